What follows belongs to an exercise in optimizing a design on an open flow for a short achievable clock period and few clock cycles per item; a production flow would make more cautious choices.
At most, simulation tests tie the RTL to the original design; equivalence was not proved.
The runs stand in the order in which they began. Some may have run side by side, so a run need not build on the results above it, and the first need not be the original design.
The series may have gaps, and a smaller design here may also do less where the tests do not look.
For runs 2 and 3, only the layout was checked, not whether the RTL still works.
The clock port is modelled as an ideal driver; clocking choices that lean on that would not hold on a real chip.
Power is estimated from default activity; no workload was simulated.

$ cat run.sh
#!/bin/bash
# synth_recipe.tcl (not shown) runs the flow's synth.tcl, then flattens the netlist and writes it again
# the make line also repeats each setting of config.mk as NAME=value (left out here)
make -C /OpenROAD-flow-scripts/flow DESIGN_CONFIG=/design/flow/config.mk WORK_HOME=/design/flow/orfs CLKGATE_MAP_FILE= SYNTH_SCRIPT=/design/flow/synth_recipe.tcl finish
$ cat config.mk
export PLATFORM = sky130hd
export DESIGN_NAME = mem_arbiter_n
export DESIGN_NICKNAME = mem_arbiter_n
export VERILOG_FILES = /design/flow/design.v
export SDC_FILE = /design/flow/constraint.sdc
export NUM_CORES = 4
export LEC_CHECK = 0
export CAP_MARGIN = 20
export CORE_AREA = 10 10 570 570
export DIE_AREA = 0 0 580 580
export SLEW_MARGIN = 20
$ cat constraint.sdc
create_clock -name core_clock -period 4.5 [get_ports {clk}]
set_input_delay 0.9000 -clock core_clock [delete_from_list [all_inputs] [get_ports {clk}]]
set_output_delay 0.9000 -clock core_clock [all_outputs]
set_load 0.01 [all_outputs]
$ cat design.v
module mem_arbiter_n #(
  parameter int NUM_CH  = 4,
  parameter int ADDR_W  = 32,
  parameter int LINE_W  = 256,
  parameter int BURST_W = 64
) (
  input  logic                       clk,
  input  logic                       reset_n,
  input  logic [NUM_CH-1:0]          ch_read_i,
  input  logic [NUM_CH-1:0]          ch_write_i,
  input  logic [NUM_CH*ADDR_W-1:0]   ch_addr_i,
  input  logic [NUM_CH*LINE_W-1:0]   ch_wline_i,
  output logic [LINE_W-1:0]          ch_rline_o,
  output logic [NUM_CH-1:0]          ch_resp_o,
  output logic                       stall_o,
  input  logic                       resp_i,
  input  logic [BURST_W-1:0]         burst_i,
  output logic [BURST_W-1:0]         burst_o,
  output logic [ADDR_W-1:0]          address_o,
  output logic                       read_o,
  output logic                       write_o
);
  localparam int BEATS = LINE_W / BURST_W;
  localparam int CNT_W = $clog2(BEATS);
  localparam int CH_W  = (NUM_CH > 1) ? $clog2(NUM_CH) : 1;
  localparam int OFF_W = $clog2(LINE_W / 8);
  localparam int LA_W  = ADDR_W - OFF_W;
  localparam logic [CNT_W-1:0] CNT_LAST = CNT_W'(BEATS - 1);
  logic [NUM_CH-1:0] req;
  assign req = ch_read_i | ch_write_i;
  logic [NUM_CH-1:0] granted_q, req_q, wr_q;
  logic [NUM_CH-1:0] resp_q;           
  logic              resp_any_q;       
  assign stall_o = (|req) & ~resp_any_q;
  logic              sel_v_q;
  logic [CH_W-1:0]   sel_ch_q;
  logic [NUM_CH-1:0] elig;
  logic              elig_any;
  logic [CH_W-1:0]   choice;
  logic              can_choose, do_choose;
  logic [1:0]        v_q;
  logic              wp_q, rp_q;
  logic [LA_W-1:0]   s_addr_q [2];
  logic [LINE_W-1:0] s_line_q [2];
  logic              s_wr_q   [2];
  logic [CH_W-1:0]   s_ch_q   [2];
  assign elig       = req_q & ~granted_q;
  assign elig_any   = |elig;
  assign can_choose = !v_q[0] && !v_q[1] || !sel_v_q && !(v_q[0] && v_q[1]);
  assign do_choose  = can_choose && elig_any;
  logic [CH_W-1:0] rr_ptr_q;
  int              cand;
  always_comb begin
    choice = '0;
    cand   = 0;
    for (int i = NUM_CH - 1; i >= 0; i--) begin
      cand = int'(rr_ptr_q) + i;
      if (cand >= NUM_CH) cand = cand - NUM_CH;
      if (elig[cand[CH_W-1:0]]) choice = cand[CH_W-1:0];
    end
  end
  always_ff @(posedge clk or negedge reset_n) begin
    if (!reset_n) begin
      rr_ptr_q <= '0;
    end else if (do_choose) begin
      rr_ptr_q <= (int'(choice) == NUM_CH - 1) ? '0 : choice + 1'b1;
    end
  end
  always_ff @(posedge clk or negedge reset_n) begin
    if (!reset_n) begin
      granted_q <= '0;
      req_q     <= '0;
      wr_q      <= '0;
      sel_v_q   <= 1'b0;
      sel_ch_q  <= '0;
    end else begin
      req_q   <= req & ~granted_q;
      wr_q    <= ch_write_i;
      sel_v_q <= do_choose;
      if (do_choose) sel_ch_q <= choice;
      for (int c = 0; c < NUM_CH; c++) begin
        if (do_choose && choice == CH_W'(c)) granted_q[c] <= 1'b1;
        else if (resp_q[c])                  granted_q[c] <= 1'b0;
      end
    end
  end
  always_ff @(posedge clk) begin
    for (int s = 0; s < 2; s++) begin
      if (sel_v_q && wp_q == s[0]) begin
        s_addr_q[s] <= ch_addr_i[int'(sel_ch_q)*ADDR_W + OFF_W +: LA_W];
        s_line_q[s] <= ch_wline_i[int'(sel_ch_q)*LINE_W +: LINE_W];
        s_wr_q[s]   <= wr_q[sel_ch_q];
        s_ch_q[s]   <= sel_ch_q;
      end
    end
  end
  logic              act_q;
  logic [CNT_W-1:0]  cnt_q;
  logic [LA_W-1:0]   addr_q;
  logic [BURST_W-1:0] beat_q;
  logic              last_q;
  assign last_q    = (cnt_q == CNT_LAST);
  assign address_o = {addr_q, {OFF_W{1'b0}}};
  assign burst_o   = beat_q;
  logic              h_act, h_rd, h_wr, h_rp, t_act, t_rd, t_wr, t_rp;
  logic [CNT_W-1:0]  h_cnt, t_cnt;
  logic [LA_W-1:0]   h_addr, t_addr;
  logic [BURST_W-1:0] h_beat, t_beat;
  logic [1:0]        t_v_clr;
  always_comb begin
    h_act  = act_q;
    h_rd   = read_o;
    h_wr   = write_o;
    h_rp   = rp_q;
    h_cnt  = cnt_q;
    h_addr = addr_q;
    h_beat = beat_q;
    if (!act_q && v_q[rp_q]) begin
      h_act  = 1'b1;
      h_rd   = !s_wr_q[rp_q];
      h_wr   = s_wr_q[rp_q];
      h_cnt  = '0;
      h_addr = s_addr_q[rp_q];
      h_beat = s_line_q[rp_q][BURST_W-1:0];
    end
  end
  always_comb begin
    t_act   = h_act;
    t_rd    = h_rd;
    t_wr    = h_wr;
    t_rp    = h_rp;
    t_cnt   = h_cnt;
    t_addr  = h_addr;
    t_beat  = h_beat;
    t_v_clr = '0;
    if (act_q) begin
      if (last_q) begin
        t_v_clr[rp_q] = 1'b1;
        t_rp   = !rp_q;
        t_act  = v_q[!rp_q];
        t_rd   = v_q[!rp_q] && !s_wr_q[!rp_q];
        t_wr   = v_q[!rp_q] && s_wr_q[!rp_q];
        t_cnt  = '0;
        t_addr = s_addr_q[!rp_q];
        t_beat = s_line_q[!rp_q][BURST_W-1:0];
      end else begin
        t_cnt  = cnt_q + 1'b1;
        t_beat = s_line_q[rp_q][int'(cnt_q + 1'b1)*BURST_W +: BURST_W];
      end
    end
  end
  always_ff @(posedge clk or negedge reset_n) begin
    if (!reset_n) begin
      act_q   <= 1'b0;
      read_o  <= 1'b0;
      write_o <= 1'b0;
      rp_q    <= 1'b0;
      wp_q    <= 1'b0;
      cnt_q   <= '0;
      v_q     <= '0;
    end else begin
      act_q   <= resp_i ? t_act : h_act;
      read_o  <= resp_i ? t_rd  : h_rd;
      write_o <= resp_i ? t_wr  : h_wr;
      rp_q    <= resp_i ? t_rp  : h_rp;
      cnt_q   <= resp_i ? t_cnt : h_cnt;
      if (sel_v_q) wp_q <= !wp_q;
      for (int s = 0; s < 2; s++) begin
        if (sel_v_q && wp_q == s[0])       v_q[s] <= 1'b1;
        else if (resp_i && t_v_clr[s])     v_q[s] <= 1'b0;
      end
    end
  end
  always_ff @(posedge clk) begin
    addr_q <= resp_i ? t_addr : h_addr;
    beat_q <= resp_i ? t_beat : h_beat;
  end
  logic               st_v_q, st_last_q;
  logic [BURST_W-1:0] st_d_q;
  logic [CH_W-1:0]    st_ch_q;
  logic [LINE_W-1:0]  rline_q;
  assign ch_rline_o = rline_q;
  assign ch_resp_o  = resp_q;
  always_ff @(posedge clk or negedge reset_n) begin
    if (!reset_n) begin
      st_v_q     <= 1'b0;
      st_last_q  <= 1'b0;
      resp_q     <= '0;
      resp_any_q <= 1'b0;
    end else begin
      st_v_q     <= resp_i && act_q;
      st_last_q  <= resp_i && act_q && last_q;
      resp_q     <= st_last_q ? (NUM_CH'(1) << st_ch_q) : '0;
      resp_any_q <= st_last_q;
    end
  end
  always_ff @(posedge clk) begin
    st_d_q  <= write_o ? beat_q : burst_i;
    st_ch_q <= s_ch_q[rp_q];
    if (st_v_q) rline_q <= {st_d_q, rline_q[LINE_W-1:BURST_W]};
  end
endmodule
==> impl_metrics.yaml, run 1 <==
route:
  drtIter0Drc: 3650
  drc: 0
  vias_per_cell: 4.036
  postRouteAntennaNets: 0
  drt-total-wl_um: 325100
  vias: 33470
  first_pass_iters: 5
  wl_per_cell_um: 39.20
timing:
  slew_headroom: 0.2333
  setup_viol: 0
  skew_ns: 0.06118
  fmax_mhz: 290.4
  timing_hold_violations_final: 0
  post-route-min-period_ns: 3.444
  rsz0062_at_grt: "false"
  timing.final.crit_share: 0.7653
  worstMarginPinSlew_ns: 1.150
  final_max_slew_viol_count: 0
power_and_ir_drop:
  seq_power_share: 0.376
  swShare: 0.3613
  p_comb_frac: 0.394
  ir_drop_v: 0.0004123
  internal-power_mw: 26.84
  p_switching_mw: 15.19
  clock_power_share: 0.230
  powerDensity_mw_per_mm2: 611.0
  leakage_nw: 22.25
critical_path:
  worstSetupPathType: "in -> out"
  critPathLaunchType: "input port"
  crit_arrival_ns: 2.54
  crit_required_ns: 3.60
  reg2reg_slack_ns: 1.13
  end_kind: "primary output"
  path_max_fanout: 2
synthesis:
  yosys_warnings: 5
  netlist_instances: 2337
  synth_top_area_share: 0.5711
  seq_area_frac_synth: 0.6623
  synth_edf_count: 828
  netlist_top_cells_area: "edfxtp_1 57%, mux4_2 18%, dfxtp_1 7.2%"
  synth_top_flop_cell: "edfxtp_1"
  syn_area_mm2: 0.04353
  ys_ff_latch: 1018
  synth_top_cell_by_area: "edfxtp_1"
  ys_async_sr_fraction: 0.03242
  avgSynthCellArea_um2: 18.63
  ys_types: 44
floorplanning:
  die_h_um: 580
  start_util: 0.1395
  dieArea_mm2: 0.3364
  core_area_mm2: 0.3122
  io_pins: 1586
  die_x_um: 580
  row_count: 205
layout:
  fin_nets: 5154
  final_common_cell: "clkdlybuf4s50_1"
  drive_gt1_frac: 0.1930
  final_util: 0.2204
  area_delta_synth_final_pct: 58.00
  fin_cells: 8293
  layout_common_cells: "1,559 x clkdlybuf4s50_1, 828 x edfxtp_1, 348 x mux4_2, 157 x dfxtp_1, 131 x mux2_2"
global_route:
  grt_first_pass_wirelength_um: 398100
  track_usage: 0.1834
  grt_pass1_vias: 32690
  antenna_found_initial: 380
  grt_max_degree: 109
  grt_overflow: 0
clock_tree:
  insertion_delay_ns: 0.85
  cts_tree: "done"
  cts_setup_buffers: 0
  clock-sinks: 1018
  clk_path_buf_depth: 4
  path_clk_slew_ns: 0.06
  postCtsHoldBufs: 0
  htreeDepth: 3
  cts_buffers: 121
  root_buffer: "clkbuf_16"
  cts_resized: 0
job:
  cap_viol_max_count: 0
min_path:
  hold_path_class: "in -> async"
placement:
  dp_hpwl_um: 279400
  numPortBuffers: 1560
  gp_congestion: 1.005
  dp.cells: 7943
outcome:
  status: "complete, no violations"
-- flip-flops by register name, summed over array words and instances (netlist names), 27 cells and up --
register,flops
s_line_q,512
rline_q,256
beat_q,64
st_d_q,64
s_addr_q,54
addr_q,27
-- critical path, cell delays in order --
cell and delay, ns:
clkdlybuf4s50_1 0.49, nor2_1 0.07, a41oi_1 0.44, clkdlybuf4s50_1 0.64
-- power groups by stage --
stage                     logic (mW)  clock network [mW]  registers [mW]
final                           16.5                9.67            15.8
after global placement          16.5                   0            16.0
after detailed placement        16.7                   0            16.1
after global routing            17.4                10.3            16.1
after floorplan                 7.93                   0            15.3
after CTS                       16.7                9.93            15.9
-- synth_stat cells, types with 5 or more instances --
| cell | n |
|---|---|
| buf_1 | 9 |
| dfxtp_1 | 157 |
| mux4_2 | 348 |
| a221oi_1 | 63 |
| o22ai_1 | 59 |
| o21ai_0 | 68 |
| buf_4 | 11 |
| a21oi_1 | 98 |
| nand2b_1 | 5 |
| clkbuf_1 | 104 |
| nor2_1 | 81 |
| dfrtp_1 | 33 |
| buf_2 | 61 |
| o22a_1 | 27 |
| inv_1 | 9 |
| a211o_1 | 63 |
| mux2i_1 | 129 |
| nor2b_1 | 5 |
| mux2_2 | 131 |
| nand2_1 | 12 |
| edfxtp_1 | 828 |
-- cell families (layout without fill, tap and decap cells) --
group                      Yosys count  count (layout)  share of synthesized area
adders and majority gates            2               2                  0.0005173
xor gates and xnor gates             3               3                  0.0006037
AOI/OAI and AO/OA                  393             393                    0.06136
buffers and inverters              198            1882                    0.02046
muxes                              608             608                     0.2436
other                                1             133                 0.00008614
DFF                               1018            1018                     0.6623
and+or+nand+nor                    114             114                    0.01109
-- cell type report --
type                            instances  area, um2
Clock buffer                          164       3428
Multi-Input combinational cell       1125      13930
Sequential cell                      1018      28860
Tap cell                             4140       5180
Timing Repair Buffer                 1651      16560
Fill cell                           32550     243400
Clock inverter                         58      475.5
Antenna cell                          128      320.3
Inverter                                9      38.79
-- routing by layer --
metal	vias to the layer above	track usage	share of wire
li1	13210	-	-
met1	17110	0.2137	0.38
met2	2270	0.2872	0.45
met3	691	0.09696	0.13
met4	184	0.06368	0.035
met5	-	0	0.0037
-- final timing paths --
kind | from | endpoint | depth (start not counted)
setup / recovery | ch_write_i[3] | stall_o | 4
hold / removal | reset_n | wr_q[3] | 1
setup reg to reg | rp_q | beat_q[25] | 6
hold reg to reg | st_d_q[40] | rline_q[232] | 0
max in group asynchronous | reset_n | cnt_q[0] | 1
min in group core_clock | st_d_q[40] | rline_q[232] | 0
-- per-stage QoR --
step	TNS (ns)	cell area [um2]	power (mW)	hold WS, ns	setup WS, ns
6_report	0	68780	42.03	0.1301	1.056
5_1_grt	0	68600	43.81	0.1283	0.9845
4_1_cts	0	68450	42.61	0.05234	1.018
3_5_place_dp	0	64550	32.80	0.3887	1.078
3_3_place_gp	0	64550	32.52	0.3857	1.087
2_1_floorplan	-188.39	43560	23.24	0.3855	-0.6569
Testbench counts, summed over its fixed seeds: cycles 7,169, items 1,536.
==> inputs of run 2 (changes only) <==
==> design.v (replaced) <==
module mem_arbiter_n #(
  parameter int NUM_CH  = 4,
  parameter int ADDR_W  = 32,
  parameter int LINE_W  = 256,
  parameter int BURST_W = 64
) (
  input  logic                       clk,
  input  logic                       reset_n,
  input  logic [NUM_CH-1:0]          ch_read_i,
  input  logic [NUM_CH-1:0]          ch_write_i,
  input  logic [NUM_CH*ADDR_W-1:0]   ch_addr_i,
  input  logic [NUM_CH*LINE_W-1:0]   ch_wline_i,
  output logic [LINE_W-1:0]          ch_rline_o,
  output logic [NUM_CH-1:0]          ch_resp_o,
  output logic                       stall_o,
  input  logic                       resp_i,
  input  logic [BURST_W-1:0]         burst_i,
  output logic [BURST_W-1:0]         burst_o,
  output logic [ADDR_W-1:0]          address_o,
  output logic                       read_o,
  output logic                       write_o
);
  localparam int BEATS = LINE_W / BURST_W;
  localparam int CNT_W = $clog2(BEATS);
  localparam int CH_W  = (NUM_CH > 1) ? $clog2(NUM_CH) : 1;
  localparam int OFF_W = $clog2(LINE_W / 8);
  localparam int LA_W  = ADDR_W - OFF_W;
  localparam logic [CNT_W-1:0] CNT_LAST = CNT_W'(BEATS - 1);
  logic [NUM_CH-1:0] req;
  assign req = ch_read_i | ch_write_i;
  logic [NUM_CH-1:0] granted_q, req_q, wr_q;
  logic [NUM_CH-1:0] resp_q;           
  logic              resp_any_q;       
  assign stall_o = (|req) & ~resp_any_q;
  logic              nxt_v_q, nxt_wr_q;
  logic [CH_W-1:0]   nxt_ch_q;
  logic [NUM_CH-1:0] elig;
  logic [CH_W-1:0]   choice;
  logic              do_choose;
  assign elig      = req_q & ~granted_q;
  assign do_choose = !nxt_v_q && (|elig);
  logic [CH_W-1:0] rr_ptr_q;
  int              cand;
  always_comb begin
    choice = '0;
    cand   = 0;
    for (int i = NUM_CH - 1; i >= 0; i--) begin
      cand = int'(rr_ptr_q) + i;
      if (cand >= NUM_CH) cand = cand - NUM_CH;
      if (elig[cand[CH_W-1:0]]) choice = cand[CH_W-1:0];
    end
  end
  always_ff @(posedge clk or negedge reset_n) begin
    if (!reset_n) begin
      rr_ptr_q <= '0;
    end else if (do_choose) begin
      rr_ptr_q <= (int'(choice) == NUM_CH - 1) ? '0 : choice + 1'b1;
    end
  end
  logic              act_q;
  logic [CH_W-1:0]   act_ch_q;
  logic [CNT_W-1:0]  cnt_q;
  logic [LA_W-1:0]   addr_q;
  logic [BURST_W-1:0] beat_q;
  logic              last_q, start_h, start_t, take_nxt;
  assign last_q    = (cnt_q == CNT_LAST);
  assign address_o = {addr_q, {OFF_W{1'b0}}};
  assign burst_o   = beat_q;
  assign start_h  = !act_q && nxt_v_q;
  assign start_t  = act_q ? (last_q && nxt_v_q) : nxt_v_q;
  assign take_nxt = resp_i ? start_t : start_h;
  logic [CH_W-1:0]    src_ch_h, src_ch_t;
  logic [CNT_W-1:0]   src_bt_h, src_bt_t;
  logic [BURST_W-1:0] beat_h, beat_t;
  always_comb begin
    src_ch_h = act_q ? act_ch_q : nxt_ch_q;
    src_bt_h = act_q ? cnt_q : '0;
    src_ch_t = (act_q && !last_q) ? act_ch_q : nxt_ch_q;
    src_bt_t = (act_q && !last_q) ? cnt_q + 1'b1 : '0;
  end
  assign beat_h = ch_wline_i[int'(src_ch_h)*LINE_W + int'(src_bt_h)*BURST_W +: BURST_W];
  assign beat_t = ch_wline_i[int'(src_ch_t)*LINE_W + int'(src_bt_t)*BURST_W +: BURST_W];
  always_ff @(posedge clk) begin
    beat_q <= resp_i ? beat_t : beat_h;
    if (take_nxt) addr_q <= ch_addr_i[int'(nxt_ch_q)*ADDR_W + OFF_W +: LA_W];
    if (take_nxt) act_ch_q <= nxt_ch_q;
  end
  always_ff @(posedge clk or negedge reset_n) begin
    if (!reset_n) begin
      granted_q <= '0;
      req_q     <= '0;
      wr_q      <= '0;
      nxt_v_q   <= 1'b0;
      nxt_wr_q  <= 1'b0;
      nxt_ch_q  <= '0;
      act_q     <= 1'b0;
      read_o    <= 1'b0;
      write_o   <= 1'b0;
      cnt_q     <= '0;
    end else begin
      req_q <= req & ~granted_q;
      wr_q  <= ch_write_i;
      for (int c = 0; c < NUM_CH; c++) begin
        if (do_choose && choice == CH_W'(c)) granted_q[c] <= 1'b1;
        else if (resp_q[c])                  granted_q[c] <= 1'b0;
      end
      if (do_choose) begin
        nxt_v_q  <= 1'b1;
        nxt_ch_q <= choice;
        nxt_wr_q <= wr_q[choice];
      end else if (take_nxt) begin
        nxt_v_q  <= 1'b0;
      end
      if (take_nxt) begin
        act_q   <= 1'b1;
        read_o  <= !nxt_wr_q;
        write_o <= nxt_wr_q;
        cnt_q   <= '0;
      end else if (resp_i && act_q) begin
        cnt_q   <= cnt_q + 1'b1;
        if (last_q) begin
          act_q   <= 1'b0;
          read_o  <= 1'b0;
          write_o <= 1'b0;
        end
      end
    end
  end
  logic               st_v_q, st_last_q;
  logic [BURST_W-1:0] st_d_q;
  logic [CH_W-1:0]    st_ch_q;
  logic [LINE_W-1:0]  rline_q;
  assign ch_rline_o = rline_q;
  assign ch_resp_o  = resp_q;
  always_ff @(posedge clk or negedge reset_n) begin
    if (!reset_n) begin
      st_v_q     <= 1'b0;
      st_last_q  <= 1'b0;
      resp_q     <= '0;
      resp_any_q <= 1'b0;
    end else begin
      st_v_q     <= resp_i && act_q;
      st_last_q  <= resp_i && act_q && last_q;
      resp_q     <= st_last_q ? (NUM_CH'(1) << st_ch_q) : '0;
      resp_any_q <= st_last_q;
    end
  end
  always_ff @(posedge clk) begin
    st_d_q  <= write_o ? beat_q : burst_i;
    st_ch_q <= act_ch_q;
    if (st_v_q) rline_q <= {st_d_q, rline_q[LINE_W-1:BURST_W]};
  end
endmodule
--- a/config.mk
+++ b/config.mk
@@ -5,7 +5,9 @@
 export SDC_FILE = /design/flow/constraint.sdc
 export NUM_CORES = 4
 export LEC_CHECK = 0
+export ABC_CLOCK_PERIOD_IN_PS = 2000
 export CAP_MARGIN = 20
 export CORE_AREA = 10 10 570 570
 export DIE_AREA = 0 0 580 580
+export SETUP_SLACK_MARGIN = 2.2
 export SLEW_MARGIN = 20
==> run 2 against run 1 <==
- die area is the same
- non-clock buffer count increased by 263
- clock skew decreased by 0.013 ns
- area after synthesis is 50% lower
- via count decreased by 22%
==> impl_metrics.yaml, run 2 <==
synthesis:
  synth_xor_area_frac: 0
  synth_edf_count: 285
  ys_async_sr_fraction: 0.06742
  ys_types: 45
  yosys.cell_count.top_type: "mux2i_1"
  ys_ff_latch: 445
  syn_area_mm2: 0.02187
  synth_top_area_share: 0.3913
  synth_top_flop_cell: "edfxtp_1"
  avgSynthCellArea_um2: 12.08
  synth-simple-area-share: 0.07322
  synthMuxAreaShare: 0.2411
  synth-compound-area-share: 0.1028
  netlist_top_cells_area: "edfxtp_1 39%, mux2i_1 18%, dfxtp_1 12%"
  yosys_warnings: 1
  synth_top_cell_by_area: "edfxtp_1"
  netlist_instances: 1810
  synth_comb_area_leader: "multiplexers"
  seq_area_frac_synth: 0.5446
  synthTopCellsByCount: "387 x mux2i_1, 285 x edfxtp_1, 270 x nand2_1"
  synthAdderAreaFrac: 0.002860
route:
  first_pass_iters: 5
  drtIter0Drc: 2300
  wl_per_cell_um: 36.43
  drc: 0
  postRouteAntennaNets: 0
  vias: 26080
  drt-total-wl_um: 288700
  vias_per_cell: 3.291
power_and_ir_drop:
  powerDensity_mw_per_mm2: 641.9
  ir_drop_v: 0.0003239
  leakage_nw: 17.91
  p_total_mw: 32.82
timing:
  timing_hold_violations_final: 0
  fin_ws_ns: 1.388
  setup_viol: 0
  whs_ns: 0.2175
  skew_ns: 0.04804
  fin_tns_setup_ns: 0
  post-route-min-period_ns: 3.112
  slew_headroom: 0.3574
  worstMarginPinSlew_ns: 0.9371
  rsz0062_at_grt: "true"
  fmax_mhz: 321.4
  final_max_slew_viol_count: 0
  timing.final.crit_share: 0.6914
critical_path:
  crit_required_ns: 5.09
  cp_slowest_cell: "dfrtp_2"
  crit_arrival_ns: 3.70
  end_kind: "register"
  cpPeakStageDelay_ns: 0.44
  critPathLaunchType: "register"
  worstSetupPathType: "reg -> reg"
  path_max_fanout: 7
  path_cells: "ha_4 > and3b_2 > o21a_4 > buf_6 > buf_12 > buf_16 > buf_12 > buf_16 > buf_6 > mux2i_4 > o22ai_2 > nor4_2 > o221ai_1"
clock_tree:
  cts_tree: "done"
  clock-sinks: 445
  cts_buffers: 60
  clk_path_buf_depth: 3
  insertion_delay_ns: 0.73
  htreeDepth: 2
  root_buffer: "clkbuf_16"
  path_clk_slew_ns: 0.07
placement:
  gp_congestion: 0.9558
  dp.cells: 7487
  dpl-instance-area_mm2: 0.04350
  dp_hpwl_um: 247800
  numPortBuffers: 1560
  dp_slack_ns: -0.5056
floorplanning:
  die_h_um: 580
  io_pins: 1586
  die_x_um: 580
  row_count: 205
  dieArea_mm2: 0.3364
  core_area_mm2: 0.3122
  start_util: 0.07007
layout:
  final_common_cell: "clkdlybuf4s50_1"
  ff_latch_area_mm2: 0.01208
  fin_cells: 7924
  largest_reg_flops: 256
  final_util: 0.1638
  drive_gt1_frac: 0.3688
  multiInputGateArea_mm2: 0.01276
  top_regs: "rline_q: 256 flops, beat_q: 64 flops, st_d_q: 64 flops"
  fillers: 34340
  fin_area_mm2: 0.05113
  area_delta_synth_final_pct: 133.7
  largest-register: "rline_q"
  fin_nets: 4881
  layout_common_cells: "1,196 x clkdlybuf4s50_1, 285 x edfxtp_1, 262 x nand2_1, 253 x buf_2, 214 x buf_4"
global_route:
  grt_overflow: 0
  grt_pass1_vias: 26610
  grt_first_pass_wirelength_um: 347500
  antenna_found_initial: 224
  grt_max_degree: 113
  track_usage: 0.1624
min_path:
  hold_path_class: "in -> async"
outcome:
  status: "complete, no violations"
job:
  cap_viol_max_count: 0
run 2: cell types whose count changed in the layout (fill, tap and decap cells not counted), moves of 64 or more:
cell and change:
buf_2 +252, mux2i_1 +74, edfxtp_1 -543, nand2_1 +252, buf_6 +119, dfxtp_1 -78
mux2_2 -64, clkdlybuf4s50_1 -363, buf_4 +144, mux2i_4 +147, nor2_1 -68, mux4_2 -320
run 2: worst paths after layout:
kind	from	depth (start not counted)	end	slack [ns]
max	cnt_q[0]	13	beat_q[20]	1.39
min	reset_n	1	wr_q[0]	0.22
max reg2reg	cnt_q[0]	13	beat_q[20]	1.39
min reg2reg	st_d_q[32]	0	rline_q[224]	0.40
max in group asynchronous	reset_n	1	write_o	3.76
min in group core_clock	ch_write_i[0]	1	wr_q[0]	0.34
run 2: layer usage:
layer,GRT usage,wire length (um)
met5,0,897
met4,0.05508,10900
met3,0.09167,38290
met2,0.2549,127900
met1,0.1853,110700
run 2: area by class of cell:
type,instances,share of cell area
antenna,83,0.004062
clock buffer,74,0.03181
clock inverter,40,0.008663
inverter,10,0.0007342
multi-input combinational,1218,0.2495
sequential,445,0.2363
tap,4140,0.1013
timing repair buffer,1914,0.3676
run 2: kinds of logic (layout without fill, tap and decap cells):
logic type / count (synthesis) / in the layout
DFF: 445 / 445
buffers and inverters: 152 / 2038
adders and majority gates: 5 / 5
and+or+nand+nor: 370 / 371
AOI/OAI and AO/OA: 354 / 354
other: 1 / 88
muxes: 483 / 483
run 2: report_power, final:
part,internal (mW),switching (mW),total [mW]
Combinational,9.61,10.9,20.5
Sequential,5.90,1.27,7.17
Clock,2.90,2.25,5.15
Total,18.4,14.4,32.8
run 2: worst max-delay path, delay by kind of cell, from the launching register on:
family | cells | cell delay [ns]
buf+inv | 6 | 0.82
compound gates | 3 | 0.57
simple gates | 2 | 0.53
flops | 1 | 0.44
mux | 1 | 0.33
fa+ha+maj | 1 | 0.25
run 2: repair_timing:
| item | 4_1_cts | 5_1_grt |
|---|---|---|
| setup buffers | 179 | 37 |
| resized for setup | 2207 | 199 |
| endpoints found under the setup margin | 418 | 133 |
| pin swaps | 82 | 75 |
| cloned | 21 | 3 |
| hold buffers | 0 | 0 |
==> inputs of run 3 (changes only) <==
--- a/config.mk
+++ b/config.mk
@@ -5,9 +5,7 @@
 export SDC_FILE = /design/flow/constraint.sdc
 export NUM_CORES = 4
 export LEC_CHECK = 0
-export ABC_CLOCK_PERIOD_IN_PS = 2000
 export CAP_MARGIN = 20
 export CORE_AREA = 10 10 570 570
 export DIE_AREA = 0 0 580 580
-export SETUP_SLACK_MARGIN = 2.2
 export SLEW_MARGIN = 20
==> run 3 against run 2 <==
- still clean on timing, DRC and antenna
- first-iteration DRC count rose by 4.8%
- register-to-register slack worse by 0.97 ns
- routed wire length fell by 8.1%
- via count is 4.2% lower
- non-clock buffer count fell by 87
- clock power about the same
==> impl_metrics.yaml, run 3 <==
critical_path:
  critPathLaunchType: "input port"
  cpPeakStageDelay_ns: 0.93
  path_common_cell: "buf_12"
  worstSetupPathType: "in -> reg"
  reg2reg_slack_ns: 0.42
  path_cells: "clkdlybuf4s50_1 > nor2b_1 > o21a_4 > buf_12 > buf_12 > mux2i_1 > buf_4 > o22ai_1 > nor4_1 > o221ai_1"
  crit_arrival_ns: 4.60
  end_kind: "register"
  path_max_fanout: 25
  cp_slowest_cell: "nor4_1"
  crit_required_ns: 4.97
clock_tree:
  cts_setup_buffers: 0
  cts_buffers: 59
  cts_tree: "done"
  path_clk_slew_ns: 0.06
  root_buffer: "clkbuf_16"
  clock-sinks: 445
  cts_resized: 0
  insertion_delay_ns: 0.72
  postCtsHoldBufs: 0
  clk_path_buf_depth: 3
  htreeDepth: 2
synthesis:
  yosys_warnings: 1
  ys_ff_latch: 445
  netlist_top_cells_area: "edfxtp_1 39%, mux2i_1 18%, dfxtp_1 12%"
  netlist_instances: 1810
  synth_top_flop_cell: "edfxtp_1"
  ys_types: 45
  synthTopCellsByCount: "387 x mux2i_1, 285 x edfxtp_1, 270 x nand2_1"
  yosys.cell_count.top_type: "mux2i_1"
  synth_top_cell_by_area: "edfxtp_1"
  ys_async_sr_fraction: 0.06742
  seq_area_frac_synth: 0.5446
  synth_top_area_share: 0.3913
  synth_edf_count: 285
  syn_area_mm2: 0.02187
  avgSynthCellArea_um2: 12.08
floorplanning:
  io_pins: 1586
  row_count: 205
  die_h_um: 580
  core_area_mm2: 0.3122
  start_util: 0.07007
  dieArea_mm2: 0.3364
  die_x_um: 580
timing:
  worstMarginPinSlew_ns: 1.146
  fin_tns_setup_ns: 0
  rsz0062_at_grt: "false"
  whs_ns: 0.3000
  setup_viol: 0
  timing.final.crit_share: 0.9174
  final_max_slew_viol_count: 0
  post-route-min-period_ns: 4.128
  slew_headroom: 0.2288
  timing_hold_violations_final: 0
  fmax_mhz: 242.2
  skew_ns: 0.03669
global_route:
  grt_max_degree: 92
  track_usage: 0.1496
  grt_overflow: 0
  grt_first_pass_wirelength_um: 322400
  grt_pass1_vias: 25840
  antenna_found_initial: 232
layout:
  area_delta_synth_final_pct: 114.3
  fillers: 34700
  largest_reg_flops: 256
  fin_nets: 4792
  fin_cells: 7826
  top_regs: "rline_q: 256 flops, beat_q: 64 flops, st_d_q: 64 flops"
  layout_common_cells: "1,559 x clkdlybuf4s50_1, 372 x mux2i_1, 285 x edfxtp_1, 270 x nand2_1, 227 x buf_4"
  final_common_cell: "clkdlybuf4s50_1"
  largest-register: "rline_q"
  drive_gt1_frac: 0.1402
placement:
  dp.cells: 7639
  gp_congestion: 0.9225
  numPortBuffers: 1560
  dp_hpwl_um: 238100
route:
  wl_per_cell_um: 33.89
  first_pass_iters: 5
  vias_per_cell: 3.191
  drc: 0
  vias: 24980
  postRouteAntennaNets: 0
  drtIter0Drc: 2411
  drt-total-wl_um: 265200
outcome:
  status: "complete, no violations"
power_and_ir_drop:
  powerDensity_mw_per_mm2: 579.5
  leakage_nw: 16.47
  ir_drop_v: 0.0003457
min_path:
  hold_path_class: "in -> async"
job:
  cap_viol_max_count: 0
-- run 3: cell count changes in the layout (fill, tap and decap cells not counted), moves of 47 or more --
cell | before | now
a21oi_1 | 82 | 133
buf_2 | 253 | 1
buf_6 | 119 | 0
clkdlybuf4s50_1 | 1196 | 1559
dfxtp_1 | 79 | 130
mux2i_1 | 203 | 372
mux2i_4 | 147 | 0
nor4_1 | 16 | 63
o22ai_1 | 61 | 126
o22ai_2 | 55 | 2
-- run 3: layout make-up --
class / instances / area (um2) / area share
sequential: 445 / 11920 / 0.2543
timing repair buffer: 1827 / 18110 / 0.3865
antenna: 76 / 190.2 / 0.004057
multi-input combinational: 1217 / 9370 / 0.1999
inverter: 10 / 37.54 / 0.0008008
tap: 4140 / 5180 / 0.1105
clock inverter: 43 / 490.5 / 0.01046
clock buffer: 68 / 1572 / 0.03353
-- run 3: metrics by stage --
stage / setup WS [ns] / util / total power, mW / area, um2
after global placement: -0.3966 / 0.1429 / 22.25 / 44610
final: 0.3717 / 0.1502 / 27.16 / 46880
after CTS: 0.3608 / 0.1496 / 27.68 / 46680
after global routing: 0.3914 / 0.1497 / 28.35 / 46740
after floorplan: 0.8896 / - / 12.30 / 21890
after detailed placement: -0.3807 / 0.1430 / 22.33 / 44620
-- run 3: final timing paths --
check	start	to	cells past startpoint
worst max-delay path	resp_i	beat_q[49]	10
worst min-delay path	reset_n	wr_q[2]	1
worst max register to register	cnt_q[0]	beat_q[49]	10
worst min register to register	st_d_q[27]	rline_q[219]	0
max in group asynchronous	reset_n	st_v_q	1
min in group core_clock	st_d_q[27]	rline_q[219]	0
-- run 3: per-layer routing --
layer	track usage	up-vias	routed length [um]
met5	0	-	667
met3	0.07334	453	31110
met1	0.1786	11970	106900
met4	0.04804	98	9985
li1	-	10560	-
met2	0.2345	1897	116600
-- run 3: cell families after synthesis --
family	after synthesis	synth area share
mux	483	0.2411
flops	445	0.5446
simple gates	370	0.07322
compound gates	354	0.1028
buf+inv	152	0.03529
fa+ha+maj	5	0.002860
other cells	1	0.0001714
-- run 3: worst max-delay path, delay by kind of cell --
| family | cells | cell delay [ns] |
|---|---|---|
| buffers and inverters | 4 | 1.26 |
| multiplexers | 1 | 0.22 |
| AND/OR/NAND/NOR | 2 | 1.36 |
| AO/OA/AOI/OAI | 3 | 0.74 |
-- run 3: power breakdown --
group          switching, mW  internal [mW]  total [mW]  leakage, nW
Clock                   2.24           2.90        5.14         1.01
Sequential              1.46           5.77        7.23         4.23
Combinational           8.35           6.44        14.8         11.2
Total                   12.1           15.1        27.2         16.5
==> inputs of run 4 (changes only) <==
==> design.v (replaced) <==
module mem_arbiter_n #(
  parameter int NUM_CH  = 4,
  parameter int ADDR_W  = 32,
  parameter int LINE_W  = 256,
  parameter int BURST_W = 64
) (
  input  logic                       clk,
  input  logic                       reset_n,
  input  logic [NUM_CH-1:0]          ch_read_i,
  input  logic [NUM_CH-1:0]          ch_write_i,
  input  logic [NUM_CH*ADDR_W-1:0]   ch_addr_i,
  input  logic [NUM_CH*LINE_W-1:0]   ch_wline_i,
  output logic [LINE_W-1:0]          ch_rline_o,
  output logic [NUM_CH-1:0]          ch_resp_o,
  output logic                       stall_o,
  input  logic                       resp_i,
  input  logic [BURST_W-1:0]         burst_i,
  output logic [BURST_W-1:0]         burst_o,
  output logic [ADDR_W-1:0]          address_o,
  output logic                       read_o,
  output logic                       write_o
);
  localparam int BEATS = LINE_W / BURST_W;
  localparam int CNT_W = $clog2(BEATS);
  localparam int CH_W  = (NUM_CH > 1) ? $clog2(NUM_CH) : 1;
  localparam int OFF_W = $clog2(LINE_W / 8);
  localparam int LA_W  = ADDR_W - OFF_W;
  localparam int NSRC  = NUM_CH * BEATS;           
  localparam logic [CNT_W-1:0] CNT_LAST = CNT_W'(BEATS - 1);
  logic [NUM_CH-1:0] req;
  assign req = ch_read_i | ch_write_i;
  logic [NUM_CH-1:0] granted_q, req_q, wr_q, resp_q;
  logic              resp_any_q;                     
  logic              nxt_v_q, nxt_wr_q;              
  logic [CH_W-1:0]   nxt_ch_q;
  logic              act_q;                          
  logic [CH_W-1:0]   act_ch_q;
  logic [CNT_W-1:0]  cnt_q;                          
  logic [CH_W-1:0]   rr_ptr_q;
  logic [NUM_CH-1:0] granted_d;
  logic              nxt_v_d, nxt_wr_d, act_d, rd_d, wr_d, last_q, last_d, take, xfer;
  logic [CH_W-1:0]   nxt_ch_d, act_ch_d, rr_ptr_d;
  logic [CNT_W-1:0]  cnt_d;
  assign stall_o   = (|req) & ~resp_any_q;
  assign ch_resp_o = resp_q;
  assign last_q    = (cnt_q == CNT_LAST);
  assign xfer      = resp_i && act_q;
  logic [NUM_CH-1:0] elig;
  logic [CH_W-1:0]   choice;
  logic              do_choose;
  assign elig      = req_q & ~granted_q;
  assign do_choose = !nxt_v_q && (|elig);
  int cand;
  always_comb begin
    choice = '0;
    cand   = 0;
    for (int i = NUM_CH - 1; i >= 0; i--) begin
      cand = int'(rr_ptr_q) + i;
      if (cand >= NUM_CH) cand = cand - NUM_CH;
      if (elig[cand[CH_W-1:0]]) choice = cand[CH_W-1:0];
    end
  end
  always_comb begin
    granted_d = granted_q & ~resp_q;
    nxt_v_d   = nxt_v_q;
    nxt_ch_d  = nxt_ch_q;
    nxt_wr_d  = nxt_wr_q;
    act_d     = act_q;
    act_ch_d  = act_ch_q;
    cnt_d     = cnt_q;
    rd_d      = read_o;
    wr_d      = write_o;
    rr_ptr_d  = rr_ptr_q;
    take = act_q ? (resp_i && last_q && nxt_v_q) : nxt_v_q;
    if (take) begin
      act_d    = 1'b1;
      act_ch_d = nxt_ch_q;
      cnt_d    = '0;
      rd_d     = !nxt_wr_q;
      wr_d     = nxt_wr_q;
      nxt_v_d  = 1'b0;
    end else if (xfer) begin
      cnt_d = cnt_q + 1'b1;
      if (last_q) begin
        act_d = 1'b0;
        rd_d  = 1'b0;
        wr_d  = 1'b0;
      end
    end
    if (do_choose) begin
      nxt_v_d           = 1'b1;
      nxt_ch_d          = choice;
      nxt_wr_d          = wr_q[choice];
      granted_d[choice] = 1'b1;
      rr_ptr_d          = (int'(choice) == NUM_CH - 1) ? '0 : choice + 1'b1;
    end
  end
  assign last_d = (cnt_d == CNT_LAST);
  always_ff @(posedge clk or negedge reset_n) begin
    if (!reset_n) begin
      granted_q  <= '0;
      req_q      <= '0;
      wr_q       <= '0;
      resp_q     <= '0;
      resp_any_q <= 1'b0;
      nxt_v_q    <= 1'b0;
      nxt_wr_q   <= 1'b0;
      nxt_ch_q   <= '0;
      act_q      <= 1'b0;
      act_ch_q   <= '0;
      cnt_q      <= '0;
      read_o     <= 1'b0;
      write_o    <= 1'b0;
      rr_ptr_q   <= '0;
    end else begin
      granted_q  <= granted_d;
      req_q      <= req & ~granted_q;
      wr_q       <= ch_write_i;
      resp_q     <= (xfer && last_q) ? (NUM_CH'(1) << act_ch_q) : '0;
      resp_any_q <= xfer && last_q;
      nxt_v_q    <= nxt_v_d;
      nxt_wr_q   <= nxt_wr_d;
      nxt_ch_q   <= nxt_ch_d;
      act_q      <= act_d;
      act_ch_q   <= act_ch_d;
      cnt_q      <= cnt_d;
      read_o     <= rd_d;
      write_o    <= wr_d;
      rr_ptr_q   <= rr_ptr_d;
    end
  end
  logic [CH_W-1:0]   ch_h, ch_t;
  logic [CNT_W-1:0]  bt_h, bt_t;
  logic [NSRC-1:0]   selb_h_q, selb_t_q;
  logic [NUM_CH-1:0] sela_h_q, sela_t_q;
  always_comb begin
    ch_h = act_d ? act_ch_d : nxt_ch_d;
    bt_h = act_d ? cnt_d : '0;
    ch_t = (act_d && !last_d) ? act_ch_d : nxt_ch_d;
    bt_t = (act_d && !last_d) ? cnt_d + 1'b1 : '0;
  end
  always_ff @(posedge clk) begin
    selb_h_q <= NSRC'(1) << (int'(ch_h) * BEATS + int'(bt_h));
    selb_t_q <= NSRC'(1) << (int'(ch_t) * BEATS + int'(bt_t));
    sela_h_q <= NUM_CH'(1) << ch_h;
    sela_t_q <= NUM_CH'(1) << ch_t;
  end
  logic [BURST_W-1:0] beat_h, beat_t, beat_q;
  logic [LA_W-1:0]    addr_h, addr_t, addr_q;
  always_comb begin
    beat_h = '0;
    beat_t = '0;
    for (int s = 0; s < NSRC; s++) begin
      beat_h = beat_h | ({BURST_W{selb_h_q[s]}} & ch_wline_i[s*BURST_W +: BURST_W]);
      beat_t = beat_t | ({BURST_W{selb_t_q[s]}} & ch_wline_i[s*BURST_W +: BURST_W]);
    end
    addr_h = '0;
    addr_t = '0;
    for (int c = 0; c < NUM_CH; c++) begin
      addr_h = addr_h | ({LA_W{sela_h_q[c]}} & ch_addr_i[c*ADDR_W + OFF_W +: LA_W]);
      addr_t = addr_t | ({LA_W{sela_t_q[c]}} & ch_addr_i[c*ADDR_W + OFF_W +: LA_W]);
    end
  end
  always_ff @(posedge clk) begin
    beat_q <= resp_i ? beat_t : beat_h;
    addr_q <= resp_i ? addr_t : addr_h;
  end
  assign burst_o   = beat_q;
  assign address_o = {addr_q, {OFF_W{1'b0}}};
  localparam int ASM_W = LINE_W - BURST_W;
  logic [BURST_W-1:0] new_beat;
  logic [ASM_W-1:0]   asm_q;
  logic [LINE_W-1:0]  rline_q;
  assign new_beat   = write_o ? beat_q : burst_i;
  assign ch_rline_o = rline_q;
  always_ff @(posedge clk) begin
    if (xfer) asm_q <= {new_beat, asm_q[ASM_W-1:BURST_W]};
    rline_q <= {new_beat, asm_q};
  end
endmodule
--- a/config.mk
+++ b/config.mk
@@ -5,7 +5,9 @@
 export SDC_FILE = /design/flow/constraint.sdc
 export NUM_CORES = 4
 export LEC_CHECK = 0
+export ABC_CLOCK_PERIOD_IN_PS = 2000
 export CAP_MARGIN = 20
 export CORE_AREA = 10 10 570 570
 export DIE_AREA = 0 0 580 580
+export SETUP_SLACK_MARGIN = 2.2
 export SLEW_MARGIN = 20
==> run 4 against run 3 <==
- utilization grew 2.0 points
- non-clock buffer count shrank 105
- highest routed layer unchanged
- global-route usage grew 6.7 points
- sequential power grew 41%
- clock power grew 34%
- power grew 16%
- via count grew 61%
- sequential cell count grew 164
- synthesized cell count grew 49%
- hold slack lost 0.093 ns
==> impl_metrics.yaml, run 4 <==
placement:
  numPortBuffers: 1560
  dp_hpwl_um: 319400
  gp_congestion: 1.000
route:
  drt-total-wl_um: 391300
  wl_per_cell_um: 45.19
  vias_per_cell: 4.656
  vias: 40320
  postRouteAntennaNets: 0
  drtIter0Drc: 8573
  drc: 0
  first_pass_iters: 13
timing:
  timing_hold_violations_final: 0
  whs_ns: 0.2068
  worstMarginPinSlew_ns: 1.009
  final_max_slew_viol_count: 0
  post-route-min-period_ns: 2.529
  slew_headroom: 0.3267
  setup_viol: 0
  timing.final.crit_share: 0.5621
  rsz0062_at_grt: "true"
  fmax_mhz: 395.3
  fin_tns_setup_ns: 0
  skew_ns: 0.05420
power_and_ir_drop:
  p_total_mw: 31.60
  ir_drop_v: 0.0003298
  powerDensity_mw_per_mm2: 594.2
  leakage_nw: 18.05
clock_tree:
  path_clk_slew_ns: 0.06
  htreeDepth: 3
  insertion_delay_ns: 0.77
  clock-sinks: 609
  root_buffer: "clkbuf_16"
  cts_tree: "done"
  postCtsHoldBufs: 0
  clk_path_buf_depth: 4
  cts_buffers: 81
critical_path:
  end_kind: "primary output"
  worstSetupEndpoint: "stall_o"
  cp_slowest_cell: "clkdlybuf4s15_2"
  path_cells: "clkdlybuf4s15_2 > nor2_2 > a41oi_4 > buf_6"
  critPathLaunchType: "input port"
  r2r_cells: 5
  path_max_fanout: 2
  cpPeakStageDelay_ns: 0.22
  r2r-end: "beat_q[41]"
  rr_startpoint: "selb_h_q[10]"
  reg2reg_slack_ns: 2.04
  worstSetupPathType: "in -> out"
  crit_required_ns: 3.60
  cp-startpoint: "ch_read_i[1]"
  crit_arrival_ns: 1.63
synthesis:
  synth_edf_count: 192
  ys_ff_latch: 609
  ys_async_sr_fraction: 0.04926
  yosys_warnings: 1
  synth_top_area_share: 0.2728
  synth_top_cell_by_area: "dfxtp_1"
  netlist_top_cells_area: "dfxtp_1 27%, edfxtp_1 20%, a22oi_1 16%"
  avgSynthCellArea_um2: 10.52
  synth_top_flop_cell: "dfxtp_1"
  seq_area_frac_synth: 0.5022
  netlist_instances: 2700
  ys_types: 63
  syn_area_mm2: 0.02840
  synthTopCellsByCount: "620 x a22oi_1, 387 x dfxtp_1, 231 x nand3_1"
  yosys.cell_count.top_type: "a22oi_1"
layout:
  area_delta_synth_final_pct: 87.23
  layout_common_cells: "1,196 x clkdlybuf4s50_1, 620 x a22oi_1, 290 x dfxtp_1, 231 x nand3_1, 192 x edfxtp_1"
  final_util: 0.1704
  final_common_cell: "clkdlybuf4s50_1"
  top_regs: "rline_q: 256 flops, asm_q: 192 flops, beat_q: 64 flops"
  drive_gt1_frac: 0.1712
  fin_nets: 5459
  largest-register: "rline_q"
  largest_reg_flops: 256
floorplanning:
  row_count: 205
  die_x_um: 580
  io_pins: 1586
  dieArea_mm2: 0.3364
  core_area_mm2: 0.3122
  die_h_um: 580
  start_util: 0.09099
job:
  cap_viol_max_count: 0
global_route:
  track_usage: 0.2165
  grt_overflow: 0
  grt_pass1_vias: 37350
  antenna_found_initial: 438
  grt_first_pass_wirelength_um: 475400
  grt_max_degree: 83
min_path:
  hold_path_class: "in -> async"
outcome:
  status: "complete, no violations"
[run 4: cell types whose count changed after synthesis, sizes merged, moves of 127 or more]
cell / change
a22o: +156
a21oi: -127
mux2i: -386
nand3: +229
a22oi: +620
nand2: -186
o22ai: -127
dfxtp: +257
a222oi: +128
[run 4: routing by layer]
layer	track usage	wire, um
met5	0.0001417	1971
met3	0.1459	66140
met2	0.3315	166600
met1	0.2237	130100
met4	0.1142	26550
[run 4: timing repair]
item                       in CTS  in global routing
cloned                          2                  0
setup endpoints to repair     463                 66
setup buffers                  31                 22
gates resized for setup      1202                 48
pin swaps                       5                 11
[run 4: report_power, final]
group	switching (mW)	internal, mW
Clock	2.89	4.01
Sequential	2.60	7.58
Combinational	8.50	6.02
[run 4: critical path: cells and delay by family]
kind | cells | cell delay, ns
buffers and inverters | 2 | 0.39
AND/OR/NAND/NOR | 1 | 0.15
AO/OA/AOI/OAI | 1 | 0.18
[run 4: kinds of logic after synthesis]
logic type                 after synthesis  share of synthesized area
adders and majority gates                6                   0.002643
muxes                                   68                    0.02692
buffers and inverters                  302                    0.04176
other                                    1                  0.0001320
AOI/OAI and AO/OA                     1202                     0.3402
DFF                                    609                     0.5022
and+or+nand+nor                        511                    0.08590
xor gates and xnor gates                 1                  0.0003084
[run 4: metrics by stage]
stage	setup slack (ns)	cells	instance area, um2
after floorplan	1.696	2704	28550
after global routing	1.905	8556	52920
after global placement	0.7867	8228	49490
after detailed placement	0.7471	8228	49490
final	1.971	8660	53180
after CTS	1.872	8406	52350
[run 4: how the worst min path moves through the flow]
stage	from	end	slack [ns]	depth (start not counted)
floorplan	asm_q[0]	rline_q[0]	0.32	0
global placement	asm_q[26]	rline_q[26]	0.32	0
detailed placement	asm_q[2]	rline_q[2]	0.33	0
CTS	reset_n	granted_q[0]	0.14	1
global route	reset_n	wr_q[1]	0.21	1
finish	reset_n	rr_ptr_q[0]	0.21	1
[run 4: layout make-up]
type	count	area [um2]
diodes	232	580.6
clock buffers	102	2228
clock inverters	43	495.5
fillers	34580	259000
inverters	17	93.84
multi-input cells	1793	13200
flip-flops and latches	609	14570
well taps	4140	5180
repair buffers	1722	16800
repair inverters	2	32.53
Testbench counts for the RTL of run 4, summed over its fixed seeds: cycles 7,152, items 1,536.
==> inputs of run 5 (changes only) <==
==> flow/run.sh (new file) <==
#!/bin/bash
# The standard layout (standard synthesis, floorplan, placement, CTS, routing), with the
# resizer allowed to swap a cell for any of its function rather than only same-footprint ones.
# ORFS writes each step's log under orfs/logs; make's own output goes to standard.log.
bash standard.sh MATCH_CELL_FOOTPRINT=0 finish > standard.log 2>&1
==> standard.sh (new file) <==
#!/bin/bash
# synth_recipe.tcl (not shown) runs the flow's synth.tcl, then flattens the netlist and writes it again
# the make line also repeats each setting of config.mk as NAME=value (left out here)
make -C /OpenROAD-flow-scripts/flow DESIGN_CONFIG=/design/flow/config.mk WORK_HOME=/design/flow/orfs CLKGATE_MAP_FILE= SYNTH_SCRIPT=/design/flow/synth_recipe.tcl "${@:-finish}"
removed: run.sh
==> run 5 against run 4 <==
- hold slack improved by 0.092 ns
- sequential cell count stayed put
- combinational power about the same
- area after synthesis is the same
- register-to-register slack better by 0.07 ns
- clock power up 2%
- clock-buffer cell count fell by 2
- power increased by 1.1%
- critical endpoint unchanged
- largest cell class unchanged
==> impl_metrics.yaml, run 5 <==
layout:
  largest-register: "rline_q"
  drive_gt1_frac: 0.1415
  area_delta_synth_final_pct: 91.07
  fin_nets: 5474
  largest_reg_flops: 256
  fin_cells: 8693
  top_regs: "rline_q: 256 flops, asm_q: 192 flops, beat_q: 64 flops"
  fillers: 34380
  final_common_cell: "clkdlybuf4s50_1"
  layout_common_cells: "1,197 x clkdlybuf4s50_1, 619 x a22oi_1, 299 x dfxtp_1, 273 x dlymetal6s2s_1, 231 x nand3_1"
critical_path:
  worstSetupPathType: "reg -> out"
  critPathLaunchType: "register"
  path_max_fanout: 1
  end_kind: "primary output"
  crit_arrival_ns: 1.60
  crit_required_ns: 3.60
floorplanning:
  start_util: 0.09099
  die_h_um: 580
  io_pins: 1586
  core_area_mm2: 0.3122
  row_count: 205
  die_x_um: 580
  dieArea_mm2: 0.3364
clock_tree:
  cts_buffers: 83
  insertion_delay_ns: 0.79
  clock-sinks: 609
  clk_path_buf_depth: 4
  htreeDepth: 3
  cts_tree: "done"
  root_buffer: "clkbuf_16"
  path_clk_slew_ns: 0.06
synthesis:
  synthTopCellsByCount: "620 x a22oi_1, 387 x dfxtp_1, 231 x nand3_1"
  netlist_instances: 2700
  netlist_top_cells_area: "dfxtp_1 27%, edfxtp_1 20%, a22oi_1 16%"
  yosys.cell_count.top_type: "a22oi_1"
  avgSynthCellArea_um2: 10.52
  ys_types: 63
  synth_top_cell_by_area: "dfxtp_1"
  ys_ff_latch: 609
  syn_area_mm2: 0.02840
  ys_async_sr_fraction: 0.04926
  synth_edf_count: 192
  synth_top_area_share: 0.2728
  seq_area_frac_synth: 0.5022
  yosys_warnings: 1
  synth_top_flop_cell: "dfxtp_1"
timing:
  rsz0062_at_grt: "true"
  post-route-min-period_ns: 2.503
  timing.final.crit_share: 0.5561
  slew_headroom: 0.3576
  timing_hold_violations_final: 0
  fmax_mhz: 399.6
  skew_ns: 0.04990
  worstMarginPinSlew_ns: 0.9636
  setup_viol: 0
  final_max_slew_viol_count: 0
global_route:
  grt_pass1_vias: 37020
  grt_overflow: 0
  grt_first_pass_wirelength_um: 485300
  track_usage: 0.2228
  antenna_found_initial: 468
  grt_max_degree: 100
route:
  drtIter0Drc: 8371
  drc: 0
  postRouteAntennaNets: 0
  drt-total-wl_um: 401300
  vias_per_cell: 4.611
  wl_per_cell_um: 46.16
  first_pass_iters: 13
  vias: 40080
job:
  cap_viol_max_count: 0
outcome:
  status: "complete, no violations"
power_and_ir_drop:
  leakage_nw: 20.48
  ir_drop_v: 0.0004790
  p_total_mw: 31.93
  powerDensity_mw_per_mm2: 588.4
placement:
  dp.cells: 8248
  dp_hpwl_um: 329500
  gp_congestion: 0.9914
  numPortBuffers: 1560
min_path:
  hold_path_class: "in -> reg"
[run 5: cell counts after synthesis]
Identical to the previous run, type by type.
[run 5: layer usage]
layer	up-vias	wire, um	track usage
li1	14740	-	-
met1	19120	134500	0.2268
met2	4522	171000	0.3392
met3	1418	66620	0.1566
met4	278	27230	0.1200
met5	-	1913	0
[run 5: per-stage QoR]
| step | util | setup TNS [ns] | hold slack (ns) | instance area (um2) | setup slack [ns] |
|---|---|---|---|---|---|
| 2_1_floorplan | - | -18.10 | 0.3233 | 28490 | -0.9435 |
| 3_3_place_gp | 0.1588 | 0 | 0.3241 | 49560 | 0.7444 |
| 3_5_place_dp | 0.1588 | 0 | 0.3269 | 49560 | 0.7663 |
| 4_1_cts | 0.1705 | 0 | 0.2157 | 53230 | 1.846 |
| 5_1_grt | 0.1728 | 0 | 0.2449 | 53960 | 1.894 |
| 6_report | 0.1739 | 0 | 0.2985 | 54270 | 1.997 |
[run 5: kinds of logic (layout without fill, tap and decap cells)]
logic type                 after synthesis  after routing  share of synthesized area
AOI/OAI and AO/OA                     1202           1202                     0.3402
xor gates and xnor gates                 1              1                  0.0003084
adders and majority gates                6              6                   0.002643
buffers and inverters                  302           1903                    0.04176
DFF                                    609            609                     0.5022
muxes                                   68             68                    0.02692
other                                    1            253                  0.0001320
and+or+nand+nor                        511            511                    0.08590
[run 5: layout make-up]
cell class,count,area (um2),share of cell area
well taps,4140,5180,0.09545
clock inverters,49,550.5,0.01014
repair buffers,1737,17900,0.3298
flip-flops and latches,609,14550,0.2681
diodes,248,620.6,0.01144
inverters,17,67.56,0.001245
clock buffers,100,2242,0.04131
multi-input cells,1793,13160,0.2426
[run 5: where the power goes]
| part | leakage, nW | internal [mW] | switching, mW | total [mW] |
|---|---|---|---|---|
| sequential | 5.53 | 7.57 | 2.49 | 10.1 |
| clock | 1.38 | 4.03 | 3.02 | 7.04 |
| combinational | 13.6 | 6.22 | 8.61 | 14.8 |
| total | 20.5 | 17.8 | 14.1 | 31.9 |
[run 5: worst paths after layout]
path                                from           end  slack (ns)  cells past startpoint
hold reg to reg                asm_q[29]   rline_q[29]        0.34                      0
setup / recovery              resp_any_q       stall_o        2.00                      2
setup reg to reg             selb_t_q[3]    beat_q[35]        2.11                      5
min in group asynchronous        reset_n  granted_q[0]        0.63                      1
hold / removal             ch_write_i[2]       wr_q[2]        0.30                      1
max in group asynchronous        reset_n   rr_ptr_q[0]        3.16                      2
[run 5: worst max-delay path, stage by stage (launching register included)]
cell and delay [ns]:
dfrtp_1 0.42, a41oi_4 0.25, buf_6 0.15
[run 5: what timing repair did]
| item | 4_1_cts | 5_1_grt |
|---|---|---|
| setup buffers | 16 | 32 |
| hold endpoints to repair | 0 | 0 |
| pin swaps | 2 | 2 |
| resized for setup | 653 | 28 |
| hold buffers | 0 | 0 |
| endpoints found under the setup margin | 419 | 57 |
| gates cloned | 0 | 0 |
==> inputs of run 6 (changes only) <==
==> run.sh (new file) <==
#!/bin/bash
# synth_recipe.tcl (not shown) runs the flow's synth.tcl, then flattens the netlist and writes it again
# the make line also repeats each setting of config.mk as NAME=value (left out here)
make -C /OpenROAD-flow-scripts/flow DESIGN_CONFIG=/design/flow/config.mk WORK_HOME=/design/flow/orfs CLKGATE_MAP_FILE= SYNTH_SCRIPT=/design/flow/synth_recipe.tcl finish
--- a/config.mk
+++ b/config.mk
@@ -7,7 +7,7 @@
 export LEC_CHECK = 0
 export ABC_CLOCK_PERIOD_IN_PS = 2000
 export CAP_MARGIN = 20
-export CORE_AREA = 10 10 570 570
-export DIE_AREA = 0 0 580 580
+export CORE_AREA = 10 10 450 450
+export DIE_AREA = 0 0 460 460
 export SETUP_SLACK_MARGIN = 2.2
 export SLEW_MARGIN = 20
removed: flow/run.sh
removed: standard.sh
==> run 6 against run 5 <==
- synthesized cell count unchanged
- hold slack improved by 0.036 ns
- cell count decreased by 20%
- area after synthesis unchanged
- clock power decreased by 8.9%
- sequential power about the same
- critical path type is now reg -> reg
- critical endpoint is now beat_q[50]
- largest cell class unchanged
- largest power group unchanged
- highest routed layer unchanged
==> impl_metrics.yaml, run 6 <==
layout:
  multiInputGateArea_mm2: 0.01314
  fillers: 20450
  ff_latch_area_mm2: 0.01452
  area_delta_synth_final_pct: 76.68
  drive_gt1_frac: 0.1238
  largest_reg_flops: 256
  fin_cells: 6956
  final_util: 0.2606
  top_regs: "rline_q: 256 flops, asm_q: 192 flops, beat_q: 64 flops"
  largest-register: "rline_q"
  layout_common_cells: "1,197 x clkdlybuf4s50_1, 620 x a22oi_1, 303 x dfxtp_1, 231 x nand3_1, 225 x dlygate4sd2_1"
  fin_nets: 5396
  final_common_cell: "clkdlybuf4s50_1"
power_and_ir_drop:
  leakage_nw: 17.68
  powerDensity_mw_per_mm2: 599.1
  p_total_mw: 30.07
  ir_drop_v: 0.0003742
job:
  cap_viol_max_count: 0
critical_path:
  end_kind: "register"
  path_max_fanout: 24
  crit_arrival_ns: 2.98
  crit_required_ns: 5.05
  worstSetupPathType: "reg -> reg"
  critPathLaunchType: "register"
timing:
  fmax_mhz: 411.3
  setup_viol: 0
  final_max_slew_viol_count: 0
  worstMarginPinSlew_ns: 1.077
  timing_hold_violations_final: 0
  slew_headroom: 0.2820
  timing.final.crit_share: 0.5403
  skew_ns: 0.06403
  rsz0062_at_grt: "true"
  fin_ws_ns: 2.069
  post-route-min-period_ns: 2.431
  fin_tns_setup_ns: 0
synthesis:
  netlist_instances: 2700
  avgSynthCellArea_um2: 10.52
  synth_top_area_share: 0.2728
  synthTopCellsByCount: "620 x a22oi_1, 387 x dfxtp_1, 231 x nand3_1"
  ys_async_sr_fraction: 0.04926
  yosys.cell_count.top_type: "a22oi_1"
  yosys_warnings: 1
  ys_ff_latch: 609
  netlist_top_cells_area: "dfxtp_1 27%, edfxtp_1 20%, a22oi_1 16%"
  synth_top_cell_by_area: "dfxtp_1"
  syn_area_mm2: 0.02840
  ys_types: 63
  seq_area_frac_synth: 0.5022
  synth_edf_count: 192
  synth_top_flop_cell: "dfxtp_1"
clock_tree:
  clk_path_buf_depth: 3
  path_clk_slew_ns: 0.07
  cts_buffers: 75
  insertion_delay_ns: 0.74
  root_buffer: "clkbuf_16"
  clock-sinks: 609
  cts_tree: "done"
  postCtsHoldBufs: 0
  htreeDepth: 3
floorplanning:
  start_util: 0.1475
  row_count: 161
  core_area_mm2: 0.1926
  io_pins: 1586
  dieArea_mm2: 0.2116
  die_h_um: 460
  die_x_um: 460
placement:
  numPortBuffers: 1560
  dp_hpwl_um: 285700
  dp_slack_ns: 1.115
  dp.cells: 6594
  gp_congestion: 1.062
global_route:
  antenna_found_initial: 380
  grt_overflow: 0
  grt_first_pass_wirelength_um: 430800
  grt_max_degree: 111
  grt_pass1_vias: 36150
  track_usage: 0.3124
route:
  vias: 40020
  drc: 0
  drt-total-wl_um: 355800
  postRouteAntennaNets: 0
  vias_per_cell: 5.753
  first_pass_iters: 13
  drtIter0Drc: 8652
  wl_per_cell_um: 51.15
outcome:
  status: "complete, no violations"
min_path:
  hold_path_class: "reg -> reg"
[run 6: cell counts after synthesis]
Identical to the previous run, type by type.
[run 6: timing repair]
item,in CTS,in global routing
pin swaps,3,6
setup endpoints to repair,434,40
setup buffers,11,6
gates cloned,1,0
gates resized for setup,713,45
[run 6: final cells by class]
type | count | share of cell area
antenna | 204 | 0.01017
sequential | 609 | 0.2893
timing repair inverter | 1 | 0.0003241
tap | 2526 | 0.06298
timing repair buffer | 1666 | 0.3234
clock buffer | 94 | 0.04171
inverter | 17 | 0.001795
multi-input combinational | 1793 | 0.2618
clock inverter | 46 | 0.008502
[run 6: routing by layer]
| metal | routed length (um) | vias to the layer above | track usage |
|---|---|---|---|
| met2 | 148800 | 4749 | 0.4662 |
| li1 | - | 14510 | - |
| met3 | 54590 | 1428 | 0.1762 |
| met5 | 1390 | - | 0.009500 |
| met1 | 117100 | 19130 | 0.3272 |
| met4 | 33870 | 206 | 0.2305 |
[run 6: final timing paths]
| check | depth (start not counted) | slack [ns] | to | startpoint |
|---|---|---|---|---|
| max | 5 | 2.07 | beat_q[50] | selb_h_q[14] |
| min | 0 | 0.33 | rline_q[15] | asm_q[15] |
| max reg2reg | 5 | 2.07 | beat_q[50] | selb_h_q[14] |
| min reg2reg | 0 | 0.33 | rline_q[15] | asm_q[15] |
| max in group asynchronous | 2 | 3.17 | rr_ptr_q[0] | reset_n |
| min in group asynchronous | 1 | 0.62 | wr_q[2] | reset_n |
[run 6: worst max-delay path, stage by stage, from the launching register on]
cell,delay (ns)
dfxtp_4,0.77
buf_4,0.61
a22oi_1,0.19
nand3_1,0.12
a2111oi_0,0.08
a31oi_1,0.42
[run 6: cell families (layout without fill, tap and decap cells)]
group	Yosys count	count (layout)	share of synthesized area
adders and majority gates	6	6	0.002643
AOI/OAI and AO/OA	1202	1202	0.3402
other	1	209	0.0001320
DFF	609	609	0.5022
buffers and inverters	302	1824	0.04176
and+or+nand+nor	511	511	0.08590
muxes	68	68	0.02692
xor gates and xnor gates	1	1	0.0003084
[run 6: stage by stage]
step / hold WS [ns] / area [um2]
finish: 0.3349 / 50180
global route: 0.2993 / 50010
CTS: 0.3381 / 49570
detailed placement: 0.3269 / 47110
global placement: 0.3245 / 47110
floorplan: 0.3233 / 28550
[run 6: power by group]
part / internal (mW) / total, mW / switching [mW] / leakage (nW)
clock network: 3.54 / 6.41 / 2.87 / 1.22
logic: 5.62 / 13.4 / 7.74 / 10.9
registers: 7.54 / 10.3 / 2.76 / 5.53
==> inputs of run 7 (changes only) <==
==> flow/run.sh (new file) <==
#!/bin/bash
# The standard layout (standard synthesis, floorplan, placement, CTS, routing), with
#  - the resizer allowed to swap a cell for any cell of the same function, not only
#    same-footprint ones;
#  - the port buffers made as buf_4 rather than the flow's default buffer.
# ORFS writes each step's log under orfs/logs; make's own output goes to standard.log.
bash standard.sh MATCH_CELL_FOOTPRINT=0 "BUFFER_PORTS_ARGS=-buffer_cell sky130_fd_sc_hd__buf_4" finish > standard.log 2>&1
==> standard.sh (new file) <==
#!/bin/bash
# synth_recipe.tcl (not shown) runs the flow's synth.tcl, then flattens the netlist and writes it again
# the make line also repeats each setting of config.mk as NAME=value (left out here)
make -C /OpenROAD-flow-scripts/flow DESIGN_CONFIG=/design/flow/config.mk WORK_HOME=/design/flow/orfs CLKGATE_MAP_FILE= SYNTH_SCRIPT=/design/flow/synth_recipe.tcl "${@:-finish}"
--- a/config.mk
+++ b/config.mk
@@ -7,7 +7,7 @@
 export LEC_CHECK = 0
 export ABC_CLOCK_PERIOD_IN_PS = 2000
 export CAP_MARGIN = 20
-export CORE_AREA = 10 10 450 450
-export DIE_AREA = 0 0 460 460
+export CORE_AREA = 10 10 570 570
+export DIE_AREA = 0 0 580 580
 export SETUP_SLACK_MARGIN = 2.2
 export SLEW_MARGIN = 20
removed: run.sh
==> run 7 against run 6 <==
- still clean
- power grew 1.0%
- non-clock buffer count increased by 13
- critical path type is now in -> out
- sequential share of layout area grew 0.53 points
- largest cell class is now sequential cells
- first-iteration DRC count is 8.7% lower
- sequential power about the same
- via count down 2.0%
- synthesized cell count stayed put
- critical path depth down 1
==> impl_metrics.yaml, run 7 <==
placement:
  numPortBuffers: 1560
  dp_hpwl_um: 317500
  gp_congestion: 0.9900
  dpl-instance-area_mm2: 0.04552
  dp.cells: 8216
floorplanning:
  row_count: 205
  die_x_um: 580
  dieArea_mm2: 0.3364
  core_area_mm2: 0.3122
  io_pins: 1586
  die_h_um: 580
  start_util: 0.09099
layout:
  layout_common_cells: "1,607 x buf_4, 620 x a22oi_1, 307 x dfxtp_1, 231 x nand3_1, 192 x edfxtp_1"
  fin_nets: 5415
  largest-register: "rline_q"
  final_util: 0.1579
  fin_cells: 8590
  area_delta_synth_final_pct: 73.48
  top_regs: "rline_q: 256 flops, asm_q: 192 flops, beat_q: 64 flops"
  largest_reg_flops: 256
  fin_area_mm2: 0.04927
  final_common_cell: "buf_4"
  drive_gt1_frac: 0.4709
critical_path:
  crit_arrival_ns: 1.54
  worstSetupPathType: "in -> out"
  end_kind: "primary output"
  cpPeakStageDelay_ns: 0.18
  cp_top_family: "buffers and inverters"
  crit_required_ns: 3.60
  critPathLaunchType: "input port"
  cp_slowest_cell: "a41oi_2"
  path_cells: "buf_4 > nor2_1 > a41oi_2 > buf_6"
  path_max_fanout: 2
  path_buf_inv: 2
clock_tree:
  cts_tree: "done"
  clock-sinks: 609
  cts_buffers: 82
  htreeDepth: 3
  clk_path_buf_depth: 4
  path_clk_slew_ns: 0.05
  insertion_delay_ns: 0.79
  root_buffer: "clkbuf_16"
global_route:
  grt_overflow: 0
  track_usage: 0.2076
  grt_max_degree: 95
  grt_pass1_vias: 36300
  antenna_found_initial: 418
  grt_first_pass_wirelength_um: 455300
timing:
  final_max_slew_viol_count: 0
  worstMarginPinSlew_ns: 1.048
  post-route-min-period_ns: 2.440
  skew_ns: 0.07476
  whs_ns: 0.2543
  setup_viol: 0
  slew_headroom: 0.3006
  timing_hold_violations_final: 0
  rsz0062_at_grt: "true"
  timing.final.crit_share: 0.5422
  fmax_mhz: 409.8
job:
  cap_viol_max_count: 0
route:
  dr_wl_met3_um: 64500
  first_pass_iters: 10
  drc: 0
  drtIter0Drc: 7895
  drt-total-wl_um: 373600
  wl_met1_um: 119600
  vias_per_cell: 4.565
  dr.max_layer_used: "met5"
  postRouteAntennaNets: 0
  met2_wirelength_um: 160100
  vias: 39210
  wl_per_cell_um: 43.49
synthesis:
  netlist_top_cells_area: "dfxtp_1 27%, edfxtp_1 20%, a22oi_1 16%"
  yosys_warnings: 1
  syn_area_mm2: 0.02840
  avgSynthCellArea_um2: 10.52
  synthAdderAreaFrac: 0.002643
  synth_comb_area_leader: "compound AO/OA/AOI/OAI gates"
  synth_xor_area_frac: 0.0003084
  synth-compound-area-share: 0.3402
  synthMuxAreaShare: 0.02692
  netlist_instances: 2700
  ys_async_sr_fraction: 0.04926
  ys_types: 63
  synth_top_area_share: 0.2728
  synthTopCellsByCount: "620 x a22oi_1, 387 x dfxtp_1, 231 x nand3_1"
  yosys.cell_count.top_type: "a22oi_1"
  synth_edf_count: 192
  synth_top_flop_cell: "dfxtp_1"
  ys_ff_latch: 609
  synth-simple-area-share: 0.08590
  seq_area_frac_synth: 0.5022
  synth_top_cell_by_area: "dfxtp_1"
outcome:
  status: "complete, no violations"
power_and_ir_drop:
  p_total_mw: 30.37
  powerDensity_mw_per_mm2: 616.2
  ir_drop_v: 0.0003176
  leakage_nw: 18.91
min_path:
  hold_path_class: "in -> reg"
## run 7: final timing paths
path	slack (ns)	cells past startpoint	start	endpoint
worst max-delay path	2.06	4	ch_write_i[3]	stall_o
worst min-delay path	0.25	1	ch_write_i[1]	wr_q[1]
worst max register to register	2.19	6	selb_h_q[2]	beat_q[49]
worst min register to register	0.30	0	asm_q[182]	rline_q[182]
max in group asynchronous	3.47	2	reset_n	write_o
min in group asynchronous	0.69	2	reset_n	req_q[2]
## run 7: through the flow
stage / setup slack [ns] / TNS [ns]
6_report: 2.060 / 0
5_1_grt: 1.973 / 0
4_1_cts: 1.951 / 0
3_5_place_dp: 1.112 / 0
3_3_place_gp: 1.124 / 0
2_1_floorplan: -0.9435 / -18.10
## run 7: power by group
group	switching (mW)	total (mW)	internal, mW
combinational	7.65	13.4	5.79
clock	2.88	6.66	3.78
sequential	2.72	10.3	7.55
total	13.2	30.4	17.1
## run 7: cell families after synthesis
group | after synthesis
xor gates and xnor gates | 1
AOI/OAI and AO/OA | 1202
muxes | 68
adders and majority gates | 6
buffers and inverters | 302
DFF | 609
other | 1
and+or+nand+nor | 511
## run 7: repair_timing
| item | in CTS | in global routing |
|---|---|---|
| endpoints found under the hold margin | 27 | 0 |
| pin swaps | 2 | 2 |
| setup endpoints to repair | 79 | 47 |
| hold buffers | 1 | 0 |
| setup buffers | 12 | 9 |
| resized for setup | 118 | 25 |
## run 7: routing by layer
| layer | up-vias | track usage |
|---|---|---|
| met5 | - | 0.002126 |
| met4 | 266 | 0.1293 |
| met3 | 1390 | 0.1458 |
| met2 | 4311 | 0.3155 |
| met1 | 18660 | 0.2052 |
| li1 | 14590 | - |
## run 7: layout make-up
| class | instances | area, um2 |
|---|---|---|
| clock inverters | 45 | 429.2 |
| clock buffers | 102 | 2220 |
| well taps | 4140 | 5180 |
| repair buffers | 1679 | 13210 |
| inverters | 17 | 67.56 |
| fillers | 35150 | 262900 |
| diodes | 205 | 513.0 |
| multi-input cells | 1793 | 13140 |
| flip-flops and latches | 609 | 14520 |
==> inputs of run 8 (changes only) <==
==> flow/run.sh (replaced) <==
#!/bin/bash
# The standard layout (standard synthesis, floorplan, placement, CTS, routing), with
#  - the resizer allowed to swap a cell for any cell of the same function, not only
#    same-footprint ones;
#  - the port buffers made as buf_4 rather than the flow's default buffer;
#  - the request pins and stall_o (the one path from inputs straight to an output) kept
#    next to each other on the die edge (flow/pins.tcl, run before pin placement).
# ORFS writes each step's log under orfs/logs; make's own output goes to standard.log.
export PRE_IO_PLACEMENT_TCL=$PWD/flow/pins.tcl
bash standard.sh MATCH_CELL_FOOTPRINT=0 "BUFFER_PORTS_ARGS=-buffer_cell sky130_fd_sc_hd__buf_4" finish > standard.log 2>&1
==> flow/pins.tcl (new file) <==
# Keep the channel request pins and stall_o together, so the stall_o logic sits at the edge.
set_io_pin_constraint -group -order -pin_names {ch_read_i[0] ch_write_i[0] ch_read_i[1] ch_write_i[1] stall_o ch_read_i[2] ch_write_i[2] ch_read_i[3] ch_write_i[3]}
==> run 8 against run 7 <==
- routed wire length up 1.4%
- power up 1.3%
- critical path type unchanged
- final area up 0.41%
- highest routed layer unchanged
- global-route usage up 0.16 points
- setup slack better by 0.037 ns
- combinational power up 4%
- critical endpoint unchanged
- still clean on timing, DRC and antenna
- area after synthesis unchanged
==> impl_metrics.yaml, run 8 <==
placement:
  numPortBuffers: 1560
  dp_slack_ns: 1.420
  dpl-instance-area_mm2: 0.04548
  gp_congestion: 0.9768
  dp.cells: 8211
  dp_hpwl_um: 317400
power_and_ir_drop:
  leakage_nw: 18.93
  ir_drop_v: 0.0003047
  p_total_mw: 30.76
  powerDensity_mw_per_mm2: 621.7
clock_tree:
  clock-sinks: 609
  root_buffer: "clkbuf_16"
  cts_tree: "done"
  clk_path_buf_depth: 4
  insertion_delay_ns: 0.80
  path_clk_slew_ns: 0.06
  cts_buffers: 81
  htreeDepth: 3
route:
  postRouteAntennaNets: 0
  vias: 39480
  drc: 0
  vias_per_cell: 4.578
  wl_per_cell_um: 43.92
  first_pass_iters: 13
  drt-total-wl_um: 378800
  drtIter0Drc: 8086
timing:
  timing_hold_violations_final: 0
  worstMarginPinSlew_ns: 0.9193
  skew_ns: 0.05241
  post-route-min-period_ns: 2.403
  fin_ws_ns: 2.097
  slew_headroom: 0.3871
  fmax_mhz: 416.1
  rsz0062_at_grt: "true"
  setup_viol: 0
  whs_ns: 0.2179
  final_max_slew_viol_count: 0
  fin_tns_setup_ns: 0
  timing.final.crit_share: 0.5341
synthesis:
  yosys.cell_count.top_type: "a22oi_1"
  synth_top_area_share: 0.2728
  netlist_top_cells_area: "dfxtp_1 27%, edfxtp_1 20%, a22oi_1 16%"
  synth_top_flop_cell: "dfxtp_1"
  yosys_warnings: 1
  ys_async_sr_fraction: 0.04926
  avgSynthCellArea_um2: 10.52
  ys_types: 63
  syn_area_mm2: 0.02840
  synth_top_cell_by_area: "dfxtp_1"
  seq_area_frac_synth: 0.5022
  ys_ff_latch: 609
  synthTopCellsByCount: "620 x a22oi_1, 387 x dfxtp_1, 231 x nand3_1"
  netlist_instances: 2700
  synth_edf_count: 192
global_route:
  use_met1: 0.2046
  grt_max_degree: 94
  track_usage: 0.2092
  grt_first_pass_wirelength_um: 457300
  globalRouteMet2Util: 0.3124
  grt_overflow: 0
  busiest_layer: "met2"
  grt_pass1_vias: 35870
  grt.met3_usage: 0.1529
  antenna_found_initial: 417
floorplanning:
  start_util: 0.09099
  row_count: 205
  die_x_um: 580
  io_pins: 1586
  die_h_um: 580
  dieArea_mm2: 0.3364
  core_area_mm2: 0.3122
layout:
  fin_area_mm2: 0.04948
  largest-register: "rline_q"
  area_delta_synth_final_pct: 74.20
  top_regs: "rline_q: 256 flops, asm_q: 192 flops, beat_q: 64 flops"
  ff_latch_area_mm2: 0.01452
  drive_gt1_frac: 0.4726
  layout_common_cells: "1,613 x buf_4, 620 x a22oi_1, 305 x dfxtp_1, 231 x nand3_1, 192 x edfxtp_1"
  multiInputGateArea_mm2: 0.01317
  largest_reg_flops: 256
  fillers: 35090
  fin_cells: 8624
  final_common_cell: "buf_4"
  fin_nets: 5421
  final_util: 0.1585
critical_path:
  rr_startpoint: "selb_h_q[8]"
  cp-startpoint: "ch_write_i[1]"
  worstSetupPathType: "in -> out"
  end_kind: "primary output"
  r2r_cells: 5
  reg2reg_slack_ns: 2.12
  crit_arrival_ns: 1.50
  crit_required_ns: 3.60
  path_max_fanout: 2
  worstSetupEndpoint: "stall_o"
  r2r-end: "beat_q[35]"
  critPathLaunchType: "input port"
outcome:
  status: "complete, no violations"
min_path:
  hold_path_class: "in -> reg"
job:
  cap_viol_max_count: 0
run 8: cell count changes in the layout (fill, tap and decap cells not counted), moves of 3 or more:
cell,before,now
diode_2,205,235
a221oi_1,98,101
buf_16,0,3
buf_6,32,24
nor2_2,1,4
buf_12,38,43
clkinvlp_4,6,9
inv_6,13,10
a221oi_2,3,0
clkinv_4,3,6
nor2_1,102,99
buf_4,1607,1613
run 8: layer usage:
metal	routed length, um	vias up
li1	-	14610
met1	120100	18610
met2	160000	4475
met3	66320	1504
met4	30350	280
met5	2055	-
run 8: kinds of logic after synthesis:
family	after synthesis	share of synthesized area
other	1	0.0001320
xor gates and xnor gates	1	0.0003084
muxes	68	0.02692
DFF	609	0.5022
and+or+nand+nor	511	0.08590
buffers and inverters	302	0.04176
adders and majority gates	6	0.002643
AOI/OAI and AO/OA	1202	0.3402
run 8: critical path: stages:
cell and delay (ns):
buf_4 0.11, nor2_1 0.18, a41oi_2 0.13, buf_4 0.17
run 8: layout make-up:
cell class,count,share of cell area
multi-input combinational,1793,0.2662
antenna,235,0.01189
clock buffer,98,0.04392
clock inverter,46,0.008370
timing repair buffer,1686,0.2701
sequential,609,0.2935
tap,4140,0.1047
inverter,17,0.001366
run 8: what timing repair did:
| action | CTS | global route |
|---|---|---|
| setup buffers | 11 | 22 |
| resized for setup | 116 | 24 |
| pin swaps | 1 | 3 |
| endpoints found under the hold margin | 30 | 0 |
| setup endpoints to repair | 98 | 50 |
| hold buffers | 1 | 0 |
run 8: how the worst min path moves through the flow:
stage | start | slack, ns | depth (start not counted) | endpoint
4_1_cts | ch_write_i[2] | 0.14 | 1 | wr_q[2]
3_5_place_dp | asm_q[27] | 0.33 | 0 | rline_q[27]
6_report | ch_write_i[1] | 0.22 | 1 | wr_q[1]
2_1_floorplan | asm_q[0] | 0.32 | 0 | rline_q[0]
5_1_grt | ch_write_i[1] | 0.17 | 1 | wr_q[1]
3_3_place_gp | asm_q[29] | 0.32 | 0 | rline_q[29]
run 8: power breakdown:
| group | internal, mW | switching, mW |
|---|---|---|
| clock network | 3.67 | 2.88 |
| registers | 7.55 | 2.62 |
| logic | 5.93 | 8.11 |
==> inputs of run 9 (changes only) <==
--- a/design.v
+++ b/design.v
@@ -34,6 +34,7 @@
   logic              nxt_v_q, nxt_wr_q;              
   logic [CH_W-1:0]   nxt_ch_q;
   logic              act_q;                          
+  logic              act_wr_q;                       
   logic [CH_W-1:0]   act_ch_q;
   logic [CNT_W-1:0]  cnt_q;                          
   logic [CH_W-1:0]   rr_ptr_q;
@@ -107,6 +108,7 @@
       nxt_wr_q   <= 1'b0;
       nxt_ch_q   <= '0;
       act_q      <= 1'b0;
+      act_wr_q   <= 1'b0;
       act_ch_q   <= '0;
       cnt_q      <= '0;
       read_o     <= 1'b0;
@@ -122,6 +124,7 @@
       nxt_wr_q   <= nxt_wr_d;
       nxt_ch_q   <= nxt_ch_d;
       act_q      <= act_d;
+      if (take) act_wr_q <= nxt_wr_q;
       act_ch_q   <= act_ch_d;
       cnt_q      <= cnt_d;
       read_o     <= rd_d;
@@ -171,7 +174,7 @@
   logic [BURST_W-1:0] new_beat;
   logic [ASM_W-1:0]   asm_q;
   logic [LINE_W-1:0]  rline_q;
-  assign new_beat   = write_o ? beat_q : burst_i;
+  assign new_beat   = act_wr_q ? beat_h : burst_i;
   assign ch_rline_o = rline_q;
   always_ff @(posedge clk) begin
     if (xfer) asm_q <= {new_beat, asm_q[ASM_W-1:BURST_W]};
--- a/flow/run.sh
+++ b/flow/run.sh
@@ -4,7 +4,9 @@
 #    same-footprint ones;
 #  - the port buffers made as buf_4 rather than the flow's default buffer;
 #  - the request pins and stall_o (the one path from inputs straight to an output) kept
-#    next to each other on the die edge (flow/pins.tcl, run before pin placement).
+#    next to each other on the die edge (flow/pins.tcl, run before pin placement);
+#  - a fanout cap for the resizer's repairs (flow/fanout.tcl, run before the first repair).
 # ORFS writes each step's log under orfs/logs; make's own output goes to standard.log.
 export PRE_IO_PLACEMENT_TCL=$PWD/flow/pins.tcl
+export PRE_RESIZE_TCL=$PWD/flow/fanout.tcl
 bash standard.sh MATCH_CELL_FOOTPRINT=0 "BUFFER_PORTS_ARGS=-buffer_cell sky130_fd_sc_hd__buf_4" finish > standard.log 2>&1
==> flow/fanout.tcl (new file) <==
# Cap fanout for the resizer's repairs, so wide selects get buffer trees early.
set_max_fanout 12 [current_design]
==> run 9 against run 8 <==
- sequential cell count rose by 1
- clock power rose by 3.2%
- die area did not move
- final area rose by 8.4%
- sequential share of layout area fell by 2.5 points
- power rose by 23%
- via count rose by 6.9%
- register-to-register slack got worse by 0.04 ns
- global-route usage rose by 1.9 points
- area after synthesis rose by 2.2%
- clock-buffer cell count rose by 4
- first-iteration DRC count fell by 12%
- largest power group unchanged
- highest routed layer unchanged
==> impl_metrics.yaml, run 9 <==
synthesis:
  synth_top_area_share: 0.2670
  synth_top_cell_by_area: "dfxtp_1"
  synth_edf_count: 192
  syn_area_mm2: 0.02902
  synth-simple-area-share: 0.09257
  yosys_warnings: 1
  synth-compound-area-share: 0.3465
  netlist_instances: 2851
  ys_types: 60
  synthMuxAreaShare: 0.02354
  yosys.cell_count.top_type: "a22oi_1"
  seq_area_frac_synth: 0.4924
  ys_ff_latch: 610
  netlist_top_cells_area: "dfxtp_1 27%, edfxtp_1 20%, a22oi_1 16%"
  synthAdderAreaFrac: 0.002587
  avgSynthCellArea_um2: 10.18
  synthTopCellsByCount: "629 x a22oi_1, 387 x dfxtp_1, 280 x a22o_1"
  synth_top_flop_cell: "dfxtp_1"
  synth_xor_area_frac: 0.0003018
  synth_comb_area_leader: "compound AO/OA/AOI/OAI gates"
  ys_async_sr_fraction: 0.05082
layout:
  fin_area_mm2: 0.05366
  ff_latch_area_mm2: 0.01443
  multiInputGateArea_mm2: 0.01456
  largest_reg_flops: 256
  drive_gt1_frac: 0.4925
  final_common_cell: "buf_4"
  final_util: 0.1719
  largest-register: "rline_q"
  fillers: 34900
  layout_common_cells: "1,747 x buf_4, 629 x a22oi_1, 347 x dfxtp_1, 280 x a22o_1, 225 x nand3_1"
  top_regs: "rline_q: 256 flops, asm_q: 192 flops, beat_q: 64 flops"
  fin_cells: 9050
  area_delta_synth_final_pct: 84.90
  fin_nets: 5878
timing:
  timing.final.crit_share: 0.5418
  worstMarginPinSlew_ns: 1.156
  setup_viol: 0
  timing_hold_violations_final: 0
  rsz0062_at_grt: "true"
  fin_tns_setup_ns: 0
  post-route-min-period_ns: 2.438
  whs_ns: 0.2221
  final_max_slew_viol_count: 0
  fmax_mhz: 410.2
  slew_headroom: 0.2280
  skew_ns: 0.05379
global_route:
  globalRouteMet2Util: 0.3193
  grt_overflow: 0
  grt_max_degree: 15
  track_usage: 0.2278
  use_met1: 0.2344
  antenna_found_initial: 427
  grt_first_pass_wirelength_um: 494900
  grt_pass1_vias: 38600
  busiest_layer: "met2"
  grt.met3_usage: 0.1800
route:
  first_pass_iters: 9
  vias: 42200
  vias_per_cell: 4.663
  postRouteAntennaNets: 0
  drtIter0Drc: 7104
  drc: 0
  wl_per_cell_um: 45.33
  drt-total-wl_um: 410300
job:
  cap_viol_max_count: 0
floorplanning:
  start_util: 0.09297
  io_pins: 1586
  die_x_um: 580
  core_area_mm2: 0.3122
  row_count: 205
  dieArea_mm2: 0.3364
  die_h_um: 580
min_path:
  hp-start: "ch_write_i[1]"
  hold_depth: 1
  hold_path_class: "in -> reg"
  hold_end: "wr_q[1]"
outcome:
  status: "complete, no violations"
power_and_ir_drop:
  powerDensity_mw_per_mm2: 706.4
  internal-power_mw: 19.88
  p_comb_frac: 0.581
  seq_power_share: 0.240
  swShare: 0.4756
  ir_drop_v: 0.0003215
  leakage_nw: 21.95
  p_switching_mw: 18.03
  clock_power_share: 0.179
critical_path:
  crit_arrival_ns: 1.54
  end_kind: "primary output"
  r2r_cells: 7
  path_max_fanout: 2
  r2r-end: "beat_q[32]"
  rr_startpoint: "selb_t_q[3]"
  crit_required_ns: 3.60
  path_cells: "buf_4 > nor2_1 > a41oi_2 > buf_4"
  worstSetupPathType: "in -> out"
  cpPeakStageDelay_ns: 0.21
  cp_slowest_cell: "nor2_1"
  path_common_cell: "buf_4"
  reg2reg_slack_ns: 2.08
  critPathLaunchType: "input port"
clock_tree:
  clock-sinks: 610
  cts_tree: "done"
  htreeDepth: 3
  root_buffer: "clkbuf_16"
  path_clk_slew_ns: 0.06
  postCtsHoldBufs: 0
  clk_path_buf_depth: 4
  insertion_delay_ns: 0.82
  cts_buffers: 83
placement:
  dp.cells: 8617
  numPortBuffers: 1560
  gp_congestion: 1.002
  dp_hpwl_um: 357300
  dpl-instance-area_mm2: 0.04819
-- run 9: worst max path at each step --
stage	startpoint	end	slack, ns	depth (start not counted)
finish	ch_write_i[1]	stall_o	2.06	4
global route	resp_any_q	stall_o	2.03	2
CTS	resp_any_q	stall_o	2.00	2
detailed placement	resp_i	addr_q[6]	-2.09	9
global placement	ch_wline_i[223]	asm_q[159]	0.90	6
floorplan	resp_i	resp_q[1]	0.13	6
-- run 9: routing by layer --
layer / vias up / routed length [um]
met5: - / 2139
met2: 4688 / 161800
met3: 1559 / 76990
met1: 20070 / 137400
met4: 302 / 31990
li1: 15580 / -
-- run 9: cell families (layout without fill, tap and decap cells) --
family,after synthesis,after routing
compound gates,1275,1275
flops,610,610
simple gates,582,582
buf+inv,308,2162
mux,68,68
fa+ha+maj,6,6
other cells,1,206
xor+xnor,1,1
-- run 9: worst max-delay path: cells and delay by family --
family | cells | cell delay [ns]
compound gates | 1 | 0.15
buf+inv | 2 | 0.28
simple gates | 1 | 0.21
-- run 9: cell type report --
type                            instances  area share
Multi-Input combinational cell       1937      0.2713
Clock inverter                         47    0.007671
Tap cell                             4140     0.09653
Antenna cell                          201    0.009374
Inverter                               21    0.001539
Timing Repair Buffer                 1992      0.3033
Clock buffer                          102     0.04137
Sequential cell                       610      0.2689
-- run 9: stage by stage --
stage	total power [mW]	worst slack, ns
final	37.91	2.062
after global routing	38.81	2.033
after CTS	36.39	2.001
after detailed placement	28.01	-2.090
after global placement	26.47	0.8970
after floorplan	16.38	0.1345
-- run 9: power by group through the flow --
stage               Sequential [mW]  Clock (mW)  Combinational, mW
global placement               10.4           0               16.1
detailed placement             9.29           0               18.7
CTS                            9.11        6.91               20.4
global route                   9.25        7.08               22.5
finish                         9.10        6.77               22.0
floorplan                      9.07           0               7.32
-- run 9: repair_timing --
action | in CTS | in global routing
cloned | 1 | 2
pin swaps | 46 | 70
setup endpoints to repair | 473 | 243
gates resized for setup | 918 | 182
setup buffers | 43 | 37
Testbench counts for the RTL of run 9, summed over its fixed seeds: cycles 7,152, items 1,536.
==> inputs of run 10 (changes only) <==
--- a/config.mk
+++ b/config.mk
@@ -8,6 +8,8 @@
 export ABC_CLOCK_PERIOD_IN_PS = 2000
 export CAP_MARGIN = 20
 export CORE_AREA = 10 10 570 570
+export CTS_CLUSTER_DIAMETER = 120
+export CTS_CLUSTER_SIZE = 24
 export DIE_AREA = 0 0 580 580
 export SETUP_SLACK_MARGIN = 2.2
 export SLEW_MARGIN = 20
==> run 10 against run 9 <==
- still clean on timing, DRC and antenna
- routed wire length down 0.54%
- clock power decreased by 28%
- cell count down 0.69%
- global-route usage fell by 0.14 points
- utilization down 0.37 points
- synthesized cell count stayed put
- final area shrank 2.1%
- sequential cell count unchanged
- non-clock buffer count decreased by 14
- clock-buffer cell count shrank 43
- critical path type is now reg -> reg
- critical endpoint is now beat_q[16]
==> impl_metrics.yaml, run 10 <==
outcome:
  status: "complete, no violations"
layout:
  largest_reg_flops: 256
  layout_common_cells: "1,746 x buf_4, 628 x a22oi_1, 350 x dfxtp_1, 280 x a22o_1, 225 x nand3_1"
  largest-register: "rline_q"
  fin_nets: 5826
  fillers: 35020
  drive_gt1_frac: 0.4826
  top_regs: "rline_q: 256 flops, asm_q: 192 flops, beat_q: 64 flops"
  final_common_cell: "buf_4"
  area_delta_synth_final_pct: 80.97
power_and_ir_drop:
  p_total_mw: 35.86
  swShare: 0.4931
  powerDensity_mw_per_mm2: 682.9
  leakage_nw: 21.30
  seq_power_share: 0.253
  internal-power_mw: 18.18
  ir_drop_v: 0.0004086
  clock_power_share: 0.135
  p_comb_frac: 0.612
  p_switching_mw: 17.69
synthesis:
  seq_area_frac_synth: 0.4924
  synth_top_area_share: 0.2670
  synth_top_flop_cell: "dfxtp_1"
  synthTopCellsByCount: "629 x a22oi_1, 387 x dfxtp_1, 280 x a22o_1"
  netlist_instances: 2851
  ys_types: 60
  avgSynthCellArea_um2: 10.18
  yosys.cell_count.top_type: "a22oi_1"
  ys_async_sr_fraction: 0.05082
  syn_area_mm2: 0.02902
  ys_ff_latch: 610
  yosys_warnings: 1
  synth_top_cell_by_area: "dfxtp_1"
  synth_edf_count: 192
  netlist_top_cells_area: "dfxtp_1 27%, edfxtp_1 20%, a22oi_1 16%"
clock_tree:
  insertion_delay_ns: 0.75
  path_clk_slew_ns: 0.11
  htreeDepth: 2
  root_buffer: "clkbuf_16"
  postCtsHoldBufs: 0
  cts_tree: "done"
  clk_path_buf_depth: 3
  cts_buffers: 45
  clock-sinks: 610
placement:
  numPortBuffers: 1560
  dp_hpwl_um: 357300
  dp_slack_ns: -2.090
  gp_congestion: 1.002
critical_path:
  end_kind: "register"
  rr_startpoint: "selb_t_q[5]"
  critPathLaunchType: "register"
  crit_arrival_ns: 3.00
  reg2reg_slack_ns: 2.10
  worstSetupPathType: "reg -> reg"
  cp-startpoint: "selb_t_q[5]"
  crit_required_ns: 5.10
  path_max_fanout: 9
route:
  drc: 0
  vias_per_cell: 4.679
  drtIter0Drc: 7369
  vias: 42050
  wl_per_cell_um: 45.40
  first_pass_iters: 9
  drt-total-wl_um: 408000
  postRouteAntennaNets: 0
timing:
  timing_hold_violations_final: 0
  worstMarginPinSlew_ns: 1.179
  final_max_slew_viol_count: 0
  fmax_mhz: 416.5
  slew_headroom: 0.2127
  post-route-min-period_ns: 2.401
  rsz0062_at_grt: "true"
  setup_viol: 0
  timing.final.crit_share: 0.5336
  skew_ns: 0.05383
  fin_ws_ns: 2.099
min_path:
  hold_path_class: "in -> reg"
  hp-start: "ch_write_i[2]"
floorplanning:
  core_area_mm2: 0.3122
  row_count: 205
  die_h_um: 580
  dieArea_mm2: 0.3364
  die_x_um: 580
  io_pins: 1586
  start_util: 0.09297
global_route:
  antenna_found_initial: 440
  track_usage: 0.2263
  grt_pass1_vias: 38220
  grt_overflow: 0
  grt_max_degree: 26
  grt_first_pass_wirelength_um: 491300
job:
  cap_viol_max_count: 0
[run 10: changes by cell type in the layout (fill, tap and decap cells not counted), sizes merged, moves of 5 or more]
| cell | change |
|---|---|
| clkbuf | -49 |
| diode | +18 |
| buf | -7 |
| clkinvlp | -5 |
| inv | -14 |
[run 10: layout make-up]
class                           instances  area [um2]  share of cell area
Tap cell                             4140        5180             0.09863
Timing Repair Buffer                 1978       16080              0.3062
Clock buffer                           59        1179             0.02244
Clock inverter                         24       520.5            0.009911
Sequential cell                       610       14430              0.2747
Inverter                               21       82.58            0.001572
Antenna cell                          219       548.0             0.01043
Multi-Input combinational cell       1937       14510              0.2762
[run 10: power groups by stage]
stage | registers, mW | logic [mW] | clock network (mW)
6_report | 9.07 | 21.9 | 4.85
5_1_grt | 9.22 | 22.4 | 5.15
4_1_cts | 9.08 | 20.2 | 4.99
3_5_place_dp | 9.29 | 18.7 | 0
3_3_place_gp | 10.4 | 16.1 | 0
2_1_floorplan | 9.07 | 7.32 | 0
[run 10: final timing paths]
kind / to / depth (start not counted)
setup / recovery: beat_q[16] / 6
hold / removal: wr_q[2] / 1
setup reg to reg: beat_q[16] / 6
hold reg to reg: rline_q[54] / 0
max in group asynchronous: req_q[2] / 4
min in group asynchronous: cnt_q[1] / 2
[run 10: per-stage QoR]
| stage | instances | hold slack [ns] | instance area, um2 | utilization | TNS [ns] |
|---|---|---|---|---|---|
| 6_report | 8988 | 0.2618 | 52520 | 0.1682 | 0 |
| 5_1_grt | 8863 | 0.2081 | 52210 | 0.1672 | 0 |
| 4_1_cts | 8733 | 0.1777 | 51000 | 0.1634 | 0 |
| 3_5_place_dp | 8617 | 0.3269 | 48190 | 0.1544 | -167.22 |
| 3_3_place_gp | 8401 | 0.3244 | 46220 | 0.1481 | 0 |
| 2_1_floorplan | 2855 | 0.3233 | 29080 | - | 0 |
[run 10: cells by family after synthesis]
kind of cell / synth area share
AOI/OAI and AO/OA: 0.3465
adders and majority gates: 0.002587
muxes: 0.02354
xor gates and xnor gates: 0.0003019
DFF: 0.4924
and+or+nand+nor: 0.09257
other: 0.0001292
buffers and inverters: 0.04204
[run 10: repair_timing]
| action | 4_1_cts | 5_1_grt |
|---|---|---|
| pin swaps | 43 | 66 |
| endpoints found under the setup margin | 466 | 241 |
| gates resized for setup | 900 | 184 |
| hold endpoints to repair | 0 | 0 |
| cloned | 1 | 2 |
| setup buffers | 32 | 34 |
[run 10: critical path, cell delays in order (launching register included)]
cell,delay [ns]
dfxtp_4,0.40
buf_12,0.15
clkdlybuf4s50_1,0.80
a22oi_1,0.34
nand3_1,0.10
nor2_1,0.30
mux2i_1,0.13
[run 10: metal layers]
metal,part of all wire,routed length (um),track usage,vias to the layer above
li1,-,-,-,15440
met1,0.33,136600,0.2350,19930
met2,0.39,159500,0.3174,4814
met3,0.19,76930,0.1769,1555
met4,0.080,32780,0.1390,310
met5,0.0054,2208,0,-
==> inputs of run 11 (changes only) <==
==> flow/run.sh (replaced) <==
#!/bin/bash
# The standard layout (standard synthesis, floorplan, placement, CTS, routing), with
#  - the resizer allowed to swap a cell for any cell of the same function, not only
#    same-footprint ones;
#  - the port buffers made as buf_4 rather than the flow's default buffer;
#  - the delay cells (clkdlybuf4s*, dlygate*, dlymetal*) kept out of placement and routing
#    repairs, which otherwise pick them as fanout and port buffers;
#  - the request pins and stall_o (the one path from inputs straight to an output) kept
#    next to each other on the die edge (flow/pins.tcl, run before pin placement);
#  - a fanout cap for the resizer's repairs (flow/fanout.tcl, run before the first repair).
# Synthesis runs first on its own, unchanged. ORFS writes each step's log under orfs/logs;
# make's own output goes to synth.log and layout.log.
set -e
bash standard.sh synth > synth.log 2>&1
DU=$(make -s -C "$FLOW_HOME" DESIGN_CONFIG=$PWD/config.mk WORK_HOME=$PWD/orfs print-DONT_USE_CELLS | sed -n 's/^DONT_USE_CELLS: //p')
DLY="sky130_fd_sc_hd__clkdlybuf4s15_1 sky130_fd_sc_hd__clkdlybuf4s15_2 sky130_fd_sc_hd__clkdlybuf4s18_1 sky130_fd_sc_hd__clkdlybuf4s18_2 sky130_fd_sc_hd__clkdlybuf4s25_1 sky130_fd_sc_hd__clkdlybuf4s25_2 sky130_fd_sc_hd__clkdlybuf4s50_1 sky130_fd_sc_hd__clkdlybuf4s50_2 sky130_fd_sc_hd__dlygate4sd1_1 sky130_fd_sc_hd__dlygate4sd2_1 sky130_fd_sc_hd__dlygate4sd3_1 sky130_fd_sc_hd__dlymetal6s2s_1 sky130_fd_sc_hd__dlymetal6s4s_1 sky130_fd_sc_hd__dlymetal6s6s_1"
echo "DONT_USE_CELLS=$DU $DLY" > dont_use.log
export PRE_IO_PLACEMENT_TCL=$PWD/flow/pins.tcl
export PRE_RESIZE_TCL=$PWD/flow/fanout.tcl
bash standard.sh MATCH_CELL_FOOTPRINT=0 "BUFFER_PORTS_ARGS=-buffer_cell sky130_fd_sc_hd__buf_4" "DONT_USE_CELLS=$DU $DLY" finish > layout.log 2>&1
--- a/config.mk
+++ b/config.mk
@@ -8,8 +8,6 @@
 export ABC_CLOCK_PERIOD_IN_PS = 2000
 export CAP_MARGIN = 20
 export CORE_AREA = 10 10 570 570
-export CTS_CLUSTER_DIAMETER = 120
-export CTS_CLUSTER_SIZE = 24
 export DIE_AREA = 0 0 580 580
 export SETUP_SLACK_MARGIN = 2.2
 export SLEW_MARGIN = 20
==> run 11 against run 10 <==
- sequential share of layout area fell by 0.25 points
- via count is 1.1% higher
- cell count up 0.73%
- clock-buffer cell count up 43
- hold slack got worse by 0.11 ns
==> impl_metrics.yaml, run 11 <==
layout:
  largest_reg_flops: 256
  fillers: 34970
  area_delta_synth_final_pct: 82.64
  final_common_cell: "buf_4"
  top_regs: "rline_q: 256 flops, asm_q: 192 flops, beat_q: 64 flops"
  fin_nets: 5887
  drive_gt1_frac: 0.4790
  largest-register: "rline_q"
  layout_common_cells: "1,631 x buf_4, 625 x a22oi_1, 350 x dfxtp_1, 279 x a22o_1, 225 x nand3_1"
placement:
  gp_congestion: 1.022
  dp_slack_ns: -2.389
  numPortBuffers: 1560
  dp_hpwl_um: 360400
synthesis:
  synth_top_cell_by_area: "dfxtp_1"
  synthTopCellsByCount: "629 x a22oi_1, 387 x dfxtp_1, 280 x a22o_1"
  syn_area_mm2: 0.02902
  ys_types: 60
  synth_top_flop_cell: "dfxtp_1"
  synth_edf_count: 192
  synth_top_area_share: 0.2670
  ys_ff_latch: 610
  netlist_top_cells_area: "dfxtp_1 27%, edfxtp_1 20%, a22oi_1 16%"
  netlist_instances: 2851
  ys_async_sr_fraction: 0.05082
  avgSynthCellArea_um2: 10.18
  yosys.cell_count.top_type: "a22oi_1"
  seq_area_frac_synth: 0.4924
  yosys_warnings: 1
route:
  first_pass_iters: 9
  vias_per_cell: 4.698
  drc: 0
  postRouteAntennaNets: 0
  drt-total-wl_um: 418100
  wl_per_cell_um: 46.18
  vias: 42530
  drtIter0Drc: 7806
job:
  cap_viol_max_count: 0
clock_tree:
  clk_path_buf_depth: 4
  root_buffer: "clkbuf_16"
  cts_tree: "done"
  path_clk_slew_ns: 0.06
  cts_buffers: 80
  htreeDepth: 3
  clock-sinks: 610
  insertion_delay_ns: 0.78
timing:
  skew_ns: 0.09199
  slew_headroom: 0.2011
  rsz0062_at_grt: "true"
  timing.final.crit_share: 0.5388
  fmax_mhz: 412.5
  setup_viol: 0
  final_max_slew_viol_count: 0
  worstMarginPinSlew_ns: 1.198
  fin_tns_setup_ns: 0
  fin_ws_ns: 2.076
  post-route-min-period_ns: 2.424
  timing_hold_violations_final: 0
critical_path:
  path_max_fanout: 1
  path_cells: "a41oi_2 > buf_4"
  reg2reg_slack_ns: 2.11
  crit_arrival_ns: 1.52
  crit_required_ns: 3.60
  r2r_cells: 7
  critPathLaunchType: "register"
  end_kind: "primary output"
  rr_startpoint: "selb_t_q[9]"
  worstSetupPathType: "reg -> out"
  cp_slowest_cell: "dfrtp_1"
  r2r-end: "beat_q[4]"
  cpPeakStageDelay_ns: 0.42
power_and_ir_drop:
  powerDensity_mw_per_mm2: 714.8
  leakage_nw: 21.33
  ir_drop_v: 0.0003365
floorplanning:
  row_count: 205
  start_util: 0.09297
  die_h_um: 580
  dieArea_mm2: 0.3364
  die_x_um: 580
  io_pins: 1586
  core_area_mm2: 0.3122
global_route:
  antenna_found_initial: 434
  grt_overflow: 0
  grt_max_degree: 15
  grt_pass1_vias: 39150
  grt_first_pass_wirelength_um: 502900
  track_usage: 0.2322
min_path:
  hold_path_class: "in -> async"
outcome:
  status: "complete, no violations"
run 11: worst max path at each step:
stage	end	slack, ns	start
after CTS	stall_o	2.01	resp_any_q
after detailed placement	asm_q[175]	-2.39	resp_i
final	stall_o	2.08	resp_any_q
after global routing	stall_o	2.02	resp_any_q
after floorplan	resp_q[1]	0.13	resp_i
after global placement	asm_q[159]	1.0	ch_wline_i[223]
run 11: area by class of cell:
class	count	area [um2]	area share
well taps	4140	5180	0.09773
inverters	21	82.58	0.001558
multi-input cells	1937	14520	0.2740
clock buffers	102	2187	0.04126
repair buffers	2004	15560	0.2936
flip-flops and latches	610	14430	0.2722
clock inverters	40	543.0	0.01025
diodes	200	500.5	0.009443
run 11: routing by layer:
layer	GRT usage	vias to the layer above	wire length (um)
met4	0.1215	322	28800
met3	0.1830	1593	77140
li1	-	15580	-
met1	0.2407	20150	141700
met2	0.3350	4891	167700
met5	0	-	2768
run 11: timing repair:
| action | in CTS | in global routing |
|---|---|---|
| endpoints found under the setup margin | 467 | 172 |
| hold buffers | 1 | 0 |
| resized for setup | 773 | 166 |
| setup buffers | 60 | 37 |
| gates cloned | 1 | 1 |
| endpoints found under the hold margin | 1 | 0 |
| pin swaps | 48 | 69 |
run 11: worst max-delay path: cells and delay by family, from the launching register on:
kind | cells | cell delay [ns]
buffers and inverters | 1 | 0.15
AOI/OAI and AO/OA | 1 | 0.17
DFF | 1 | 0.42
run 11: stage by stage:
step | hold slack, ns | instance area [um2] | util | std cells | power (mW)
3_3_place_gp | 0.3237 | 45990 | 0.1473 | 8420 | 26.29
3_5_place_dp | 0.3269 | 46830 | 0.1500 | 8612 | 27.48
5_1_grt | 0.1058 | 52720 | 0.1689 | 8940 | 38.76
6_report | 0.1513 | 53000 | 0.1698 | 9054 | 37.88
2_1_floorplan | 0.3233 | 29080 | - | 2855 | 16.38
4_1_cts | 0.09125 | 51710 | 0.1656 | 8816 | 36.52
run 11: power breakdown:
group          internal (mW)  total [mW]  leakage [nW]  switching (mW)
combinational           7.88        21.9          14.5            14.0
clock                   4.05        6.93          1.33            2.88
sequential              7.92        9.09          5.52            1.18
run 11: kinds of logic (layout without fill, tap and decap cells):
group / Yosys count / after routing / synth area share
xor+xnor: 1 / 1 / 0.0003019
mux: 68 / 68 / 0.02354
other cells: 1 / 205 / 0.0001292
simple gates: 582 / 582 / 0.09257
buf+inv: 308 / 2167 / 0.04204
fa+ha+maj: 6 / 6 / 0.002587
compound gates: 1275 / 1275 / 0.3465
flops: 610 / 610 / 0.4924
==> inputs of run 12 (changes only) <==
--- a/config.mk
+++ b/config.mk
@@ -8,6 +8,8 @@
 export ABC_CLOCK_PERIOD_IN_PS = 2000
 export CAP_MARGIN = 20
 export CORE_AREA = 10 10 570 570
+export CTS_CLUSTER_DIAMETER = 120
+export CTS_CLUSTER_SIZE = 24
 export DIE_AREA = 0 0 580 580
 export SETUP_SLACK_MARGIN = 2.2
 export SLEW_MARGIN = 20
==> run 12 against run 11 <==
- critical path type is now reg -> reg
- clock power shrank about 30%
- die area unchanged
- utilization shrank 0.41 points
- combinational power hardly changed
- setup slack got worse by 0.0046 ns
- first-iteration DRC count up 1.8%
- sequential share of layout area increased by 0.67 points
- power decreased by 6.1%
- sequential power down 0.6%
- global-route usage decreased by 0.16 points
- area after synthesis is the same
- cell count shrank 0.74%
- largest power group unchanged
- highest routed layer unchanged
==> impl_metrics.yaml, run 12 <==
outcome:
  status: "complete, no violations"
layout:
  fin_nets: 5834
  fillers: 35080
  ff_latch_area_mm2: 0.01442
  final_common_cell: "buf_4"
  largest_reg_flops: 256
  largest-register: "rline_q"
  drive_gt1_frac: 0.4695
  top_regs: "rline_q: 256 flops, asm_q: 192 flops, beat_q: 64 flops"
  area_delta_synth_final_pct: 78.20
  multiInputGateArea_mm2: 0.01441
  layout_common_cells: "1,630 x buf_4, 626 x a22oi_1, 353 x dfxtp_1, 278 x a22o_1, 228 x nand3_1"
route:
  wl_per_cell_um: 46.26
  drt-total-wl_um: 415700
  postRouteAntennaNets: 0
  first_pass_iters: 10
  drtIter0Drc: 7944
  vias_per_cell: 4.736
  vias: 42560
  drc: 0
synthesis:
  ys_async_sr_fraction: 0.05082
  ys_ff_latch: 610
  avgSynthCellArea_um2: 10.18
  syn_area_mm2: 0.02902
  synth_top_area_share: 0.2670
  synth_top_flop_cell: "dfxtp_1"
  yosys.cell_count.top_type: "a22oi_1"
  synth-compound-area-share: 0.3465
  synth_top_cell_by_area: "dfxtp_1"
  synth_comb_area_leader: "compound AO/OA/AOI/OAI gates"
  synthTopCellsByCount: "629 x a22oi_1, 387 x dfxtp_1, 280 x a22o_1"
  netlist_instances: 2851
  synth_xor_area_frac: 0.0003018
  seq_area_frac_synth: 0.4924
  ys_types: 60
  netlist_top_cells_area: "dfxtp_1 27%, edfxtp_1 20%, a22oi_1 16%"
  yosys_warnings: 1
  synth_edf_count: 192
  synth-simple-area-share: 0.09257
  synthMuxAreaShare: 0.02354
  synthAdderAreaFrac: 0.002587
floorplanning:
  io_pins: 1586
  core_area_mm2: 0.3122
  row_count: 205
  dieArea_mm2: 0.3364
  start_util: 0.09297
  die_x_um: 580
  die_h_um: 580
power_and_ir_drop:
  swShare: 0.4998
  p_switching_mw: 17.77
  seq_power_share: 0.254
  ir_drop_v: 0.0003396
  powerDensity_mw_per_mm2: 687.7
  clock_power_share: 0.136
  internal-power_mw: 17.79
  leakage_nw: 20.68
  p_comb_frac: 0.609
  p_total_mw: 35.56
timing:
  timing.final.crit_share: 0.5398
  post-route-min-period_ns: 2.429
  rsz0062_at_grt: "true"
  final_max_slew_viol_count: 0
  whs_ns: 0.1543
  setup_viol: 0
  timing_hold_violations_final: 0
  skew_ns: 0.05273
  slew_headroom: 0.2436
  fmax_mhz: 411.7
  worstMarginPinSlew_ns: 1.135
placement:
  gp_congestion: 1.022
  numPortBuffers: 1560
  dp_hpwl_um: 360400
global_route:
  grt_overflow: 0
  grt_pass1_vias: 38440
  grt_max_degree: 26
  grt_first_pass_wirelength_um: 498800
  track_usage: 0.2307
  antenna_found_initial: 435
clock_tree:
  htreeDepth: 2
  clk_path_buf_depth: 3
  cts_buffers: 44
  clock-sinks: 610
  path_clk_slew_ns: 0.10
  cts_tree: "done"
  insertion_delay_ns: 0.79
  root_buffer: "clkbuf_16"
critical_path:
  crit_required_ns: 5.02
  end_kind: "register"
  crit_arrival_ns: 2.95
  cpPeakStageDelay_ns: 0.54
  path_max_fanout: 12
  critPathLaunchType: "register"
  r2r_cells: 7
  worstSetupPathType: "reg -> reg"
  path_cells: "buf_4 > buf_2 > a22o_1 > a221oi_1 > nand3_1 > nor2_4 > a21oi_1"
  rr_startpoint: "selb_h_q[12]"
  cp_slowest_cell: "dfxtp_4"
  reg2reg_slack_ns: 2.07
  r2r-end: "asm_q[171]"
min_path:
  hold_path_class: "in -> async"
job:
  cap_viol_max_count: 0
run 12: cell counts after synthesis:
No cell type changed its count.
run 12: power by group through the flow:
stage               logic, mW  clock network, mW  registers, mW
finish                   21.7               4.85           9.04
global route             22.1               5.13           9.20
CTS                      20.2               4.98           9.09
detailed placement       18.2                  0           9.31
global placement         15.7                  0           10.6
floorplan                7.32                  0           9.07
run 12: final cells by class:
type / instances / share of cell area
antenna: 210 / 0.01016
clock buffer: 59 / 0.02257
clock inverter: 23 / 0.009920
inverter: 21 / 0.001597
multi-input combinational: 1937 / 0.2787
sequential: 610 / 0.2788
tap: 4140 / 0.1002
timing repair buffer: 1987 / 0.2981
run 12: per-layer routing:
layer  vias up  global-route usage  part of all wire
met2      4960              0.3280              0.40
met5         -             0.01119            0.0054
met1     20230              0.2390              0.34
li1      15450                   -                 -
met3      1632              0.1800              0.18
met4       288              0.1315             0.074
run 12: cells by family (layout without fill, tap and decap cells):
group,after synthesis,after routing
simple gates,582,582
buf+inv,308,2090
flops,610,610
compound gates,1275,1275
xor+xnor,1,1
fa+ha+maj,6,6
other cells,1,215
mux,68,68
run 12: per-stage QoR:
stage	TNS [ns]	instances	instance area [um2]	util	worst slack (ns)
2_1_floorplan	0	2855	29080	-	0.1345
3_3_place_gp	0	8420	45990	0.1473	0.9980
3_5_place_dp	-203.80	8612	46830	0.1500	-2.389
4_1_cts	0	8738	50400	0.1615	2.003
5_1_grt	0	8862	51400	0.1647	2.023
6_report	0	8987	51710	0.1657	2.071
run 12: timing repair:
action | CTS | global route
endpoints found under the setup margin | 458 | 178
hold endpoints to repair | 1 | 0
setup buffers | 43 | 37
gates resized for setup | 746 | 162
cloned | 0 | 2
pin swaps | 43 | 65
hold buffers | 1 | 0
run 12: worst max-delay path by stage:
stage,from,endpoint,slack (ns)
3_5_place_dp,resp_i,asm_q[175],-2.39
3_3_place_gp,ch_wline_i[223],asm_q[159],1.0
6_report,selb_h_q[12],asm_q[171],2.07
4_1_cts,resp_i,addr_q[2],2.00
5_1_grt,resp_any_q,stall_o,2.02
2_1_floorplan,resp_i,resp_q[1],0.13
run 12: critical path: cells and delay by family (launching register included):
kind	cells	cell delay (ns)
flops	1	0.54
simple gates	2	0.21
compound gates	3	0.59
buf+inv	2	0.81
==> inputs of run 13 (changes only) <==
--- a/config.mk
+++ b/config.mk
@@ -7,9 +7,7 @@
 export LEC_CHECK = 0
 export ABC_CLOCK_PERIOD_IN_PS = 2000
 export CAP_MARGIN = 20
-export CORE_AREA = 10 10 570 570
-export CTS_CLUSTER_DIAMETER = 120
-export CTS_CLUSTER_SIZE = 24
-export DIE_AREA = 0 0 580 580
+export CORE_AREA = 10 10 450 450
+export DIE_AREA = 0 0 460 460
 export SETUP_SLACK_MARGIN = 2.2
 export SLEW_MARGIN = 20
==> run 13 against run 12 <==
- fmax grew 1.3%
- first-iteration DRC count shrank 5.6%
- clock power grew 35%
- critical path type unchanged
- hold slack gained 0.10 ns
- critical path depth grew 1
- routed wire length shrank 9.8%
- highest routed layer unchanged
- via count shrank 1.1%
- largest power group unchanged
- final area shrank 2.3%
- global-route usage grew 10 points
==> impl_metrics.yaml, run 13 <==
outcome:
  status: "complete, no violations"
min_path:
  hold_path_class: "in -> async"
layout:
  drive_gt1_frac: 0.4779
  ff_latch_area_mm2: 0.01442
  fin_area_mm2: 0.05052
  multiInputGateArea_mm2: 0.01453
  final_common_cell: "buf_4"
  layout_common_cells: "1,615 x buf_4, 625 x a22oi_1, 355 x dfxtp_1, 280 x a22o_1, 223 x nand3_1"
  top_regs: "rline_q: 256 flops, asm_q: 192 flops, beat_q: 64 flops"
  fin_nets: 5864
  largest_reg_flops: 256
  fin_cells: 7376
  area_delta_synth_final_pct: 74.08
  fillers: 20810
  largest-register: "rline_q"
  final_util: 0.2623
timing:
  fin_ws_ns: 2.101
  final_max_slew_viol_count: 0
  fin_tns_setup_ns: 0
  whs_ns: 0.2567
  post-route-min-period_ns: 2.399
  setup_viol: 0
  skew_ns: 0.02935
  timing.final.crit_share: 0.5330
  timing_hold_violations_final: 0
  slew_headroom: 0.2038
  fmax_mhz: 416.9
  worstMarginPinSlew_ns: 1.194
  rsz0062_at_grt: "true"
placement:
  dp.cells: 6999
  numPortBuffers: 1560
  dpl-instance-area_mm2: 0.04468
  dp_hpwl_um: 319300
  dp_slack_ns: -0.3069
  gp_congestion: 1.040
synthesis:
  seq_area_frac_synth: 0.4924
  avgSynthCellArea_um2: 10.18
  yosys.cell_count.top_type: "a22oi_1"
  synth_top_flop_cell: "dfxtp_1"
  synthTopCellsByCount: "629 x a22oi_1, 387 x dfxtp_1, 280 x a22o_1"
  synth_edf_count: 192
  ys_types: 60
  synth_top_area_share: 0.2670
  netlist_top_cells_area: "dfxtp_1 27%, edfxtp_1 20%, a22oi_1 16%"
  netlist_instances: 2851
  synth_top_cell_by_area: "dfxtp_1"
  yosys_warnings: 1
  ys_async_sr_fraction: 0.05082
  syn_area_mm2: 0.02902
  ys_ff_latch: 610
critical_path:
  cp_slowest_cell: "dfxtp_4"
  end_kind: "register"
  crit_required_ns: 4.94
  path_max_fanout: 6
  cpPeakStageDelay_ns: 0.35
  critPathLaunchType: "register"
  crit_arrival_ns: 2.84
  path_cells: "buf_6 > buf_1 > clkbuf_2 > a22o_1 > a221oi_1 > nand3_1 > nor2_4 > a21oi_1"
  worstSetupPathType: "reg -> reg"
floorplanning:
  die_x_um: 460
  start_util: 0.1507
  die_h_um: 460
  core_area_mm2: 0.1926
  dieArea_mm2: 0.2116
  io_pins: 1586
  row_count: 161
route:
  drtIter0Drc: 7503
  vias_per_cell: 5.704
  wl_per_cell_um: 50.83
  drt-total-wl_um: 374900
  drc: 0
  postRouteAntennaNets: 0
  vias: 42070
  first_pass_iters: 8
clock_tree:
  cts_buffers: 74
  postCtsHoldBufs: 0
  path_clk_slew_ns: 0.06
  clock-sinks: 610
  clk_path_buf_depth: 3
  cts_tree: "done"
  root_buffer: "clkbuf_16"
  insertion_delay_ns: 0.72
  htreeDepth: 3
global_route:
  grt_overflow: 0
  track_usage: 0.3326
  antenna_found_initial: 321
  grt_first_pass_wirelength_um: 458900
  grt_max_degree: 15
  grt_pass1_vias: 39440
power_and_ir_drop:
  ir_drop_v: 0.0003637
  powerDensity_mw_per_mm2: 718.9
  leakage_nw: 21.15
  p_total_mw: 36.32
job:
  cap_viol_max_count: 0
==> run 13: cell counts after synthesis <==
Identical to the previous run, type by type.
==> run 13: kinds of logic after synthesis <==
kind of cell,synth area share
other cells,0.0001292
buf+inv,0.04204
compound gates,0.3465
flops,0.4924
xor+xnor,0.0003019
fa+ha+maj,0.002587
simple gates,0.09257
mux,0.02354
==> run 13: worst paths after layout <==
kind / from / to / slack, ns / depth (start not counted)
setup / recovery: selb_h_q[11] / asm_q[153] / 2.10 / 8
hold / removal: reset_n / wr_q[0] / 0.26 / 2
setup reg to reg: selb_h_q[11] / asm_q[153] / 2.10 / 8
hold reg to reg: asm_q[49] / rline_q[49] / 0.34 / 0
max in group asynchronous: reset_n / act_wr_q / 3.15 / 3
min in group core_clock: ch_write_i[0] / wr_q[0] / 0.31 / 1
==> run 13: where the power goes <==
| group | internal, mW | switching, mW |
|---|---|---|
| Combinational | 7.66 | 13.1 |
| Clock | 3.74 | 2.81 |
| Sequential | 7.91 | 1.12 |
==> run 13: worst max-delay path, delay by kind of cell (launching register included) <==
family	cells	cell delay (ns)
and+or+nand+nor	2	0.45
buffers and inverters	3	0.67
AOI/OAI and AO/OA	3	0.67
DFF	1	0.35
==> run 13: timing repair <==
action,CTS,global route
endpoints found under the hold margin,0,0
setup endpoints to repair,402,218
gates resized for setup,864,158
gates cloned,1,0
setup buffers,58,23
pin swaps,65,61
==> run 13: routing by layer <==
layer / part of all wire / global-route usage
met1: 0.34 / 0.3546
met2: 0.42 / 0.4881
met3: 0.14 / 0.1836
met4: 0.090 / 0.2545
met5: 0.0031 / 0.001583
==> run 13: layout make-up <==
type | instances | share of cell area
timing repair buffer | 1987 | 0.3039
multi-input combinational | 1937 | 0.2876
sequential | 610 | 0.2853
tap | 2526 | 0.06256
clock buffer | 92 | 0.04042
clock inverter | 46 | 0.01075
antenna | 157 | 0.007777
inverter | 21 | 0.001635
==> inputs of run 14 (changes only) <==
--- a/config.mk
+++ b/config.mk
@@ -7,7 +7,7 @@
 export LEC_CHECK = 0
 export ABC_CLOCK_PERIOD_IN_PS = 2000
 export CAP_MARGIN = 20
-export CORE_AREA = 10 10 450 450
-export DIE_AREA = 0 0 460 460
+export CORE_AREA = 10 10 500 500
+export DIE_AREA = 0 0 510 510
 export SETUP_SLACK_MARGIN = 2.2
 export SLEW_MARGIN = 20
==> run 14 against run 13 <==
- still clean
- critical endpoint is now beat_q[54]
- area after synthesis is the same
- non-clock buffer count shrank 19
- clock skew grew 0.028 ns
- routed wire length grew 2.3%
- clock power shrank 4.0%
==> impl_metrics.yaml, run 14 <==
route:
  drtIter0Drc: 7851
  dr_wl_met3_um: 58520
  first_pass_iters: 7
  wl_met1_um: 135900
  vias_per_cell: 5.258
  dr.max_layer_used: "met5"
  postRouteAntennaNets: 0
  wl_per_cell_um: 47.89
  drt-total-wl_um: 383400
  drc: 0
  vias: 42090
  met2_wirelength_um: 162400
timing:
  final_max_slew_viol_count: 0
  setup_viol: 0
  skew_ns: 0.05720
  whs_ns: 0.2575
  timing.final.crit_share: 0.5311
  timing_hold_violations_final: 0
  fmax_mhz: 418.4
  worstMarginPinSlew_ns: 1.124
  rsz0062_at_grt: "true"
  slew_headroom: 0.2505
  post-route-min-period_ns: 2.390
synthesis:
  synth_edf_count: 192
  ys_types: 60
  avgSynthCellArea_um2: 10.18
  synth-simple-area-share: 0.09257
  syn_area_mm2: 0.02902
  yosys_warnings: 1
  synthTopCellsByCount: "629 x a22oi_1, 387 x dfxtp_1, 280 x a22o_1"
  yosys.cell_count.top_type: "a22oi_1"
  ys_async_sr_fraction: 0.05082
  synth_xor_area_frac: 0.0003018
  netlist_instances: 2851
  netlist_top_cells_area: "dfxtp_1 27%, edfxtp_1 20%, a22oi_1 16%"
  ys_ff_latch: 610
  synth-compound-area-share: 0.3465
  synth_top_cell_by_area: "dfxtp_1"
  synthMuxAreaShare: 0.02354
  seq_area_frac_synth: 0.4924
  synth_top_area_share: 0.2670
  synth_comb_area_leader: "compound AO/OA/AOI/OAI gates"
  synth_top_flop_cell: "dfxtp_1"
  synthAdderAreaFrac: 0.002587
critical_path:
  cpPeakStageDelay_ns: 0.47
  critPathLaunchType: "register"
  path_cells: "clkbuf_4 > buf_2 > clkbuf_4 > a22oi_1 > nand4_1 > nor2_1 > mux2i_2"
  reg2reg_slack_ns: 2.11
  crit_arrival_ns: 3.00
  cp_slowest_cell: "buf_2"
  path_max_fanout: 12
  cp_top_family: "buffers and inverters"
  r2r_cells: 7
  cp-startpoint: "selb_t_q[14]"
  path_buf_inv: 3
  rr_startpoint: "selb_t_q[14]"
  worstSetupPathType: "reg -> reg"
  path_common_cell: "clkbuf_4"
  crit_required_ns: 5.11
  end_kind: "register"
  r2r-end: "beat_q[54]"
global_route:
  track_usage: 0.2755
  antenna_found_initial: 360
  grt_pass1_vias: 39090
  grt_first_pass_wirelength_um: 465900
  grt_max_degree: 15
  grt_overflow: 0
clock_tree:
  cts_buffers: 75
  root_buffer: "clkbuf_16"
  clk_path_buf_depth: 3
  path_clk_slew_ns: 0.07
  cts_tree: "done"
  clock-sinks: 610
  htreeDepth: 3
  insertion_delay_ns: 0.76
layout:
  fin_cells: 8006
  drive_gt1_frac: 0.4718
  largest_reg_flops: 256
  final_util: 0.2131
  final_common_cell: "buf_4"
  top_regs: "rline_q: 256 flops, asm_q: 192 flops, beat_q: 64 flops"
  layout_common_cells: "1,623 x buf_4, 629 x a22oi_1, 354 x dfxtp_1, 279 x a22o_1, 228 x nand3_1"
  largest-register: "rline_q"
  area_delta_synth_final_pct: 74.95
  fin_area_mm2: 0.05077
  fin_nets: 5846
power_and_ir_drop:
  seq_power_share: 0.250
  p_switching_mw: 17.11
  p_total_mw: 36.01
  ir_drop_v: 0.0003730
  internal-power_mw: 18.90
  swShare: 0.4752
  p_comb_frac: 0.575
  powerDensity_mw_per_mm2: 709.1
  leakage_nw: 20.93
  clock_power_share: 0.175
placement:
  numPortBuffers: 1560
  dp_hpwl_um: 326600
  gp_congestion: 1.033
  dpl-instance-area_mm2: 0.04550
  dp.cells: 7644
floorplanning:
  die_x_um: 510
  io_pins: 1586
  row_count: 179
  core_area_mm2: 0.2383
  start_util: 0.1218
  dieArea_mm2: 0.2601
  die_h_um: 510
min_path:
  hold_path_class: "in -> async"
job:
  cap_viol_max_count: 0
outcome:
  status: "complete, no violations"
## run 14: cell counts after synthesis
No cell type changed its count.
## run 14: kinds of logic (layout without fill, tap and decap cells)
kind of cell,Yosys count,after routing
adders and majority gates,6,6
AOI/OAI and AO/OA,1275,1275
other,1,170
xor gates and xnor gates,1,1
DFF,610,610
buffers and inverters,308,2127
and+or+nand+nor,582,582
muxes,68,68
## run 14: repair_timing
| action | CTS | global route |
|---|---|---|
| resized for setup | 761 | 143 |
| endpoints found under the setup margin | 474 | 131 |
| hold buffers | 1 | 0 |
| cloned | 0 | 1 |
| pin swaps | 36 | 49 |
| setup buffers | 23 | 34 |
| hold endpoints to repair | 1 | 0 |
## run 14: metrics by stage
stage | worst slack (ns) | setup TNS [ns]
after global placement | 1.259 | 0
final | 2.110 | 0
after CTS | 2.124 | 0
after detailed placement | -1.344 | -68.28
after floorplan | 0.1345 | 0
after global routing | 2.137 | 0
## run 14: how the worst max path moves through the flow
stage | to | slack, ns | depth (start not counted)
floorplan | resp_q[1] | 0.13 | 6
global placement | sela_t_q[0] | 1.26 | 9
detailed placement | asm_q[80] | -1.34 | 9
CTS | asm_q[181] | 2.12 | 9
global route | asm_q[150] | 2.14 | 8
finish | beat_q[54] | 2.11 | 7
## run 14: layer usage
metal  global-route usage  vias up
met5                    0        -
met4               0.1613      232
met3               0.1581     1377
met2               0.4068     4582
met1               0.3074    20460
li1                     -    15440
## run 14: power groups by stage
stage	sequential [mW]	combinational [mW]	clock, mW
3_5_place_dp	9.12	17.7	0
4_1_cts	9.01	19.3	6.43
2_1_floorplan	9.07	7.32	0
3_3_place_gp	11.0	14.9	0
5_1_grt	9.15	21.2	6.62
6_report	9.00	20.7	6.29
## run 14: layout make-up
class	instances	area, um2
Multi-Input combinational cell	1937	14340
Fill cell	26330	187500
Timing Repair Buffer	1968	15080
Tap cell	3167	3963
Antenna cell	165	412.9
Sequential cell	610	14420
Clock buffer	89	1959
Inverter	21	82.58
Clock inverter	49	515.5
## run 14: worst reg2reg max path, delay by kind of cell (launching register included)
family / cells / cell delay (ns)
AO/OA/AOI/OAI: 1 / 0.13
buffers and inverters: 3 / 1.36
flip-flops: 1 / 0.35
multiplexers: 1 / 0.27
AND/OR/NAND/NOR: 2 / 0.18
==> inputs of run 15 (changes only) <==
--- a/flow/run.sh
+++ b/flow/run.sh
@@ -7,7 +7,8 @@
 #    repairs, which otherwise pick them as fanout and port buffers;
 #  - the request pins and stall_o (the one path from inputs straight to an output) kept
 #    next to each other on the die edge (flow/pins.tcl, run before pin placement);
-#  - a fanout cap for the resizer's repairs (flow/fanout.tcl, run before the first repair).
+#  - a fanout cap for the resizer's repairs (flow/fanout.tcl, run before the first repair);
+#  - a second, longer setup repair after clock tree synthesis (flow/post_cts.tcl).
 # Synthesis runs first on its own, unchanged. ORFS writes each step's log under orfs/logs;
 # make's own output goes to synth.log and layout.log.
 set -e
@@ -17,4 +18,5 @@
 echo "DONT_USE_CELLS=$DU $DLY" > dont_use.log
 export PRE_IO_PLACEMENT_TCL=$PWD/flow/pins.tcl
 export PRE_RESIZE_TCL=$PWD/flow/fanout.tcl
+export POST_CTS_TCL=$PWD/flow/post_cts.tcl
 bash standard.sh MATCH_CELL_FOOTPRINT=0 "BUFFER_PORTS_ARGS=-buffer_cell sky130_fd_sc_hd__buf_4" "DONT_USE_CELLS=$DU $DLY" finish > layout.log 2>&1
==> flow/post_cts.tcl (new file) <==
# A second, longer setup repair after clock tree synthesis, then legalise again.
set_dont_use $::env(DONT_USE_CELLS)
estimate_parasitics -placement
repair_timing -setup -setup_margin 2.4 -repair_tns 100 -max_passes 10000 -verbose
detailed_placement
check_placement -verbose
--- a/config.mk
+++ b/config.mk
@@ -7,7 +7,7 @@
 export LEC_CHECK = 0
 export ABC_CLOCK_PERIOD_IN_PS = 2000
 export CAP_MARGIN = 20
-export CORE_AREA = 10 10 500 500
-export DIE_AREA = 0 0 510 510
+export CORE_AREA = 10 10 450 450
+export DIE_AREA = 0 0 460 460
 export SETUP_SLACK_MARGIN = 2.2
 export SLEW_MARGIN = 20
==> run 15 against run 14 <==
- fmax rose by 1.2%
- combinational power rose by 9.7%
- setup slack improved by 0.028 ns
- largest cell class unchanged
- largest power group unchanged
==> impl_metrics.yaml, run 15 <==
synthesis:
  synth_top_flop_cell: "dfxtp_1"
  netlist_top_cells_area: "dfxtp_1 27%, edfxtp_1 20%, a22oi_1 16%"
  seq_area_frac_synth: 0.4924
  synth-simple-area-share: 0.09257
  avgSynthCellArea_um2: 10.18
  synth-compound-area-share: 0.3465
  ys_types: 60
  ys_ff_latch: 610
  synth_top_cell_by_area: "dfxtp_1"
  synthMuxAreaShare: 0.02354
  yosys_warnings: 1
  synth_edf_count: 192
  synth_top_area_share: 0.2670
  ys_async_sr_fraction: 0.05082
  yosys.cell_count.top_type: "a22oi_1"
  synth_xor_area_frac: 0.0003018
  synth_comb_area_leader: "compound AO/OA/AOI/OAI gates"
  netlist_instances: 2851
  synthAdderAreaFrac: 0.002587
  synthTopCellsByCount: "629 x a22oi_1, 387 x dfxtp_1, 280 x a22o_1"
  syn_area_mm2: 0.02902
clock_tree:
  insertion_delay_ns: 0.72
  path_clk_slew_ns: 0.07
  clock-sinks: 610
  cts_tree: "done"
critical_path:
  path_buf_inv: 5
  cp_top_family: "buffers and inverters"
  crit_required_ns: 5.12
  cpPeakStageDelay_ns: 0.82
  path_cells: "clkbuf_8 > buf_12 > buf_4 > clkbuf_2 > buf_1 > mux2i_1"
  end_kind: "register"
  worstSetupPathType: "in -> reg"
  crit_arrival_ns: 2.98
  path_max_fanout: 10
  cp_slowest_cell: "buf_1"
  reg2reg_slack_ns: 2.25
  critPathLaunchType: "input port"
layout:
  ff_latch_area_mm2: 0.01479
  top_regs: "rline_q: 256 flops, asm_q: 192 flops, beat_q: 64 flops"
  fillers: 20470
  largest_reg_flops: 256
  multiInputGateArea_mm2: 0.01480
  area_delta_synth_final_pct: 84.97
  drive_gt1_frac: 0.5529
  largest-register: "rline_q"
  layout_common_cells: "1,276 x buf_4, 625 x a22oi_1, 421 x buf_6, 286 x dfxtp_2, 280 x a22o_1"
  fin_nets: 5955
  final_common_cell: "buf_4"
floorplanning:
  io_pins: 1586
  core_area_mm2: 0.1926
  die_h_um: 460
  die_x_um: 460
  dieArea_mm2: 0.2116
  row_count: 161
  start_util: 0.1507
min_path:
  hold_path_class: "in -> async"
power_and_ir_drop:
  clock_power_share: 0.170
  p_switching_mw: 17.62
  p_total_mw: 38.64
  leakage_nw: 22.14
  ir_drop_v: 0.0003461
  powerDensity_mw_per_mm2: 719.8
  seq_power_share: 0.244
  p_comb_frac: 0.587
  internal-power_mw: 21.02
  swShare: 0.4561
outcome:
  status: "complete, no violations"
timing:
  rsz0062_at_grt: "true"
  worstMarginPinSlew_ns: 1.273
  final_max_slew_viol_count: 0
  fin_ws_ns: 2.138
  setup_viol: 0
  timing.final.crit_share: 0.5249
  timing_hold_violations_final: 0
  fmax_mhz: 423.4
  whs_ns: 0.2523
  skew_ns: 0.02679
  post-route-min-period_ns: 2.362
  slew_headroom: 0.1515
route:
  drt-total-wl_um: 377700
  drtIter0Drc: 7616
  vias: 42560
  first_pass_iters: 9
  drc: 0
  postRouteAntennaNets: 0
  wl_per_cell_um: 50.44
  vias_per_cell: 5.683
placement:
  dp_slack_ns: -0.3069
  dp_hpwl_um: 319300
  numPortBuffers: 1560
  gp_congestion: 1.040
global_route:
  grt_max_degree: 15
  antenna_found_initial: 325
  grt_overflow: 0
  grt_pass1_vias: 40260
  grt_first_pass_wirelength_um: 463800
  track_usage: 0.3358
job:
  cap_viol_max_count: 0
[run 15: cell counts after synthesis]
No cell type changed its count.
[run 15: final cells by class]
class	count	area share
sequential	610	0.2755
timing repair buffer	2078	0.3319
inverter	21	0.001538
multi-input combinational	1937	0.2757
clock inverter	46	0.01012
antenna	179	0.008344
clock buffer	92	0.03804
tap	2526	0.05888
[run 15: through the flow]
step	TNS, ns	cells	utilization	area, um2
3_3_place_gp	0	6753	0.2265	43610
2_1_floorplan	0	2855	-	29080
5_1_grt	0	7424	0.2779	53520
6_report	0	7489	0.2787	53680
3_5_place_dp	-4.026	6999	0.2320	44680
[run 15: routing by layer]
layer  part of all wire  routed length [um]  global-route usage
met1               0.34              128800              0.3561
met2               0.42              159000              0.4919
met3               0.14               53950              0.1835
met4              0.093               34960              0.2652
met5             0.0029                1089            0.007691
[run 15: power by group through the flow]
stage | Clock, mW | Sequential, mW | Combinational [mW]
2_1_floorplan | 0 | 9.07 | 7.32
3_3_place_gp | 0 | 10.8 | 14.6
3_5_place_dp | 0 | 9.17 | 17.4
5_1_grt | 6.80 | 9.55 | 23.2
6_report | 6.55 | 9.42 | 22.7
[run 15: worst paths after layout]
| path | from | endpoint | cells past startpoint |
|---|---|---|---|
| worst max-delay path | resp_i | beat_q[52] | 6 |
| worst min-delay path | reset_n | wr_q[0] | 2 |
| worst max register to register | selb_t_q[9] | beat_q[61] | 8 |
| worst min register to register | asm_q[49] | rline_q[49] | 0 |
| max in group asynchronous | reset_n | act_wr_q | 3 |
| min in group core_clock | ch_write_i[0] | wr_q[0] | 1 |
[run 15: cell families (layout without fill, tap and decap cells)]
| logic type | count (synthesis) | in the layout |
|---|---|---|
| flip-flops | 610 | 610 |
| buffers and inverters | 308 | 2237 |
| other | 1 | 184 |
| adder cells (fa/ha/maj) | 6 | 6 |
| AO/OA/AOI/OAI | 1275 | 1275 |
| AND/OR/NAND/NOR | 582 | 582 |
| multiplexers | 68 | 68 |
| XOR/XNOR | 1 | 1 |
[run 15: worst reg2reg max path, delay by kind of cell (launching register included)]
kind / cells / cell delay, ns
buffers and inverters: 3 / 0.69
AO/OA/AOI/OAI: 2 / 0.55
AND/OR/NAND/NOR: 2 / 0.44
flip-flops: 1 / 0.36
multiplexers: 1 / 0.09
==> inputs of run 16 (changes only) <==
--- a/config.mk
+++ b/config.mk
@@ -7,7 +7,7 @@
 export LEC_CHECK = 0
 export ABC_CLOCK_PERIOD_IN_PS = 2000
 export CAP_MARGIN = 20
-export CORE_AREA = 10 10 450 450
-export DIE_AREA = 0 0 460 460
+export CORE_AREA = 10 10 500 500
+export DIE_AREA = 0 0 510 510
 export SETUP_SLACK_MARGIN = 2.2
 export SLEW_MARGIN = 20
==> run 16 against run 15 <==
- clock-buffer cell count down 3
- still clean on timing, DRC and antenna
- setup slack better by 0.055 ns
- hold slack worse by 0.048 ns
- critical path type is now in -> out
==> impl_metrics.yaml, run 16 <==
clock_tree:
  insertion_delay_ns: 0.74
  path_clk_slew_ns: 0.06
  clock-sinks: 610
  cts_tree: "done"
synthesis:
  synth_top_area_share: 0.2670
  ys_ff_latch: 610
  synth_top_cell_by_area: "dfxtp_1"
  yosys_warnings: 1
  netlist_top_cells_area: "dfxtp_1 27%, edfxtp_1 20%, a22oi_1 16%"
  ys_types: 60
  synthTopCellsByCount: "629 x a22oi_1, 387 x dfxtp_1, 280 x a22o_1"
  synth_edf_count: 192
  yosys.cell_count.top_type: "a22oi_1"
  ys_async_sr_fraction: 0.05082
  synth_top_flop_cell: "dfxtp_1"
  syn_area_mm2: 0.02902
  avgSynthCellArea_um2: 10.18
  seq_area_frac_synth: 0.4924
  netlist_instances: 2851
power_and_ir_drop:
  p_total_mw: 38.60
  ir_drop_v: 0.0003874
  leakage_nw: 22.06
  powerDensity_mw_per_mm2: 713.2
layout:
  final_util: 0.2271
  final_common_cell: "buf_4"
  layout_common_cells: "1,282 x buf_4, 626 x a22oi_1, 405 x buf_6, 278 x a22o_1, 259 x dfxtp_2"
  drive_gt1_frac: 0.5430
  largest_reg_flops: 256
  area_delta_synth_final_pct: 86.48
  largest-register: "rline_q"
  fillers: 26020
  fin_nets: 5964
  top_regs: "rline_q: 256 flops, asm_q: 192 flops, beat_q: 64 flops"
critical_path:
  cp_top_family: "buffers and inverters"
  r2r_cells: 7
  rr_startpoint: "selb_t_q[14]"
  cp_slowest_cell: "buf_4"
  path_max_fanout: 2
  worstSetupPathType: "in -> out"
  path_buf_inv: 2
  crit_required_ns: 3.60
  critPathLaunchType: "input port"
  reg2reg_slack_ns: 2.22
  crit_arrival_ns: 1.41
  path_common_cell: "buf_4"
  cpPeakStageDelay_ns: 0.16
  path_cells: "buf_4 > nor2_4 > a41oi_2 > buf_4"
  r2r-end: "beat_q[54]"
  end_kind: "primary output"
timing:
  slew_headroom: 0.2528
  setup_viol: 0
  post-route-min-period_ns: 2.306
  timing.final.crit_share: 0.5125
  skew_ns: 0.05553
  final_max_slew_viol_count: 0
  worstMarginPinSlew_ns: 1.121
  timing_hold_violations_final: 0
  fin_tns_setup_ns: 0
  fmax_mhz: 433.6
  rsz0062_at_grt: "true"
route:
  drtIter0Drc: 7799
  first_pass_iters: 7
  vias: 42520
  wl_per_cell_um: 47.73
  postRouteAntennaNets: 0
  vias_per_cell: 5.248
  drt-total-wl_um: 386700
  drc: 0
global_route:
  track_usage: 0.2790
  grt_first_pass_wirelength_um: 472400
  antenna_found_initial: 338
  grt_pass1_vias: 40130
  grt_overflow: 0
  grt_max_degree: 15
floorplanning:
  start_util: 0.1218
  io_pins: 1586
  row_count: 179
  core_area_mm2: 0.2383
  die_x_um: 510
  die_h_um: 510
  dieArea_mm2: 0.2601
outcome:
  status: "complete, no violations"
min_path:
  hold_path_class: "in -> async"
job:
  cap_viol_max_count: 0
placement:
  gp_congestion: 1.033
  dp_hpwl_um: 326600
  numPortBuffers: 1560
[run 16: cell counts after synthesis]
No cell type changed its count.
[run 16: worst max-delay path by stage]
stage / cells past startpoint / end / start / slack, ns
6_report: 4 / stall_o / ch_write_i[0] / 2.19
5_1_grt: 2 / stall_o / resp_any_q / 2.15
3_5_place_dp: 9 / asm_q[80] / resp_i / -1.34
2_1_floorplan: 6 / resp_q[1] / resp_i / 0.13
3_3_place_gp: 9 / sela_t_q[0] / resp_i / 1.26
[run 16: logic make-up (layout without fill, tap and decap cells)]
family                   Yosys count  count (layout)  share of synthesized area
AO/OA/AOI/OAI                   1275            1275                     0.3465
flip-flops                       610             610                     0.4924
AND/OR/NAND/NOR                  582             582                    0.09257
buffers and inverters            308            2245                    0.04204
multiplexers                      68              68                    0.02354
adder cells (fa/ha/maj)            6               6                   0.002587
other                              1             147                  0.0001292
XOR/XNOR                           1               1                  0.0003019
[run 16: routing by layer]
layer	wire length, um	vias up	GRT usage
met5	1426	-	0
met4	27090	226	0.1723
met3	59870	1384	0.1598
met2	162600	4567	0.4100
met1	135700	20680	0.3097
li1	-	15660	-
[run 16: layout make-up]
type | count | area [um2] | share of cell area
antenna | 142 | 355.3 | 0.006566
clock buffer | 89 | 1959 | 0.03621
clock inverter | 49 | 515.5 | 0.009526
inverter | 21 | 82.58 | 0.001526
multi-input combinational | 1937 | 14710 | 0.2718
sequential | 610 | 14790 | 0.2732
tap | 3167 | 3963 | 0.07322
timing repair buffer | 2086 | 17750 | 0.3279
[run 16: where the power goes]
group	switching, mW	leakage, nW	internal [mW]
Sequential	1.33	5.52	8.14
Combinational	13.6	15.3	9.22
Clock	2.87	1.20	3.42
Total	17.8	22.1	20.8
[run 16: metrics by stage]
| step | cells | cell area, um2 | hold WS, ns | setup WS (ns) |
|---|---|---|---|---|
| 2_1_floorplan | 2855 | 29080 | 0.3233 | 0.1345 |
| 3_3_place_gp | 7431 | 44610 | 0.3234 | 1.259 |
| 3_5_place_dp | 7644 | 45500 | 0.3269 | -1.344 |
| 5_1_grt | 8045 | 53980 | 0.1927 | 2.151 |
| 6_report | 8101 | 54120 | 0.2044 | 2.194 |
==> inputs of run 17 (changes only) <==
--- a/flow/run.sh
+++ b/flow/run.sh
@@ -8,7 +8,8 @@
 #  - the request pins and stall_o (the one path from inputs straight to an output) kept
 #    next to each other on the die edge (flow/pins.tcl, run before pin placement);
 #  - a fanout cap for the resizer's repairs (flow/fanout.tcl, run before the first repair);
-#  - a second, longer setup repair after clock tree synthesis (flow/post_cts.tcl).
+#  - a second, longer setup repair after clock tree synthesis (flow/post_cts.tcl), and
+#    another after global routing (flow/post_grt.tcl).
 # Synthesis runs first on its own, unchanged. ORFS writes each step's log under orfs/logs;
 # make's own output goes to synth.log and layout.log.
 set -e
@@ -19,4 +20,5 @@
 export PRE_IO_PLACEMENT_TCL=$PWD/flow/pins.tcl
 export PRE_RESIZE_TCL=$PWD/flow/fanout.tcl
 export POST_CTS_TCL=$PWD/flow/post_cts.tcl
+export POST_GLOBAL_ROUTE_TCL=$PWD/flow/post_grt.tcl
 bash standard.sh MATCH_CELL_FOOTPRINT=0 "BUFFER_PORTS_ARGS=-buffer_cell sky130_fd_sc_hd__buf_4" "DONT_USE_CELLS=$DU $DLY" finish > layout.log 2>&1
==> flow/post_grt.tcl (new file) <==
# A further setup repair with global-route parasitics, then re-route the changed nets and
# write the route guides again for the detailed router.
set_dont_use $::env(DONT_USE_CELLS)
estimate_parasitics -global_routing
global_route -start_incremental
repair_timing -setup -setup_margin 2.4 -repair_tns 100 -max_passes 10000 -verbose
detailed_placement
global_route -end_incremental -congestion_report_file $::env(REPORTS_DIR)/congestion_post_grt_hook.rpt
check_placement -verbose
estimate_parasitics -global_routing
write_guides $::env(RESULTS_DIR)/route.guide
==> run 17 against run 16 <==
- register-to-register slack is essentially flat
- still clean on timing, DRC and antenna
- hold slack lost 0.0068 ns
- critical path depth is the same
- critical endpoint unchanged
- clock skew grew 0.0014 ns
- power grew 5.3%
- final area grew 3.9%
- die area is the same
- area after synthesis is the same
- global-route usage is the same
- setup slack lost 0.00059 ns
- fmax is essentially flat
==> impl_metrics.yaml, run 17 <==
placement:
  dp_hpwl_um: 326600
  dp_slack_ns: -1.344
  numPortBuffers: 1560
  gp_congestion: 1.033
route:
  first_pass_iters: 10
  vias_per_cell: 5.282
  drt-total-wl_um: 391000
  vias: 43490
  drtIter0Drc: 7194
  postRouteAntennaNets: 0
  drc: 0
  wl_per_cell_um: 47.49
synthesis:
  synth_edf_count: 192
  ys_ff_latch: 610
  ys_async_sr_fraction: 0.05082
  seq_area_frac_synth: 0.4924
  netlist_top_cells_area: "dfxtp_1 27%, edfxtp_1 20%, a22oi_1 16%"
  ys_types: 60
  netlist_instances: 2851
  yosys_warnings: 1
  synthTopCellsByCount: "629 x a22oi_1, 387 x dfxtp_1, 280 x a22o_1"
  synth_top_flop_cell: "dfxtp_1"
  synth_top_area_share: 0.2670
  syn_area_mm2: 0.02902
  yosys.cell_count.top_type: "a22oi_1"
  synth_top_cell_by_area: "dfxtp_1"
  avgSynthCellArea_um2: 10.18
global_route:
  antenna_found_initial: 338
  grt_max_degree: 15
  grt_overflow: 0
  grt_pass1_vias: 40130
  grt_first_pass_wirelength_um: 472400
  track_usage: 0.2790
layout:
  final_common_cell: "buf_4"
  largest-register: "rline_q"
  drive_gt1_frac: 0.5811
  fillers: 25910
  final_util: 0.2360
  layout_common_cells: "1,290 x buf_4, 617 x a22oi_1, 422 x buf_6, 291 x dfxtp_2, 278 x a22o_1"
  top_regs: "rline_q: 256 flops, asm_q: 192 flops, beat_q: 64 flops"
  fin_nets: 6080
  area_delta_synth_final_pct: 93.82
  largest_reg_flops: 256
timing:
  timing_hold_violations_final: 0
  setup_viol: 0
  post-route-min-period_ns: 2.307
  fmax_mhz: 433.5
  timing.final.crit_share: 0.5127
  slew_headroom: 0.3602
  worstMarginPinSlew_ns: 0.9597
  fin_ws_ns: 2.193
  final_max_slew_viol_count: 0
  skew_ns: 0.05689
min_path:
  hold_path_class: "in -> async"
critical_path:
  worstSetupPathType: "in -> out"
  end_kind: "primary output"
  path_max_fanout: 2
  cp-startpoint: "ch_write_i[0]"
  r2r-end: "beat_q[23]"
  rr_startpoint: "selb_t_q[6]"
  r2r_cells: 6
  crit_required_ns: 3.60
  critPathLaunchType: "input port"
  reg2reg_slack_ns: 2.23
  crit_arrival_ns: 1.41
power_and_ir_drop:
  powerDensity_mw_per_mm2: 722.7
  leakage_nw: 22.93
  ir_drop_v: 0.0003881
floorplanning:
  dieArea_mm2: 0.2601
  io_pins: 1586
  die_x_um: 510
  row_count: 179
  core_area_mm2: 0.2383
  start_util: 0.1218
  die_h_um: 510
clock_tree:
  cts_tree: "done"
  insertion_delay_ns: 0.74
  clock-sinks: 610
  path_clk_slew_ns: 0.06
job:
  cap_viol_max_count: 0
outcome:
  status: "complete, no violations"
-- run 17: kinds of logic after synthesis --
kind of cell / share of synthesized area
DFF: 0.4924
buffers and inverters: 0.04204
adders and majority gates: 0.002587
AOI/OAI and AO/OA: 0.3465
other: 0.0001292
xor gates and xnor gates: 0.0003019
muxes: 0.02354
and+or+nand+nor: 0.09257
-- run 17: how the worst max path moves through the flow --
stage,endpoint,slack [ns],cells past startpoint
2_1_floorplan,resp_q[1],0.13,6
3_3_place_gp,sela_t_q[0],1.26,9
3_5_place_dp,asm_q[80],-1.34,9
6_report,stall_o,2.19,4
-- run 17: power breakdown --
| group | switching (mW) | internal, mW |
|---|---|---|
| clock | 2.87 | 3.42 |
| combinational | 14.5 | 10.4 |
| sequential | 1.33 | 8.16 |
| total | 18.7 | 22.0 |
-- run 17: metrics by stage --
step / area (um2) / hold slack [ns] / total power [mW] / std cells / TNS (ns)
6_report: 56250 / 0.1976 / 40.65 / 8234 / 0
3_5_place_dp: 45500 / 0.3269 / 26.85 / 7644 / -68.28
3_3_place_gp: 44610 / 0.3234 / 25.96 / 7431 / 0
2_1_floorplan: 29080 / 0.3233 / 16.38 / 2855 / 0
-- run 17: area by class of cell --
| class | instances | area, um2 | area share |
|---|---|---|---|
| Tap cell | 3167 | 3963 | 0.07045 |
| Inverter | 21 | 82.58 | 0.001468 |
| Clock buffer | 89 | 1959 | 0.03483 |
| Timing Repair Buffer | 2202 | 18930 | 0.3365 |
| Multi-Input combinational cell | 1937 | 15570 | 0.2769 |
| Antenna cell | 159 | 397.9 | 0.007074 |
| Sequential cell | 610 | 14830 | 0.2636 |
| Clock inverter | 49 | 515.5 | 0.009165 |
-- run 17: metal layers --
metal	vias to the layer above	part of all wire	global-route usage
met5	-	0.0035	0
met4	212	0.072	0.1723
met3	1460	0.15	0.1598
met2	4678	0.42	0.4100
met1	21240	0.35	0.3097
li1	15910	-	-
-- run 17: worst max-delay path: stages --
cell and delay, ns:
buf_4 0.12, nor2_4 0.12, a41oi_2 0.11, buf_4 0.16

[what the ideal ports hide]
No port has a modelled driver above. Below, the same layouts with a new extraction and two added sets of constraints. Step 1 assumes that a clkbuf_16 drives the clock port and a buf_2 every other input. Step 2 adds t to the input delays and takes it off the output delays; t is the mean of the earliest and latest rising clock arrival at the registers after step 1. Input paths then give back, and output paths get back, about the clock's delay inside the block. Slacks: no drivers / after step 1 / after step 2; pairs: no drivers / after step 1.
run | t (ns) | setup slack, ns | clock arrival spread, ns
run 1 | 0.907 | 1.056 / 0.955 / 0.955 | 0.077 / 0.077
run 2 | 0.803 | 1.388 / 1.388 / 0.803 | 0.086 / 0.086
run 3 | 0.791 | 0.372 / 0.386 / -0.405 | 0.062 / 0.062
run 4 | 0.841 | 1.971 / 1.905 / 1.403 | 0.066 / 0.066
run 5 | 0.859 | 1.997 / 1.908 / 1.354 | 0.056 / 0.056
run 6 | 0.794 | 2.069 / 2.046 / 1.464 | 0.064 / 0.064
run 7 | 0.849 | 2.060 / 1.978 / 1.537 | 0.096 / 0.096
run 8 | 0.859 | 2.097 / 2.030 / 1.466 | 0.060 / 0.060
run 9 | 0.879 | 2.062 / 2.009 / 1.295 | 0.077 / 0.077
run 10 | 0.815 | 2.099 / 2.049 / 1.304 | 0.054 / 0.054
run 11 | 0.844 | 2.076 / 1.983 / 1.278 | 0.118 / 0.119
run 12 | 0.838 | 2.071 / 1.988 / 1.358 | 0.078 / 0.078
run 13 | 0.784 | 2.101 / 2.073 / 1.434 | 0.035 / 0.034
run 14 | 0.808 | 2.110 / 2.110 / 1.414 | 0.072 / 0.073
run 15 | 0.785 | 2.138 / 2.079 / 1.381 | 0.034 / 0.034
run 16 | 0.805 | 2.194 / 2.143 / 1.476 | 0.071 / 0.072
run 17 | 0.808 | 2.193 / 2.140 / 1.513 | 0.074 / 0.074
With both steps, setup timing fails in run 3, where it was met with ideal ports. The setup slack of run 11, which loses most, moves by -0.093 ns with the drivers and by -0.798 ns with both steps.
